Context: an optimization exercise on an open-source flow, tuned for small area, a short achievable clock period and few clock cycles per item. The choices shown serve that exercise and are no tape-out recipe.
Where RTL was checked, it was by simulation tests only, not by an equivalence proof against the original.
Runs are listed by start time; runs that overlapped did not see each other's results, and the first one shown may already differ from the original design.
Some runs may be left out. An edit can pass the tests and still lose a function that they never use.
For runs 2, 5, 6, 10 to 14, 16 and 25, only the layout was checked, not whether the RTL still works.

### flow/config.mk
export PLATFORM = sky130hd
export DESIGN_NAME = cory_vtap2
export DESIGN_NICKNAME = cory_vtap2
export VERILOG_FILES = /design/flow/design.v
export SDC_FILE = /design/flow/constraint.sdc
export NUM_CORES = 4
export LEC_CHECK = 0
export ABC_CLOCK_PERIOD_IN_PS = 2000
export CAP_MARGIN = 20
export CORE_MARGIN = 2
export CORE_UTILIZATION = 40
export SETUP_SLACK_MARGIN = 1.3
export SLEW_MARGIN = 20
### flow/constraint.sdc
create_clock -name core_clock -period 3.3 [get_ports {clk}]
set_input_delay 0.6600 -clock core_clock [delete_from_list [all_inputs] [get_ports {clk}]]
set_output_delay 0.6600 -clock core_clock [all_outputs]
set_load 0.01 [all_outputs]
### flow/design.v
module cory_vtap2 #(
  parameter int N = 8,
  parameter int W = 8
) (
  input  logic         clk,
  input  logic         reset,
  input  logic         i_a_v,
  input  logic [N-1:0] i_a_d,
  input  logic         i_a_last_x,
  input  logic         i_a_last_y,
  output logic         o_a_r,
  output logic         o_z_v,
  output logic [N-1:0] o_z_d,
  output logic [N-1:0] o_z_up,
  output logic         o_z_up_v,
  output logic         o_z_last_x,
  output logic         o_z_last_y,
  input  logic         i_z_r
);
  localparam int D = 1 << W;
  logic [N-1:0] line_q [D];
  logic [W-1:0] col_q, col_d;
  logic         row0_q, row0_d;
  logic         v_q, v_d;
  logic [N-1:0] d_q, d_d;
  logic [N-1:0] up_q, up_d;
  logic         upv_q, upv_d;
  logic         lx_q, lx_d;
  logic         ly_q, ly_d;
  logic         acc;
  logic [N-1:0] rd;
  logic [N-1:0] border;
  assign o_a_r = ~v_q | i_z_r;
  assign acc   = i_a_v & o_a_r;
  assign rd    = line_q[col_q];
  assign border = '0;
  always_comb begin
    col_d  = col_q;
    row0_d = row0_q;
    v_d    = v_q;
    d_d    = d_q;
    up_d   = up_q;
    upv_d  = upv_q;
    lx_d   = lx_q;
    ly_d   = ly_q;
    if (acc) begin
      v_d   = 1'b1;
      d_d   = i_a_d;
      upv_d = ~row0_q;
      up_d  = row0_q ? border : rd;
      lx_d  = i_a_last_x;
      ly_d  = i_a_last_y;
      if (i_a_last_x) begin
        col_d  = '0;
        row0_d = i_a_last_y;
      end else begin
        col_d  = col_q + 1'b1;
      end
    end else if (i_z_r) begin
      v_d = 1'b0;
    end
  end
  always_ff @(posedge clk) begin
    if (reset) begin
      col_q  <= '0;
      row0_q <= 1'b1;
      v_q    <= 1'b0;
      d_q    <= '0;
      up_q   <= '0;
      upv_q  <= 1'b0;
      lx_q   <= 1'b0;
      ly_q   <= 1'b0;
    end else begin
      col_q  <= col_d;
      row0_q <= row0_d;
      v_q    <= v_d;
      d_q    <= d_d;
      up_q   <= up_d;
      upv_q  <= upv_d;
      lx_q   <= lx_d;
      ly_q   <= ly_d;
    end
  end
  always_ff @(posedge clk) begin
    if (acc & ~reset) line_q[col_q] <= i_a_d;
  end
  assign o_z_v      = v_q;
  assign o_z_d      = d_q;
  assign o_z_up     = up_q;
  assign o_z_up_v   = upv_q;
  assign o_z_last_x = lx_q;
  assign o_z_last_y = ly_q;
endmodule
### flow/run.sh
#!/bin/bash
# synth_recipe.tcl (not shown) runs the flow's synth.tcl, then flattens the netlist and writes it again
# the make line also repeats each setting of config.mk as NAME=value (left out here)
make -C /OpenROAD-flow-scripts/flow DESIGN_CONFIG=/design/flow/config.mk WORK_HOME=/design/flow/orfs CLKGATE_MAP_FILE= SYNTH_SCRIPT=/design/flow/synth_recipe.tcl finish
==> impl_metrics.yaml, run 1 <==
outcome:
  outcome: "finished clean"
cells_and_area:
  final_cell_area_um2: 102000
  layout.nets: 4562
  drive_above_1_share: 0.402
  final_cell_mix: "edfxtp_1, mux4_2, buf_4"
  fillCellCount: 15800
  area_growth_pct: 26.0
  final_common_cell: "edfxtp_1"
  insertedDiodeCount: 0
place:
  port_buffers: 34
  dp_hpwl_mm: 138
  preCtsSetupSlack_ns: -0.135
  place_congestion: 0.849
  postPlaceCellArea_um2: 88700
clocking:
  cts_tree: "done"
  cts_buffers: 212
  cts_sinks: 2085
  cts-htree-levels: 4
  insertion_delay_ns: 0.90
  cts_root_buffer: "clkbuf_16"
  cts_max_path_buffers: 3
  clk_pin_slew_ns: 0.06
worst_setup_path:
  worstPathArrival_ns: 3.77
  slowest_delay_ns: 0.53
  crit_fanout: 6
  cpMaxStageDelayCell: "mux4_2"
  path_class: "flip-flop to flip-flop"
  endpoint_kind: "flip-flop"
  r2r_setup_slack_ns: 0.32
  cp.required_ns: 4.09
  cp_common_cell: "buf_12"
  r2r_cells: 11
  cp_num_buf_inv: 4
  r2r-end: "up_q[2]"
  cp_top_family: "compound AO/OA/AOI/OAI gates"
  startpoint_type: "flip-flop"
  cp_cell_sequence: "buf_12 > buf_12 > buf_16 > buf_4 > mux4_2 > o22ai_4 > nor3_2 > a31oi_1 > a21oi_2 > a311o_2 > a32o_1"
floorplanning:
  initial_core_util: 0.401
  fp.dieW_um: 454
  pin_count: 35
  num_rows: 165
  coreArea_um2: 202000
  die_h_um: 454
  dieArea_um2: 206000
timing:
  relSlewSlack: 0.397
  fin_skew_ns: 0.0645
  fmax_mhz: 335
  setup_slack_ns: 0.316
  finalSetupTns_ns: 0
  finalCriticalPeriod_ns: 2.98
  setup_viol_count_final: 0
  finalCritPeriodShare: 0.904
  hold_violations: 0
  rsz0062_at_grt: "true"
  tightest_slew_ns: 0.905
  slew_viol_final: 0
job:
  maxCapViolCount: 0
grt:
  grt-ovfl-total: 0
  antenna_found_initial: 5
  grt_pass1_vias: 42000
  grt_pass1_wl_mm: 321
  track_usage: 0.219
  grt_max_degree: 92
routing:
  dr.first_iter.drc_count: 4815
  dr_total_vias: 43100
  postRouteAntennaNets: 0
  drc: 0
  drt-wirelength-per-cell_um: 31.2
  drt-total-wl_mm: 231
  vias_per_cell: 5.83
  drt-pass1-iter-count: 5
yosys:
  synth-seq-area-share: 0.769
  synthArstFlopShare: 0
  synth-main-ff-cell: "edfxtp_1"
  yosysTopAreaCellShare: 0.760
  synth_nets: 3916
  avgSynthCellArea_um2: 20.8
  synth_edf_count: 2048
  synth_cell_types: 58
  synth.area.top_cells: "edfxtp_1, mux4_2, mux2i_1"
  ys_warn_count: 1
  synth_top_area_cell: "edfxtp_1"
  synth_area_um2: 81000
  synth-seq-cells: 2085
  synthCells: 3898
min_path:
  min_path_type: "input pin to flip-flop"
  worstHoldStart: "i_a_d[5]"
  hold_end: "line_q[55][5]"
  holdPathStages: 1
==> sequential cells by signal (all words and copies together), names as in the netlist, named ones only <==
register	flops
up_q	8
row0_q	1
line_q	2048
v_q	1
upv_q	1
lx_q	1
d_q	8
ly_q	1
col_q	8
==> how the worst max path moves through the flow <==
stage / start / end / slack (ns) / cells past startpoint
2_1_floorplan: flip-flop / up_q[1] / 0.97 / 8
3_3_place_gp: flip-flop / up_q[0] / -0.14 / 10
3_5_place_dp: flip-flop / up_q[0] / -0.14 / 10
4_1_cts: flip-flop / up_q[2] / 0.35 / 10
5_1_grt: flip-flop / up_q[2] / 0.26 / 11
6_report: flip-flop / up_q[2] / 0.32 / 11
==> per-layer routing <==
layer | track usage | share of wire | vias up
li1 | - | - | 17600
met1 | 0.310 | 0.41 | 23200
met2 | 0.347 | 0.48 | 1916
met3 | 0.0369 | 0.079 | 383
met4 | 0.0696 | 0.036 | 4
met5 | 0 | 0.00012 | -
==> metrics by stage <==
stage / util / std cells / hold slack (ns)
3_3_place_gp: 0.440 / 6731 / 0.445
5_1_grt: 0.506 / 7398 / 0.324
4_1_cts: 0.486 / 7229 / 0.291
3_5_place_dp: 0.440 / 6731 / 0.448
2_1_floorplan: - / 3898 / 0.460
6_report: 0.506 / 7398 / 0.326
==> synthesized netlist by cell type, types with 37 or more instances <==
cell	count
a21oi_1	60
a22oi_1	43
buf_2	63
clkbuf_1	97
dfxtp_1	37
edfxtp_1	2048
mux2i_1	101
mux4_2	482
nand2_1	184
nand3_1	57
nor2_1	257
nor3_1	79
o22ai_1	45
==> kinds of logic after synthesis <==
| logic type | Yosys count | share of synthesized area |
|---|---|---|
| AOI/OAI and AO/OA | 298 | 0.0256 |
| xor gates and xnor gates | 7 | 0.000757 |
| adders and majority gates | 4 | 0.000618 |
| buffers and inverters | 247 | 0.0184 |
| DFF | 2085 | 0.769 |
| muxes | 604 | 0.151 |
| and+or+nand+nor | 653 | 0.0348 |
==> final cells by class <==
class | instances | area, um2 | area share
tap | 2672 | 3340 | 0.0328
clock buffer | 254 | 5500 | 0.0539
multi-input combinational | 1567 | 20200 | 0.198
clock inverter | 142 | 1460 | 0.0143
timing repair buffer | 669 | 9200 | 0.0902
inverter | 9 | 38.8 | 0.000380
sequential | 2085 | 62300 | 0.611
==> timing repair <==
action / CTS / global route
pin swaps: 62 / 196
gates resized for setup: 289 / 296
setup buffers: 86 / 160
endpoints found under the hold margin: 4 / 0
cloned: 15 / 9
endpoints found under the setup margin: 1929 / 1932
hold buffers: 1 / 0
Testbench counts, summed over its fixed seeds: cycles 43,868, items 43,860.
Power of run 1 is not shown: the default activity estimate is doubtful for this run.
==> run 2, diff against run 1 <==
==> flow/design.v (replaced) <==
module cory_vtap2 #(
  parameter int N = 8,
  parameter int W = 8
) (
  input  logic         clk,
  input  logic         reset,
  input  logic         i_a_v,
  input  logic [N-1:0] i_a_d,
  input  logic         i_a_last_x,
  input  logic         i_a_last_y,
  output logic         o_a_r,
  output logic         o_z_v,
  output logic [N-1:0] o_z_d,
  output logic [N-1:0] o_z_up,
  output logic         o_z_up_v,
  output logic         o_z_last_x,
  output logic         o_z_last_y,
  input  logic         i_z_r
);
  logic         ar_q;
  logic         iv0_q, iv1_q;
  logic [N-1:0] id0_q, id1_q;
  logic         ix0_q, ix1_q, iy0_q, iy1_q;
  logic         acc, mstep;
  assign o_a_r = ar_q;
  assign acc   = i_a_v & ar_q;
  always_ff @(posedge clk) begin
    if (reset) begin
      ar_q  <= 1'b1;
      iv0_q <= 1'b0;
      iv1_q <= 1'b0;
    end else begin
      if (mstep) begin
        iv0_q <= iv1_q | acc;
        iv1_q <= iv1_q & acc;
        ar_q  <= ~(iv1_q & acc);
      end else begin
        iv0_q <= iv0_q | acc;
        iv1_q <= iv1_q | (iv0_q & acc);
        ar_q  <= ~(iv1_q | (iv0_q & acc));
      end
    end
  end
  always_ff @(posedge clk) begin
    if (mstep) begin
      if (iv1_q) begin
        id0_q <= id1_q; ix0_q <= ix1_q; iy0_q <= iy1_q;
      end else begin
        id0_q <= i_a_d; ix0_q <= i_a_last_x; iy0_q <= i_a_last_y;
      end
      id1_q <= i_a_d; ix1_q <= i_a_last_x; iy1_q <= i_a_last_y;
    end else begin
      if (~iv0_q) begin
        id0_q <= i_a_d; ix0_q <= i_a_last_x; iy0_q <= i_a_last_y;
      end
      if (~iv1_q) begin
        id1_q <= i_a_d; ix1_q <= i_a_last_x; iy1_q <= i_a_last_y;
      end
    end
  end
  localparam int NG = W - 3;
  logic [W-1:0]  col_q;
  logic          row0_q;
  logic [NG-1:0] cg, okg;
  logic [N-1:0]  head [NG];
  logic          mem_ok;
  logic          osp_q;
  logic [N-1:0]  rd;
  always_comb begin
    mem_ok = |(cg & okg);
    rd = '0;
    for (int k = 0; k < NG; k++) if (cg[k]) rd = rd | head[k];
  end
  assign mstep = iv0_q & mem_ok & osp_q;
  always_ff @(posedge clk) begin
    if (reset) begin
      col_q  <= '0;
      row0_q <= 1'b1;
    end else if (mstep) begin
      if (ix0_q) begin
        col_q  <= '0;
        row0_q <= iy0_q;
      end else begin
        col_q  <= col_q + 1'b1;
      end
    end
  end
  for (genvar k = 0; k < NG; k++) begin : g_grp
    localparam int SB = (k == 0) ? 4 : k + 3;    
    localparam int S  = 1 << SB;
    logic [SB-1:0] off_q;
    logic [SB-1:0] lo;
    logic [N-1:0]  m_q [S];
    logic          acc_g, rot_g;
    assign lo = col_q[SB-1:0];
    if (k == 0) begin : g_c0
      assign cg[k] = (col_q[W-1:4] == '0);
    end else begin : g_ck
      assign cg[k] = (col_q[W-1:SB] == 1);
    end
    assign okg[k]  = (off_q == lo);
    assign head[k] = m_q[0];
    assign acc_g   = mstep & cg[k];
    assign rot_g   = acc_g | ((off_q != '0) & ~(cg[k] & (lo != '0)));
    always_ff @(posedge clk) begin
      if (reset) off_q <= '0;
      else if (rot_g) off_q <= off_q + 1'b1;
    end
    always_ff @(posedge clk) begin
      if (rot_g) begin
        for (int i = 0; i < S - 1; i++) m_q[i] <= m_q[i+1];
        m_q[S-1] <= acc_g ? id0_q : m_q[0];
      end
    end
  end
  logic         ov0_q, ov1_q;
  logic [N-1:0] od0_q, od1_q, ou0_q, ou1_q;
  logic         ouv0_q, ouv1_q, ox0_q, ox1_q, oy0_q, oy1_q;
  logic [N-1:0] r_up;
  logic         del;
  assign r_up = row0_q ? '0 : rd;
  assign del  = ov0_q & i_z_r;
  always_ff @(posedge clk) begin
    if (reset) begin
      osp_q <= 1'b1;
      ov0_q <= 1'b0;
      ov1_q <= 1'b0;
    end else begin
      if (del) begin
        ov0_q <= ov1_q | mstep;
        ov1_q <= ov1_q & mstep;
        osp_q <= ~(ov1_q & mstep);
      end else begin
        ov0_q <= ov0_q | mstep;
        ov1_q <= ov1_q | (ov0_q & mstep);
        osp_q <= ~(ov1_q | (ov0_q & mstep));
      end
    end
  end
  always_ff @(posedge clk) begin
    if (del) begin
      if (ov1_q) begin
        od0_q <= od1_q; ou0_q <= ou1_q; ouv0_q <= ouv1_q;
        ox0_q <= ox1_q; oy0_q <= oy1_q;
      end else begin
        od0_q <= id0_q; ou0_q <= r_up; ouv0_q <= ~row0_q;
        ox0_q <= ix0_q; oy0_q <= iy0_q;
      end
      od1_q <= id0_q; ou1_q <= r_up; ouv1_q <= ~row0_q;
      ox1_q <= ix0_q; oy1_q <= iy0_q;
    end else begin
      if (~ov0_q) begin
        od0_q <= id0_q; ou0_q <= r_up; ouv0_q <= ~row0_q;
        ox0_q <= ix0_q; oy0_q <= iy0_q;
      end
      if (~ov1_q) begin
        od1_q <= id0_q; ou1_q <= r_up; ouv1_q <= ~row0_q;
        ox1_q <= ix0_q; oy1_q <= iy0_q;
      end
    end
  end
  assign o_z_v      = ov0_q;
  assign o_z_d      = od0_q;
  assign o_z_up     = ou0_q;
  assign o_z_up_v   = ouv0_q;
  assign o_z_last_x = ox0_q;
  assign o_z_last_y = oy0_q;
endmodule
==> impl_metrics.yaml, run 2 <==
outcome:
  outcome: "finished clean"
clocking:
  clk_pin_slew_ns: 0.07
  cts_sinks: 2147
  cts_buffers: 202
  cts_max_path_buffers: 3
  cts_root_buffer: "clkbuf_16"
  cts.hold.buffers_added: 0
  cts_tree: "done"
  cts-htree-levels: 4
  insertion_delay_ns: 0.84
yosys:
  synth_xor_area_frac: 0.00457
  synthCells: 2583
  synth_top_area_cell: "edfxtp_1"
  synth_nets: 2609
  synth.area.top_cells: "edfxtp_1, dfxtp_1, mux2_2"
  yosysTopAreaCellShare: 0.930
  yosys.area_share.simple: 0.0110
  synth_common_cells: "edfxtp_1, mux2_2, dfxtp_1, nor2_1, nand2_1"
  ys_warn_count: 7
  synthAdderAreaFrac: 0.00224
  synth_comb_area_leader: "multiplexers"
  synth_compound_area_frac: 0.00997
  yosys-mux-area-fraction: 0.0173
  synth-seq-cells: 2147
  synth_edf_count: 2077
  synth_cell_types: 64
  synthArstFlopShare: 0
  synth-main-ff-cell: "edfxtp_1"
  yosysMostFrequentCell: "edfxtp_1"
  avgSynthCellArea_um2: 26.0
  synth-seq-area-share: 0.951
  synth_area_um2: 67000
routing:
  dr_total_vias: 28000
  vias_per_cell: 4.78
  drt-total-wl_mm: 130
  dr.first_iter.drc_count: 2451
  drt-pass1-iter-count: 5
  drt-wirelength-per-cell_um: 22.2
  postRouteAntennaNets: 0
  drc: 0
worst_setup_path:
  r2r_start: "col_q[3]"
  startpoint_type: "flip-flop"
  endpoint_kind: "flip-flop"
  cp.required_ns: 3.84
  r2r-end: "g_grp[4].m_q[112][7]"
  path_class: "flip-flop to flip-flop"
  critical_path.startpoint: "col_q[3]"
  crit_end: "g_grp[4].m_q[112][7]"
  r2r_cells: 13
  worstPathArrival_ns: 3.15
  crit_fanout: 8
  r2r_setup_slack_ns: 0.69
job:
  maxCapViolCount: 0
cells_and_area:
  fin_cells: 5863
  area_growth_pct: 36.3
  largest_reg_flops: 2048
  final_common_cell: "edfxtp_1"
  top_register: "g_grp.m_q"
  final_util: 0.548
  final_cell_mix: "edfxtp_1, buf_16, clkbuf_16"
  top_regs: "g_grp.m_q: 2048 flops, g_grp.off_q: 26 flops"
  layout.nets: 3514
  drive_above_1_share: 0.331
timing:
  rsz0062_at_grt: "true"
  fin_skew_ns: 0.0363
  fmax_mhz: 383
  finalCriticalPeriod_ns: 2.61
  tightest_slew_ns: 0.842
  hold_violations: 0
  setup_viol_count_final: 0
  finalCritPeriodShare: 0.791
  setup_slack_ns: 0.690
  slew_viol_final: 0
  relSlewSlack: 0.439
  finalSetupTns_ns: 0
grt:
  grt_pass1_wl_mm: 182
  grt_pass1_vias: 27900
  track_usage: 0.143
  grt_max_degree: 44
  antenna_found_initial: 9
  grt-ovfl-total: 0
floorplanning:
  die_h_um: 413
  dieArea_um2: 171000
  fp.dieW_um: 413
  pin_count: 35
  num_rows: 150
  coreArea_um2: 167000
  initial_core_util: 0.402
place:
  dp.cells: 4856
  port_buffers: 34
  place_congestion: 0.778
  preCtsSetupSlack_ns: 0.249
  dp_hpwl_mm: 46.3
min_path:
  min_path_type: "flip-flop to flip-flop"
[run 2: cell count changes after synthesis, sizes merged, moves of 33 or more]
cell    change
nand2     -151
o22ai      -44
mux2       +82
dfxtp      +33
nand3      -42
buf       -128
clkbuf     -77
nor3       -77
mux2i      -96
nor2      -216
mux4      -490
a22oi      -35
a21oi      -38
[run 2: cells by family (layout without fill, tap and decap cells)]
kind of cell / Yosys count / after routing
flops: 2147 / 2147
simple gates: 142 / 144
mux: 100 / 100
compound gates: 92 / 92
buf+inv: 55 / 1127
xor+xnor: 35 / 35
fa+ha+maj: 12 / 12
other cells: 0 / 2
[run 2: critical path: stages (launching register included)]
cell        delay, ns
dfxtp_4          0.43
buf_6            0.12
xnor2_2          0.09
nand4_1          0.22
o22ai_4          0.30
a31oi_4          0.15
clkinvlp_4       0.12
buf_12           0.15
buf_12           0.12
buf_16           0.13
buf_12           0.15
buf_8            0.13
buf_12           0.10
buf_16           0.10
[run 2: cell type report]
type / instances / area (um2)
diodes: 2 / 5.00
clock buffers: 252 / 5310
clock inverters: 121 / 1240
fillers: 11600 / 75500
inverters: 22 / 113
multi-input cells: 383 / 3690
flip-flops and latches: 2147 / 63800
well taps: 2204 / 2760
repair buffers: 728 / 14400
repair inverters: 4 / 48.8
[run 2: worst min path at each step]
stage / cells after the start / startpoint / end / slack [ns]
global placement: 0 / g_grp[0].m_q[12][7] / g_grp[0].m_q[11][7] / 0.40
global route: 0 / g_grp[4].m_q[79][4] / g_grp[4].m_q[78][4] / 0.40
CTS: 2 / reset / g_grp[4].off_q[5] / 0.35
detailed placement: 0 / g_grp[0].m_q[11][2] / g_grp[0].m_q[10][2] / 0.40
floorplan: 0 / g_grp[0].m_q[1][0] / g_grp[0].m_q[0][0] / 0.40
finish: 0 / g_grp[4].m_q[64][0] / g_grp[4].m_q[63][0] / 0.39
[run 2: layer usage]
metal	up-vias	share of wire	GRT usage	wire length, um
met2	816	0.46	0.210	60200
met3	192	0.055	0.0320	7180
li1	12300	-	-	-
met1	14700	0.46	0.218	60100
met4	4	0.018	0.0351	2380
met5	-	0.00018	0	24
[run 2: stage by stage]
stage / area (um2) / hold WS (ns)
after floorplan: 67100 / 0.400
after global placement: 71000 / 0.400
after detailed placement: 71000 / 0.405
after CTS: 88600 / 0.349
after global routing: 91400 / 0.401
final: 91400 / 0.394
[run 2: timing repair]
action / 4_1_cts / 5_1_grt
pin swaps: 28 / 25
setup buffers: 267 / 63
gates cloned: 237 / 65
setup endpoints to repair: 2193 / 2186
gates resized for setup: 670 / 168
Power of run 2 is not shown: the default activity estimate is doubtful for this run.
==> run 3, diff against run 2 <==
==> flow/design.v (replaced) <==
module cory_vtap2 #(
  parameter int N = 8,
  parameter int W = 8
) (
  input  logic         clk,
  input  logic         reset,
  input  logic         i_a_v,
  input  logic [N-1:0] i_a_d,
  input  logic         i_a_last_x,
  input  logic         i_a_last_y,
  output logic         o_a_r,
  output logic         o_z_v,
  output logic [N-1:0] o_z_d,
  output logic [N-1:0] o_z_up,
  output logic         o_z_up_v,
  output logic         o_z_last_x,
  output logic         o_z_last_y,
  input  logic         i_z_r
);
  localparam int NG = W - 3;
  logic          step_q;           
  logic          acc, del;
  logic         ar_q;
  logic         iv0_q, iv1_q, iv0_d, iv1_d;
  logic [N-1:0] id0_q, id1_q;
  logic         ix0_q, ix1_q, iy0_q, iy1_q;
  assign o_a_r = ar_q;
  assign acc   = i_a_v & ar_q;
  always_comb begin
    if (step_q) begin
      iv0_d = iv1_q | acc;
      iv1_d = iv1_q & acc;
    end else begin
      iv0_d = iv0_q | acc;
      iv1_d = iv1_q | (iv0_q & acc);
    end
  end
  always_ff @(posedge clk) begin
    if (reset) begin
      ar_q  <= 1'b1;
      iv0_q <= 1'b0;
      iv1_q <= 1'b0;
    end else begin
      ar_q  <= ~iv1_d;
      iv0_q <= iv0_d;
      iv1_q <= iv1_d;
    end
  end
  always_ff @(posedge clk) begin
    if (step_q) begin
      if (iv1_q) begin
        id0_q <= id1_q; ix0_q <= ix1_q; iy0_q <= iy1_q;
      end else begin
        id0_q <= i_a_d; ix0_q <= i_a_last_x; iy0_q <= i_a_last_y;
      end
      id1_q <= i_a_d; ix1_q <= i_a_last_x; iy1_q <= i_a_last_y;
    end else begin
      if (~iv0_q) begin
        id0_q <= i_a_d; ix0_q <= i_a_last_x; iy0_q <= i_a_last_y;
      end
      if (~iv1_q) begin
        id1_q <= i_a_d; ix1_q <= i_a_last_x; iy1_q <= i_a_last_y;
      end
    end
  end
  logic         ov0_q, ov1_q, ov1_d;
  logic [N-1:0] od0_q, od1_q, ou0_q, ou1_q;
  logic         ouv0_q, ouv1_q, ox0_q, ox1_q, oy0_q, oy1_q;
  logic [N-1:0] r_up;
  logic         row0_q;
  logic [N-1:0] rd;
  assign r_up = row0_q ? '0 : rd;
  assign del  = ov0_q & i_z_r;
  assign ov1_d = del ? (ov1_q & step_q) : (ov1_q | (ov0_q & step_q));
  always_ff @(posedge clk) begin
    if (reset) begin
      ov0_q <= 1'b0;
      ov1_q <= 1'b0;
    end else begin
      ov0_q <= del ? (ov1_q | step_q) : (ov0_q | step_q);
      ov1_q <= ov1_d;
    end
  end
  always_ff @(posedge clk) begin
    if (del) begin
      if (ov1_q) begin
        od0_q <= od1_q; ou0_q <= ou1_q; ouv0_q <= ouv1_q;
        ox0_q <= ox1_q; oy0_q <= oy1_q;
      end else begin
        od0_q <= id0_q; ou0_q <= r_up; ouv0_q <= ~row0_q;
        ox0_q <= ix0_q; oy0_q <= iy0_q;
      end
      od1_q <= id0_q; ou1_q <= r_up; ouv1_q <= ~row0_q;
      ox1_q <= ix0_q; oy1_q <= iy0_q;
    end else begin
      if (~ov0_q) begin
        od0_q <= id0_q; ou0_q <= r_up; ouv0_q <= ~row0_q;
        ox0_q <= ix0_q; oy0_q <= iy0_q;
      end
      if (~ov1_q) begin
        od1_q <= id0_q; ou1_q <= r_up; ouv1_q <= ~row0_q;
        ox1_q <= ix0_q; oy1_q <= iy0_q;
      end
    end
  end
  assign o_z_v      = ov0_q;
  assign o_z_d      = od0_q;
  assign o_z_up     = ou0_q;
  assign o_z_up_v   = ouv0_q;
  assign o_z_last_x = ox0_q;
  assign o_z_last_y = oy0_q;
  logic [W-1:0]  col_q, col_d;
  logic [NG-1:0] cg_q, cg_d;       
  logic          st_q, st_d;       
  logic          ge_q, ge_d;       
  logic [NG-1:0] al_d;             
  logic [NG-1:0] rot_q, rot_d;     
  logic          step_d;
  logic [N-1:0]  head [NG];
  always_comb begin
    col_d = col_q;
    cg_d  = cg_q;
    st_d  = st_q;
    ge_d  = ge_q;
    if (step_q) begin
      if (ix0_q) begin
        col_d = '0;
        cg_d  = NG'(1);
      end else begin
        col_d = col_q + 1'b1;
        if (ge_q) cg_d = {cg_q[NG-2:0], cg_q[NG-1]};
      end
      st_d = ix0_q | ge_q;
      ge_d = 1'b0;
      for (int k = 0; k < NG; k++)
        if (col_d == W'((k == 0) ? 15 : (2 << (k + 3)) - 1)) ge_d = 1'b1;
    end
    step_d = iv0_d & ~ov1_d & (~st_d | |(cg_d & al_d));
    for (int k = 0; k < NG; k++)
      rot_d[k] = (step_d & cg_d[k]) | (~al_d[k] & ~(cg_d[k] & ~st_d));
    rd = '0;
    for (int k = 0; k < NG; k++) if (cg_q[k]) rd = rd | head[k];
  end
  always_ff @(posedge clk) begin
    if (reset) begin
      col_q  <= '0;
      cg_q   <= NG'(1);
      st_q   <= 1'b1;
      ge_q   <= 1'b0;
      row0_q <= 1'b1;
      step_q <= 1'b0;
      rot_q  <= '0;
    end else begin
      col_q  <= col_d;
      cg_q   <= cg_d;
      st_q   <= st_d;
      ge_q   <= ge_d;
      step_q <= step_d;
      rot_q  <= rot_d;
      if (step_q & ix0_q) row0_q <= iy0_q;
    end
  end
  for (genvar k = 0; k < NG; k++) begin : g_grp
    localparam int SB = (k == 0) ? 4 : k + 3;    
    localparam int S  = 1 << SB;
    logic [SB-1:0] off_q;
    logic [N-1:0]  m_q [S];
    assign al_d[k]  = rot_q[k] ? (off_q == '1) : (off_q == '0);
    assign head[k]  = m_q[0];
    always_ff @(posedge clk) begin
      if (reset) off_q <= '0;
      else if (rot_q[k]) off_q <= off_q + 1'b1;
    end
    always_ff @(posedge clk) begin
      if (rot_q[k]) begin
        for (int i = 0; i < S - 1; i++) m_q[i] <= m_q[i+1];
        m_q[S-1] <= (step_q & cg_q[k]) ? id0_q : m_q[0];
      end
    end
  end
endmodule
==> impl_metrics.yaml, run 3 <==
job:
  maxCapViolCount: 0
cells_and_area:
  final_common_cell: "edfxtp_1"
  top_regs: "g_grp.m_q: 2048 flops, g_grp.off_q: 26 flops"
  area_growth_pct: 14.7
  drive_above_1_share: 0.141
  top_register: "g_grp.m_q"
  layout.nets: 2857
  largest_reg_flops: 2048
  final_cell_mix: "edfxtp_1, clkbuf_16, nand2_1"
place:
  dp_hpwl_mm: 41.2
  place_congestion: 0.781
  port_buffers: 34
floorplanning:
  dieArea_um2: 170000
  initial_core_util: 0.404
  die_h_um: 413
  pin_count: 35
  coreArea_um2: 165000
  fp.dieW_um: 413
  num_rows: 149
yosys:
  yosys.area_share.simple: 0.0129
  avgSynthCellArea_um2: 25.8
  synth_compound_area_frac: 0.00946
  ys_warn_count: 7
  synth-seq-cells: 2159
  yosysMostFrequentCell: "edfxtp_1"
  synth.area.top_cells: "edfxtp_1, dfxtp_1, mux2_2"
  synth_top_area_cell: "edfxtp_1"
  synthArstFlopShare: 0
  synth_area_um2: 66800
  synthCells: 2592
  synth-main-ff-cell: "edfxtp_1"
  synthAdderAreaFrac: 0.00225
  synth_common_cells: "edfxtp_1, nand2_1, dfxtp_1, mux2_2, nor2_1"
  synth_xor_area_frac: 0.00275
  yosysTopAreaCellShare: 0.934
  synth_edf_count: 2077
  yosys-mux-area-fraction: 0.0116
  synth_comb_area_leader: "simple AND/OR/NAND/NOR gates"
  synth_nets: 2618
  synth-seq-area-share: 0.958
  synth_cell_types: 51
timing:
  relSlewSlack: 0.343
  hold_violations: 0
  slew_viol_final: 0
  finalCritPeriodShare: 0.598
  tightest_slew_ns: 0.986
  fmax_mhz: 507
  finalCriticalPeriod_ns: 1.97
  fin_skew_ns: 0.0236
  setup_viol_count_final: 0
  hold_slack_ns: 0.253
  rsz0062_at_grt: "true"
clocking:
  insertion_delay_ns: 0.79
  cts-htree-levels: 4
  clk_pin_slew_ns: 0.07
  cts_max_path_buffers: 3
  cts_buffers: 194
  cts_tree: "done"
  cts_root_buffer: "clkbuf_16"
  cts.hold.buffers_added: 0
  cts_sinks: 2159
routing:
  drt-wirelength-per-cell_um: 16.6
  drt-pass1-iter-count: 5
  drt-total-wl_mm: 85.9
  dr.first_iter.drc_count: 2654
  drc: 0
  vias_per_cell: 4.58
  postRouteAntennaNets: 0
  dr_total_vias: 23800
min_path:
  min_path_type: "input pin to flip-flop"
  hold_end: "col_q[3]"
  worstHoldStart: "reset"
  holdPathStages: 2
outcome:
  outcome: "finished clean"
worst_setup_path:
  cp.required_ns: 2.64
  path_class: "flip-flop to output pin"
  cp_num_buf_inv: 1
  r2r_setup_slack_ns: 1.39
  worstPathArrival_ns: 1.31
  r2r_cells: 5
  cp_top_family: "flip-flops"
  slowest_delay_ns: 0.38
  startpoint_type: "flip-flop"
  cpMaxStageDelayCell: "edfxtp_1"
  r2r-end: "rot_q[0]"
  crit_fanout: 1
  cp_cell_sequence: "buf_2"
  endpoint_kind: "output pin"
  r2r_start: "ix0_q"
grt:
  antenna_found_initial: 9
  grt_pass1_vias: 22500
  track_usage: 0.0995
  grt_pass1_wl_mm: 131
  grt-ovfl-total: 0
  grt_max_degree: 193
-- run 3: cell types whose count changed after synthesis, sizes merged, moves of 10 or more --
cell   change
a21oi     -12
xnor2     -19
nand2     +66
dfxtp     +12
mux2      -34
o21ai     +10
-- run 3: logic make-up (layout without fill, tap and decap cells) --
family / after synthesis / in the layout
compound gates: 89 / 89
xor+xnor: 21 / 21
fa+ha+maj: 12 / 12
buf+inv: 48 / 451
flops: 2159 / 2159
mux: 70 / 70
other cells: 0 / 1
simple gates: 193 / 193
-- run 3: worst reg2reg max path, delay by kind of cell (launching register included) --
kind	cells	cell delay [ns]
AOI/OAI and AO/OA	4	1.04
and+or+nand+nor	1	0.28
DFF	1	0.48
-- run 3: worst max-delay path by stage --
stage,startpoint,to,slack [ns],cells after the start
after floorplan,rot_q[4],rot_q[3],-5.66,6
after global placement,i_z_r,rot_q[0],0.94,6
after detailed placement,i_z_r,rot_q[0],0.90,6
after CTS,od0_q[5],o_z_d[5],1.24,1
after global routing,od0_q[5],o_z_d[5],1.23,1
final,od0_q[5],o_z_d[5],1.33,1
-- run 3: metrics by stage --
step	utilization	area [um2]	cells	setup TNS (ns)	setup WS (ns)
finish	0.463	76600	5185	0	1.33
detailed placement	0.425	70300	4819	0	0.900
global route	0.463	76600	5184	0	1.23
global placement	0.425	70300	4819	0	0.943
floorplan	-	66800	2592	-7452.44	-5.66
CTS	0.463	76600	5182	0	1.24
-- run 3: what timing repair did --
item | 4_1_cts | 5_1_grt
gates resized for setup | 91 | 4
pin swaps | 0 | 1
setup endpoints to repair | 104 | 141
setup buffers | 3 | 2
-- run 3: layer usage --
| metal | global-route usage | share of wire |
|---|---|---|
| met1 | 0.166 | 0.53 |
| met2 | 0.121 | 0.39 |
| met4 | 0.0388 | 0.027 |
| met3 | 0.0259 | 0.059 |
| met5 | 0 | 0 |
-- run 3: cell type report --
| cell class | instances | area (um2) |
|---|---|---|
| inverter | 18 | 67.6 |
| clock inverter | 124 | 1160 |
| antenna | 1 | 2.50 |
| fill | 13300 | 88800 |
| sequential | 2159 | 64000 |
| multi-input combinational | 385 | 2650 |
| clock buffer | 236 | 5150 |
| tap | 2189 | 2740 |
| timing repair buffer | 73 | 805 |
Testbench counts for the RTL of run 3, summed over its fixed seeds: cycles 43,876, items 43,860.
Power of run 3 is not shown: the default activity estimate is doubtful for this run.
==> run 4, diff against run 3 <==
--- a/flow/config.mk
+++ b/flow/config.mk
@@ -10,3 +10,3 @@
 export CORE_MARGIN = 2
-export CORE_UTILIZATION = 40
+export CORE_UTILIZATION = 65
 export SETUP_SLACK_MARGIN = 1.3
==> impl_metrics.yaml, run 4 <==
floorplanning:
  die_h_um: 325
  initial_core_util: 0.656
  coreArea_um2: 102000
  pin_count: 35
  fp.dieW_um: 325
  num_rows: 117
  dieArea_um2: 105000
routing:
  postRouteAntennaNets: 0
  dr.first_iter.drc_count: 2515
  vias_per_cell: 5.50
  drc: 0
  drt-pass1-iter-count: 6
  dr_total_vias: 23900
  wl_met2_mm: 36.7
  drt-wirelength-per-cell_um: 19.9
  highest_layer: "met4"
  drt-total-wl_mm: 86.8
  routedLengthMet1_mm: 42.6
  dr_wl_met3_mm: 5.28
clocking:
  cts.hold.buffers_added: 0
  cts-htree-levels: 4
  cts_max_path_buffers: 3
  insertion_delay_ns: 0.76
  cts_root_buffer: "clkbuf_16"
  cts_sinks: 2159
  cts_tree: "done"
  clk_pin_slew_ns: 0.06
  cts_buffers: 195
timing:
  fin_skew_ns: 0.0249
  finalCritPeriodShare: 0.652
  relSlewSlack: 0.335
  setup_viol_count_final: 0
  finalCriticalPeriod_ns: 2.15
  tightest_slew_ns: 0.997
  fmax_mhz: 465
  rsz0062_at_grt: "true"
  hold_violations: 0
  slew_viol_final: 0
yosys:
  yosysMostFrequentCell: "edfxtp_1"
  synth_common_cells: "edfxtp_1, nand2_1, dfxtp_1, mux2_2, nor2_1"
  synth-seq-area-share: 0.958
  synth_top_area_cell: "edfxtp_1"
  synth_edf_count: 2077
  synth.area.top_cells: "edfxtp_1, dfxtp_1, mux2_2"
  synth_area_um2: 66800
  synthCells: 2592
  avgSynthCellArea_um2: 25.8
  ys_warn_count: 7
  synth-seq-cells: 2159
  synthArstFlopShare: 0
  synth_cell_types: 51
  yosysTopAreaCellShare: 0.934
  synth-main-ff-cell: "edfxtp_1"
  synth_nets: 2618
worst_setup_path:
  crit_fanout: 1
  cp_cell_sequence: "buf_2"
  worstPathArrival_ns: 1.49
  cp_top_family: "flip-flops"
  critical_path.startpoint: "od0_q[7]"
  endpoint_kind: "output pin"
  slowest_delay_ns: 0.53
  cpMaxStageDelayCell: "edfxtp_1"
  cp_num_buf_inv: 1
  r2r_start: "rot_q[0]"
  startpoint_type: "flip-flop"
  cp.required_ns: 2.64
  path_class: "flip-flop to output pin"
grt:
  grt_max_degree: 208
  grt-ovfl-total: 0
  grt_pass1_wl_mm: 135
  track_usage: 0.166
  antenna_found_initial: 8
  grt_pass1_vias: 23500
cells_and_area:
  drive_above_1_share: 0.135
  area_growth_pct: 12.7
  largest_reg_flops: 2048
  multi_input_area_um2: 2690
  top_register: "g_grp.m_q"
  top_regs: "g_grp.m_q: 2048 flops, g_grp.off_q: 26 flops"
  fin_cells: 4354
  layout.nets: 2843
  final_common_cell: "edfxtp_1"
  final_cell_mix: "edfxtp_1, clkbuf_16, nand2_1"
  fillCellCount: 5613
  regArea_um2: 64000
place:
  place_congestion: 0.827
  dp_hpwl_mm: 41.5
  dp.cells: 3985
  port_buffers: 34
outcome:
  outcome: "finished clean"
min_path:
  worstHoldStart: "g_grp[2].m_q[25][5]"
  min_path_type: "flip-flop to flip-flop"
job:
  maxCapViolCount: 0
==> run 4: final cells by class <==
| cell class | instances | area share |
|---|---|---|
| Antenna cell | 3 | 0.0000997 |
| Tap cell | 1368 | 0.0227 |
| Multi-Input combinational cell | 385 | 0.0357 |
| Timing Repair Buffer | 58 | 0.00864 |
| Sequential cell | 2159 | 0.850 |
| Clock buffer | 257 | 0.0702 |
| Clock inverter | 106 | 0.0114 |
| Inverter | 18 | 0.000897 |
==> run 4: timing repair <==
item	4_1_cts	5_1_grt
endpoints found under the setup margin	90	335
gates resized for setup	101	14
setup buffers	2	1
cloned	0	0
==> run 4: cells by family (layout without fill, tap and decap cells) <==
group	after synthesis	count (layout)	share of synthesized area
AO/OA/AOI/OAI	89	89	0.00946
XOR/XNOR	21	21	0.00275
adder cells (fa/ha/maj)	12	12	0.00225
buffers and inverters	48	439	0.00279
flip-flops	2159	2159	0.958
multiplexers	70	70	0.0116
other	0	3	0
AND/OR/NAND/NOR	193	193	0.0129
==> run 4: worst paths after layout <==
kind,endpoint,slack (ns),cells past startpoint
worst min-delay path,g_grp[2].m_q[24][5],0.39,0
worst max register to register,rot_q[0],1.36,5
worst min register to register,g_grp[2].m_q[24][5],0.39,0
worst max-delay path,o_z_d[7],1.15,1
==> run 4: layer usage <==
metal,up-vias,global-route usage
met4,0,0.0599
li1,10800,-
met2,614,0.218
met5,-,0
met3,187,0.0385
met1,12300,0.278
==> run 4: metrics by stage <==
| stage | utilization | hold WS [ns] | cell area, um2 | setup slack [ns] | TNS, ns |
|---|---|---|---|---|---|
| finish | 0.739 | 0.394 | 75300 | 1.15 | 0 |
| global route | 0.739 | 0.406 | 75300 | 1.08 | 0 |
| CTS | 0.738 | 0.395 | 75200 | 1.09 | 0 |
| detailed placement | 0.678 | 0.405 | 69100 | 0.625 | 0 |
| global placement | 0.678 | 0.400 | 69100 | 0.835 | 0 |
| floorplan | - | 0.400 | 66800 | -5.66 | -7452.44 |
Power of run 4 is not shown: the default activity estimate is doubtful for this run.
==> run 5, diff against run 4 <==
--- a/flow/design.v
+++ b/flow/design.v
@@ -21,18 +21,11 @@
   logic          step_q;           
+  logic          step_d;
   logic          acc, del;
   logic         ar_q;
-  logic         iv0_q, iv1_q, iv0_d, iv1_d;
-  logic [N-1:0] id0_q, id1_q;
-  logic         ix0_q, ix1_q, iy0_q, iy1_q;
+  logic         iv0_q, iv0_d;
+  logic [N-1:0] id0_q;
+  logic         ix0_q, iy0_q;
   assign o_a_r = ar_q;
   assign acc   = i_a_v & ar_q;
-  always_comb begin
-    if (step_q) begin
-      iv0_d = iv1_q | acc;
-      iv1_d = iv1_q & acc;
-    end else begin
-      iv0_d = iv0_q | acc;
-      iv1_d = iv1_q | (iv0_q & acc);
-    end
-  end
+  assign iv0_d = (iv0_q & ~step_q) | acc;
   always_ff @(posedge clk) begin
@@ -41,7 +34,5 @@
       iv0_q <= 1'b0;
-      iv1_q <= 1'b0;
     end else begin
-      ar_q  <= ~iv1_d;
+      ar_q  <= ~iv0_d | step_d;
       iv0_q <= iv0_d;
-      iv1_q <= iv1_d;
     end
@@ -49,16 +40,4 @@
   always_ff @(posedge clk) begin
-    if (step_q) begin
-      if (iv1_q) begin
-        id0_q <= id1_q; ix0_q <= ix1_q; iy0_q <= iy1_q;
-      end else begin
-        id0_q <= i_a_d; ix0_q <= i_a_last_x; iy0_q <= i_a_last_y;
-      end
-      id1_q <= i_a_d; ix1_q <= i_a_last_x; iy1_q <= i_a_last_y;
-    end else begin
-      if (~iv0_q) begin
-        id0_q <= i_a_d; ix0_q <= i_a_last_x; iy0_q <= i_a_last_y;
-      end
-      if (~iv1_q) begin
-        id1_q <= i_a_d; ix1_q <= i_a_last_x; iy1_q <= i_a_last_y;
-      end
+    if (ar_q) begin
+      id0_q <= i_a_d; ix0_q <= i_a_last_x; iy0_q <= i_a_last_y;
     end
@@ -117,3 +96,2 @@
   logic [NG-1:0] rot_q, rot_d;     
-  logic          step_d;
   logic [N-1:0]  head [NG];
--- a/flow/config.mk
+++ b/flow/config.mk
@@ -10,3 +10,5 @@
 export CORE_MARGIN = 2
-export CORE_UTILIZATION = 65
+export CORE_UTILIZATION = 40
+export CTS_CLUSTER_DIAMETER = 100
+export CTS_CLUSTER_SIZE = 24
 export SETUP_SLACK_MARGIN = 1.3
==> impl_metrics.yaml, run 5 <==
outcome:
  outcome: "finished clean"
yosys:
  synthCells: 2533
  synth.area.top_cells: "edfxtp_1, dfxtp_1, mux2_2"
  yosysTopAreaCellShare: 0.941
  synth_top_area_cell: "edfxtp_1"
  ys_warn_count: 7
  synth_cell_types: 48
  synth-seq-area-share: 0.963
  yosysMostFrequentCell: "edfxtp_1"
  synth_common_cells: "edfxtp_1, nand2_1, dfxtp_1, mux2_2, nor2_1"
  synthArstFlopShare: 0
  synth_edf_count: 2077
  synth_nets: 2559
  avgSynthCellArea_um2: 26.2
  synth-seq-cells: 2148
  synth-main-ff-cell: "edfxtp_1"
  synth_area_um2: 66300
routing:
  dr_total_vias: 22600
  postRouteAntennaNets: 0
  drt-total-wl_mm: 83.4
  drc: 0
  dr.first_iter.drc_count: 2245
  vias_per_cell: 4.63
  drt-pass1-iter-count: 6
  drt-wirelength-per-cell_um: 17.0
worst_setup_path:
  r2r_cells: 2
  cpMaxStageDelayCell: "edfxtp_1"
  worst-path-stages: 1
  endpoint_kind: "output pin"
  cp_cell_sequence: "buf_6"
  slowest_delay_ns: 0.57
  cp.required_ns: 2.64
  crit_fanout: 1
  worstPathArrival_ns: 1.50
  startpoint_type: "flip-flop"
  cp_num_buf_inv: 1
  cp_top_family: "flip-flops"
  path_class: "flip-flop to output pin"
timing:
  fin_skew_ns: 0.0302
  fmax_mhz: 462
  tightest_slew_ns: 0.925
  hold_slack_ns: 0.408
  slew_viol_final: 0
  setup_viol_count_final: 0
  hold_violations: 0
  finalCritPeriodShare: 0.655
  rsz0062_at_grt: "true"
  relSlewSlack: 0.384
  finalCriticalPeriod_ns: 2.16
grt:
  grt-ovfl-total: 0
  grt_max_degree: 178
  track_usage: 0.0960
  antenna_found_initial: 4
  grt_util_met3: 0.0200
  met1_usage: 0.156
  grt_busiest_layer: "met1"
  use_met2: 0.129
  grt_pass1_wl_mm: 129
  grt_pass1_vias: 21900
cells_and_area:
  top_regs: "g_grp.m_q: 2048 flops, g_grp.off_q: 26 flops"
  largest_reg_flops: 2048
  drive_above_1_share: 0.0865
  insertedDiodeCount: 0
  top_register: "g_grp.m_q"
  layout.nets: 2705
  final_common_cell: "edfxtp_1"
  area_growth_pct: 9.20
  final_cell_mix: "edfxtp_1, clkbuf_16, nand2_1"
clocking:
  cts_max_path_buffers: 3
  cts_root_buffer: "clkbuf_16"
  cts-htree-levels: 3
  cts_tree: "done"
  insertion_delay_ns: 0.71
  cts_sinks: 2148
  cts.hold.buffers_added: 0
  cts_buffers: 99
  clk_pin_slew_ns: 0.09
place:
  dp_hpwl_mm: 40.9
  place_congestion: 0.776
  port_buffers: 34
floorplanning:
  die_h_um: 411
  num_rows: 149
  pin_count: 35
  coreArea_um2: 165000
  fp.dieW_um: 411
  initial_core_util: 0.402
  dieArea_um2: 169000
min_path:
  min_path_type: "flip-flop to flip-flop"
  holdPathStages: 0
job:
  maxCapViolCount: 0
run 5: area by class of cell:
cell class	count	area, um2
fill	13600	92400
sequential	2148	63800
tap	2189	2740
clock buffer	120	2580
multi-input combinational	341	2330
timing repair buffer	72	766
clock inverter	6	78.8
inverter	17	63.8
run 5: per-layer routing:
layer / up-vias / routed length (um)
li1: 10300 / -
met5: - / 0
met2: 396 / 34800
met4: 0 / 2090
met1: 11800 / 43100
met3: 147 / 3400
run 5: kinds of logic (layout without fill, tap and decap cells):
logic type                 count (synthesis)  count (layout)  share of synthesized area
and+or+nand+nor                          160             160                     0.0109
xor gates and xnor gates                  22              22                    0.00291
buffers and inverters                     44             215                    0.00272
adders and majority gates                 12              12                    0.00227
muxes                                     58              58                    0.00972
AOI/OAI and AO/OA                         89              89                    0.00889
DFF                                     2148            2148                      0.963
run 5: path summary, 6_finish.rpt:
kind / from / to / slack (ns)
max reg2reg: rot_q[4] / g_grp[4].m_q[84][6] / 1.43
min: g_grp[3].m_q[21][3] / g_grp[3].m_q[20][3] / 0.41
max: ou0_q[5] / o_z_up[5] / 1.14
min reg2reg: g_grp[3].m_q[21][3] / g_grp[3].m_q[20][3] / 0.41
run 5: repair_timing:
action / CTS / global route
gates resized for setup: 94 / 4
setup buffers: 2 / 4
endpoints found under the setup margin: 22 / 217
hold endpoints to repair: 0 / 0
run 5: through the flow:
stage / util / instances / setup WS (ns) / setup TNS (ns) / cell area [um2]
6_report: 0.439 / 4893 / 1.14 / 0 / 72400
2_1_floorplan: - / 2533 / -5.61 / -6017.09 / 66300
4_1_cts: 0.439 / 4889 / 1.04 / 0 / 72300
3_5_place_dp: 0.423 / 4761 / 0.799 / 0 / 69700
5_1_grt: 0.439 / 4893 / 1.05 / 0 / 72400
3_3_place_gp: 0.423 / 4761 / 0.960 / 0 / 69700
Power of run 5 is not shown: the default activity estimate is doubtful for this run.
==> run 6, diff against run 5 <==
--- a/flow/config.mk
+++ b/flow/config.mk
@@ -12,3 +12,3 @@
 export CTS_CLUSTER_DIAMETER = 100
-export CTS_CLUSTER_SIZE = 24
+export CTS_CLUSTER_SIZE = 30
 export SETUP_SLACK_MARGIN = 1.3
==> impl_metrics.yaml, run 6 <==
outcome:
  outcome: "finished clean"
timing:
  fin_skew_ns: 0.0421
  finalCritPeriodShare: 0.658
  hold_slack_ns: 0.399
  tightest_slew_ns: 0.920
  relSlewSlack: 0.387
  fmax_mhz: 461
  rsz0062_at_grt: "true"
  hold_violations: 0
  slew_viol_final: 0
  finalCriticalPeriod_ns: 2.17
  setup_viol_count_final: 0
  finalSetupTns_ns: 0
place:
  port_buffers: 34
  dp_hpwl_mm: 40.9
  dp.cells: 4761
  place_congestion: 0.776
cells_and_area:
  top_regs: "g_grp.m_q: 2048 flops, g_grp.off_q: 26 flops"
  top_register: "g_grp.m_q"
  layout.nets: 2687
  regArea_um2: 63800
  final_common_cell: "edfxtp_1"
  fin_cells: 4873
  insertedDiodeCount: 0
  area_growth_pct: 8.53
  largest_reg_flops: 2048
  drive_above_1_share: 0.0808
  fillCellCount: 13600
  multi_input_area_um2: 2320
  final_cell_mix: "edfxtp_1, clkbuf_16, nand2_1"
yosys:
  synth_nets: 2559
  synth-main-ff-cell: "edfxtp_1"
  synthCells: 2533
  synth.area.top_cells: "edfxtp_1, dfxtp_1, mux2_2"
  synthArstFlopShare: 0
  synth-seq-area-share: 0.963
  yosysTopAreaCellShare: 0.941
  synth_area_um2: 66300
  synth_edf_count: 2077
  yosysMostFrequentCell: "edfxtp_1"
  avgSynthCellArea_um2: 26.2
  ys_warn_count: 7
  synth_top_area_cell: "edfxtp_1"
  synth_cell_types: 48
  synth-seq-cells: 2148
  synth_common_cells: "edfxtp_1, nand2_1, dfxtp_1, mux2_2, nor2_1"
worst_setup_path:
  cp_num_buf_inv: 1
  cp_cell_sequence: "buf_6"
  cp_top_family: "flip-flops"
  crit_fanout: 1
  worstPathArrival_ns: 1.51
  slowest_delay_ns: 0.58
  endpoint_kind: "output pin"
  startpoint_type: "flip-flop"
  cpMaxStageDelayCell: "edfxtp_1"
  cp.required_ns: 2.64
  path_class: "flip-flop to output pin"
job:
  maxCapViolCount: 0
clocking:
  cts_sinks: 2148
  cts_buffers: 81
  cts_tree: "done"
  cts_max_path_buffers: 3
  insertion_delay_ns: 0.72
  clk_pin_slew_ns: 0.11
  cts_root_buffer: "clkbuf_16"
  cts.hold.buffers_added: 0
  cts-htree-levels: 3
routing:
  dr_total_vias: 22600
  drt-total-wl_mm: 82.8
  vias_per_cell: 4.63
  highest_layer: "met4"
  drc: 0
  dr.first_iter.drc_count: 2360
  wl_met2_mm: 34.8
  dr_wl_met3_mm: 3.42
  routedLengthMet1_mm: 42.6
  drt-pass1-iter-count: 7
  postRouteAntennaNets: 0
  drt-wirelength-per-cell_um: 17.0
grt:
  grt_pass1_wl_mm: 128
  grt-ovfl-total: 0
  grt_pass1_vias: 21700
  track_usage: 0.0954
  grt_max_degree: 178
  antenna_found_initial: 5
floorplanning:
  pin_count: 35
  coreArea_um2: 165000
  fp.dieW_um: 411
  dieArea_um2: 169000
  initial_core_util: 0.402
  num_rows: 149
  die_h_um: 411
min_path:
  min_path_type: "flip-flop to flip-flop"
run 6: cell counts after synthesis:
Identical to the previous run, type by type.
run 6: timing repair:
action,4_1_cts,5_1_grt
cloned,0,0
setup buffers,2,4
endpoints found under the setup margin,22,225
gates resized for setup,94,3
run 6: path summary, 6_finish.rpt:
path / startpoint / endpoint / slack, ns / cells after the start
max reg2reg: step_q / ar_q / 1.43 / 5
max: ou0_q[5] / o_z_up[5] / 1.13 / 1
min: g_grp[2].m_q[1][6] / g_grp[2].m_q[0][6] / 0.40 / 0
min reg2reg: g_grp[2].m_q[1][6] / g_grp[2].m_q[0][6] / 0.40 / 0
run 6: per-layer routing:
metal	vias to the layer above	global-route usage
li1	10200	-
met5	-	0
met4	0	0.0265
met3	126	0.0192
met1	11800	0.155
met2	377	0.130
run 6: area by class of cell:
class                           instances  share of cell area
Clock buffer                          102              0.0305
Clock inverter                          4            0.000470
Inverter                               17            0.000887
Multi-Input combinational cell        341              0.0322
Sequential cell                      2148               0.887
Tap cell                             2189              0.0381
Timing Repair Buffer                   72              0.0106
run 6: kinds of logic (layout without fill, tap and decap cells):
logic type      Yosys count  after routing  share of synthesized area
flops                  2148           2148                      0.963
mux                      58             58                    0.00972
fa+ha+maj                12             12                    0.00227
buf+inv                  44            195                    0.00272
xor+xnor                 22             22                    0.00291
simple gates            160            160                     0.0109
compound gates           89             89                    0.00889
run 6: through the flow:
stage,cell area [um2],utilization,setup slack (ns)
4_1_cts,71900,0.436,1.03
3_3_place_gp,69700,0.423,0.960
3_5_place_dp,69700,0.423,0.799
2_1_floorplan,66300,-,-5.61
5_1_grt,71900,0.436,1.05
6_report,71900,0.436,1.13
Power of run 6 is not shown: the default activity estimate is doubtful for this run.
==> run 7, diff against run 6 <==
--- a/flow/design.v
+++ b/flow/design.v
@@ -45,4 +45,4 @@
   logic         ov0_q, ov1_q, ov1_d;
-  logic [N-1:0] od0_q, od1_q, ou0_q, ou1_q;
-  logic         ouv0_q, ouv1_q, ox0_q, ox1_q, oy0_q, oy1_q;
+  logic [N-1:0] od0_q, ou0_q;
+  logic         ouv0_q, ox0_q, oy0_q;
   logic [N-1:0] r_up;
@@ -62,24 +62,13 @@
   end
+  localparam int OW = 2 * N + 3;
+  logic [OW-1:0] o0_q, o1_q, o_new, o0_src;
+  logic          o0_ld;
+  assign o_new  = {id0_q, r_up, ~row0_q, ix0_q, iy0_q};
+  assign o0_ld  = del | ~ov0_q;
+  assign o0_src = (del & ov1_q) ? o1_q : o_new;
   always_ff @(posedge clk) begin
-    if (del) begin
-      if (ov1_q) begin
-        od0_q <= od1_q; ou0_q <= ou1_q; ouv0_q <= ouv1_q;
-        ox0_q <= ox1_q; oy0_q <= oy1_q;
-      end else begin
-        od0_q <= id0_q; ou0_q <= r_up; ouv0_q <= ~row0_q;
-        ox0_q <= ix0_q; oy0_q <= iy0_q;
-      end
-      od1_q <= id0_q; ou1_q <= r_up; ouv1_q <= ~row0_q;
-      ox1_q <= ix0_q; oy1_q <= iy0_q;
-    end else begin
-      if (~ov0_q) begin
-        od0_q <= id0_q; ou0_q <= r_up; ouv0_q <= ~row0_q;
-        ox0_q <= ix0_q; oy0_q <= iy0_q;
-      end
-      if (~ov1_q) begin
-        od1_q <= id0_q; ou1_q <= r_up; ouv1_q <= ~row0_q;
-        ox1_q <= ix0_q; oy1_q <= iy0_q;
-      end
-    end
+    o0_q <= o0_q ^ ({OW{o0_ld}} & (o0_q ^ o0_src));
+    if (del | ~ov1_q) o1_q <= o_new;
   end
+  assign {od0_q, ou0_q, ouv0_q, ox0_q, oy0_q} = o0_q;
   assign o_z_v      = ov0_q;
@@ -90,4 +79,4 @@
   assign o_z_last_y = oy0_q;
-  logic [W-1:0]  col_q, col_d;
   logic [NG-1:0] cg_q, cg_d;       
+  logic [NG-1:0] pen;              
   logic          st_q, st_d;       
@@ -98,3 +87,2 @@
   always_comb begin
-    col_d = col_q;
     cg_d  = cg_q;
@@ -103,13 +91,6 @@
     if (step_q) begin
-      if (ix0_q) begin
-        col_d = '0;
-        cg_d  = NG'(1);
-      end else begin
-        col_d = col_q + 1'b1;
-        if (ge_q) cg_d = {cg_q[NG-2:0], cg_q[NG-1]};
-      end
+      if (ix0_q) cg_d = NG'(1);
+      else if (ge_q) cg_d = {cg_q[NG-2:0], cg_q[NG-1]};
       st_d = ix0_q | ge_q;
-      ge_d = 1'b0;
-      for (int k = 0; k < NG; k++)
-        if (col_d == W'((k == 0) ? 15 : (2 << (k + 3)) - 1)) ge_d = 1'b1;
+      ge_d = ~ix0_q & ~ge_q & |(cg_q & pen);
     end
@@ -123,3 +104,2 @@
     if (reset) begin
-      col_q  <= '0;
       cg_q   <= NG'(1);
@@ -131,3 +111,2 @@
     end else begin
-      col_q  <= col_d;
       cg_q   <= cg_d;
@@ -146,2 +125,3 @@
     assign al_d[k]  = rot_q[k] ? (off_q == '1) : (off_q == '0);
+    assign pen[k]   = (off_q == SB'(S - 2));
     assign head[k]  = m_q[0];
--- a/flow/config.mk
+++ b/flow/config.mk
@@ -12,3 +12,3 @@
 export CTS_CLUSTER_DIAMETER = 100
-export CTS_CLUSTER_SIZE = 30
+export CTS_CLUSTER_SIZE = 26
 export SETUP_SLACK_MARGIN = 1.3
==> impl_metrics.yaml, run 7 <==
worst_setup_path:
  cp_num_buf_inv: 1
  r2r_setup_slack_ns: 1.29
  cp_cell_sequence: "inv_1 > ha_1 > nor4b_1 > a41oi_1 > o22ai_1 > or3_1 > a21bo_1"
  critical_path.startpoint: "g_grp[1].off_q[0]"
  r2r_start: "g_grp[1].off_q[0]"
  path_class: "flip-flop to flip-flop"
  startpoint_type: "flip-flop"
  r2r-end: "ar_q"
  cp_top_family: "compound AO/OA/AOI/OAI gates"
  crit_fanout: 4
  cp.required_ns: 3.92
  endpoint_kind: "flip-flop"
  worstPathArrival_ns: 2.63
  slowest_delay_ns: 0.42
  r2r_cells: 7
  cpMaxStageDelayCell: "dfxtp_1"
yosys:
  synthArstFlopShare: 0
  ys_warn_count: 7
  synth-seq-cells: 2140
  synthCells: 2430
  synth_top_area_cell: "edfxtp_1"
  yosysMostFrequentCell: "edfxtp_1"
  synth.area.top_cells: "edfxtp_1, dfxtp_1, mux2_2"
  synth_cell_types: 46
  yosysTopAreaCellShare: 0.954
  avgSynthCellArea_um2: 27.1
  synth_nets: 2460
  synth_common_cells: "edfxtp_1, mux2_2, dfxtp_1, nor2_1"
  synth_area_um2: 66000
  synth_edf_count: 2096
  synth-seq-area-share: 0.968
  synth-main-ff-cell: "edfxtp_1"
grt:
  antenna_found_initial: 2
  grt-ovfl-total: 0
  track_usage: 0.0943
  grt_pass1_vias: 21300
  grt_max_degree: 222
  grt_pass1_wl_mm: 126
min_path:
  holdPathStages: 0
  worstHoldStart: "g_grp[4].m_q[8][1]"
  hold_end: "g_grp[4].m_q[7][1]"
  min_path_type: "flip-flop to flip-flop"
outcome:
  outcome: "finished clean"
timing:
  rsz0062_at_grt: "true"
  tightest_slew_ns: 1.07
  hold_violations: 0
  slew_viol_final: 0
  setup_viol_count_final: 0
  finalCritPeriodShare: 0.609
  fin_skew_ns: 0.0402
  relSlewSlack: 0.284
  fmax_mhz: 498
  finalCriticalPeriod_ns: 2.01
routing:
  dr.first_iter.drc_count: 2549
  dr_total_vias: 22100
  drc: 0
  postRouteAntennaNets: 0
  drt-wirelength-per-cell_um: 16.9
  vias_per_cell: 4.59
  drt-total-wl_mm: 81.2
  drt-pass1-iter-count: 5
job:
  maxCapViolCount: 0
cells_and_area:
  largest_reg_flops: 2048
  area_growth_pct: 9.28
  layout.nets: 2603
  top_regs: "g_grp.m_q: 2048 flops, g_grp.off_q: 26 flops, o1_q: 19 flops"
  final_common_cell: "edfxtp_1"
  final_util: 0.438
  fillCellCount: 13400
  drive_above_1_share: 0.0946
  final_cell_mix: "edfxtp_1, clkbuf_16, mux2_2"
  top_register: "g_grp.m_q"
clocking:
  clk_pin_slew_ns: 0.10
  cts_buffers: 93
  cts.hold.buffers_added: 0
  cts_tree: "done"
  cts_sinks: 2140
  cts_root_buffer: "clkbuf_16"
  cts_max_path_buffers: 3
  insertion_delay_ns: 0.72
  cts-htree-levels: 3
floorplanning:
  num_rows: 149
  fp.dieW_um: 410
  pin_count: 35
  die_h_um: 410
  coreArea_um2: 164000
  initial_core_util: 0.401
  dieArea_um2: 168000
place:
  place_congestion: 0.797
  port_buffers: 34
  dp_hpwl_mm: 39.1
[run 7: through the flow]
step / std cells / cell area, um2 / worst slack (ns) / TNS (ns) / hold slack, ns
6_report: 4800 / 72100 / 1.29 / 0 / 0.401
5_1_grt: 4799 / 72100 / 1.27 / 0 / 0.418
4_1_cts: 4791 / 71900 / 1.25 / 0 / 0.398
3_5_place_dp: 4654 / 69200 / 0.622 / 0 / 0.405
3_3_place_gp: 4654 / 69200 / 0.771 / 0 / 0.400
2_1_floorplan: 2430 / 66000 / -5.13 / -6024.41 / 0.400
[run 7: cell families after synthesis]
family | Yosys count | synth area share
AO/OA/AOI/OAI | 64 | 0.00708
flip-flops | 2140 | 0.968
multiplexers | 65 | 0.0110
XOR/XNOR | 17 | 0.00226
adder cells (fa/ha/maj) | 16 | 0.00304
AND/OR/NAND/NOR | 95 | 0.00711
buffers and inverters | 33 | 0.00197
[run 7: what timing repair did]
action / CTS / global route
hold endpoints to repair: 0 / 0
pin swaps: 1 / 5
gates cloned: 0 / 1
resized for setup: 97 / 22
setup buffers: 5 / 6
setup endpoints to repair: 108 / 426
[run 7: area by class of cell]
type,instances,area (um2),share of cell area
antenna,1,2.50,0.0000347
inverter,14,52.6,0.000729
sequential,2140,63900,0.886
clock buffer,125,2510,0.0348
tap,2189,2740,0.0380
multi-input combinational,257,2110,0.0292
clock inverter,7,138,0.00191
timing repair buffer,67,667,0.00925
[run 7: worst max-delay path by stage]
stage / endpoint / slack (ns) / cells after the start
after global placement: flip-flop / 0.77 / 3
after CTS: o_a_r / 1.25 / 1
after floorplan: ar_q / -5.13 / 6
after global routing: ar_q / 1.27 / 5
final: ar_q / 1.29 / 7
after detailed placement: flip-flop / 0.62 / 3
[run 7: metal layers]
layer	wire (um)	global-route usage
met5	0	0
met4	2020	0.0300
met3	3040	0.0185
met2	33900	0.126
met1	42300	0.153
Testbench counts for the RTL of run 7, summed over its fixed seeds: cycles 43,876, items 43,860.
Power of run 7 is not shown: the default activity estimate is doubtful for this run.
==> run 8, diff against run 7 <==
--- a/flow/config.mk
+++ b/flow/config.mk
@@ -12,3 +12,3 @@
 export CTS_CLUSTER_DIAMETER = 100
-export CTS_CLUSTER_SIZE = 26
+export CTS_CLUSTER_SIZE = 30
 export SETUP_SLACK_MARGIN = 1.3
==> impl_metrics.yaml, run 8 <==
worst_setup_path:
  critical_path.startpoint: "cg_q[2]"
  endpoint_kind: "flip-flop"
  worstPathArrival_ns: 2.47
  crit_fanout: 12
  cp.required_ns: 3.77
  r2r_start: "cg_q[2]"
  path_class: "flip-flop to flip-flop"
  startpoint_type: "flip-flop"
yosys:
  synth.area.top_cells: "edfxtp_1, dfxtp_1, mux2_2"
  synth_nets: 2460
  synth-main-ff-cell: "edfxtp_1"
  synthCells: 2430
  synth_area_um2: 66000
  synth_edf_count: 2096
  synth-seq-area-share: 0.968
  yosysTopAreaCellShare: 0.954
  ys_warn_count: 7
  synth_top_area_cell: "edfxtp_1"
  avgSynthCellArea_um2: 27.1
  synth-seq-cells: 2140
  yosysMostFrequentCell: "edfxtp_1"
  synth_cell_types: 46
  synthArstFlopShare: 0
  synth_common_cells: "edfxtp_1, mux2_2, dfxtp_1, nor2_1"
timing:
  rsz0062_at_grt: "true"
  tightest_slew_ns: 1.10
  slew_viol_final: 0
  setup_viol_count_final: 0
  hold_violations: 0
  finalCriticalPeriod_ns: 2.00
  relSlewSlack: 0.269
  setup_slack_ns: 1.30
  fin_skew_ns: 0.0399
  finalCritPeriodShare: 0.606
  fmax_mhz: 500
clocking:
  cts_buffers: 82
  clk_pin_slew_ns: 0.12
  cts_root_buffer: "clkbuf_16"
  insertion_delay_ns: 0.71
  cts_sinks: 2140
  cts-htree-levels: 3
  cts_max_path_buffers: 3
  cts_tree: "done"
  cts.hold.buffers_added: 0
min_path:
  worstHoldStart: "g_grp[3].m_q[32][1]"
  min_path_type: "flip-flop to flip-flop"
routing:
  drc: 0
  drt-wirelength-per-cell_um: 17.0
  wl_met2_mm: 33.9
  dr_wl_met3_mm: 2.93
  drt-total-wl_mm: 81.5
  dr_total_vias: 22100
  vias_per_cell: 4.62
  postRouteAntennaNets: 0
  highest_layer: "met4"
  dr.first_iter.drc_count: 2717
  drt-pass1-iter-count: 5
  routedLengthMet1_mm: 42.6
cells_and_area:
  drive_above_1_share: 0.0943
  multi_input_area_um2: 2150
  final_common_cell: "edfxtp_1"
  area_growth_pct: 8.85
  largest_reg_flops: 2048
  top_regs: "g_grp.m_q: 2048 flops, g_grp.off_q: 26 flops, o1_q: 19 flops"
  layout.nets: 2595
  final_cell_mix: "edfxtp_1, clkbuf_16, mux2_2"
  top_register: "g_grp.m_q"
  fillCellCount: 13500
  regArea_um2: 63900
  final_cell_area_um2: 71800
grt:
  grt-ovfl-total: 0
  antenna_found_initial: 2
  grt_pass1_wl_mm: 125
  track_usage: 0.0938
  grt_max_degree: 222
  grt_pass1_vias: 21100
floorplanning:
  num_rows: 149
  die_h_um: 410
  initial_core_util: 0.401
  pin_count: 35
  dieArea_um2: 168000
  fp.dieW_um: 410
  coreArea_um2: 164000
outcome:
  outcome: "finished clean"
place:
  postPlaceCellArea_um2: 69200
  port_buffers: 34
  dp_hpwl_mm: 39.1
  preCtsSetupSlack_ns: 0.622
  place_congestion: 0.797
job:
  maxCapViolCount: 0
-- run 8: final timing paths --
check                         to  slack (ns)  depth (start not counted)
max                    flip-flop        1.30                          3
min          g_grp[3].m_q[31][1]        0.40                          0
max reg2reg            flip-flop        1.30                          3
min reg2reg  g_grp[3].m_q[31][1]        0.40                          0
-- run 8: layout make-up --
class | count | area share
multi-input combinational | 257 | 0.0299
inverter | 14 | 0.000732
antenna | 1 | 0.0000349
sequential | 2140 | 0.890
clock buffer | 107 | 0.0302
clock inverter | 11 | 0.00178
tap | 2189 | 0.0381
timing repair buffer | 70 | 0.00971
-- run 8: cell families after synthesis --
logic type      count (synthesis)  share of synthesized area
mux                            65                     0.0110
buf+inv                        33                    0.00197
fa+ha+maj                      16                    0.00304
compound gates                 64                    0.00708
flops                        2140                      0.968
xor+xnor                       17                    0.00226
simple gates                   95                    0.00711
-- run 8: per-stage QoR --
step	cells	setup TNS (ns)	hold slack (ns)	util
CTS	4778	0	0.405	0.435
detailed placement	4654	0	0.405	0.421
finish	4789	0	0.405	0.437
global placement	4654	0	0.400	0.421
floorplan	2430	-6024.41	0.400	-
global route	4788	0	0.408	0.437
-- run 8: worst max-delay path: stages, from the launching register on --
cell and delay (ns):
dfxtp_1 0.49, a222oi_1 0.65, a21oi_1 0.28, mux2_2 0.33
-- run 8: routing by layer --
metal,vias to the layer above,track usage
li1,9971,-
met1,11700,0.153
met2,351,0.125
met3,130,0.0188
met4,0,0.0284
met5,-,0
-- run 8: repair_timing --
item / in CTS / in global routing
pin swaps: 1 / 7
resized for setup: 96 / 33
cloned: 0 / 1
setup buffers: 6 / 8
setup endpoints to repair: 108 / 366
endpoints found under the hold margin: 0 / 0
Power of run 8 is not shown: the default activity estimate is doubtful for this run.
==> run 9, diff against run 8 <==
--- a/flow/config.mk
+++ b/flow/config.mk
@@ -12,4 +12,4 @@
 export CTS_CLUSTER_DIAMETER = 100
-export CTS_CLUSTER_SIZE = 30
-export SETUP_SLACK_MARGIN = 1.3
+export CTS_CLUSTER_SIZE = 26
+export SETUP_SLACK_MARGIN = 1.7
 export SLEW_MARGIN = 20
==> impl_metrics.yaml, run 9 <==
routing:
  drt-pass1-iter-count: 7
  postRouteAntennaNets: 0
  wl_met2_mm: 34.9
  dr_total_vias: 22300
  dr.first_iter.drc_count: 2669
  routedLengthMet1_mm: 43.5
  dr_wl_met3_mm: 3.28
  highest_layer: "met4"
  drc: 0
  drt-wirelength-per-cell_um: 17.3
  vias_per_cell: 4.62
  drt-total-wl_mm: 83.9
yosys:
  synth_edf_count: 2096
  ys_warn_count: 7
  synth_cell_types: 46
  synth_area_um2: 66000
  synthCells: 2430
  yosysTopAreaCellShare: 0.954
  synth-main-ff-cell: "edfxtp_1"
  synthArstFlopShare: 0
  synth.area.top_cells: "edfxtp_1, dfxtp_1, mux2_2"
  synth_top_area_cell: "edfxtp_1"
  synth-seq-cells: 2140
  synth_nets: 2460
  avgSynthCellArea_um2: 27.1
  yosysMostFrequentCell: "edfxtp_1"
  synth_common_cells: "edfxtp_1, mux2_2, dfxtp_1, nor2_1"
  synth-seq-area-share: 0.968
floorplanning:
  coreArea_um2: 164000
  fp.dieW_um: 410
  pin_count: 35
  dieArea_um2: 168000
  initial_core_util: 0.401
  num_rows: 149
  die_h_um: 410
worst_setup_path:
  cp_top_family: "compound AO/OA/AOI/OAI gates"
  startpoint_type: "flip-flop"
  slowest_delay_ns: 0.72
  cp.required_ns: 3.77
  endpoint_kind: "flip-flop"
  path_class: "flip-flop to flip-flop"
  cpMaxStageDelayCell: "a222oi_1"
  cp_num_buf_inv: 0
  crit_fanout: 2
  cp_cell_sequence: "a222oi_1 > a21oi_2 > mux2_4"
  worstPathArrival_ns: 2.42
grt:
  grt-ovfl-total: 0
  grt_pass1_wl_mm: 130
  track_usage: 0.0978
  antenna_found_initial: 1
  grt_pass1_vias: 21700
  grt_max_degree: 112
cells_and_area:
  final_common_cell: "edfxtp_1"
  drive_above_1_share: 0.120
  final_cell_area_um2: 72900
  final_cell_mix: "edfxtp_1, clkbuf_16, mux2_2"
  top_regs: "g_grp.m_q: 2048 flops, g_grp.off_q: 26 flops, o1_q: 19 flops"
  layout.nets: 2639
  final_util: 0.443
  largest_reg_flops: 2048
  top_register: "g_grp.m_q"
  area_growth_pct: 10.5
  fin_cells: 4837
job:
  maxCapViolCount: 0
timing:
  setup_viol_count_final: 0
  finalCritPeriodShare: 0.588
  fin_skew_ns: 0.0419
  rsz0062_at_grt: "true"
  hold_violations: 0
  fmax_mhz: 515
  finalCriticalPeriod_ns: 1.94
  relSlewSlack: 0.428
  finalSetupTns_ns: 0
  tightest_slew_ns: 0.859
  slew_viol_final: 0
clocking:
  clk_pin_slew_ns: 0.11
  cts_tree: "done"
  cts.hold.buffers_added: 0
  cts_max_path_buffers: 3
  cts_buffers: 93
  cts-htree-levels: 3
  cts_sinks: 2140
  insertion_delay_ns: 0.72
  cts_root_buffer: "clkbuf_16"
place:
  dp_hpwl_mm: 39.1
  place_congestion: 0.797
  dp.cells: 4654
  postPlaceCellArea_um2: 69200
  port_buffers: 34
outcome:
  outcome: "finished clean"
min_path:
  min_path_type: "flip-flop to flip-flop"
-- run 9: changes by cell type in the layout (fill, tap and decap cells not counted), sizes merged --
cell / previous run / this run
diode: 1 / 2
buf: 56 / 82
clkinv: 4 / 1
clkbuf: 108 / 129
bufbuf: 0 / 4
inv: 21 / 20
-- run 9: final cells by class --
class                      count  area, um2
fill                       13400      91500
sequential                  2140      63900
tap                         2189       2740
clock buffer                 125       2510
multi-input combinational    257       2300
timing repair buffer         103       1280
clock inverter                 7        138
inverter                      14       52.6
antenna                        2       5.00
-- run 9: repair_timing --
action	in CTS	in global routing
setup buffers	34	3
setup endpoints to repair	1834	794
gates cloned	9	3
resized for setup	185	13
pin swaps	24	12
-- run 9: path summary, 6_finish.rpt --
kind                                            to  depth (start not counted)  slack [ns]          startpoint
worst min register to register  g_grp[4].m_q[7][1]                          0        0.40  g_grp[4].m_q[8][1]
worst max register to register           flip-flop                          3        1.36  g_grp[2].m_q[0][5]
worst max-delay path                     flip-flop                          3        1.36  g_grp[2].m_q[0][5]
worst min-delay path            g_grp[4].m_q[7][1]                          0        0.40  g_grp[4].m_q[8][1]
-- run 9: cell families after synthesis --
| group | synth area share |
|---|---|
| flip-flops | 0.968 |
| AND/OR/NAND/NOR | 0.00711 |
| multiplexers | 0.0110 |
| AO/OA/AOI/OAI | 0.00708 |
| buffers and inverters | 0.00197 |
| XOR/XNOR | 0.00226 |
| adder cells (fa/ha/maj) | 0.00304 |
-- run 9: metrics by stage --
step | hold WS [ns] | setup WS [ns]
floorplan | 0.400 | -5.13
global placement | 0.400 | 0.771
detailed placement | 0.405 | 0.622
CTS | 0.398 | 1.27
global route | 0.418 | 1.28
finish | 0.401 | 1.36
-- run 9: routing by layer --
layer / GRT usage / up-vias
li1: - / 10100
met1: 0.158 / 11700
met2: 0.132 / 398
met3: 0.0184 / 139
met4: 0.0318 / 0
met5: 0 / -
Power of run 9 is not shown: the default activity estimate is doubtful for this run.
==> run 10, diff against run 9 <==
--- a/flow/design.v
+++ b/flow/design.v
@@ -27,4 +27,6 @@
   logic         ix0_q, iy0_q;
+  logic         ld_in;
   assign o_a_r = ar_q;
-  assign acc   = i_a_v & ar_q;
+  assign ld_in = ~iv0_q | step_q;
+  assign acc   = i_a_v & ld_in;
   assign iv0_d = (iv0_q & ~step_q) | acc;
@@ -40,15 +42,14 @@
   always_ff @(posedge clk) begin
-    if (ar_q) begin
-      id0_q <= i_a_d; ix0_q <= i_a_last_x; iy0_q <= i_a_last_y;
-    end
+    {id0_q, ix0_q, iy0_q} <= {id0_q, ix0_q, iy0_q}
+      ^ ({(N + 2){ld_in}} & ({id0_q, ix0_q, iy0_q} ^ {i_a_d, i_a_last_x, i_a_last_y}));
   end
   logic         ov0_q, ov1_q, ov1_d;
+  logic         ovi_q;             
   logic [N-1:0] od0_q, ou0_q;
   logic         ouv0_q, ox0_q, oy0_q;
-  logic [N-1:0] r_up;
-  logic         row0_q;
-  logic [N-1:0] rd;
-  assign r_up = row0_q ? '0 : rd;
-  assign del  = ov0_q & i_z_r;
-  assign ov1_d = del ? (ov1_q & step_q) : (ov1_q | (ov0_q & step_q));
+  logic [N-1:0] r_up;               
+  logic         row0_q, row0_d;
+  logic [N-1:0] rd_d;
+  assign del  = ovi_q & i_z_r;
+  assign ov1_d = del ? (ov1_q & step_q) : (ov1_q | (ovi_q & step_q));
   always_ff @(posedge clk) begin
@@ -56,5 +57,7 @@
       ov0_q <= 1'b0;
+      ovi_q <= 1'b0;
       ov1_q <= 1'b0;
     end else begin
-      ov0_q <= del ? (ov1_q | step_q) : (ov0_q | step_q);
+      ov0_q <= del ? (ov1_q | step_q) : (ovi_q | step_q);
+      ovi_q <= ov1_q | step_q | (ovi_q & ~i_z_r);
       ov1_q <= ov1_d;
@@ -66,3 +69,3 @@
   assign o_new  = {id0_q, r_up, ~row0_q, ix0_q, iy0_q};
-  assign o0_ld  = del | ~ov0_q;
+  assign o0_ld  = del | ~ovi_q;
   assign o0_src = (del & ov1_q) ? o1_q : o_new;
@@ -85,3 +88,3 @@
   logic [NG-1:0] rot_q, rot_d;     
-  logic [N-1:0]  head [NG];
+  logic [N-1:0]  head [NG];        
   always_comb begin
@@ -99,4 +102,5 @@
       rot_d[k] = (step_d & cg_d[k]) | (~al_d[k] & ~(cg_d[k] & ~st_d));
-    rd = '0;
-    for (int k = 0; k < NG; k++) if (cg_q[k]) rd = rd | head[k];
+    row0_d = (step_q & ix0_q) ? iy0_q : row0_q;
+    rd_d = '0;
+    for (int k = 0; k < NG; k++) if (cg_d[k]) rd_d = rd_d | head[k];
   end
@@ -116,5 +120,6 @@
       rot_q  <= rot_d;
-      if (step_q & ix0_q) row0_q <= iy0_q;
+      row0_q <= row0_d;
     end
   end
+  always_ff @(posedge clk) r_up <= row0_d ? '0 : rd_d;
   for (genvar k = 0; k < NG; k++) begin : g_grp
@@ -126,3 +131,3 @@
     assign pen[k]   = (off_q == SB'(S - 2));
-    assign head[k]  = m_q[0];
+    assign head[k]  = rot_q[k] ? m_q[1] : m_q[0];
     always_ff @(posedge clk) begin
--- a/flow/config.mk
+++ b/flow/config.mk
@@ -7,3 +7,3 @@
 export LEC_CHECK = 0
-export ABC_CLOCK_PERIOD_IN_PS = 2000
+export ABC_CLOCK_PERIOD_IN_PS = 1500
 export CAP_MARGIN = 20
@@ -13,3 +13,3 @@
 export CTS_CLUSTER_SIZE = 26
-export SETUP_SLACK_MARGIN = 1.7
+export SETUP_SLACK_MARGIN = 1.6
 export SLEW_MARGIN = 20
==> impl_metrics.yaml, run 10 <==
floorplanning:
  die_h_um: 411
  pin_count: 35
  fp.dieW_um: 411
  initial_core_util: 0.402
  dieArea_um2: 169000
  num_rows: 149
  coreArea_um2: 165000
clocking:
  cts_tree: "done"
  cts_root_buffer: "clkbuf_16"
  cts_buffers: 93
  cts.hold.buffers_added: 0
  cts-htree-levels: 3
  cts_max_path_buffers: 3
  clk_pin_slew_ns: 0.10
  insertion_delay_ns: 0.74
  cts_sinks: 2149
routing:
  drt-pass1-iter-count: 7
  drc: 0
  drt-total-wl_mm: 82.2
  dr_total_vias: 22300
  postRouteAntennaNets: 0
  drt-wirelength-per-cell_um: 16.9
  vias_per_cell: 4.59
  dr.first_iter.drc_count: 2549
yosys:
  synth_area_um2: 66200
  yosysTopAreaCellShare: 0.932
  synthAdderAreaFrac: 0.00302
  synth_common_cells: "edfxtp_1, mux2_2, dfxtp_1, nor2_1, nand2_1"
  synthArstFlopShare: 0
  avgSynthCellArea_um2: 26.6
  synthCells: 2489
  yosysMostFrequentCell: "edfxtp_1"
  synth.area.top_cells: "edfxtp_1, dfxtp_1, mux2_2"
  synth_cell_types: 47
  synth_comb_area_leader: "multiplexers"
  synth_nets: 2519
  yosys.area_share.simple: 0.00748
  synth-main-ff-cell: "edfxtp_1"
  yosys-mux-area-fraction: 0.0177
  ys_warn_count: 7
  synth_xor_area_frac: 0.00238
  synth-seq-area-share: 0.960
  synth_edf_count: 2056
  synth_top_area_cell: "edfxtp_1"
  synth_compound_area_frac: 0.00693
  synth-seq-cells: 2149
worst_setup_path:
  cp_num_buf_inv: 1
  worstPathArrival_ns: 1.29
  r2r_setup_slack_ns: 1.44
  path_class: "flip-flop to output pin"
  cp_top_family: "flip-flops"
  endpoint_kind: "output pin"
  r2r-end: "ar_q"
  cp.required_ns: 2.64
  crit_fanout: 1
  cp_cell_sequence: "buf_2"
  slowest_delay_ns: 0.40
  startpoint_type: "flip-flop"
  cpMaxStageDelayCell: "edfxtp_1"
  r2r_cells: 6
outcome:
  outcome: "finished clean"
place:
  port_buffers: 34
  postPlaceCellArea_um2: 69500
  dp_hpwl_mm: 38.4
  place_congestion: 0.830
min_path:
  hold_end: "g_grp[3].m_q[60][5]"
  min_path_type: "flip-flop to flip-flop"
  worstHoldStart: "g_grp[3].m_q[61][5]"
  holdPathStages: 0
grt:
  grt_pass1_wl_mm: 127
  antenna_found_initial: 1
  grt_max_degree: 141
  grt_pass1_vias: 21800
  track_usage: 0.0942
  grt-ovfl-total: 0
cells_and_area:
  largest_reg_flops: 2048
  final_cell_area_um2: 72900
  final_cell_mix: "edfxtp_1, mux2_2, clkbuf_16"
  top_regs: "g_grp.m_q: 2048 flops, g_grp.off_q: 26 flops, o1_q: 19 flops"
  regArea_um2: 63600
  layout.nets: 2685
  drive_above_1_share: 0.119
  insertedDiodeCount: 0
  final_common_cell: "edfxtp_1"
  top_register: "g_grp.m_q"
  fillCellCount: 13400
  area_growth_pct: 10.1
  multi_input_area_um2: 2650
timing:
  fmax_mhz: 512
  fin_skew_ns: 0.0544
  rsz0062_at_grt: "true"
  slew_viol_final: 0
  tightest_slew_ns: 0.754
  relSlewSlack: 0.497
  setup_viol_count_final: 0
  finalCritPeriodShare: 0.592
  finalCriticalPeriod_ns: 1.95
  hold_violations: 0
job:
  maxCapViolCount: 0
[run 10: cell types whose count changed in the layout (fill, tap and decap cells not counted), sizes merged, moves of 5 or more]
cell / previous run / this run
nand2: 17 / 25
mux2: 58 / 99
dfxtp: 44 / 93
edfxtp: 2096 / 2056
nand3: 9 / 4
buf: 82 / 71
clkbuf: 129 / 117
[run 10: cells by family after synthesis]
logic type      after synthesis
flops                      2149
mux                         105
simple gates                102
compound gates               64
buf+inv                      35
xor+xnor                     18
fa+ha+maj                    16
[run 10: stage by stage]
step / worst slack (ns) / hold slack [ns] / setup TNS [ns] / instances / utilization
final: 1.35 / 0.390 / 0 / 4870 / 0.443
after global routing: 1.26 / 0.395 / 0 / 4870 / 0.443
after CTS: 1.26 / 0.381 / 0 / 4858 / 0.441
after detailed placement: 0.700 / 0.405 / 0 / 4716 / 0.422
after global placement: 0.793 / 0.401 / 0 / 4716 / 0.422
after floorplan: -5.14 / 0.400 / -5919.67 / 2489 / -
[run 10: worst max path at each step]
stage | start | cells after the start | endpoint
4_1_cts | flip-flop | 1 | o_z_up[7]
3_5_place_dp | i_z_r | 3 | flip-flop
5_1_grt | flip-flop | 1 | o_z_last_x
6_report | flip-flop | 1 | o_z_up[7]
3_3_place_gp | i_z_r | 3 | flip-flop
2_1_floorplan | rot_q[4] | 4 | r_up[1]
[run 10: what timing repair did]
action | CTS | global route
pin swaps | 10 | 15
gates resized for setup | 140 | 36
setup buffers | 15 | 6
endpoints found under the setup margin | 1397 | 604
gates cloned | 6 | 6
[run 10: per-layer routing]
layer / up-vias / GRT usage / wire, um
met3: 149 / 0.0198 / 3100
met4: 0 / 0.0306 / 2290
met1: 11600 / 0.150 / 42000
met2: 357 / 0.128 / 34700
li1: 10200 / - / -
met5: - / 0 / 0
[run 10: layout make-up]
| cell class | instances | area share |
|---|---|---|
| clock inverter | 8 | 0.00245 |
| clock buffer | 113 | 0.0332 |
| sequential | 2149 | 0.873 |
| tap | 2189 | 0.0376 |
| multi-input combinational | 306 | 0.0363 |
| inverter | 15 | 0.000772 |
| timing repair buffer | 90 | 0.0166 |
Power of run 10 is not shown: the default activity estimate is doubtful for this run.
==> run 11, diff against run 10 <==
--- a/flow/config.mk
+++ b/flow/config.mk
@@ -7,3 +7,3 @@
 export LEC_CHECK = 0
-export ABC_CLOCK_PERIOD_IN_PS = 1500
+export ABC_CLOCK_PERIOD_IN_PS = 2000
 export CAP_MARGIN = 20
@@ -13,3 +13,3 @@
 export CTS_CLUSTER_SIZE = 26
-export SETUP_SLACK_MARGIN = 1.6
+export SETUP_SLACK_MARGIN = 1.5
 export SLEW_MARGIN = 20
==> impl_metrics.yaml, run 11 <==
place:
  dp_hpwl_mm: 38.4
  place_congestion: 0.830
  postPlaceCellArea_um2: 69500
  preCtsSetupSlack_ns: 0.700
  port_buffers: 34
cells_and_area:
  final_common_cell: "edfxtp_1"
  multi_input_area_um2: 2620
  top_register: "g_grp.m_q"
  drive_above_1_share: 0.114
  top_regs: "g_grp.m_q: 2048 flops, g_grp.off_q: 26 flops, o1_q: 19 flops"
  layout.nets: 2673
  fillCellCount: 13400
  final_cell_area_um2: 72600
  regArea_um2: 63600
  largest_reg_flops: 2048
  area_growth_pct: 9.67
  insertedDiodeCount: 0
  final_cell_mix: "edfxtp_1, mux2_2, clkbuf_16"
timing:
  setup_viol_count_final: 0
  finalCritPeriodShare: 0.592
  hold_violations: 0
  setup_slack_ns: 1.35
  fin_skew_ns: 0.0537
  fmax_mhz: 512
  relSlewSlack: 0.463
  finalCriticalPeriod_ns: 1.95
  rsz0062_at_grt: "true"
  tightest_slew_ns: 0.805
  slew_viol_final: 0
outcome:
  outcome: "finished clean"
clocking:
  cts.hold.buffers_added: 0
  cts-htree-levels: 3
  cts_root_buffer: "clkbuf_16"
  cts_tree: "done"
  cts_sinks: 2149
  insertion_delay_ns: 0.74
  clk_pin_slew_ns: 0.10
  cts_max_path_buffers: 3
  cts_buffers: 93
grt:
  grt_max_degree: 179
  grt_pass1_wl_mm: 126
  grt_busiest_layer: "met1"
  met1_usage: 0.149
  grt_util_met3: 0.0201
  grt-ovfl-total: 0
  use_met2: 0.126
  grt_pass1_vias: 21700
  track_usage: 0.0934
  antenna_found_initial: 1
worst_setup_path:
  startpoint_type: "flip-flop"
  cp_cell_sequence: "buf_2"
  crit_fanout: 1
  path_class: "flip-flop to output pin"
  worstPathArrival_ns: 1.29
  r2r_cells: 5
  endpoint_kind: "output pin"
  cp.required_ns: 2.64
  crit_end: "o_z_d[0]"
  r2r_setup_slack_ns: 1.41
  cp_num_buf_inv: 1
  slowest_delay_ns: 0.40
  cp_top_family: "flip-flops"
  worst-path-stages: 1
  cpMaxStageDelayCell: "edfxtp_1"
  r2r-end: "ar_q"
routing:
  drt-total-wl_mm: 81.4
  postRouteAntennaNets: 0
  dr_total_vias: 22300
  dr.first_iter.drc_count: 2518
  vias_per_cell: 4.58
  drt-wirelength-per-cell_um: 16.8
  drt-pass1-iter-count: 7
  drc: 0
yosys:
  avgSynthCellArea_um2: 26.6
  yosysMostFrequentCell: "edfxtp_1"
  synthCells: 2489
  synth_area_um2: 66200
  synth_common_cells: "edfxtp_1, mux2_2, dfxtp_1, nor2_1, nand2_1"
  synth_top_area_cell: "edfxtp_1"
  synth-seq-area-share: 0.960
  synth_edf_count: 2056
  synth_cell_types: 47
  synth-seq-cells: 2149
  ys_warn_count: 7
  synth-main-ff-cell: "edfxtp_1"
  synth_nets: 2519
  synth.area.top_cells: "edfxtp_1, dfxtp_1, mux2_2"
  synthArstFlopShare: 0
  yosysTopAreaCellShare: 0.932
min_path:
  min_path_type: "flip-flop to flip-flop"
  worstHoldStart: "g_grp[3].m_q[10][2]"
floorplanning:
  dieArea_um2: 169000
  initial_core_util: 0.402
  die_h_um: 411
  fp.dieW_um: 411
  pin_count: 35
  coreArea_um2: 165000
  num_rows: 149
job:
  maxCapViolCount: 0
-- run 11: timing repair --
action	in CTS	in global routing
resized for setup	124	26
endpoints found under the setup margin	1216	687
setup buffers	12	2
gates cloned	3	4
pin swaps	7	7
endpoints found under the hold margin	0	0
-- run 11: cell type report --
cell class                      instances  share of cell area
Timing Repair Buffer                   78              0.0135
Multi-Input combinational cell        306              0.0361
Inverter                               15            0.000775
Clock inverter                          8             0.00246
Sequential cell                      2149               0.876
Tap cell                             2189              0.0377
Clock buffer                          113              0.0334
-- run 11: how the worst min path moves through the flow --
stage,to,slack [ns],cells past startpoint
detailed placement,g_grp[1].m_q[10][1],0.40,0
finish,g_grp[3].m_q[9][2],0.39,0
floorplan,g_grp[0].m_q[10][0],0.40,0
global route,g_grp[3].m_q[9][2],0.39,0
global placement,g_grp[1].m_q[1][6],0.40,0
CTS,g_grp[3].m_q[60][5],0.38,0
-- run 11: per-stage QoR --
step           instances  TNS [ns]  hold slack [ns]   util
2_1_floorplan       2489  -5919.67            0.400      -
3_3_place_gp        4716         0            0.401  0.422
3_5_place_dp        4716         0            0.405  0.422
4_1_cts             4852         0            0.381  0.440
5_1_grt             4858         0            0.395  0.441
6_report            4858         0            0.391  0.441
-- run 11: cell families after synthesis --
kind of cell | after synthesis | synth area share
flops | 2149 | 0.960
fa+ha+maj | 16 | 0.00302
mux | 105 | 0.0177
compound gates | 64 | 0.00693
buf+inv | 35 | 0.00204
simple gates | 102 | 0.00748
xor+xnor | 18 | 0.00238
-- run 11: per-layer routing --
layer / part of all wire / vias up
met1: 0.51 / 11600
met2: 0.42 / 330
li1: - / 10200
met3: 0.040 / 160
met4: 0.028 / 0
met5: 0 / -
Power of run 11 is not shown: the default activity estimate is doubtful for this run.
==> run 12, diff against run 11 <==
--- a/flow/design.v
+++ b/flow/design.v
@@ -41,5 +41,9 @@
   end
+  logic ix0s_q, iy0s_q;
   always_ff @(posedge clk) begin
-    {id0_q, ix0_q, iy0_q} <= {id0_q, ix0_q, iy0_q}
-      ^ ({(N + 2){ld_in}} & ({id0_q, ix0_q, iy0_q} ^ {i_a_d, i_a_last_x, i_a_last_y}));
+    if (ld_in) id0_q <= i_a_d;
+    ix0_q  <= ld_in ? i_a_last_x : ix0s_q;
+    ix0s_q <= ld_in ? i_a_last_x : ix0_q;
+    iy0_q  <= ld_in ? i_a_last_y : iy0s_q;
+    iy0s_q <= ld_in ? i_a_last_y : iy0_q;
   end
@@ -66,3 +70,3 @@
   localparam int OW = 2 * N + 3;
-  logic [OW-1:0] o0_q, o1_q, o_new, o0_src;
+  logic [OW-1:0] o0_q, o0s_q, o1_q, o_new, o0_src;
   logic          o0_ld;
@@ -72,3 +76,4 @@
   always_ff @(posedge clk) begin
-    o0_q <= o0_q ^ ({OW{o0_ld}} & (o0_q ^ o0_src));
+    o0_q  <= o0_ld ? o0_src : o0s_q;
+    o0s_q <= o0_ld ? o0_src : o0_q;
     if (del | ~ov1_q) o1_q <= o_new;
==> impl_metrics.yaml, run 12 <==
outcome:
  outcome: "finished clean"
routing:
  drt-pass1-iter-count: 5
  drt-total-wl_mm: 84.6
  drt-wirelength-per-cell_um: 16.8
  vias_per_cell: 4.63
  drc: 0
  dr.first_iter.drc_count: 2802
  postRouteAntennaNets: 0
  dr_total_vias: 23300
worst_setup_path:
  slowest_delay_ns: 0.37
  r2r-end: "ar_q"
  startpoint_type: "flip-flop"
  crit_fanout: 3
  cpMaxStageDelayCell: "dfxtp_2"
  path_class: "flip-flop to flip-flop"
  endpoint_kind: "flip-flop"
  r2r_start: "g_grp[1].off_q[0]"
  cp.required_ns: 3.92
  critical_path.startpoint: "g_grp[1].off_q[0]"
  crit_end: "ar_q"
  r2r_setup_slack_ns: 1.42
  worstPathArrival_ns: 2.50
  r2r_cells: 8
  cp_cell_sequence: "inv_2 > ha_1 > nor4b_1 > a41oi_1 > o22ai_2 > nor4b_4 > buf_4 > o21ai_2"
yosys:
  ys_warn_count: 7
  yosys-mux-area-fraction: 0.0145
  synth_compound_area_frac: 0.0134
  synth_nets: 2643
  synth-main-ff-cell: "edfxtp_1"
  avgSynthCellArea_um2: 25.6
  synth-seq-cells: 2170
  synth_xor_area_frac: 0.00236
  synth_comb_area_leader: "multiplexers"
  synth_top_area_cell: "edfxtp_1"
  yosysMostFrequentCell: "edfxtp_1"
  synth_edf_count: 2035
  synthAdderAreaFrac: 0.00299
  yosysTopAreaCellShare: 0.914
  synthCells: 2613
  synth.area.top_cells: "edfxtp_1, dfxtp_1, mux2_2"
  synth-seq-area-share: 0.954
  synth_cell_types: 49
  synth_area_um2: 66900
  synthArstFlopShare: 0
  synth_common_cells: "edfxtp_1, dfxtp_1, mux2_2, nor2_1, a21oi_1"
  yosys.area_share.simple: 0.00954
floorplanning:
  die_h_um: 413
  coreArea_um2: 167000
  dieArea_um2: 170000
  initial_core_util: 0.401
  num_rows: 150
  fp.dieW_um: 413
  pin_count: 35
timing:
  relSlewSlack: 0.290
  finalCriticalPeriod_ns: 1.88
  slew_viol_final: 0
  rsz0062_at_grt: "true"
  hold_violations: 0
  fin_skew_ns: 0.0355
  finalCritPeriodShare: 0.569
  setup_viol_count_final: 0
  fmax_mhz: 532
  tightest_slew_ns: 1.06
  setup_slack_ns: 1.42
place:
  place_congestion: 0.770
  dp_hpwl_mm: 40.6
  preCtsSetupSlack_ns: 0.895
  port_buffers: 34
grt:
  grt-ovfl-total: 0
  antenna_found_initial: 4
  grt_max_degree: 203
  track_usage: 0.0971
  grt_pass1_wl_mm: 130
  grt_pass1_vias: 22000
min_path:
  min_path_type: "flip-flop to flip-flop"
clocking:
  insertion_delay_ns: 0.73
  cts_max_path_buffers: 3
  cts_buffers: 94
  cts-htree-levels: 3
  cts_root_buffer: "clkbuf_16"
  cts_sinks: 2170
  clk_pin_slew_ns: 0.11
  cts_tree: "done"
cells_and_area:
  fillCellCount: 13700
  top_regs: "g_grp.m_q: 2048 flops, g_grp.off_q: 26 flops"
  top_register: "g_grp.m_q"
  area_growth_pct: 10.1
  final_cell_mix: "edfxtp_1, dfxtp_1, clkbuf_16"
  layout.nets: 2809
  largest_reg_flops: 2048
  drive_above_1_share: 0.121
  final_common_cell: "edfxtp_1"
job:
  maxCapViolCount: 0
-- run 12: cell count changes in the layout (fill, tap and decap cells not counted), moves of 19 or more --
| cell | previous run | this run |
|---|---|---|
| mux2_2 | 99 | 68 |
| buf_4 | 14 | 44 |
| clkbuf_1 | 19 | 38 |
| dfxtp_2 | 4 | 25 |
| o22ai_1 | 2 | 38 |
| a21oi_1 | 14 | 51 |
| edfxtp_1 | 2056 | 2035 |
-- run 12: cell type report --
type	count	area, um2	share of cell area
Clock inverter	10	145	0.00197
Inverter	19	71.3	0.000968
Tap cell	2204	2760	0.0374
Sequential cell	2170	63900	0.867
Multi-Input combinational cell	390	3030	0.0411
Antenna cell	2	5.00	0.0000679
Timing Repair Buffer	104	1260	0.0172
Clock buffer	133	2520	0.0342
-- run 12: per-stage QoR --
step                area (um2)  instances  utilization  hold slack (ns)   TNS, ns
global placement         70300       4849        0.422            0.401         0
finish                   73700       5032        0.442            0.404         0
CTS                      73400       5015        0.440            0.396         0
detailed placement       70300       4849        0.422            0.405         0
global route             73700       5030        0.442            0.407         0
floorplan                67000       2613            -            0.399  -5935.09
-- run 12: logic make-up (layout without fill, tap and decap cells) --
family / Yosys count / count (layout)
buffers and inverters: 53 / 266
AOI/OAI and AO/OA: 137 / 137
other: 0 / 2
adders and majority gates: 16 / 16
DFF: 2170 / 2170
xor gates and xnor gates: 18 / 18
muxes: 87 / 87
and+or+nand+nor: 132 / 132
-- run 12: what timing repair did --
action	4_1_cts	5_1_grt
cloned	1	4
setup endpoints to repair	1119	709
gates resized for setup	155	22
hold buffers	0	0
pin swaps	8	8
endpoints found under the hold margin	0	0
setup buffers	22	11
-- run 12: how the worst min path moves through the flow --
stage                          endpoint  cells past startpoint                 from
CTS                  g_grp[4].m_q[5][4]                      0   g_grp[4].m_q[6][4]
detailed placement  g_grp[0].m_q[14][0]                      0  g_grp[0].m_q[15][0]
floorplan                         ix0_q                      2               ix0s_q
finish               g_grp[3].m_q[3][3]                      0   g_grp[3].m_q[4][3]
global route        g_grp[4].m_q[85][7]                      0  g_grp[4].m_q[86][7]
global placement     g_grp[4].m_q[4][5]                      0   g_grp[4].m_q[5][5]
-- run 12: critical path: cells and delay by family, from the launching register on --
| family | cells | cell delay [ns] |
|---|---|---|
| compound gates | 3 | 0.50 |
| simple gates | 2 | 0.49 |
| flops | 1 | 0.37 |
| buf+inv | 2 | 0.22 |
| fa+ha+maj | 1 | 0.18 |
-- run 12: layer usage --
metal / GRT usage / up-vias / part of all wire
met5: 0 / - / 0
met4: 0.0297 / 0 / 0.026
met3: 0.0190 / 140 / 0.040
met2: 0.123 / 343 / 0.39
met1: 0.165 / 12100 / 0.54
li1: - / 10700 / -
Power of run 12 is not shown: the default activity estimate is doubtful for this run.
==> run 13, diff against run 12 <==
--- a/flow/config.mk
+++ b/flow/config.mk
@@ -10,3 +10,3 @@
 export CORE_MARGIN = 2
-export CORE_UTILIZATION = 40
+export CORE_UTILIZATION = 60
 export CTS_CLUSTER_DIAMETER = 100
==> impl_metrics.yaml, run 13 <==
cells_and_area:
  top_regs: "g_grp.m_q: 2048 flops, g_grp.off_q: 26 flops"
  largest_reg_flops: 2048
  layout.nets: 2830
  drive_above_1_share: 0.127
  area_growth_pct: 8.88
  final_util: 0.658
  final_common_cell: "edfxtp_1"
  top_register: "g_grp.m_q"
  final_cell_mix: "edfxtp_1, dfxtp_1, clkbuf_16"
  fillCellCount: 6911
  final_cell_area_um2: 72800
clocking:
  insertion_delay_ns: 0.71
  cts_buffers: 93
  clk_pin_slew_ns: 0.11
  cts_root_buffer: "clkbuf_16"
  cts-htree-levels: 3
  cts_sinks: 2170
  cts_max_path_buffers: 3
  cts_tree: "done"
worst_setup_path:
  crit_fanout: 4
  startpoint_type: "flip-flop"
  endpoint_kind: "flip-flop"
  worstPathArrival_ns: 2.48
  cp.required_ns: 3.90
  path_class: "flip-flop to flip-flop"
outcome:
  outcome: "finished clean"
grt:
  grt_pass1_wl_mm: 132
  antenna_found_initial: 2
  track_usage: 0.149
  grt_pass1_vias: 22700
  grt_max_degree: 152
  grt-ovfl-total: 0
floorplanning:
  initial_core_util: 0.604
  pin_count: 35
  fp.dieW_um: 338
  dieArea_um2: 114000
  num_rows: 122
  coreArea_um2: 111000
  die_h_um: 338
timing:
  setup_slack_ns: 1.41
  fmax_mhz: 530
  rsz0062_at_grt: "true"
  finalCriticalPeriod_ns: 1.89
  relSlewSlack: 0.460
  fin_skew_ns: 0.0325
  setup_viol_count_final: 0
  hold_violations: 0
  finalCritPeriodShare: 0.571
  tightest_slew_ns: 0.810
  slew_viol_final: 0
routing:
  drt-total-wl_mm: 85.1
  postRouteAntennaNets: 0
  drc: 0
  drt-pass1-iter-count: 7
  vias_per_cell: 5.42
  dr_total_vias: 23400
  drt-wirelength-per-cell_um: 19.7
  dr.first_iter.drc_count: 2500
place:
  postPlaceCellArea_um2: 69400
  dp_hpwl_mm: 40.5
  preCtsSetupSlack_ns: 0.691
  port_buffers: 34
  place_congestion: 0.797
yosys:
  synth-seq-cells: 2170
  synth_area_um2: 66900
  synthArstFlopShare: 0
  synth-seq-area-share: 0.954
  synth.area.top_cells: "edfxtp_1, dfxtp_1, mux2_2"
  synth_common_cells: "edfxtp_1, dfxtp_1, mux2_2, nor2_1, a21oi_1"
  synth_cell_types: 49
  ys_warn_count: 7
  yosysTopAreaCellShare: 0.914
  synth_nets: 2643
  synth-main-ff-cell: "edfxtp_1"
  synth_top_area_cell: "edfxtp_1"
  synthCells: 2613
  yosysMostFrequentCell: "edfxtp_1"
  avgSynthCellArea_um2: 25.6
  synth_edf_count: 2035
job:
  maxCapViolCount: 0
min_path:
  min_path_type: "flip-flop to flip-flop"
==> run 13: changes by cell type in the layout (fill, tap and decap cells not counted), moves of 4 or more <==
cell | previous run | this run
buf_12 | 9 | 13
buf_6 | 22 | 27
buf_4 | 44 | 64
clkbuf_1 | 38 | 26
inv_1 | 15 | 19
inv_2 | 4 | 0
buf_16 | 7 | 3
==> run 13: cell families (layout without fill, tap and decap cells) <==
family,Yosys count,count (layout),synth area share
XOR/XNOR,18,18,0.00236
adder cells (fa/ha/maj),16,16,0.00299
AND/OR/NAND/NOR,132,132,0.00954
flip-flops,2170,2170,0.954
buffers and inverters,53,272,0.00314
AO/OA/AOI/OAI,137,137,0.0134
other,0,1,0
multiplexers,87,87,0.0145
==> run 13: per-stage QoR <==
step           instances  TNS [ns]  hold WS, ns
6_report            4321         0        0.414
5_1_grt             4320         0        0.422
4_1_cts             4299         0        0.416
3_5_place_dp        4132         0        0.405
3_3_place_gp        4132         0        0.401
2_1_floorplan       2613  -5935.09        0.399
==> run 13: final timing paths <==
kind         cells past startpoint                    to  slack (ns)                  from
min                              0  g_grp[4].m_q[108][2]        0.41  g_grp[4].m_q[109][2]
max                              7              rot_q[2]        1.41     g_grp[3].off_q[0]
max reg2reg                      7              rot_q[2]        1.41     g_grp[3].off_q[0]
min reg2reg                      0  g_grp[4].m_q[108][2]        0.41  g_grp[4].m_q[109][2]
==> run 13: area by class of cell <==
cell class              count  area, um2  area share
repair buffers            126       1380      0.0190
clock inverters             4       53.8    0.000739
flip-flops and latches   2170      63900       0.877
diodes                      1       2.50   0.0000344
clock buffers             123       2520      0.0347
multi-input cells         390       3040      0.0418
inverters                  19       71.3    0.000979
well taps                1488       1860      0.0256
==> run 13: per-layer routing <==
metal	GRT usage	share of wire	routed length (um)
met5	0	0	0
met1	0.251	0.51	43700
met2	0.201	0.42	35900
met3	0.0233	0.040	3390
met4	0.0507	0.025	2110
==> run 13: critical path, cell delays in order (launching register included) <==
cell     delay (ns)
dfxtp_4        0.36
inv_1          0.07
ha_1           0.15
or4b_4         0.48
o32ai_4        0.23
a22o_4         0.18
nor4b_4        0.06
o41ai_2        0.24
==> run 13: repair_timing <==
item                                    4_1_cts  5_1_grt
gates resized for setup                     169       11
setup buffers                                38       21
endpoints found under the setup margin     1645       31
cloned                                        2        0
hold buffers                                  0        0
pin swaps                                     9        8
Power of run 13 is not shown: the default activity estimate is doubtful for this run.
==> run 14, diff against run 13 <==
==> flow/design.v (replaced) <==
module cory_vtap2 #(
  parameter int N = 8,
  parameter int W = 8
) (
  input  logic         clk,
  input  logic         reset,
  input  logic         i_a_v,
  input  logic [N-1:0] i_a_d,
  input  logic         i_a_last_x,
  input  logic         i_a_last_y,
  output logic         o_a_r,
  output logic         o_z_v,
  output logic [N-1:0] o_z_d,
  output logic [N-1:0] o_z_up,
  output logic         o_z_up_v,
  output logic         o_z_last_x,
  output logic         o_z_last_y,
  input  logic         i_z_r
);
  localparam int NG = W - 3;
  logic [NG-1:0] cg_q, cg_d;       
  logic          st_q, st_d;       
  logic          ge_q, ge_d;       
  logic          row0_q;
  logic          ok_d;             
  logic [NG-1:0] bg_q, bg_d;       
  logic [NG-1:0] al_d;             
  logic [NG-1:0] pen;              
  logic [NG-1:0] wr, rot;
  logic [N-1:0]  head [NG];
  logic [N-1:0]  rd;
  logic          ar_q;
  logic          ov0_q, ov1_q, ov1_d;
  logic          step, del;
  assign o_a_r = ar_q;
  assign step  = i_a_v & ar_q;
  assign del   = ov0_q & i_z_r;
  assign ov1_d = del ? (ov1_q & step) : (ov1_q | (ov0_q & step));
  always_comb begin
    cg_d = cg_q;
    st_d = st_q;
    ge_d = ge_q;
    if (step) begin
      if (i_a_last_x) cg_d = NG'(1);
      else if (ge_q) cg_d = {cg_q[NG-2:0], cg_q[NG-1]};
      st_d = i_a_last_x | ge_q;
      ge_d = ~i_a_last_x & ~ge_q & |(cg_q & pen);
    end
    ok_d = ~st_d | |(cg_d & al_d);
    for (int k = 0; k < NG; k++) begin
      wr[k]   = step & cg_q[k];
      rot[k]  = wr[k] | bg_q[k];
      bg_d[k] = ~al_d[k] & ~(cg_d[k] & ~st_d);
    end
    rd = '0;
    for (int k = 0; k < NG; k++) if (cg_q[k]) rd = rd | head[k];
  end
  always_ff @(posedge clk) begin
    if (reset) begin
      cg_q   <= NG'(1);
      st_q   <= 1'b1;
      ge_q   <= 1'b0;
      row0_q <= 1'b1;
      bg_q   <= '0;
      ar_q   <= 1'b1;
      ov0_q  <= 1'b0;
      ov1_q  <= 1'b0;
    end else begin
      cg_q   <= cg_d;
      st_q   <= st_d;
      ge_q   <= ge_d;
      bg_q   <= bg_d;
      ar_q   <= ok_d & ~ov1_d;
      ov0_q  <= del ? (ov1_q | step) : (ov0_q | step);
      ov1_q  <= ov1_d;
      if (step & i_a_last_x) row0_q <= i_a_last_y;
    end
  end
  localparam int OW = 2 * N + 3;
  logic [OW-1:0] o0_q, o1_q, o_new;
  assign o_new = {i_a_d, row0_q ? N'(0) : rd, ~row0_q, i_a_last_x, i_a_last_y};
  always_ff @(posedge clk) begin
    if (del | ~ov0_q) o0_q <= (del & ov1_q) ? o1_q : o_new;
    if (del | ~ov1_q) o1_q <= o_new;
  end
  assign o_z_v = ov0_q;
  assign {o_z_d, o_z_up, o_z_up_v, o_z_last_x, o_z_last_y} = o0_q;
  for (genvar k = 0; k < NG; k++) begin : g_grp
    localparam int SB = (k == 0) ? 4 : k + 3;    
    localparam int S  = 1 << SB;
    logic [SB-1:0] off_q;
    logic [N-1:0]  m_q [S];
    assign al_d[k] = rot[k] ? (off_q == '1) : (off_q == '0);
    assign pen[k]  = (off_q == SB'(S - 2));
    assign head[k] = m_q[0];
    always_ff @(posedge clk) begin
      if (reset) off_q <= '0;
      else if (rot[k]) off_q <= off_q + 1'b1;
    end
    always_ff @(posedge clk) begin
      if (rot[k]) begin
        for (int i = 0; i < S - 1; i++) m_q[i] <= m_q[i+1];
        m_q[S-1] <= wr[k] ? i_a_d : m_q[0];
      end
    end
  end
endmodule
--- a/flow/config.mk
+++ b/flow/config.mk
@@ -10,3 +10,3 @@
 export CORE_MARGIN = 2
-export CORE_UTILIZATION = 60
+export CORE_UTILIZATION = 40
 export CTS_CLUSTER_DIAMETER = 100
==> impl_metrics.yaml, run 14 <==
outcome:
  outcome: "finished clean"
floorplanning:
  fp.dieW_um: 409
  die_h_um: 409
  num_rows: 148
  initial_core_util: 0.403
  dieArea_um2: 167000
  coreArea_um2: 163000
  pin_count: 35
cells_and_area:
  largest_reg_flops: 2048
  drive_above_1_share: 0.119
  fillCellCount: 13300
  top_register: "g_grp.m_q"
  area_growth_pct: 10.7
  top_regs: "g_grp.m_q: 2048 flops, g_grp.off_q: 26 flops"
  insertedDiodeCount: 0
  layout.nets: 2668
  final_cell_mix: "edfxtp_1, clkbuf_16, mux2_2"
  final_common_cell: "edfxtp_1"
yosys:
  yosys.area_share.simple: 0.00867
  ys_warn_count: 7
  yosys-mux-area-fraction: 0.0103
  synth-seq-cells: 2128
  synth_compound_area_frac: 0.00675
  synthCells: 2433
  avgSynthCellArea_um2: 27.0
  synthAdderAreaFrac: 0.00305
  synth-main-ff-cell: "edfxtp_1"
  synth_nets: 2463
  synth_xor_area_frac: 0.00227
  yosysMostFrequentCell: "edfxtp_1"
  synth_area_um2: 65700
  synth_edf_count: 2086
  synth_top_area_cell: "edfxtp_1"
  synth.area.top_cells: "edfxtp_1, dfxtp_1, mux2_2"
  synth-seq-area-share: 0.967
  synth_comb_area_leader: "multiplexers"
  synthArstFlopShare: 0
  synth_common_cells: "edfxtp_1, mux2_2, dfxtp_1, nand2_1, nor2_1"
  synth_cell_types: 49
  yosysTopAreaCellShare: 0.954
timing:
  setup_viol_count_final: 0
  fin_skew_ns: 0.0212
  finalSetupTns_ns: 0
  tightest_slew_ns: 0.670
  relSlewSlack: 0.552
  slew_viol_final: 0
  rsz0062_at_grt: "true"
  hold_violations: 0
  setup_slack_ns: 1.31
  finalCriticalPeriod_ns: 1.99
  fmax_mhz: 503
  finalCritPeriodShare: 0.602
clocking:
  cts_root_buffer: "clkbuf_16"
  insertion_delay_ns: 0.69
  cts.hold.buffers_added: 0
  cts_sinks: 2128
  cts_max_path_buffers: 3
  cts_tree: "done"
  clk_pin_slew_ns: 0.10
  cts_buffers: 92
  cts-htree-levels: 3
worst_setup_path:
  cp_num_buf_inv: 1
  worstPathArrival_ns: 1.33
  cp.required_ns: 2.64
  slowest_delay_ns: 0.46
  r2r_cells: 6
  r2r_setup_slack_ns: 1.47
  cp_top_family: "flip-flops"
  cpMaxStageDelayCell: "edfxtp_1"
  path_class: "flip-flop to output pin"
  endpoint_kind: "output pin"
  crit_fanout: 1
  r2r-end: "g_grp[4].m_q[54][1]"
  r2r_start: "ar_q"
  cp_cell_sequence: "buf_2"
  startpoint_type: "flip-flop"
routing:
  drc: 0
  dr.first_iter.drc_count: 2400
  dr_total_vias: 22300
  vias_per_cell: 4.61
  postRouteAntennaNets: 0
  drt-pass1-iter-count: 9
  drt-wirelength-per-cell_um: 17.7
  drt-total-wl_mm: 85.9
grt:
  grt_pass1_wl_mm: 130
  grt_busiest_layer: "met1"
  antenna_found_initial: 2
  grt_util_met3: 0.0194
  grt_max_degree: 72
  use_met2: 0.138
  grt_pass1_vias: 21800
  met1_usage: 0.156
  track_usage: 0.0984
  grt-ovfl-total: 0
min_path:
  hold_end: "g_grp[3].m_q[58][6]"
  worstHoldStart: "g_grp[3].m_q[59][6]"
  holdPathStages: 0
  min_path_type: "flip-flop to flip-flop"
place:
  port_buffers: 34
  place_congestion: 0.780
  dp_hpwl_mm: 42.1
  preCtsSetupSlack_ns: 0.158
job:
  maxCapViolCount: 0
==> run 14: changes by cell type after synthesis, moves of 21 or more <==
cell and delta:
nor2_1 -21, edfxtp_1 +51, mux2_2 -23, a21oi_1 -30, dfxtp_1 -93, o22ai_1 -39
==> run 14: layout make-up <==
class / instances / area [um2] / area share
inverters: 15 / 98.8 / 0.00136
flip-flops and latches: 2128 / 63500 / 0.874
clock buffers: 112 / 2400 / 0.0330
multi-input cells: 271 / 2150 / 0.0296
repair buffers: 128 / 1660 / 0.0228
repair inverters: 2 / 27.5 / 0.000379
clock inverters: 9 / 118 / 0.00162
well taps: 2175 / 2720 / 0.0374
==> run 14: worst max path at each step <==
stage,end,cells after the start,slack (ns),start
after floorplan,g_grp[4].m_q[0][0],3,-13.63,i_a_v
after global placement,g_grp[0].off_q[3],8,0.20,i_a_v
after detailed placement,g_grp[4].m_q[74][7],5,0.16,i_a_v
after CTS,o_z_d[0],1,1.24,o0_q[11]
after global routing,o_z_d[0],1,1.24,o0_q[11]
final,o_z_d[0],1,1.31,o0_q[11]
==> run 14: through the flow <==
step                      instances  instance area (um2)   util  hold slack [ns]
after CTS                      4832                72500  0.445            0.418
after detailed placement       4685                69500  0.426            0.405
after floorplan                2433                65700      -            0.400
after global routing           4840                72700  0.446            0.425
final                          4840                72700  0.446            0.414
after global placement         4685                69500  0.426            0.401
==> run 14: layer usage <==
metal / vias to the layer above / wire, um
met5: - / 11
met4: 2 / 2060
met3: 136 / 4080
met2: 405 / 36900
met1: 11700 / 42800
li1: 10100 / -
==> run 14: cell families (layout without fill, tap and decap cells) <==
group	Yosys count	after routing
flip-flops	2128	2128
AO/OA/AOI/OAI	62	63
adder cells (fa/ha/maj)	16	16
buffers and inverters	35	266
XOR/XNOR	17	17
AND/OR/NAND/NOR	115	115
multiplexers	60	60
==> run 14: what timing repair did <==
action / 4_1_cts / 5_1_grt
cloned: 10 / 3
gates resized for setup: 138 / 21
pin swaps: 3 / 7
endpoints found under the hold margin: 0 / 0
setup buffers: 16 / 5
endpoints found under the setup margin: 2073 / 263
Power of run 14 is not shown: the default activity estimate is doubtful for this run.
==> run 15, diff against run 14 <==
==> flow/design.v: back to that of run 7 <==
==> impl_metrics.yaml, run 15 <==
worst_setup_path:
  endpoint_kind: "output pin"
  slowest_delay_ns: 0.44
  cp_num_buf_inv: 1
  cp.required_ns: 2.64
  crit_fanout: 2
  startpoint_type: "flip-flop"
  path_class: "flip-flop to output pin"
  worstPathArrival_ns: 1.29
  cpMaxStageDelayCell: "dfxtp_4"
  cp_top_family: "flip-flops"
  worst-path-stages: 1
  r2r_cells: 3
  cp_cell_sequence: "buf_6"
clocking:
  cts_buffers: 93
  cts_root_buffer: "clkbuf_16"
  cts_sinks: 2140
  insertion_delay_ns: 0.72
  cts.hold.buffers_added: 0
  clk_pin_slew_ns: 0.10
  cts_tree: "done"
  cts_max_path_buffers: 3
  cts-htree-levels: 3
cells_and_area:
  fin_cells: 4827
  top_register: "g_grp.m_q"
  largest_reg_flops: 2048
  drive_above_1_share: 0.113
  fillCellCount: 13400
  final_common_cell: "edfxtp_1"
  final_cell_mix: "edfxtp_1, clkbuf_16, mux2_2"
  area_growth_pct: 10.1
  layout.nets: 2630
  top_regs: "g_grp.m_q: 2048 flops, g_grp.off_q: 26 flops, o1_q: 19 flops"
yosys:
  synthArstFlopShare: 0
  synth_common_cells: "edfxtp_1, mux2_2, dfxtp_1, nor2_1"
  ys_warn_count: 7
  synth-seq-area-share: 0.968
  synth-seq-cells: 2140
  synth-main-ff-cell: "edfxtp_1"
  yosysMostFrequentCell: "edfxtp_1"
  synth_edf_count: 2096
  avgSynthCellArea_um2: 27.1
  synth_nets: 2460
  synth_top_area_cell: "edfxtp_1"
  synth_area_um2: 66000
  synth_cell_types: 46
  yosysTopAreaCellShare: 0.954
  synth.area.top_cells: "edfxtp_1, dfxtp_1, mux2_2"
  synthCells: 2430
routing:
  vias_per_cell: 4.62
  dr_total_vias: 22300
  drc: 0
  drt-pass1-iter-count: 5
  drt-wirelength-per-cell_um: 17.2
  drt-total-wl_mm: 83.2
  dr.first_iter.drc_count: 2695
  postRouteAntennaNets: 0
timing:
  finalCriticalPeriod_ns: 1.95
  fmax_mhz: 513
  setup_viol_count_final: 0
  hold_violations: 0
  tightest_slew_ns: 0.953
  relSlewSlack: 0.365
  rsz0062_at_grt: "true"
  slew_viol_final: 0
  fin_skew_ns: 0.0412
  finalCritPeriodShare: 0.590
floorplanning:
  coreArea_um2: 164000
  dieArea_um2: 168000
  initial_core_util: 0.401
  num_rows: 149
  fp.dieW_um: 410
  pin_count: 35
  die_h_um: 410
place:
  dp.cells: 4654
  place_congestion: 0.797
  dp_hpwl_mm: 39.1
  port_buffers: 34
grt:
  grt_pass1_wl_mm: 128
  track_usage: 0.0960
  grt-ovfl-total: 0
  antenna_found_initial: 1
  grt_max_degree: 222
  grt_pass1_vias: 21500
min_path:
  holdPathStages: 0
  min_path_type: "flip-flop to flip-flop"
job:
  maxCapViolCount: 0
outcome:
  outcome: "finished clean"
## run 15: final timing paths
path                      startpoint                 end  slack [ns]
setup reg to reg             cg_q[2]           flip-flop        1.39
hold reg to reg   g_grp[4].m_q[8][1]  g_grp[4].m_q[7][1]        0.40
setup / recovery                ar_q               o_a_r        1.35
hold / removal    g_grp[4].m_q[8][1]  g_grp[4].m_q[7][1]        0.40
## run 15: layout make-up
cell class	instances	area, um2	area share
Tap cell	2189	2740	0.0377
Timing Repair Buffer	94	1050	0.0144
Clock inverter	7	138	0.00189
Sequential cell	2140	63900	0.879
Antenna cell	1	2.50	0.0000345
Clock buffer	125	2510	0.0346
Multi-Input combinational cell	257	2270	0.0312
Inverter	14	52.6	0.000724
## run 15: cells by family after synthesis
logic type | synth area share
simple gates | 0.00711
fa+ha+maj | 0.00304
compound gates | 0.00708
xor+xnor | 0.00226
mux | 0.0110
flops | 0.968
buf+inv | 0.00197
## run 15: per-layer routing
metal | vias up | GRT usage | share of wire
met5 | - | 0 | 0
met4 | 0 | 0.0314 | 0.025
met3 | 125 | 0.0185 | 0.036
met2 | 361 | 0.129 | 0.42
met1 | 11800 | 0.155 | 0.52
li1 | 10100 | - | -
## run 15: stage by stage
step	utilization	instance area [um2]	hold slack, ns	TNS (ns)	worst slack (ns)
after CTS	0.440	72400	0.398	0	1.27
final	0.442	72600	0.403	0	1.35
after global placement	0.421	69200	0.400	0	0.771
after floorplan	-	66000	0.400	-6024.41	-5.13
after global routing	0.442	72600	0.418	0	1.28
after detailed placement	0.421	69200	0.405	0	0.622
## run 15: what timing repair did
item                                   4_1_cts  5_1_grt
endpoints found under the hold margin        0        0
setup buffers                               25        9
gates resized for setup                    156       17
pin swaps                                   16       11
setup endpoints to repair                  868     1226
gates cloned                                 3        3
Testbench counts for the RTL of run 15, summed over its fixed seeds: cycles 43,876, items 43,860.
Power of run 15 is not shown: the default activity estimate is doubtful for this run.
==> run 16, diff against run 15 <==
==> flow/design.v: back to that of run 12 <==
--- a/flow/config.mk
+++ b/flow/config.mk
@@ -13,3 +13,3 @@
 export CTS_CLUSTER_SIZE = 26
-export SETUP_SLACK_MARGIN = 1.5
+export SETUP_SLACK_MARGIN = 1.8
 export SLEW_MARGIN = 20
==> impl_metrics.yaml, run 16 <==
outcome:
  outcome: "finished clean"
place:
  place_congestion: 0.770
  dp_hpwl_mm: 40.6
  port_buffers: 34
  postPlaceCellArea_um2: 70300
  dp.cells: 4849
  preCtsSetupSlack_ns: 0.895
yosys:
  yosysMostFrequentCell: "edfxtp_1"
  ys_warn_count: 7
  synth_common_cells: "edfxtp_1, dfxtp_1, mux2_2, nor2_1, a21oi_1"
  synth-seq-area-share: 0.954
  yosys-mux-area-fraction: 0.0145
  synth-seq-cells: 2170
  synth_top_area_cell: "edfxtp_1"
  synth_nets: 2643
  yosysTopAreaCellShare: 0.914
  synth.area.top_cells: "edfxtp_1, dfxtp_1, mux2_2"
  synth-main-ff-cell: "edfxtp_1"
  synth_compound_area_frac: 0.0134
  synth_edf_count: 2035
  synth_xor_area_frac: 0.00236
  synthAdderAreaFrac: 0.00299
  synth_comb_area_leader: "multiplexers"
  synthCells: 2613
  yosys.area_share.simple: 0.00954
  synth_area_um2: 66900
  synthArstFlopShare: 0
  synth_cell_types: 49
  avgSynthCellArea_um2: 25.6
min_path:
  min_path_type: "flip-flop to flip-flop"
worst_setup_path:
  worstPathArrival_ns: 2.54
  path_class: "flip-flop to flip-flop"
  startpoint_type: "flip-flop"
  crit_fanout: 3
  endpoint_kind: "flip-flop"
  cp.required_ns: 3.93
cells_and_area:
  top_regs: "g_grp.m_q: 2048 flops, g_grp.off_q: 26 flops"
  largest_reg_flops: 2048
  top_register: "g_grp.m_q"
  layout.nets: 2906
  fillCellCount: 13500
  final_cell_area_um2: 75700
  drive_above_1_share: 0.160
  final_common_cell: "edfxtp_1"
  multi_input_area_um2: 3230
  final_cell_mix: "edfxtp_1, clkbuf_16, dfxtp_1"
  area_growth_pct: 13.2
  fin_cells: 5130
  regArea_um2: 63900
clocking:
  cts.hold.buffers_added: 0
  clk_pin_slew_ns: 0.11
  cts-htree-levels: 3
  cts_tree: "done"
  cts_max_path_buffers: 3
  cts_sinks: 2170
  cts_buffers: 94
  cts_root_buffer: "clkbuf_16"
  insertion_delay_ns: 0.73
timing:
  hold_violations: 0
  relSlewSlack: 0.280
  setup_viol_count_final: 0
  finalCritPeriodShare: 0.579
  tightest_slew_ns: 1.08
  finalCriticalPeriod_ns: 1.91
  fin_skew_ns: 0.0411
  slew_viol_final: 0
  hold_slack_ns: 0.402
  setup_slack_ns: 1.39
  fmax_mhz: 523
  rsz0062_at_grt: "true"
routing:
  drt-wirelength-per-cell_um: 17.8
  dr.first_iter.drc_count: 2829
  drt-total-wl_mm: 91.1
  dr_total_vias: 24000
  drc: 0
  postRouteAntennaNets: 0
  vias_per_cell: 4.68
  drt-pass1-iter-count: 7
grt:
  grt_pass1_wl_mm: 135
  track_usage: 0.102
  grt-ovfl-total: 0
  antenna_found_initial: 4
  grt_max_degree: 164
  grt_pass1_vias: 22500
floorplanning:
  pin_count: 35
  coreArea_um2: 167000
  fp.dieW_um: 413
  num_rows: 150
  dieArea_um2: 170000
  initial_core_util: 0.401
  die_h_um: 413
job:
  maxCapViolCount: 0
[run 16: cell count changes after synthesis, moves of 15 or more]
cell	delta
a21oi_1	+34
dfxtp_1	+91
edfxtp_1	-61
mux2_2	+23
nand2_1	+15
nor2_1	+18
o22ai_1	+38
[run 16: per-stage QoR]
stage,utilization,TNS (ns)
floorplan,-,-5935.09
global placement,0.422,0
detailed placement,0.422,0
CTS,0.447,0
global route,0.454,0
finish,0.454,0
[run 16: kinds of logic (layout without fill, tap and decap cells)]
family / Yosys count / count (layout)
other: 0 / 3
and+or+nand+nor: 132 / 132
xor gates and xnor gates: 18 / 18
DFF: 2170 / 2170
AOI/OAI and AO/OA: 137 / 138
muxes: 87 / 87
adders and majority gates: 16 / 16
buffers and inverters: 53 / 362
[run 16: timing repair]
item / in CTS / in global routing
setup buffers: 49 / 41
cloned: 20 / 25
setup endpoints to repair: 1983 / 1170
resized for setup: 216 / 69
pin swaps: 18 / 25
[run 16: metal layers]
| metal | routed length (um) | global-route usage | vias to the layer above |
|---|---|---|---|
| met5 | 0 | 0 | - |
| li1 | - | - | 10900 |
| met3 | 4270 | 0.0204 | 140 |
| met2 | 36400 | 0.131 | 454 |
| met1 | 48100 | 0.171 | 12500 |
| met4 | 2310 | 0.0309 | 0 |
[run 16: cell type report]
cell class	instances	share of cell area
Sequential cell	2170	0.844
Tap cell	2204	0.0364
Inverter	19	0.00106
Clock inverter	10	0.00192
Multi-Input combinational cell	391	0.0427
Timing Repair Buffer	200	0.0406
Clock buffer	133	0.0333
Antenna cell	3	0.0000992
[run 16: path summary, 6_finish.rpt]
path	startpoint	endpoint	slack (ns)	cells after the start
worst min register to register	g_grp[3].m_q[3][0]	g_grp[3].m_q[2][0]	0.40	0
worst max-delay path	g_grp[2].off_q[0]	ar_q	1.39	8
worst max register to register	g_grp[2].off_q[0]	ar_q	1.39	8
worst min-delay path	g_grp[3].m_q[3][0]	g_grp[3].m_q[2][0]	0.40	0
[run 16: critical path: stages (launching register included)]
cell and delay [ns]:
dfxtp_2 0.35, ha_4 0.16, and3_4 0.18, ha_4 0.15
a22oi_2 0.26, o22ai_2 0.13, nor4b_4 0.35, buf_4 0.18
o21ai_2 0.06
Power of run 16 is not shown: the default activity estimate is doubtful for this run.
==> run 17, diff against run 16 <==
==> flow/design.v: back to that of run 7 <==
--- a/flow/config.mk
+++ b/flow/config.mk
@@ -12,4 +12,4 @@
 export CTS_CLUSTER_DIAMETER = 100
-export CTS_CLUSTER_SIZE = 26
-export SETUP_SLACK_MARGIN = 1.8
+export CTS_CLUSTER_SIZE = 28
+export SETUP_SLACK_MARGIN = 1.5
 export SLEW_MARGIN = 20
==> impl_metrics.yaml, run 17 <==
yosys:
  synthCells: 2430
  synth-seq-area-share: 0.968
  avgSynthCellArea_um2: 27.1
  synth_common_cells: "edfxtp_1, mux2_2, dfxtp_1, nor2_1"
  synth_area_um2: 66000
  synth_nets: 2460
  synth_cell_types: 46
  synth_compound_area_frac: 0.00708
  synth_edf_count: 2096
  synthArstFlopShare: 0
  ys_warn_count: 7
  synth_top_area_cell: "edfxtp_1"
  synth-seq-cells: 2140
  synth.area.top_cells: "edfxtp_1, dfxtp_1, mux2_2"
  yosysTopAreaCellShare: 0.954
  yosys.area_share.simple: 0.00711
  synthAdderAreaFrac: 0.00304
  yosys-mux-area-fraction: 0.0110
  synth-main-ff-cell: "edfxtp_1"
  yosysMostFrequentCell: "edfxtp_1"
  synth_xor_area_frac: 0.00226
  synth_comb_area_leader: "multiplexers"
worst_setup_path:
  r2r_setup_slack_ns: 1.37
  path_class: "flip-flop to output pin"
  cpMaxStageDelayCell: "dfxtp_4"
  cp_num_buf_inv: 1
  startpoint_type: "flip-flop"
  endpoint_kind: "output pin"
  cp_top_family: "flip-flops"
  slowest_delay_ns: 0.44
  worstPathArrival_ns: 1.28
  cp_cell_sequence: "buf_6"
  cp.required_ns: 2.64
  crit_fanout: 2
floorplanning:
  fp.dieW_um: 410
  pin_count: 35
  coreArea_um2: 164000
  die_h_um: 410
  initial_core_util: 0.401
  num_rows: 149
  dieArea_um2: 168000
cells_and_area:
  final_cell_mix: "edfxtp_1, clkbuf_16, mux2_2"
  drive_above_1_share: 0.111
  layout.nets: 2624
  final_common_cell: "edfxtp_1"
  top_register: "g_grp.m_q"
  largest_reg_flops: 2048
  area_growth_pct: 9.77
  top_regs: "g_grp.m_q: 2048 flops, g_grp.off_q: 26 flops, o1_q: 19 flops"
routing:
  postRouteAntennaNets: 0
  drt-pass1-iter-count: 7
  drt-total-wl_mm: 82.7
  dr.first_iter.drc_count: 2623
  vias_per_cell: 4.61
  drc: 0
  dr_total_vias: 22200
  drt-wirelength-per-cell_um: 17.2
place:
  dp_hpwl_mm: 39.1
  port_buffers: 34
  place_congestion: 0.797
timing:
  finalCriticalPeriod_ns: 1.94
  tightest_slew_ns: 0.973
  setup_viol_count_final: 0
  finalSetupTns_ns: 0
  relSlewSlack: 0.351
  rsz0062_at_grt: "true"
  fmax_mhz: 515
  fin_skew_ns: 0.0281
  slew_viol_final: 0
  hold_violations: 0
  finalCritPeriodShare: 0.588
clocking:
  cts_buffers: 87
  cts_sinks: 2140
  cts-htree-levels: 3
  cts_root_buffer: "clkbuf_16"
  cts.hold.buffers_added: 0
  cts_max_path_buffers: 3
  cts_tree: "done"
  insertion_delay_ns: 0.70
  clk_pin_slew_ns: 0.11
min_path:
  min_path_type: "flip-flop to flip-flop"
grt:
  grt-ovfl-total: 0
  track_usage: 0.0953
  antenna_found_initial: 2
  grt_pass1_vias: 21400
  grt_pass1_wl_mm: 127
  grt_max_degree: 222
job:
  maxCapViolCount: 0
outcome:
  outcome: "finished clean"
==> run 17: changes by cell type after synthesis, sizes merged, moves of 18 or more <==
cell    previous run  this run
a21oi             51        17
dfxtp            135        44
edfxtp          2035      2096
mux2              81        58
nor2              54        36
o22ai             40         2
==> run 17: final cells by class <==
type / instances / area, um2
diodes: 1 / 2.50
clock buffers: 115 / 2320
clock inverters: 8 / 113
fillers: 13400 / 92000
inverters: 14 / 52.6
multi-input cells: 257 / 2240
flip-flops and latches: 2140 / 63900
well taps: 2189 / 2740
repair buffers: 94 / 1050
==> run 17: stage by stage <==
step            util  cells  instance area [um2]  hold slack, ns  setup slack [ns]
2_1_floorplan      -   2430                66000           0.400             -5.13
3_3_place_gp   0.421   4654                69200           0.400             0.771
3_5_place_dp   0.421   4654                69200           0.405             0.622
4_1_cts        0.439   4802                72100           0.406              1.28
5_1_grt        0.440   4817                72400           0.419              1.29
6_report       0.440   4818                72400           0.411              1.36
==> run 17: final timing paths <==
path / start / to / cells after the start
setup / recovery: ar_q / o_a_r / 1
hold / removal: g_grp[0].m_q[13][1] / g_grp[0].m_q[12][1] / 0
setup reg to reg: g_grp[1].m_q[0][0] / flip-flop / 3
hold reg to reg: g_grp[0].m_q[13][1] / g_grp[0].m_q[12][1] / 0
==> run 17: what timing repair did <==
item                       in CTS  in global routing
setup endpoints to repair     857               1175
cloned                          2                  4
setup buffers                  23                 11
pin swaps                      15                 14
gates resized for setup       152                 18
==> run 17: logic make-up (layout without fill, tap and decap cells) <==
| family | Yosys count | count (layout) |
|---|---|---|
| AOI/OAI and AO/OA | 64 | 64 |
| and+or+nand+nor | 95 | 95 |
| other | 0 | 1 |
| muxes | 65 | 65 |
| xor gates and xnor gates | 17 | 17 |
| adders and majority gates | 16 | 16 |
| DFF | 2140 | 2140 |
| buffers and inverters | 33 | 231 |
==> run 17: routing by layer <==
layer	part of all wire	routed length (um)	global-route usage
met3	0.038	3120	0.0184
met2	0.41	34000	0.126
met1	0.52	43200	0.156
met4	0.028	2350	0.0322
met5	0	0	0
Testbench counts for the RTL of run 17, summed over its fixed seeds: cycles 43,876, items 43,860.
Power of run 17 is not shown: the default activity estimate is doubtful for this run.
==> run 18, diff against run 17 <==
--- a/flow/config.mk
+++ b/flow/config.mk
@@ -7,2 +7,3 @@
 export LEC_CHECK = 0
+export ABC_AREA = 1
 export ABC_CLOCK_PERIOD_IN_PS = 2000
==> impl_metrics.yaml, run 18 <==
worst_setup_path:
  worstPathArrival_ns: 1.47
  startpoint_type: "flip-flop"
  r2r-end: "g_grp[4].m_q[45][2]"
  r2r_setup_slack_ns: 1.60
  path_class: "flip-flop to output pin"
  worst-path-stages: 1
  cp_num_buf_inv: 1
  r2r_start: "rot_q[4]"
  cpMaxStageDelayCell: "edfxtp_1"
  cp_cell_sequence: "buf_2"
  r2r_cells: 1
  endpoint_kind: "output pin"
  slowest_delay_ns: 0.57
  cp_top_family: "flip-flops"
  crit_fanout: 1
  cp.required_ns: 2.64
clocking:
  clk_pin_slew_ns: 0.09
  cts_tree: "done"
  cts_sinks: 2140
  cts.hold.buffers_added: 0
  insertion_delay_ns: 0.71
  cts-htree-levels: 3
  cts_buffers: 88
  cts_root_buffer: "clkbuf_16"
  cts_max_path_buffers: 3
yosys:
  synth-seq-area-share: 0.966
  synthCells: 2603
  yosysTopAreaCellShare: 0.953
  synth-main-ff-cell: "edfxtp_1"
  synth_top_area_cell: "edfxtp_1"
  synth.area.top_cells: "edfxtp_1, dfxtp_1, nand2_1"
  synth_nets: 2633
  synth_area_um2: 66000
  synthArstFlopShare: 0
  synth_edf_count: 2096
  synth-seq-cells: 2140
  avgSynthCellArea_um2: 25.4
  yosysMostFrequentCell: "edfxtp_1"
  synth_cell_types: 29
  synth_common_cells: "edfxtp_1, nand2_1, inv_1, nor2_1, o21ai_0"
  ys_warn_count: 7
min_path:
  hold_end: "g_grp[4].m_q[27][2]"
  worstHoldStart: "g_grp[4].m_q[28][2]"
  holdPathStages: 0
  min_path_type: "flip-flop to flip-flop"
timing:
  fmax_mhz: 469
  hold_violations: 0
  finalCriticalPeriod_ns: 2.13
  setup_slack_ns: 1.17
  slew_viol_final: 0
  relSlewSlack: 0.300
  fin_skew_ns: 0.0321
  finalCritPeriodShare: 0.646
  setup_viol_count_final: 0
  tightest_slew_ns: 1.05
  rsz0062_at_grt: "true"
routing:
  dr_total_vias: 22900
  postRouteAntennaNets: 0
  drc: 0
  drt-pass1-iter-count: 5
  drt-wirelength-per-cell_um: 17.0
  dr.first_iter.drc_count: 2674
  vias_per_cell: 4.60
  drt-total-wl_mm: 84.5
outcome:
  outcome: "finished clean"
grt:
  grt-ovfl-total: 0
  grt_max_degree: 174
  antenna_found_initial: 5
  grt_pass1_wl_mm: 128
  grt_pass1_vias: 21400
  track_usage: 0.0978
cells_and_area:
  largest_reg_flops: 2048
  top_register: "g_grp.m_q"
  area_growth_pct: 9.22
  layout.nets: 2799
  drive_above_1_share: 0.0709
  fillCellCount: 13600
  final_cell_mix: "edfxtp_1, nand2_1, clkbuf_16"
  final_common_cell: "edfxtp_1"
  top_regs: "g_grp.m_q: 2048 flops, g_grp.off_q: 26 flops, o1_q: 19 flops"
  final_util: 0.439
place:
  dp_hpwl_mm: 44.4
  port_buffers: 34
  preCtsSetupSlack_ns: 0.814
  place_congestion: 0.749
floorplanning:
  fp.dieW_um: 410
  pin_count: 35
  initial_core_util: 0.402
  num_rows: 149
  coreArea_um2: 164000
  die_h_um: 410
  dieArea_um2: 168000
job:
  maxCapViolCount: 0
## run 18: cell count changes in the layout (fill, tap and decap cells not counted), sizes merged, moves of 8 or more
cell | before | now
nand2 | 17 | 121
mux2 | 58 | 1
o21ai | 11 | 68
inv | 20 | 73
nor2 | 36 | 66
a21oi | 17 | 43
a22o | 0 | 16
clkbuf | 119 | 105
xor2 | 12 | 0
a222oi | 8 | 0
## run 18: worst max path at each step
| stage | start | endpoint | slack (ns) |
|---|---|---|---|
| floorplan | rot_q[4] | rot_q[3] | -5.56 |
| global placement | reset | ge_q | 0.86 |
| detailed placement | reset | ge_q | 0.81 |
| CTS | flip-flop | o_z_d[7] | 1.13 |
| global route | flip-flop | o_z_d[3] | 1.10 |
| finish | flip-flop | o_z_d[1] | 1.17 |
## run 18: what timing repair did
action / CTS / global route
endpoints found under the setup margin: 448 / 304
setup buffers: 5 / 8
gates resized for setup: 93 / 4
cloned: 0 / 0
## run 18: kinds of logic after synthesis
logic type | Yosys count | synth area share
AOI/OAI and AO/OA | 132 | 0.0113
xor gates and xnor gates | 1 | 0.000133
adders and majority gates | 16 | 0.00303
buffers and inverters | 89 | 0.00519
DFF | 2140 | 0.966
muxes | 1 | 0.000170
and+or+nand+nor | 224 | 0.0139
## run 18: through the flow
stage / hold WS, ns / TNS [ns] / instance area (um2) / cells
after floorplan: 0.400 / -6099.42 / 66100 / 2603
after global placement: 0.400 / 0 / 69600 / 4855
after detailed placement: 0.405 / 0 / 69600 / 4855
after CTS: 0.378 / 0 / 72000 / 4973
after global routing: 0.383 / 0 / 72100 / 4981
final: 0.391 / 0 / 72100 / 4982
## run 18: metal layers
metal  vias up  GRT usage  wire (um)
li1      10500          -          -
met1     11900      0.162      43800
met2       446      0.126      33900
met3       136     0.0210       4580
met4         0     0.0312       2250
met5         -          0          0
## run 18: layout make-up
cell class | instances | area [um2] | area share
multi-input combinational | 374 | 1890 | 0.0262
antenna | 1 | 2.50 | 0.0000347
clock inverter | 8 | 171 | 0.00238
inverter | 72 | 274 | 0.00380
tap | 2189 | 2740 | 0.0380
sequential | 2140 | 63800 | 0.885
timing repair buffer | 93 | 925 | 0.0128
clock buffer | 105 | 2290 | 0.0317
Power of run 18 is not shown: the default activity estimate is doubtful for this run.
==> run 19, diff against run 18 <==
--- a/flow/config.mk
+++ b/flow/config.mk
@@ -7,3 +7,2 @@
 export LEC_CHECK = 0
-export ABC_AREA = 1
 export ABC_CLOCK_PERIOD_IN_PS = 2000
@@ -11,5 +10,6 @@
 export CORE_MARGIN = 2
-export CORE_UTILIZATION = 40
+export CORE_UTILIZATION = 70
 export CTS_CLUSTER_DIAMETER = 100
 export CTS_CLUSTER_SIZE = 28
+export PLACE_DENSITY = 0.85
 export SETUP_SLACK_MARGIN = 1.5
==> impl_metrics.yaml, run 19 <==
outcome:
  outcome: "finished clean"
worst_setup_path:
  crit_fanout: 1
  slowest_delay_ns: 0.51
  cp.required_ns: 2.64
  cpMaxStageDelayCell: "edfxtp_1"
  path_class: "flip-flop to output pin"
  cp_num_buf_inv: 1
  startpoint_type: "flip-flop"
  cp_top_family: "flip-flops"
  worstPathArrival_ns: 1.38
  cp_cell_sequence: "buf_6"
  endpoint_kind: "output pin"
yosys:
  yosysMostFrequentCell: "edfxtp_1"
  synth_cell_types: 46
  synth_area_um2: 66000
  avgSynthCellArea_um2: 27.1
  synth-seq-cells: 2140
  synthCells: 2430
  synth_common_cells: "edfxtp_1, mux2_2, dfxtp_1, nor2_1"
  synth-main-ff-cell: "edfxtp_1"
  synthArstFlopShare: 0
  synth.area.top_cells: "edfxtp_1, dfxtp_1, mux2_2"
  synth_nets: 2460
  synth-seq-area-share: 0.968
  synth_edf_count: 2096
  synth_top_area_cell: "edfxtp_1"
  ys_warn_count: 7
  yosysTopAreaCellShare: 0.954
cells_and_area:
  fin_cells: 3874
  top_regs: "g_grp.m_q: 2048 flops, g_grp.off_q: 26 flops, o1_q: 19 flops"
  area_growth_pct: 7.82
  final_cell_area_um2: 71100
  layout.nets: 2615
  drive_above_1_share: 0.109
  largest_reg_flops: 2048
  final_cell_mix: "edfxtp_1, clkbuf_16, mux2_2"
  final_common_cell: "edfxtp_1"
  top_register: "g_grp.m_q"
floorplanning:
  num_rows: 112
  fp.dieW_um: 311
  initial_core_util: 0.707
  die_h_um: 311
  pin_count: 35
  dieArea_um2: 96700
  coreArea_um2: 93300
grt:
  grt_util_met3: 0.0295
  track_usage: 0.204
  grt_pass1_wl_mm: 145
  grt_pass1_vias: 22600
  grt_busiest_layer: "met2"
  grt-ovfl-total: 0
  antenna_found_initial: 2
  grt_max_degree: 213
  use_met2: 0.343
  met1_usage: 0.291
routing:
  dr_total_vias: 23200
  vias_per_cell: 5.98
  drt-wirelength-per-cell_um: 26.4
  dr.first_iter.drc_count: 3190
  postRouteAntennaNets: 0
  drt-total-wl_mm: 102
  drc: 0
  drt-pass1-iter-count: 7
timing:
  setup_viol_count_final: 0
  hold_violations: 0
  setup_slack_ns: 1.26
  relSlewSlack: 0.295
  finalCritPeriodShare: 0.619
  finalCriticalPeriod_ns: 2.04
  slew_viol_final: 0
  fin_skew_ns: 0.0397
  rsz0062_at_grt: "true"
  fmax_mhz: 490
  tightest_slew_ns: 1.06
place:
  dp.cells: 3724
  port_buffers: 34
  preCtsSetupSlack_ns: 0.941
  place_congestion: 0.843
  postPlaceCellArea_um2: 68100
  dp_hpwl_mm: 45.7
clocking:
  clk_pin_slew_ns: 0.11
  cts_root_buffer: "clkbuf_16"
  insertion_delay_ns: 0.69
  cts_tree: "done"
  cts-htree-levels: 3
  cts.hold.buffers_added: 0
  cts_sinks: 2140
  cts_buffers: 86
  cts_max_path_buffers: 3
job:
  maxCapViolCount: 0
min_path:
  min_path_type: "flip-flop to flip-flop"
==> run 19: cell types whose count changed in the layout (fill, tap and decap cells not counted), moves of 11 or more <==
cell | previous run | this run
nand2_1 | 118 | 17
mux2_2 | 1 | 58
inv_1 | 69 | 13
o21ai_0 | 61 | 6
nor2_1 | 66 | 35
a21oi_1 | 42 | 15
a22o_1 | 16 | 0
dfxtp_1 | 35 | 21
xor2_1 | 0 | 12
buf_12 | 15 | 4
clkbuf_1 | 16 | 27
==> run 19: path summary, 6_finish.rpt <==
| check | start | end | slack, ns | depth (start not counted) |
|---|---|---|---|---|
| max | flip-flop | o_z_up[0] | 1.26 | 1 |
| min | g_grp[4].m_q[52][4] | g_grp[4].m_q[51][4] | 0.40 | 0 |
| max reg2reg | ix0_q | ar_q | 1.31 | 5 |
| min reg2reg | g_grp[4].m_q[52][4] | g_grp[4].m_q[51][4] | 0.40 | 0 |
==> run 19: stage by stage <==
stage	hold WS [ns]	setup TNS [ns]	utilization
after floorplan	0.400	-6024.41	-
after global placement	0.400	0	0.730
after detailed placement	0.405	0	0.730
after CTS	0.397	0	0.758
after global routing	0.407	0	0.762
final	0.403	0	0.762
==> run 19: per-layer routing <==
metal | up-vias | part of all wire | wire length (um)
met4 | 2 | 0.030 | 3060
met1 | 12000 | 0.40 | 41300
met5 | - | 0.00015 | 15
li1 | 10000 | - | -
met2 | 926 | 0.51 | 52000
met3 | 221 | 0.059 | 6010
==> run 19: what timing repair did <==
action                     CTS  global route
gates cloned                 2             3
setup endpoints to repair  485           596
gates resized for setup    139            50
pin swaps                    7            10
setup buffers                7            15
==> run 19: cells by family (layout without fill, tap and decap cells) <==
| group | count (synthesis) | count (layout) | synth area share |
|---|---|---|---|
| adder cells (fa/ha/maj) | 16 | 16 | 0.00304 |
| AO/OA/AOI/OAI | 64 | 64 | 0.00708 |
| XOR/XNOR | 17 | 17 | 0.00226 |
| buffers and inverters | 33 | 221 | 0.00197 |
| flip-flops | 2140 | 2140 | 0.968 |
| multiplexers | 65 | 65 | 0.0110 |
| AND/OR/NAND/NOR | 95 | 95 | 0.00711 |
| other | 0 | 2 | 0 |
==> run 19: cell type report <==
type                       count  area, um2
tap                         1254       1570
timing repair buffer          86        970
antenna                        2       5.00
sequential                  2140      63900
clock buffer                 117       2350
inverter                      14       52.6
multi-input combinational    257       2230
fill                        4461      22200
clock inverter                 4       50.0
Power of run 19 is not shown: the default activity estimate is doubtful for this run.
==> run 20, diff against run 19 <==
--- a/flow/config.mk
+++ b/flow/config.mk
@@ -10,3 +10,3 @@
 export CORE_MARGIN = 2
-export CORE_UTILIZATION = 70
+export CORE_UTILIZATION = 40
 export CTS_CLUSTER_DIAMETER = 100
==> impl_metrics.yaml, run 20 <==
worst_setup_path:
  cp_top_family: "compound AO/OA/AOI/OAI gates"
  endpoint_kind: "flip-flop"
  slowest_delay_ns: 0.40
  crit_fanout: 2
  cp.required_ns: 3.91
  worstPathArrival_ns: 2.75
  cp_cell_sequence: "inv_1 > ha_1 > nor4b_1 > a41oi_1 > o22ai_2 > or3_4 > a21bo_1"
  cpMaxStageDelayCell: "a41oi_1"
  cp_num_buf_inv: 1
  startpoint_type: "flip-flop"
  path_class: "flip-flop to flip-flop"
floorplanning:
  initial_core_util: 0.401
  fp.dieW_um: 410
  pin_count: 35
  num_rows: 149
  coreArea_um2: 164000
  dieArea_um2: 168000
  die_h_um: 410
cells_and_area:
  final_cell_mix: "edfxtp_1, clkbuf_16, mux2_2"
  largest_reg_flops: 2048
  drive_above_1_share: 0.105
  layout.nets: 2622
  area_growth_pct: 9.57
  fillCellCount: 13000
  final_util: 0.440
  top_register: "g_grp.m_q"
  top_regs: "g_grp.m_q: 2048 flops, g_grp.off_q: 26 flops, o1_q: 19 flops"
  final_common_cell: "edfxtp_1"
timing:
  finalCriticalPeriod_ns: 2.13
  hold_slack_ns: 0.395
  tightest_slew_ns: 1.09
  setup_viol_count_final: 0
  fmax_mhz: 469
  setup_slack_ns: 1.17
  finalSetupTns_ns: 0
  relSlewSlack: 0.272
  finalCritPeriodShare: 0.647
  rsz0062_at_grt: "true"
  fin_skew_ns: 0.0463
  hold_violations: 0
  slew_viol_final: 0
routing:
  drt-wirelength-per-cell_um: 20.6
  drt-total-wl_mm: 99.5
  postRouteAntennaNets: 0
  dr_total_vias: 23200
  drt-pass1-iter-count: 7
  drc: 0
  dr.first_iter.drc_count: 3085
  vias_per_cell: 4.79
yosys:
  synth_common_cells: "edfxtp_1, mux2_2, dfxtp_1, nor2_1"
  synthCells: 2430
  synth-seq-cells: 2140
  synth-main-ff-cell: "edfxtp_1"
  ys_warn_count: 7
  avgSynthCellArea_um2: 27.1
  yosysTopAreaCellShare: 0.954
  synth-seq-area-share: 0.968
  yosysMostFrequentCell: "edfxtp_1"
  synth_area_um2: 66000
  synth_edf_count: 2096
  synth.area.top_cells: "edfxtp_1, dfxtp_1, mux2_2"
  synth_nets: 2460
  synth_cell_types: 46
  synth_top_area_cell: "edfxtp_1"
  synthArstFlopShare: 0
clocking:
  cts.hold.buffers_added: 0
  insertion_delay_ns: 0.73
  cts_buffers: 86
  cts_sinks: 2140
  cts_max_path_buffers: 3
  cts_tree: "done"
  cts_root_buffer: "clkbuf_16"
  clk_pin_slew_ns: 0.11
  cts-htree-levels: 3
grt:
  grt_pass1_wl_mm: 143
  antenna_found_initial: 5
  grt-ovfl-total: 0
  track_usage: 0.113
  grt_pass1_vias: 22600
  grt_max_degree: 201
place:
  preCtsSetupSlack_ns: 0.867
  port_buffers: 34
  place_congestion: 0.805
  dp_hpwl_mm: 46.0
min_path:
  min_path_type: "flip-flop to flip-flop"
outcome:
  outcome: "finished clean"
job:
  maxCapViolCount: 0
## run 20: cell counts after synthesis
Identical to the previous run, type by type.
## run 20: metrics by stage
stage	instance area, um2	cells
after floorplan	66000	2430
after global placement	69300	4661
after detailed placement	69300	4661
after CTS	72100	4813
after global routing	72300	4827
final	72300	4828
## run 20: path summary, 6_finish.rpt
check                      start                   to  slack (ns)  cells after the start
max            g_grp[1].off_q[0]                 ar_q        1.17                      7
min          g_grp[3].m_q[32][6]  g_grp[3].m_q[31][6]        0.40                      0
max reg2reg    g_grp[1].off_q[0]                 ar_q        1.17                      7
min reg2reg  g_grp[3].m_q[32][6]  g_grp[3].m_q[31][6]        0.40                      0
## run 20: cell families after synthesis
| logic type | synth area share |
|---|---|
| DFF | 0.968 |
| AOI/OAI and AO/OA | 0.00708 |
| buffers and inverters | 0.00197 |
| adders and majority gates | 0.00304 |
| muxes | 0.0110 |
| and+or+nand+nor | 0.00711 |
| xor gates and xnor gates | 0.00226 |
## run 20: layout make-up
type,count,area (um2),share of cell area
Inverter,14,52.6,0.000727
Sequential cell,2140,63900,0.884
Tap cell,2189,2740,0.0379
Clock inverter,7,116,0.00161
Clock buffer,126,2300,0.0319
Timing Repair Buffer,93,990,0.0137
Antenna cell,2,5.00,0.0000692
Multi-Input combinational cell,257,2190,0.0303
## run 20: what timing repair did
| action | CTS | global route |
|---|---|---|
| gates cloned | 2 | 1 |
| setup endpoints to repair | 1285 | 608 |
| setup buffers | 17 | 12 |
| gates resized for setup | 136 | 17 |
| pin swaps | 7 | 6 |
## run 20: worst reg2reg max path, delay by kind of cell, from the launching register on
kind,cells,cell delay (ns)
DFF,1,0.36
adders and majority gates,1,0.22
AOI/OAI and AO/OA,3,0.85
buffers and inverters,1,0.07
and+or+nand+nor,2,0.55
## run 20: metal layers
metal,part of all wire,vias up,GRT usage
li1,-,10000,-
met1,0.42,11900,0.152
met2,0.48,918,0.185
met3,0.064,274,0.0218
met4,0.036,2,0.0367
met5,0.00013,-,0
Power of run 20 is not shown: the default activity estimate is doubtful for this run.
==> run 21, diff against run 20 <==
--- a/flow/config.mk
+++ b/flow/config.mk
@@ -12,4 +12,3 @@
 export CTS_CLUSTER_DIAMETER = 100
-export CTS_CLUSTER_SIZE = 28
-export PLACE_DENSITY = 0.85
+export CTS_CLUSTER_SIZE = 30
 export SETUP_SLACK_MARGIN = 1.5
==> impl_metrics.yaml, run 21 <==
outcome:
  outcome: "finished clean"
cells_and_area:
  final_cell_mix: "edfxtp_1, clkbuf_16, mux2_2"
  drive_above_1_share: 0.114
  fillCellCount: 13400
  top_register: "g_grp.m_q"
  regArea_um2: 63900
  multi_input_area_um2: 2270
  fin_cells: 4814
  area_growth_pct: 9.63
  final_cell_area_um2: 72300
  largest_reg_flops: 2048
  top_regs: "g_grp.m_q: 2048 flops, g_grp.off_q: 26 flops, o1_q: 19 flops"
  layout.nets: 2620
  final_common_cell: "edfxtp_1"
worst_setup_path:
  r2r_cells: 3
  r2r_start: "g_grp[2].m_q[0][0]"
  worst-path-stages: 3
  cp_num_buf_inv: 0
  endpoint_kind: "flip-flop"
  crit_fanout: 2
  worstPathArrival_ns: 2.42
  cp.required_ns: 3.76
  startpoint_type: "flip-flop"
  cpMaxStageDelayCell: "a222oi_1"
  slowest_delay_ns: 0.74
  r2r_setup_slack_ns: 1.35
  cp_top_family: "compound AO/OA/AOI/OAI gates"
  path_class: "flip-flop to flip-flop"
  cp_cell_sequence: "a222oi_1 > a21oi_2 > mux2_4"
timing:
  fmax_mhz: 512
  setup_viol_count_final: 0
  hold_slack_ns: 0.404
  relSlewSlack: 0.329
  rsz0062_at_grt: "true"
  tightest_slew_ns: 1.01
  fin_skew_ns: 0.0378
  slew_viol_final: 0
  finalCritPeriodShare: 0.592
  setup_slack_ns: 1.35
  hold_violations: 0
  finalCriticalPeriod_ns: 1.95
clocking:
  cts_root_buffer: "clkbuf_16"
  cts-htree-levels: 3
  insertion_delay_ns: 0.71
  cts_tree: "done"
  clk_pin_slew_ns: 0.11
  cts_sinks: 2140
  cts_max_path_buffers: 3
  cts.hold.buffers_added: 0
  cts_buffers: 82
routing:
  dr.first_iter.drc_count: 2672
  drt-total-wl_mm: 83.0
  vias_per_cell: 4.61
  drt-pass1-iter-count: 5
  dr_total_vias: 22200
  postRouteAntennaNets: 0
  drc: 0
  drt-wirelength-per-cell_um: 17.2
yosys:
  synth_common_cells: "edfxtp_1, mux2_2, dfxtp_1, nor2_1"
  synth-main-ff-cell: "edfxtp_1"
  synthCells: 2430
  synth-seq-cells: 2140
  synth_top_area_cell: "edfxtp_1"
  yosysTopAreaCellShare: 0.954
  synthArstFlopShare: 0
  synth_cell_types: 46
  synth_nets: 2460
  synth-seq-area-share: 0.968
  synth.area.top_cells: "edfxtp_1, dfxtp_1, mux2_2"
  avgSynthCellArea_um2: 27.1
  ys_warn_count: 7
  synth_area_um2: 66000
  synth_edf_count: 2096
  yosysMostFrequentCell: "edfxtp_1"
place:
  preCtsSetupSlack_ns: 0.622
  postPlaceCellArea_um2: 69200
  dp_hpwl_mm: 39.1
  dp.cells: 4654
  port_buffers: 34
  place_congestion: 0.797
min_path:
  min_path_type: "flip-flop to flip-flop"
  holdPathStages: 0
  worstHoldStart: "g_grp[3].m_q[32][1]"
  hold_end: "g_grp[3].m_q[31][1]"
grt:
  grt-ovfl-total: 0
  grt_max_degree: 222
  grt_pass1_vias: 21200
  grt_pass1_wl_mm: 126
  antenna_found_initial: 2
  track_usage: 0.0950
job:
  maxCapViolCount: 0
floorplanning:
  num_rows: 149
  pin_count: 35
  die_h_um: 410
  dieArea_um2: 168000
  coreArea_um2: 164000
  fp.dieW_um: 410
  initial_core_util: 0.401
run 21: changes by cell type in the layout (fill, tap and decap cells not counted), moves of 4 or more:
cell,previous run,this run
a21oi_1,17,10
mux2_4,0,5
a21oi_2,0,7
dfxtp_1,25,21
mux2_2,58,53
clkbuf_1,40,24
run 21: timing repair:
| item | CTS | global route |
|---|---|---|
| endpoints found under the setup margin | 847 | 1263 |
| gates resized for setup | 152 | 30 |
| pin swaps | 17 | 18 |
| setup buffers | 22 | 13 |
| gates cloned | 2 | 4 |
run 21: metal layers:
metal | track usage | wire length [um] | up-vias
li1 | - | - | 10000
met3 | 0.0189 | 3130 | 129
met4 | 0.0294 | 2230 | 0
met5 | 0 | 0 | -
met2 | 0.127 | 34600 | 349
met1 | 0.155 | 43000 | 11700
run 21: worst max path at each step:
stage	from	endpoint	slack, ns
3_3_place_gp	i_z_r	flip-flop	0.77
3_5_place_dp	i_z_r	flip-flop	0.62
2_1_floorplan	rot_q[4]	ar_q	-5.13
6_report	g_grp[2].m_q[0][0]	flip-flop	1.35
5_1_grt	ar_q	o_a_r	1.27
4_1_cts	ar_q	o_a_r	1.27
run 21: logic make-up after synthesis:
logic type                 after synthesis  share of synthesized area
DFF                                   2140                      0.968
and+or+nand+nor                         95                    0.00711
muxes                                   65                     0.0110
AOI/OAI and AO/OA                       64                    0.00708
buffers and inverters                   33                    0.00197
xor gates and xnor gates                17                    0.00226
adders and majority gates               16                    0.00304
run 21: final cells by class:
type | instances | share of cell area
diodes | 1 | 0.0000346
clock buffers | 107 | 0.0300
clock inverters | 11 | 0.00176
inverters | 14 | 0.000727
multi-input cells | 257 | 0.0314
flip-flops and latches | 2140 | 0.883
well taps | 2189 | 0.0379
repair buffers | 95 | 0.0148
run 21: through the flow:
stage	setup TNS (ns)	util
after floorplan	-6024.41	-
after global placement	0	0.421
after detailed placement	0	0.421
after CTS	0	0.438
after global routing	0	0.440
final	0	0.440
Power of run 21 is not shown: the default activity estimate is doubtful for this run.
==> run 22, diff against run 21 <==
--- a/flow/config.mk
+++ b/flow/config.mk
@@ -8,3 +8,3 @@
 export ABC_CLOCK_PERIOD_IN_PS = 2000
-export CAP_MARGIN = 20
+export CAP_MARGIN = 10
 export CORE_MARGIN = 2
@@ -12,4 +12,4 @@
 export CTS_CLUSTER_DIAMETER = 100
-export CTS_CLUSTER_SIZE = 30
+export CTS_CLUSTER_SIZE = 28
 export SETUP_SLACK_MARGIN = 1.5
-export SLEW_MARGIN = 20
+export SLEW_MARGIN = 10
==> impl_metrics.yaml, run 22 <==
place:
  postPlaceCellArea_um2: 69200
  port_buffers: 34
  preCtsSetupSlack_ns: 0.622
  dp.cells: 4654
  place_congestion: 0.797
  dp_hpwl_mm: 39.1
cells_and_area:
  final_cell_mix: "edfxtp_1, clkbuf_16, mux2_2"
  top_regs: "g_grp.m_q: 2048 flops, g_grp.off_q: 26 flops, o1_q: 19 flops"
  layout.nets: 2624
  area_growth_pct: 9.77
  final_cell_area_um2: 72400
  largest_reg_flops: 2048
  fin_cells: 4818
  top_register: "g_grp.m_q"
  final_common_cell: "edfxtp_1"
  drive_above_1_share: 0.111
routing:
  postRouteAntennaNets: 0
  drt-total-wl_mm: 82.7
  dr_total_vias: 22200
  drt-pass1-iter-count: 7
  dr.first_iter.drc_count: 2623
  drt-wirelength-per-cell_um: 17.2
  vias_per_cell: 4.61
  drc: 0
yosys:
  synth-seq-area-share: 0.968
  yosysMostFrequentCell: "edfxtp_1"
  synth-main-ff-cell: "edfxtp_1"
  ys_warn_count: 7
  synth_common_cells: "edfxtp_1, mux2_2, dfxtp_1, nor2_1"
  avgSynthCellArea_um2: 27.1
  yosys-mux-area-fraction: 0.0110
  synth_edf_count: 2096
  synth_cell_types: 46
  synth_top_area_cell: "edfxtp_1"
  synth_nets: 2460
  synthAdderAreaFrac: 0.00304
  synthArstFlopShare: 0
  synth_xor_area_frac: 0.00226
  synth_comb_area_leader: "multiplexers"
  synth.area.top_cells: "edfxtp_1, dfxtp_1, mux2_2"
  synth_compound_area_frac: 0.00708
  yosysTopAreaCellShare: 0.954
  yosys.area_share.simple: 0.00711
  synth-seq-cells: 2140
  synth_area_um2: 66000
  synthCells: 2430
grt:
  grt-ovfl-total: 0
  use_met2: 0.126
  grt_busiest_layer: "met1"
  antenna_found_initial: 2
  grt_util_met3: 0.0184
  track_usage: 0.0953
  met1_usage: 0.156
  grt_max_degree: 222
  grt_pass1_wl_mm: 127
  grt_pass1_vias: 21400
timing:
  finalCritPeriodShare: 0.588
  tightest_slew_ns: 0.973
  finalSetupTns_ns: 0
  relSlewSlack: 0.351
  fin_skew_ns: 0.0281
  rsz0062_at_grt: "true"
  slew_viol_final: 0
  setup_viol_count_final: 0
  hold_violations: 0
  fmax_mhz: 515
  finalCriticalPeriod_ns: 1.94
  setup_slack_ns: 1.36
floorplanning:
  initial_core_util: 0.401
  die_h_um: 410
  pin_count: 35
  coreArea_um2: 164000
  fp.dieW_um: 410
  num_rows: 149
  dieArea_um2: 168000
worst_setup_path:
  cpMaxStageDelayCell: "dfxtp_4"
  r2r_start: "g_grp[1].m_q[0][0]"
  worstPathArrival_ns: 1.28
  crit_fanout: 2
  cp.required_ns: 2.64
  cp_num_buf_inv: 1
  endpoint_kind: "output pin"
  cp_cell_sequence: "buf_6"
  startpoint_type: "flip-flop"
  path_class: "flip-flop to output pin"
  cp_top_family: "flip-flops"
  critical_path.startpoint: "ar_q"
  slowest_delay_ns: 0.44
min_path:
  worstHoldStart: "g_grp[0].m_q[13][1]"
  min_path_type: "flip-flop to flip-flop"
clocking:
  clk_pin_slew_ns: 0.11
  insertion_delay_ns: 0.70
  cts_max_path_buffers: 3
  cts.hold.buffers_added: 0
  cts-htree-levels: 3
  cts_root_buffer: "clkbuf_16"
  cts_sinks: 2140
  cts_buffers: 87
  cts_tree: "done"
job:
  maxCapViolCount: 0
outcome:
  outcome: "finished clean"
run 22: cell counts after synthesis:
Identical to the previous run, type by type.
run 22: layout make-up:
type	instances	area, um2
Sequential cell	2140	63900
Fill cell	13400	92000
Inverter	14	52.6
Antenna cell	1	2.50
Tap cell	2189	2740
Multi-Input combinational cell	257	2240
Clock buffer	115	2320
Clock inverter	8	113
Timing Repair Buffer	94	1050
run 22: metal layers:
metal | wire (um) | part of all wire | up-vias
met4 | 2350 | 0.028 | 0
met1 | 43200 | 0.52 | 11700
met5 | 0 | 0 | -
met3 | 3120 | 0.038 | 141
li1 | - | - | 10000
met2 | 34000 | 0.41 | 380
run 22: through the flow:
step                      utilization  hold slack, ns
after detailed placement        0.421           0.405
after floorplan                     -           0.400
final                           0.440           0.411
after global placement          0.421           0.400
after CTS                       0.439           0.406
after global routing            0.440           0.419
run 22: kinds of logic (layout without fill, tap and decap cells):
family / count (synthesis) / count (layout)
AND/OR/NAND/NOR: 95 / 95
flip-flops: 2140 / 2140
XOR/XNOR: 17 / 17
multiplexers: 65 / 65
adder cells (fa/ha/maj): 16 / 16
other: 0 / 1
AO/OA/AOI/OAI: 64 / 64
buffers and inverters: 33 / 231
run 22: worst paths after layout:
path                                             to  slack (ns)  depth (start not counted)
worst max-delay path                          o_a_r        1.36                          1
worst min-delay path            g_grp[0].m_q[12][1]        0.41                          0
worst max register to register            flip-flop        1.37                          3
worst min register to register  g_grp[0].m_q[12][1]        0.41                          0
run 22: what timing repair did:
item	CTS	global route
resized for setup	152	18
pin swaps	15	14
setup buffers	23	11
gates cloned	2	4
setup endpoints to repair	857	1175
endpoints found under the hold margin	0	0
Power of run 22 is not shown: the default activity estimate is doubtful for this run.
==> run 23, diff against run 22 <==
--- a/flow/config.mk
+++ b/flow/config.mk
@@ -8,8 +8,8 @@
 export ABC_CLOCK_PERIOD_IN_PS = 2000
-export CAP_MARGIN = 10
+export CAP_MARGIN = 20
 export CORE_MARGIN = 2
 export CORE_UTILIZATION = 40
-export CTS_CLUSTER_DIAMETER = 100
+export CTS_CLUSTER_DIAMETER = 60
 export CTS_CLUSTER_SIZE = 28
 export SETUP_SLACK_MARGIN = 1.5
-export SLEW_MARGIN = 10
+export SLEW_MARGIN = 20
==> impl_metrics.yaml, run 23 <==
outcome:
  outcome: "finished clean"
place:
  preCtsSetupSlack_ns: 0.622
  dp_hpwl_mm: 39.1
  place_congestion: 0.797
  port_buffers: 34
  dp.cells: 4654
grt:
  antenna_found_initial: 2
  grt-ovfl-total: 0
  grt_pass1_vias: 21800
  grt_max_degree: 222
  track_usage: 0.0969
  grt_pass1_wl_mm: 129
floorplanning:
  coreArea_um2: 164000
  initial_core_util: 0.401
  num_rows: 149
  die_h_um: 410
  pin_count: 35
  dieArea_um2: 168000
  fp.dieW_um: 410
cells_and_area:
  top_regs: "g_grp.m_q: 2048 flops, g_grp.off_q: 26 flops, o1_q: 19 flops"
  final_cell_mix: "edfxtp_1, clkbuf_16, mux2_2"
  drive_above_1_share: 0.149
  final_util: 0.452
  fin_cells: 4915
  final_common_cell: "edfxtp_1"
  largest_reg_flops: 2048
  layout.nets: 2652
  area_growth_pct: 12.6
  insertedDiodeCount: 0
  fillCellCount: 13300
  top_register: "g_grp.m_q"
worst_setup_path:
  r2r_setup_slack_ns: 1.41
  worstPathArrival_ns: 1.29
  path_class: "flip-flop to output pin"
  cp_cell_sequence: "buf_6"
  endpoint_kind: "output pin"
  r2r_cells: 3
  cpMaxStageDelayCell: "dfxtp_4"
  worst-path-stages: 1
  cp_num_buf_inv: 1
  cp_top_family: "flip-flops"
  cp.required_ns: 2.64
  crit_fanout: 2
  startpoint_type: "flip-flop"
  slowest_delay_ns: 0.43
routing:
  dr.first_iter.drc_count: 2451
  vias_per_cell: 4.60
  drt-wirelength-per-cell_um: 17.0
  postRouteAntennaNets: 0
  drt-pass1-iter-count: 6
  drc: 0
  drt-total-wl_mm: 83.7
  dr_total_vias: 22600
clocking:
  cts-htree-levels: 3
  cts_tree: "done"
  cts_sinks: 2140
  insertion_delay_ns: 0.76
  cts_root_buffer: "clkbuf_16"
  cts_buffers: 118
  cts_max_path_buffers: 3
  cts.hold.buffers_added: 0
  clk_pin_slew_ns: 0.09
min_path:
  holdPathStages: 0
  min_path_type: "flip-flop to flip-flop"
job:
  maxCapViolCount: 0
yosys:
  synth_compound_area_frac: 0.00708
  avgSynthCellArea_um2: 27.1
  synth_common_cells: "edfxtp_1, mux2_2, dfxtp_1, nor2_1"
  yosys-mux-area-fraction: 0.0110
  synth_edf_count: 2096
  synth-seq-area-share: 0.968
  synth-seq-cells: 2140
  synth_top_area_cell: "edfxtp_1"
  synth_comb_area_leader: "multiplexers"
  synth-main-ff-cell: "edfxtp_1"
  synthArstFlopShare: 0
  synthAdderAreaFrac: 0.00304
  yosys.area_share.simple: 0.00711
  synth.area.top_cells: "edfxtp_1, dfxtp_1, mux2_2"
  synth_cell_types: 46
  yosysMostFrequentCell: "edfxtp_1"
  synth_area_um2: 66000
  synthCells: 2430
  yosysTopAreaCellShare: 0.954
  synth_nets: 2460
  synth_xor_area_frac: 0.00226
  ys_warn_count: 7
timing:
  rsz0062_at_grt: "true"
  setup_slack_ns: 1.35
  relSlewSlack: 0.335
  fmax_mhz: 512
  setup_viol_count_final: 0
  fin_skew_ns: 0.0794
  finalCriticalPeriod_ns: 1.95
  tightest_slew_ns: 0.997
  hold_violations: 0
  slew_viol_final: 0
  finalCritPeriodShare: 0.592
[run 23: final timing paths]
kind,endpoint,from
max,o_a_r,ar_q
min,g_grp[4].m_q[18][3],g_grp[4].m_q[19][3]
max reg2reg,flip-flop,g_grp[2].m_q[0][5]
min reg2reg,g_grp[4].m_q[18][3],g_grp[4].m_q[19][3]
[run 23: routing by layer]
layer / GRT usage / vias up / routed length, um
met2: 0.129 / 411 / 34500
met1: 0.156 / 11800 / 43200
met5: 0 / - / 0
li1: - / 10200 / -
met3: 0.0196 / 174 / 3370
met4: 0.0342 / 0 / 2620
[run 23: worst register-to-register path, stage by stage (launching register included)]
cell      delay [ns]
edfxtp_1        0.45
a222oi_1        0.68
a21oi_2         0.21
mux2_4          0.31
[run 23: stage by stage]
stage	hold slack (ns)	area (um2)	setup TNS, ns
2_1_floorplan	0.400	66000	-6024.41
3_3_place_gp	0.400	69200	0
3_5_place_dp	0.405	69200	0
4_1_cts	0.353	74000	0
5_1_grt	0.370	74300	0
6_report	0.364	74300	0
[run 23: cells by family after synthesis]
| logic type | count (synthesis) |
|---|---|
| muxes | 65 |
| DFF | 2140 |
| AOI/OAI and AO/OA | 64 |
| xor gates and xnor gates | 17 |
| buffers and inverters | 33 |
| and+or+nand+nor | 95 |
| adders and majority gates | 16 |
[run 23: repair_timing]
action                     4_1_cts  5_1_grt
pin swaps                       15       17
cloned                           4        2
resized for setup              155       15
setup endpoints to repair      687      887
setup buffers                   20       11
[run 23: final cells by class]
class	instances	area, um2	area share
Clock buffer	125	3020	0.0407
Clock inverter	99	1280	0.0172
Inverter	14	52.6	0.000708
Multi-Input combinational cell	257	2260	0.0304
Sequential cell	2140	63900	0.860
Tap cell	2189	2740	0.0369
Timing Repair Buffer	91	1040	0.0140
Power of run 23 is not shown: the default activity estimate is doubtful for this run.
==> run 24, diff against run 23 <==
--- a/flow/config.mk
+++ b/flow/config.mk
@@ -11,3 +11,3 @@
 export CORE_UTILIZATION = 40
-export CTS_CLUSTER_DIAMETER = 60
+export CTS_CLUSTER_DIAMETER = 150
 export CTS_CLUSTER_SIZE = 28
==> impl_metrics.yaml, run 24 <==
outcome:
  outcome: "finished clean"
clocking:
  insertion_delay_ns: 0.71
  cts_tree: "done"
  cts-htree-levels: 3
  cts_root_buffer: "clkbuf_16"
  cts_buffers: 86
  clk_pin_slew_ns: 0.11
  cts_max_path_buffers: 3
  cts_sinks: 2140
  cts.hold.buffers_added: 0
grt:
  grt_pass1_vias: 21400
  grt-ovfl-total: 0
  track_usage: 0.0959
  grt_max_degree: 222
  grt_pass1_wl_mm: 127
  antenna_found_initial: 2
cells_and_area:
  fin_cells: 4811
  final_cell_mix: "edfxtp_1, clkbuf_16, mux2_2"
  final_cell_area_um2: 72300
  largest_reg_flops: 2048
  final_common_cell: "edfxtp_1"
  drive_above_1_share: 0.108
  top_register: "g_grp.m_q"
  top_regs: "g_grp.m_q: 2048 flops, g_grp.off_q: 26 flops, o1_q: 19 flops"
  layout.nets: 2618
  area_growth_pct: 9.65
floorplanning:
  dieArea_um2: 168000
  initial_core_util: 0.401
  fp.dieW_um: 410
  die_h_um: 410
  num_rows: 149
  pin_count: 35
  coreArea_um2: 164000
worst_setup_path:
  path_class: "flip-flop to output pin"
  slowest_delay_ns: 0.44
  cpMaxStageDelayCell: "dfxtp_4"
  endpoint_kind: "output pin"
  crit_fanout: 2
  cp_cell_sequence: "buf_6"
  cp_top_family: "flip-flops"
  startpoint_type: "flip-flop"
  cp_num_buf_inv: 1
  cp.required_ns: 2.64
  worstPathArrival_ns: 1.27
yosys:
  synth_nets: 2460
  yosysMostFrequentCell: "edfxtp_1"
  synth-seq-cells: 2140
  synth_edf_count: 2096
  synth.area.top_cells: "edfxtp_1, dfxtp_1, mux2_2"
  synth-main-ff-cell: "edfxtp_1"
  synthArstFlopShare: 0
  synth-seq-area-share: 0.968
  yosysTopAreaCellShare: 0.954
  synth_top_area_cell: "edfxtp_1"
  synth_area_um2: 66000
  ys_warn_count: 7
  synth_cell_types: 46
  avgSynthCellArea_um2: 27.1
  synthCells: 2430
  synth_common_cells: "edfxtp_1, mux2_2, dfxtp_1, nor2_1"
routing:
  drt-total-wl_mm: 83.4
  drc: 0
  postRouteAntennaNets: 0
  dr.first_iter.drc_count: 2722
  vias_per_cell: 4.64
  drt-pass1-iter-count: 5
  drt-wirelength-per-cell_um: 17.3
  dr_total_vias: 22300
job:
  maxCapViolCount: 0
timing:
  slew_viol_final: 0
  fin_skew_ns: 0.0268
  finalCritPeriodShare: 0.586
  setup_viol_count_final: 0
  finalCriticalPeriod_ns: 1.93
  rsz0062_at_grt: "true"
  hold_violations: 0
  fmax_mhz: 517
  relSlewSlack: 0.280
  tightest_slew_ns: 1.08
place:
  dp.cells: 4654
  postPlaceCellArea_um2: 69200
  port_buffers: 34
  dp_hpwl_mm: 39.1
  place_congestion: 0.797
min_path:
  min_path_type: "flip-flop to flip-flop"
[run 24: cell counts after synthesis]
No cell type changed its count.
[run 24: area by class of cell]
type                            count  area [um2]
Fill cell                       13400       92100
Sequential cell                  2140       63900
Timing Repair Buffer               89        1000
Antenna cell                        2        5.00
Tap cell                         2189        2740
Inverter                           14        52.6
Clock buffer                      116        2330
Clock inverter                      4        53.8
Multi-Input combinational cell    257        2260
[run 24: worst paths after layout]
kind / start / to / slack [ns] / cells past startpoint
max: ar_q / o_a_r / 1.37 / 1
min: g_grp[4].m_q[95][2] / g_grp[4].m_q[94][2] / 0.41 / 0
max reg2reg: g_grp[2].m_q[0][5] / flip-flop / 1.41 / 3
min reg2reg: g_grp[4].m_q[95][2] / g_grp[4].m_q[94][2] / 0.41 / 0
[run 24: kinds of logic after synthesis]
kind of cell / count (synthesis) / synth area share
simple gates: 95 / 0.00711
buf+inv: 33 / 0.00197
fa+ha+maj: 16 / 0.00304
mux: 65 / 0.0110
compound gates: 64 / 0.00708
flops: 2140 / 0.968
xor+xnor: 17 / 0.00226
[run 24: routing by layer]
| metal | routed length (um) | vias up | GRT usage |
|---|---|---|---|
| met4 | 2360 | 0 | 0.0312 |
| met1 | 43200 | 11800 | 0.156 |
| li1 | - | 10000 | - |
| met2 | 34600 | 388 | 0.128 |
| met3 | 3240 | 133 | 0.0196 |
| met5 | 0 | - | 0 |
[run 24: what timing repair did]
item	4_1_cts	5_1_grt
setup endpoints to repair	874	1206
setup buffers	19	10
pin swaps	15	15
cloned	3	3
resized for setup	147	26
[run 24: through the flow]
stage | utilization | hold WS [ns] | TNS, ns | setup slack (ns)
2_1_floorplan | - | 0.400 | -6024.41 | -5.13
3_3_place_gp | 0.421 | 0.400 | 0 | 0.771
3_5_place_dp | 0.421 | 0.405 | 0 | 0.622
4_1_cts | 0.438 | 0.406 | 0 | 1.27
5_1_grt | 0.440 | 0.413 | 0 | 1.27
6_report | 0.440 | 0.408 | 0 | 1.37
Power of run 24 is not shown: the default activity estimate is doubtful for this run.
==> run 25, diff against run 24 <==
--- a/flow/design.v
+++ b/flow/design.v
@@ -27,4 +27,6 @@
   logic         ix0_q, iy0_q;
+  logic         ld_in;
   assign o_a_r = ar_q;
-  assign acc   = i_a_v & ar_q;
+  assign ld_in = ~iv0_q | step_q;
+  assign acc   = i_a_v & ld_in;
   assign iv0_d = (iv0_q & ~step_q) | acc;
@@ -40,3 +42,3 @@
   always_ff @(posedge clk) begin
-    if (ar_q) begin
+    if (ld_in) begin
       id0_q <= i_a_d; ix0_q <= i_a_last_x; iy0_q <= i_a_last_y;
@@ -47,6 +49,4 @@
   logic         ouv0_q, ox0_q, oy0_q;
-  logic [N-1:0] r_up;
-  logic         row0_q;
-  logic [N-1:0] rd;
-  assign r_up = row0_q ? '0 : rd;
+  logic [N-1:0] r_up;              
+  logic         row0_q, row0_d;
   assign del  = ov0_q & i_z_r;
@@ -86,2 +86,3 @@
   logic [N-1:0]  head [NG];
+  logic [NG-1:0] rs_q, rs_d;       
   always_comb begin
@@ -99,4 +100,6 @@
       rot_d[k] = (step_d & cg_d[k]) | (~al_d[k] & ~(cg_d[k] & ~st_d));
-    rd = '0;
-    for (int k = 0; k < NG; k++) if (cg_q[k]) rd = rd | head[k];
+    row0_d = (step_q & ix0_q) ? iy0_q : row0_q;
+    rs_d = row0_d ? '0 : cg_d;
+    r_up = '0;
+    for (int k = 0; k < NG; k++) if (rs_q[k]) r_up = r_up | head[k];
   end
@@ -108,2 +111,3 @@
       row0_q <= 1'b1;
+      rs_q   <= '0;
       step_q <= 1'b0;
@@ -116,3 +120,4 @@
       rot_q  <= rot_d;
-      if (step_q & ix0_q) row0_q <= iy0_q;
+      row0_q <= row0_d;
+      rs_q   <= rs_d;
     end
==> impl_metrics.yaml, run 25 <==
grt:
  track_usage: 0.0941
  grt-ovfl-total: 0
  grt_pass1_vias: 21400
  grt_max_degree: 176
  grt_pass1_wl_mm: 126
  antenna_found_initial: 1
clocking:
  cts_buffers: 86
  cts_root_buffer: "clkbuf_16"
  cts_max_path_buffers: 3
  cts_tree: "done"
  cts.hold.buffers_added: 0
  insertion_delay_ns: 0.70
  cts_sinks: 2145
  cts-htree-levels: 3
  clk_pin_slew_ns: 0.11
cells_and_area:
  final_common_cell: "edfxtp_1"
  fillCellCount: 13400
  regArea_um2: 64000
  largest_reg_flops: 2048
  top_register: "g_grp.m_q"
  final_cell_mix: "edfxtp_1, clkbuf_16, nor2_1"
  drive_above_1_share: 0.0919
  top_regs: "g_grp.m_q: 2048 flops, g_grp.off_q: 26 flops, o1_q: 19 flops"
  multi_input_area_um2: 2120
  area_growth_pct: 9.11
  layout.nets: 2620
worst_setup_path:
  r2r-end: "rot_q[4]"
  r2r_cells: 7
  cp_top_family: "flip-flops"
  slowest_delay_ns: 0.55
  crit_fanout: 1
  cp_num_buf_inv: 1
  worstPathArrival_ns: 1.43
  endpoint_kind: "output pin"
  cp_cell_sequence: "buf_6"
  r2r_start: "g_grp[3].off_q[1]"
  cpMaxStageDelayCell: "edfxtp_1"
  cp.required_ns: 2.64
  path_class: "flip-flop to output pin"
  startpoint_type: "flip-flop"
  worst-path-stages: 1
  r2r_setup_slack_ns: 1.28
place:
  place_congestion: 0.785
  preCtsSetupSlack_ns: 0.570
  dp_hpwl_mm: 40.1
  port_buffers: 34
routing:
  vias_per_cell: 4.61
  drt-pass1-iter-count: 6
  dr_total_vias: 22200
  drt-wirelength-per-cell_um: 17.2
  drc: 0
  dr.first_iter.drc_count: 2345
  postRouteAntennaNets: 0
  drt-total-wl_mm: 82.4
floorplanning:
  num_rows: 149
  dieArea_um2: 169000
  coreArea_um2: 165000
  die_h_um: 411
  initial_core_util: 0.402
  pin_count: 35
  fp.dieW_um: 411
yosys:
  synth-seq-cells: 2145
  synth_area_um2: 66100
  avgSynthCellArea_um2: 27.1
  synth_nets: 2471
  synthCells: 2441
  synth_cell_types: 48
  ys_warn_count: 7
  yosysTopAreaCellShare: 0.952
  synth_top_area_cell: "edfxtp_1"
  synth-seq-area-share: 0.967
  synth-main-ff-cell: "edfxtp_1"
  synth.area.top_cells: "edfxtp_1, dfxtp_1, mux2_2"
  yosysMostFrequentCell: "edfxtp_1"
  synth_common_cells: "edfxtp_1, dfxtp_1, nor2_1, mux2_2, nand2_1"
  synth_edf_count: 2096
  synthArstFlopShare: 0
timing:
  setup_viol_count_final: 0
  finalCriticalPeriod_ns: 2.09
  finalCritPeriodShare: 0.635
  hold_slack_ns: 0.411
  tightest_slew_ns: 0.925
  rsz0062_at_grt: "true"
  relSlewSlack: 0.383
  slew_viol_final: 0
  fmax_mhz: 477
  setup_slack_ns: 1.21
  fin_skew_ns: 0.0267
  finalSetupTns_ns: 0
  hold_violations: 0
min_path:
  worstHoldStart: "g_grp[2].m_q[2][0]"
  hold_end: "g_grp[2].m_q[1][0]"
  holdPathStages: 0
  min_path_type: "flip-flop to flip-flop"
job:
  maxCapViolCount: 0
outcome:
  outcome: "finished clean"
[run 25: cell count changes after synthesis, sizes merged, moves of 3 or more]
cell,previous run,this run
buf,7,3
mux2,58,50
nand3,9,5
nand2,17,28
clkbuf,12,15
nor2,36,45
dfxtp,44,49
inv,14,17
a31oi,0,9
a21oi,17,9
[run 25: through the flow]
step,instance area (um2),util,std cells
after floorplan,66100,-,2441
after global placement,69500,0.422,4673
after detailed placement,69500,0.422,4673
after CTS,72000,0.437,4797
after global routing,72100,0.438,4801
final,72100,0.438,4803
[run 25: layout make-up]
cell class,count,share of cell area
diodes,2,0.0000694
clock buffers,105,0.0317
clock inverters,5,0.000711
inverters,17,0.000885
multi-input cells,261,0.0293
flip-flops and latches,2145,0.887
well taps,2189,0.0380
repair buffers,79,0.0124
[run 25: worst max path at each step]
stage / start / endpoint / slack [ns]
2_1_floorplan: rot_q[4] / rot_q[4] / -5.07
3_3_place_gp: i_z_r / flip-flop / 0.60
3_5_place_dp: i_z_r / flip-flop / 0.57
4_1_cts: flip-flop / o_z_up_v / 1.15
5_1_grt: flip-flop / o_z_up_v / 1.14
6_report: flip-flop / o_z_up_v / 1.21
[run 25: timing repair]
item | 4_1_cts | 5_1_grt
setup buffers | 13 | 3
endpoints found under the setup margin | 490 | 336
pin swaps | 5 | 1
hold endpoints to repair | 0 | 0
cloned | 1 | 1
resized for setup | 119 | 14
[run 25: logic make-up after synthesis]
| family | after synthesis | synth area share |
|---|---|---|
| flops | 2145 | 0.967 |
| simple gates | 105 | 0.00738 |
| compound gates | 66 | 0.00865 |
| mux | 57 | 0.00958 |
| buf+inv | 35 | 0.00204 |
| xor+xnor | 17 | 0.00225 |
| fa+ha+maj | 16 | 0.00303 |
[run 25: per-layer routing]
layer	vias up	GRT usage	share of wire
met4	2	0.0259	0.023
met1	11600	0.150	0.51
met5	-	0	0.00012
met2	378	0.132	0.43
li1	10000	-	-
met3	145	0.0187	0.038
Power of run 25 is not shown: the default activity estimate is doubtful for this run.
==> run 26, diff against run 25 <==
--- a/flow/design.v
+++ b/flow/design.v
@@ -27,6 +27,4 @@
   logic         ix0_q, iy0_q;
-  logic         ld_in;
   assign o_a_r = ar_q;
-  assign ld_in = ~iv0_q | step_q;
-  assign acc   = i_a_v & ld_in;
+  assign acc   = i_a_v & ar_q;
   assign iv0_d = (iv0_q & ~step_q) | acc;
@@ -42,3 +40,3 @@
   always_ff @(posedge clk) begin
-    if (ld_in) begin
+    if (ar_q) begin
       id0_q <= i_a_d; ix0_q <= i_a_last_x; iy0_q <= i_a_last_y;
@@ -49,4 +47,6 @@
   logic         ouv0_q, ox0_q, oy0_q;
-  logic [N-1:0] r_up;              
-  logic         row0_q, row0_d;
+  logic [N-1:0] r_up;
+  logic         row0_q;
+  logic [N-1:0] rd;
+  assign r_up = row0_q ? '0 : rd;
   assign del  = ov0_q & i_z_r;
@@ -86,3 +86,2 @@
   logic [N-1:0]  head [NG];
-  logic [NG-1:0] rs_q, rs_d;       
   always_comb begin
@@ -100,6 +99,4 @@
       rot_d[k] = (step_d & cg_d[k]) | (~al_d[k] & ~(cg_d[k] & ~st_d));
-    row0_d = (step_q & ix0_q) ? iy0_q : row0_q;
-    rs_d = row0_d ? '0 : cg_d;
-    r_up = '0;
-    for (int k = 0; k < NG; k++) if (rs_q[k]) r_up = r_up | head[k];
+    rd = '0;
+    for (int k = 0; k < NG; k++) if (cg_q[k]) rd = rd | head[k];
   end
@@ -111,3 +108,2 @@
       row0_q <= 1'b1;
-      rs_q   <= '0;
       step_q <= 1'b0;
@@ -120,4 +116,3 @@
       rot_q  <= rot_d;
-      row0_q <= row0_d;
-      rs_q   <= rs_d;
+      if (step_q & ix0_q) row0_q <= iy0_q;
     end
--- a/flow/config.mk
+++ b/flow/config.mk
@@ -12,3 +12,3 @@
 export CTS_CLUSTER_DIAMETER = 150
-export CTS_CLUSTER_SIZE = 28
+export CTS_CLUSTER_SIZE = 24
 export SETUP_SLACK_MARGIN = 1.5
==> impl_metrics.yaml, run 26 <==
routing:
  drt-pass1-iter-count: 5
  dr.first_iter.drc_count: 2530
  drc: 0
  postRouteAntennaNets: 0
  drt-wirelength-per-cell_um: 17.2
  drt-total-wl_mm: 83.3
  vias_per_cell: 4.62
  dr_total_vias: 22300
yosys:
  synth.area.top_cells: "edfxtp_1, dfxtp_1, mux2_2"
  synth_area_um2: 66000
  synth-main-ff-cell: "edfxtp_1"
  synth-seq-cells: 2140
  synthArstFlopShare: 0
  synth_common_cells: "edfxtp_1, mux2_2, dfxtp_1, nor2_1"
  synthCells: 2430
  synth_edf_count: 2096
  yosysMostFrequentCell: "edfxtp_1"
  avgSynthCellArea_um2: 27.1
  yosysTopAreaCellShare: 0.954
  synth_cell_types: 46
  synth_nets: 2460
  synth-seq-area-share: 0.968
  ys_warn_count: 7
  synth_top_area_cell: "edfxtp_1"
timing:
  relSlewSlack: 0.310
  hold_violations: 0
  finalCritPeriodShare: 0.589
  rsz0062_at_grt: "true"
  slew_viol_final: 0
  finalCriticalPeriod_ns: 1.94
  setup_viol_count_final: 0
  tightest_slew_ns: 1.04
  finalSetupTns_ns: 0
  fmax_mhz: 514
  fin_skew_ns: 0.0413
grt:
  grt-ovfl-total: 0
  antenna_found_initial: 2
  track_usage: 0.0962
  grt_pass1_wl_mm: 128
  grt_pass1_vias: 21500
  grt_max_degree: 222
cells_and_area:
  multi_input_area_um2: 2270
  drive_above_1_share: 0.116
  top_register: "g_grp.m_q"
  final_cell_mix: "edfxtp_1, clkbuf_16, mux2_2"
  final_common_cell: "edfxtp_1"
  top_regs: "g_grp.m_q: 2048 flops, g_grp.off_q: 26 flops, o1_q: 19 flops"
  largest_reg_flops: 2048
  area_growth_pct: 10.2
  fillCellCount: 13400
  regArea_um2: 63900
  layout.nets: 2632
floorplanning:
  pin_count: 35
  initial_core_util: 0.401
  num_rows: 149
  fp.dieW_um: 410
  die_h_um: 410
  coreArea_um2: 164000
  dieArea_um2: 168000
min_path:
  hold_end: "g_grp[3].m_q[59][0]"
  min_path_type: "flip-flop to flip-flop"
  holdPathStages: 0
  worstHoldStart: "g_grp[3].m_q[60][0]"
worst_setup_path:
  crit_fanout: 1
  cp_cell_sequence: "buf_2"
  endpoint_kind: "output pin"
  path_class: "flip-flop to output pin"
  cpMaxStageDelayCell: "edfxtp_1"
  slowest_delay_ns: 0.39
  cp_num_buf_inv: 1
  cp.required_ns: 2.64
  r2r_start: "g_grp[2].m_q[0][1]"
  worstPathArrival_ns: 1.28
  r2r_cells: 3
  r2r_setup_slack_ns: 1.43
  cp_top_family: "flip-flops"
  startpoint_type: "flip-flop"
job:
  maxCapViolCount: 0
place:
  place_congestion: 0.797
  dp_hpwl_mm: 39.1
  port_buffers: 34
clocking:
  clk_pin_slew_ns: 0.10
  cts_root_buffer: "clkbuf_16"
  cts_buffers: 99
  insertion_delay_ns: 0.74
  cts_sinks: 2140
  cts_tree: "done"
  cts-htree-levels: 3
  cts_max_path_buffers: 3
outcome:
  outcome: "finished clean"
[run 26: cells by family after synthesis]
| family | count (synthesis) | share of synthesized area |
|---|---|---|
| buf+inv | 33 | 0.00197 |
| fa+ha+maj | 16 | 0.00304 |
| xor+xnor | 17 | 0.00226 |
| mux | 65 | 0.0110 |
| simple gates | 95 | 0.00711 |
| compound gates | 64 | 0.00708 |
| flops | 2140 | 0.968 |
[run 26: final cells by class]
type | instances | area share
timing repair buffer | 90 | 0.0133
sequential | 2140 | 0.879
tap | 2189 | 0.0377
antenna | 1 | 0.0000344
inverter | 14 | 0.000723
multi-input combinational | 257 | 0.0312
clock inverter | 6 | 0.00148
clock buffer | 132 | 0.0364
[run 26: worst max path at each step]
| stage | startpoint | endpoint | slack, ns | depth (start not counted) |
|---|---|---|---|---|
| after floorplan | rot_q[4] | ar_q | -5.13 | 6 |
| after global placement | i_z_r | flip-flop | 0.77 | 3 |
| after detailed placement | i_z_r | flip-flop | 0.62 | 3 |
| after CTS | flip-flop | o_z_last_y | 1.27 | 1 |
| after global routing | flip-flop | o_z_d[5] | 1.26 | 1 |
| final | flip-flop | o_z_last_y | 1.36 | 1 |
[run 26: repair_timing]
| item | CTS | global route |
|---|---|---|
| resized for setup | 153 | 24 |
| pin swaps | 16 | 15 |
| setup buffers | 24 | 8 |
| setup endpoints to repair | 855 | 1089 |
| cloned | 2 | 2 |
| hold buffers | 0 | 0 |
[run 26: through the flow]
step	hold slack (ns)	cell area, um2	cells	setup WS [ns]	utilization
6_report	0.388	72700	4829	1.36	0.442
5_1_grt	0.410	72700	4828	1.26	0.442
4_1_cts	0.389	72400	4818	1.27	0.440
3_5_place_dp	0.405	69200	4654	0.622	0.421
3_3_place_gp	0.400	69200	4654	0.771	0.421
2_1_floorplan	0.400	66000	2430	-5.13	-
[run 26: metal layers]
| metal | wire length (um) | track usage | part of all wire | vias up |
|---|---|---|---|---|
| met5 | 0 | 0 | 0 | - |
| met4 | 2610 | 0.0335 | 0.031 | 0 |
| met3 | 3320 | 0.0197 | 0.040 | 160 |
| met2 | 34100 | 0.127 | 0.41 | 380 |
| met1 | 43200 | 0.157 | 0.52 | 11700 |
| li1 | - | - | - | 10100 |
Testbench counts for the RTL of run 26, summed over its fixed seeds: cycles 43,876, items 43,860.
Power of run 26 is not shown: the default activity estimate is doubtful for this run.

==> re-timing with driven ports <==
How much do the figures lean on ideal ports? The routed layouts below were timed once more, with nothing changed but the port constraints. Step 1, drivers: a clkbuf_16 drives clk and a buf_2 each remaining input, both assumed. Step 2 times the ports against the registers' clock, not the clock port: input delays grow and output delays shrink by t, the midpoint of the rising clock arrivals with the driver on. a / b / c = ideal / step 1 / step 2; a / b = the first two.
| run | t (ns) | setup WS [ns] | cell pins on the clock port's net |
|---|---|---|---|
| run 1 | 0.952 | 0.316 / 0.316 / 0.302 | 1 |
| run 2 | 0.894 | 0.690 / 0.690 / 0.690 | 1 |
| run 3 | 0.844 | 1.327 / 1.258 / 0.824 | 1 |
| run 4 | 0.814 | 1.147 / 1.081 / 0.701 | 1 |
| run 5 | 0.774 | 1.138 / 1.065 / 0.826 | 1 |
| run 6 | 0.774 | 1.129 / 1.056 / 0.827 | 1 |
| run 7 | 0.780 | 1.291 / 1.279 / 0.936 | 1 |
| run 8 | 0.770 | 1.301 / 1.283 / 0.883 | 1 |
| run 9 | 0.778 | 1.358 / 1.282 / 0.931 | 1 |
| run 10 | 0.793 | 1.346 / 1.269 / 1.012 | 1 |
| run 11 | 0.789 | 1.347 / 1.270 / 0.994 | 1 |
| run 12 | 0.785 | 1.421 / 1.352 / 0.875 | 1 |
| run 13 | 0.762 | 1.415 / 1.359 / 0.808 | 1 |
| run 14 | 0.754 | 1.312 / 1.244 / 0.601 | 1 |
| run 15 | 0.779 | 1.352 / 1.275 / 0.874 | 1 |
| run 16 | 0.787 | 1.389 / 1.360 / 1.027 | 1 |
| run 17 | 0.768 | 1.360 / 1.282 / 0.881 | 1 |
| run 18 | 0.774 | 1.169 / 1.092 / 0.907 | 1 |
| run 19 | 0.746 | 1.258 / 1.191 / 0.745 | 1 |
| run 20 | 0.783 | 1.166 / 1.166 / 0.733 | 1 |
| run 21 | 0.770 | 1.347 / 1.281 / 0.882 | 1 |
| run 22 | 0.768 | 1.360 / 1.282 / 0.881 | 1 |
| run 23 | 0.802 | 1.346 / 1.269 / 0.888 | 1 |
| run 24 | 0.773 | 1.366 / 1.289 / 0.853 | 1 |
| run 25 | 0.757 | 1.205 / 1.136 / 0.708 | 1 |
| run 26 | 0.794 | 1.356 / 1.278 / 0.880 | 1 |
After both steps setup and hold are still met in every run listed. For run 14, which loses most, drivers alone change the setup slack by -0.068 ns; drivers and shift together by -0.711 ns.
